Context: an optimization exercise on an open-source flow, tuned for small area, a short achievable clock period and few clock cycles per item. The choices shown serve that exercise and are no tape-out recipe.
Where RTL was checked, it was by simulation tests only, not by an equivalence proof against the original.
Runs are listed by start time; runs that overlapped did not see each other's results, and the first one shown may already differ from the original design.
Some runs may be left out. An edit can pass the tests and still lose a function that they never use.
The RTL of run 3 was laid out without a check of its function.

### design.v
package sdeb_pkg;
	localparam int CordicSteps = 14;
	localparam logic [15:0] HalfTurn = 16'd32768;
	localparam logic [15:0] QuarterTurn = 16'd16384;
	typedef enum logic [1:0] {
		CFG_INCREMENT = 2'd0,
		CFG_CEILING = 2'd1,
		CFG_DECAY_STEP = 2'd2
	} cfg_idx_t;
	typedef struct packed {
		logic signed [15:0] x_pos;
		logic signed [15:0] y_pos;
		logic [15:0] source_energy;
		logic frame_start;
	} in_item_t;
	typedef struct packed {
		logic [5:0] hit_bin;
		logic [8:0] peak_angle;
		logic [7:0] peak_level;
	} out_item_t;
	function automatic logic [15:0] turn_atan(input logic [3:0] i);
		logic [15:0] r;
		case (i)
			4'd0: r = 16'd8192;
			4'd1: r = 16'd4836;
			4'd2: r = 16'd2555;
			4'd3: r = 16'd1297;
			4'd4: r = 16'd651;
			4'd5: r = 16'd326;
			4'd6: r = 16'd163;
			4'd7: r = 16'd81;
			4'd8: r = 16'd41;
			4'd9: r = 16'd20;
			4'd10: r = 16'd10;
			4'd11: r = 16'd5;
			4'd12: r = 16'd3;
			4'd13: r = 16'd1;
			default: r = 16'd0;
		endcase
		turn_atan = r;
	endfunction
endpackage
module sdeb_cordic (
	input  logic clk,
	input  logic arst_n,
	input  logic start,
	input  logic signed [15:0] x_in,
	input  logic signed [15:0] y_in,
	output logic done,
	output logic [15:0] turns
);
	logic signed [20:0] x_q, y_q;
	logic [15:0] z_q;
	logic [3:0] i_q;
	logic busy_q;
	logic signed [20:0] dx, dy;
	assign dx = y_q >>> i_q;
	assign dy = x_q >>> i_q;
	assign turns = z_q;
	always_ff @(posedge clk or negedge arst_n) begin
		if (!arst_n) begin
			busy_q <= 1'b0;
			done <= 1'b0;
			i_q <= '0;
		end else begin
			done <= 1'b0;
			if (start) begin
				i_q <= '0;
				if (y_in == 16'sd0) begin
					z_q <= (x_in < 0) ? sdeb_pkg::HalfTurn : 16'd0;
					done <= 1'b1;
				end else if (x_in == 16'sd0) begin
					z_q <= (y_in > 0) ? sdeb_pkg::QuarterTurn
						: sdeb_pkg::HalfTurn + sdeb_pkg::QuarterTurn;
					done <= 1'b1;
				end else begin
					busy_q <= 1'b1;
					if (x_in < 0) begin
						x_q <= -({{5{x_in[15]}}, x_in} <<< 2);
						y_q <= -({{5{y_in[15]}}, y_in} <<< 2);
						z_q <= sdeb_pkg::HalfTurn;
					end else begin
						x_q <= {{5{x_in[15]}}, x_in} <<< 2;
						y_q <= {{5{y_in[15]}}, y_in} <<< 2;
						z_q <= 16'd0;
					end
				end
			end else if (busy_q) begin
				if (y_q >= 0) begin
					x_q <= x_q + dx;
					y_q <= y_q - dy;
					z_q <= z_q + sdeb_pkg::turn_atan(i_q);
				end else begin
					x_q <= x_q - dx;
					y_q <= y_q + dy;
					z_q <= z_q - sdeb_pkg::turn_atan(i_q);
				end
				i_q <= i_q + 4'd1;
				if (i_q == 4'(sdeb_pkg::CordicSteps - 1)) begin
					busy_q <= 1'b0;
					done <= 1'b1;
				end
			end
		end
	end
endmodule
module sound_direction_energy_bins #(
	parameter int BIN_COUNT = 36
) (
	input  logic clk,
	input  logic arst_n,
	input  logic in_valid,
	output logic in_stall,
	input  sdeb_pkg::in_item_t in_data,
	output logic out_valid,
	input  logic out_stall,
	output sdeb_pkg::out_item_t out_data,
	input  logic cfg_we,
	input  logic [1:0] cfg_index,
	input  logic [7:0] cfg_data
);
	localparam int AW = $clog2(BIN_COUNT);
	localparam int AngStep = 360 / BIN_COUNT;
	localparam int AngRem = 360 % BIN_COUNT;
	typedef enum logic [7:0] {
		ST_CLEAR = 8'b0000_0001,
		ST_IDLE = 8'b0000_0010,
		ST_DECAY = 8'b0000_0100,
		ST_HITRD = 8'b0000_1000,
		ST_HITWR = 8'b0001_0000,
		ST_PEAK = 8'b0010_0000,
		ST_OUT = 8'b0100_0000,
		ST_WAIT = 8'b1000_0000
	} state_t;
	state_t state_q;
	logic [7:0] increment_q, ceiling_q, decay_step_q;
	sdeb_pkg::in_item_t item_q;
	logic [AW:0] rd_cnt_q;    
	logic [AW:0] wr_cnt_q;    
	logic rd_valid_q;
	logic second_q, cordic_done_q;
	logic [AW-1:0] hit_q;
	logic [7:0] add_q, best_q;
	logic [8:0] ang_q, best_ang_q;
	logic [AW:0] rem_q, rem_sum;
	logic [7:0] mem [BIN_COUNT];
	logic mem_we;
	logic [AW-1:0] mem_waddr, mem_raddr;
	logic [7:0] mem_wdata, mem_rdata;
	always_ff @(posedge clk) begin
		if (mem_we) mem[mem_waddr] <= mem_wdata;
		mem_rdata <= mem[mem_raddr];
	end
	logic cordic_start, cordic_done;
	logic [15:0] turns;
	sdeb_cordic u_cordic (
		.clk(clk), .arst_n(arst_n), .start(cordic_start),
		.x_in(in_data.x_pos), .y_in(in_data.y_pos),
		.done(cordic_done), .turns(turns)
	);
	logic [31:0] bin_prod;
	logic [23:0] add_prod;
	logic [7:0] decayed;
	logic [8:0] level;
	assign bin_prod = 32'(turns) * 32'(BIN_COUNT);
	assign add_prod = increment_q * item_q.source_energy;
	assign decayed = (mem_rdata > decay_step_q) ? mem_rdata - decay_step_q : 8'd0;
	assign level = ({1'b0, mem_rdata} + {1'b0, add_q} > {1'b0, ceiling_q})
		? {1'b0, ceiling_q} : {1'b0, mem_rdata} + {1'b0, add_q};
	assign rem_sum = rem_q + (AW+1)'(AngRem);
	assign in_stall = (state_q != ST_IDLE);
	assign cordic_start = (state_q == ST_IDLE) && in_valid;
	assign out_valid = (state_q == ST_WAIT);
	always_comb begin
		mem_we = 1'b0;
		mem_waddr = wr_cnt_q[AW-1:0];
		mem_wdata = decayed;
		mem_raddr = rd_cnt_q[AW-1:0];
		case (state_q)
			ST_CLEAR: begin
				mem_we = 1'b1;
				mem_waddr = rd_cnt_q[AW-1:0];
				mem_wdata = 8'd0;
			end
			ST_DECAY: mem_we = rd_valid_q;
			ST_HITRD: mem_raddr = hit_q;
			ST_HITWR: begin
				mem_raddr = hit_q;
				mem_we = rd_valid_q;
				mem_waddr = hit_q;
				mem_wdata = level[7:0];
			end
			default: ;
		endcase
	end
	always_ff @(posedge clk or negedge arst_n) begin
		if (!arst_n) begin
			increment_q <= 8'd20;
			ceiling_q <= 8'd200;
			decay_step_q <= 8'd1;
		end else if (cfg_we) begin
			case (cfg_index)
				sdeb_pkg::CFG_INCREMENT: increment_q <= cfg_data;
				sdeb_pkg::CFG_CEILING: ceiling_q <= cfg_data;
				sdeb_pkg::CFG_DECAY_STEP: decay_step_q <= cfg_data;
				default: ;
			endcase
		end
	end
	always_ff @(posedge clk or negedge arst_n) begin
		if (!arst_n) begin
			state_q <= ST_CLEAR;
			rd_cnt_q <= '0;
			wr_cnt_q <= '0;
			rd_valid_q <= 1'b0;
			second_q <= 1'b0;
			cordic_done_q <= 1'b0;
		end else begin
			if (cordic_done) begin
				cordic_done_q <= 1'b1;
				hit_q <= AW'(bin_prod[31:16]);
			end
			case (state_q)
				ST_CLEAR: begin
					if (rd_cnt_q == (AW+1)'(BIN_COUNT - 1)) begin
						rd_cnt_q <= '0;
						state_q <= ST_IDLE;
					end else begin
						rd_cnt_q <= rd_cnt_q + 1'b1;
					end
				end
				ST_IDLE: if (in_valid) begin
					item_q <= in_data;
					second_q <= !in_data.frame_start;
					cordic_done_q <= 1'b0;
					rd_cnt_q <= '0;
					rd_valid_q <= 1'b0;
					state_q <= ST_DECAY;
				end
				ST_DECAY: begin
					add_q <= add_prod[23:16];
					wr_cnt_q <= rd_cnt_q;
					rd_valid_q <= (rd_cnt_q < (AW+1)'(BIN_COUNT));
					if (rd_cnt_q < (AW+1)'(BIN_COUNT)) rd_cnt_q <= rd_cnt_q + 1'b1;
					else if (!rd_valid_q) begin
						rd_cnt_q <= '0;
						if (second_q) state_q <= ST_HITRD;
						else second_q <= 1'b1;
					end
				end
				ST_HITRD: begin
					rd_valid_q <= 1'b0;
					if (cordic_done_q) begin
						state_q <= ST_HITWR;
					end
				end
				ST_HITWR: begin
					if (rd_valid_q) begin
						state_q <= ST_PEAK;
						rd_cnt_q <= '0;
						rd_valid_q <= 1'b0;
						best_q <= 8'd0;
						best_ang_q <= '0;
						ang_q <= '0;
						rem_q <= '0;
					end else begin
						rd_valid_q <= 1'b1;
					end
				end
				ST_PEAK: begin
					wr_cnt_q <= rd_cnt_q;
					rd_valid_q <= (rd_cnt_q < (AW+1)'(BIN_COUNT));
					if (rd_cnt_q < (AW+1)'(BIN_COUNT)) rd_cnt_q <= rd_cnt_q + 1'b1;
					if (rd_valid_q) begin
						if (mem_rdata > best_q) begin
							best_q <= mem_rdata;
							best_ang_q <= ang_q;
						end
						if (rem_sum >= (AW+1)'(BIN_COUNT)) begin
							rem_q <= rem_sum - (AW+1)'(BIN_COUNT);
							ang_q <= ang_q + 9'(AngStep + 1);
						end else begin
							rem_q <= rem_sum;
							ang_q <= ang_q + 9'(AngStep);
						end
					end
					if (rd_cnt_q == (AW+1)'(BIN_COUNT) && !rd_valid_q) state_q <= ST_OUT;
				end
				ST_OUT: begin
					out_data.hit_bin <= 6'(hit_q);
					out_data.peak_angle <= best_ang_q;
					out_data.peak_level <= best_q;
					state_q <= ST_WAIT;
				end
				ST_WAIT: if (!out_stall) state_q <= ST_IDLE;
				default: state_q <= ST_IDLE;
			endcase
		end
	end
endmodule
module sdeb_top (
	input  logic clk,
	input  logic arst_n,
	input  logic in_valid,
	output logic in_stall,
	input  logic signed [15:0] in_x,
	input  logic signed [15:0] in_y,
	input  logic [15:0] in_energy,
	input  logic in_frame_start,
	output logic out_valid,
	input  logic out_stall,
	output logic [5:0] out_hit_bin,
	output logic [8:0] out_peak_angle,
	output logic [7:0] out_peak_level,
	input  logic cfg_we,
	input  logic [1:0] cfg_index,
	input  logic [7:0] cfg_data
);
	sdeb_pkg::in_item_t in_data;
	sdeb_pkg::out_item_t out_data;
	assign in_data.x_pos = in_x;
	assign in_data.y_pos = in_y;
	assign in_data.source_energy = in_energy;
	assign in_data.frame_start = in_frame_start;
	assign out_hit_bin = out_data.hit_bin;
	assign out_peak_angle = out_data.peak_angle;
	assign out_peak_level = out_data.peak_level;
	sound_direction_energy_bins #(.BIN_COUNT(36)) u_bins (
		.clk(clk), .arst_n(arst_n),
		.in_valid(in_valid), .in_stall(in_stall), .in_data(in_data),
		.out_valid(out_valid), .out_stall(out_stall), .out_data(out_data),
		.cfg_we(cfg_we), .cfg_index(cfg_index), .cfg_data(cfg_data)
	);
endmodule
### run.sh
#!/bin/bash
# synth_recipe.tcl (not shown) runs the flow's synth.tcl, then flattens the netlist and writes it again
# the make line also repeats each setting of config.mk as NAME=value (left out here)
make -C /OpenROAD-flow-scripts/flow DESIGN_CONFIG=/design/flow/config.mk WORK_HOME=/design/flow/orfs CLKGATE_MAP_FILE= SYNTH_SCRIPT=/design/flow/synth_recipe.tcl finish
### config.mk
export PLATFORM = sky130hd
export DESIGN_NAME = sdeb_top
export DESIGN_NICKNAME = sdeb_top
export VERILOG_FILES = /design/flow/design.v
export SDC_FILE = /design/flow/constraint.sdc
export NUM_CORES = 4
export LEC_CHECK = 0
export CAP_MARGIN = 20
export CORE_MARGIN = 2
export CORE_UTILIZATION = 40
export SLEW_MARGIN = 20
### constraint.sdc
create_clock -name core_clock -period 7.0 [get_ports {clk}]
set_input_delay 1.4000 -clock core_clock [delete_from_list [all_inputs] [get_ports {clk}]]
set_output_delay 1.4000 -clock core_clock [all_outputs]
set_load 0.01 [all_outputs]
==> impl_metrics.tcl, run 1 <==
set metrics [dict create \
    synth_edf_count 430 \
    pin_count 89 \
    dr.pass1.iters 7 \
    tns_ns 0 \
    endpoint_kind "register" \
    grt_first_pass_wirelength_mm 123 \
    synth.most_common_cell "edfxtp_1" \
    routed_wl_mm 77.4 \
    die_y_um 284 \
    postCtsSetupBuffers 0 \
    grt.overflow.total 0 \
    fmax_mhz 170 \
    drtIter0Drc 1420 \
    fillCellCount 6945 \
    synth_comb_area_leader "simple AND/OR/NAND/NOR gates" \
    start_kind "register" \
    hpwl_mm 54.7 \
    area_growth_pct 12.7 \
    num_rows 102 \
    diodes 0 \
    final.min_clock_period_ns 5.89 \
    cts_root_buf "clkbuf_16" \
    cp_slowest_cell "dfrtp_2" \
    rsz0062_at_grt "no" \
    vias 21544 \
    critical_path.max_stage_delay_ns 0.96 \
    worstSetupStartpoint "u_bins.u_cordic.i_q[1]" \
    htree_levels 2 \
    post_drt_wl_per_cell_um 20.1 \
    start_util_pct 40.4 \
    fin_area_mm2 0.0353 \
    ys_seq_area_share_pct 46.1 \
    r2r_start "u_bins.u_cordic.i_q[1]" \
    cts_buffer_depth 3 \
    portBuffers 88 \
    path_depth 18 \
    syn_area_mm2 0.0313 \
    numCtsBuffers 55 \
    crit_chain "buf_4, mux4_2, mux2_2, a21o_1, nor4b_2, nand2_1, nand3_1, o21ai_0, o2bb2ai_1, ha_1, a21o_1, nor3b_1, a211oi_1, o41ai_1, a21boi_0, a31oi_1, xnor2_1, nor2_1" \
    drcViolationCount 0 \
    synthArstFlopShare_pct 11.0 \
    synthMuxAreaShare_pct 9.94 \
    synthTopCellsByCount "edfxtp_1 (430), nand2_1 (219), ha_1 (170)" \
    hp-class "register to register" \
    cts-resized-gates 0 \
    post_synth_inst_count 2694 \
    place_ws_ns 1.16 \
    status "no timing/DRC/antenna violations" \
    synth-compound-area-share_pct 10.9 \
    synth_top_area_cell "edfxtp_1" \
    die_x_um 284 \
    fin_crit_sh_pct 84.1 \
    routabilityCongestion 0.896 \
    cp_max_fo 40 \
    crit_required_ns 7.35 \
    synth_top_area_share_pct 41.2 \
    viasPerCell 5.60 \
    layout-drive-gt1-share_pct 11.1 \
    max_cap_viol_count 0 \
    yosys_register_bits 492 \
    r2r_slack_ns 1.11 \
    hold_viol 0 \
    crit_buf_inv 1 \
    layout_setup_ws_ns 1.11 \
    dpl-instance-area_mm2 0.0333 \
    rr_endpoint "u_bins.u_cordic.x_q[20]" \
    finalMaxSlewViolations 0 \
    cts_sinks 492 \
    synth.avg_cell_area_um2 11.6 \
    synth_xor_area_share_pct 4.17 \
    skew_ns 0.0310 \
    cts_tree "done" \
    synth.distinct_cells 83 \
    path_common_cell "a21o_1" \
    crit_arrival_ns 6.24 \
    synth_area_leaders "edfxtp_1 (41%), ha_1 (6.8%), fa_1 (5.6%), mux4_2 (5.5%), dfrtp_1 (3.8%)" \
    synth_ff_type "edfxtp_1" \
    synth_simple_gate_area_share_pct 12.7 \
    dieArea_mm2 0.0806 \
    antenna_found_initial 1 \
    endpoint "u_bins.u_cordic.x_q[20]" \
    worstMarginPinSlew_ns 1.02 \
    core_mm2 0.0775 \
    slew_headroom_pct 31.9 \
    cts.clk_slew.worst_paths_ns 0.06 \
    ant_nets 0 \
    fin_nets 3080 \
    grt_pass1_vias 21790 \
    r2r_cells 18 \
    yosysWarnings 2 \
    clk-insertion-delay-late_ns 0.64 \
    grt_util_all_layers_pct 19.1 \
    synthAdderAreaFrac_pct 12.4 \
    ctsHoldBuffers 0 \
    path_class "register to register" \
    grt_max_degree 67 \
    critical-path-top-delay-family "compound AO/OA/AOI/OAI gates" \
    setup_viol 0 \
]
worst min path at each step:
stage                               startpoint                  end  slack (ns)  cells past startpoint
after floorplan           u_bins.best_ang_q[2]  u_bins.out_data[10]        0.40                      0
after global placement    u_bins.best_ang_q[8]  u_bins.out_data[16]        0.40                      0
after detailed placement  u_bins.best_ang_q[0]   u_bins.out_data[8]        0.40                      0
after CTS                 u_bins.best_ang_q[0]   u_bins.out_data[8]        0.42                      0
after global routing      u_bins.best_ang_q[8]  u_bins.out_data[16]        0.42                      0
final                     u_bins.best_ang_q[8]  u_bins.out_data[16]        0.42                      0
layer usage:
metal | global-route usage, % | wire (um) | up-vias
met5 | 0 | 12 | -
met4 | 5.08 | 1900 | 2
met3 | 3.02 | 4440 | 116
met2 | 32.3 | 37300 | 662
met1 | 25.5 | 33700 | 10747
li1 | - | - | 10017
cell usage in the layout, fill, tap and decap left out, types with 32 or more instances in the layout:
cell / synthesis / final
xnor2_1: 87 / 87
clkbuf_16: 0 / 55
and2_1: 154 / 153
o21ai_0: 114 / 114
a21o_1: 37 / 37
mux4_2: 77 / 77
nor2b_1: 38 / 37
a21oi_1: 124 / 124
nand2_1: 219 / 219
buf_4: 7 / 32
nor2_1: 168 / 168
ha_1: 170 / 170
fa_1: 88 / 88
mux2_2: 56 / 56
xor2_1: 62 / 62
nand3_1: 33 / 33
dfrtp_1: 47 / 43
nor3_1: 37 / 37
mux2i_1: 71 / 68
a211oi_1: 44 / 44
inv_1: 161 / 161
clkdlybuf4s50_1: 0 / 87
edfxtp_1: 430 / 430
sequential cells by signal (all words and copies together), names as in the netlist, 4 cells and up:
name / flops
u_bins.best_q: 8
u_bins.mem: 288
u_bins.rd_cnt_q: 7
u_bins.add_q: 8
u_bins.u_cordic.z_q: 16
u_bins.u_cordic.y_q: 21
u_bins.ceiling_q: 8
u_bins.rem_q: 5
u_bins.mem_rdata: 8
u_bins.out_data: 23
u_bins.u_cordic.i_q: 4
u_bins.wr_cnt_q: 6
u_bins.best_ang_q: 9
u_bins.increment_q: 8
u_bins.decay_step_q: 8
u_bins.item_q: 16
u_bins.state_q: 8
u_bins.hit_q: 6
u_bins.u_cordic.x_q: 21
u_bins.ang_q: 9
stage by stage:
stage | util (%) | hold slack (ns) | std cells
global placement | 43.0 | 0.404 | 3740
detailed placement | 43.0 | 0.405 | 3741
global route | 45.6 | 0.425 | 3844
finish | 45.6 | 0.417 | 3844
CTS | 45.6 | 0.420 | 3844
floorplan | - | 0.400 | 2694
kinds of logic (layout without fill, tap and decap cells):
group,Yosys count,in the layout
multiplexers,206,206
flip-flops,492,492
buffers and inverters,277,387
XOR/XNOR,149,149
AND/OR/NAND/NOR,790,790
AO/OA/AOI/OAI,522,522
adder cells (fa/ha/maj),258,258
cell type report:
type / count / area [um^2] / share of cell area (%)
repair buffers: 122 / 1160 / 3.30
clock buffers: 70 / 1450 / 4.11
well taps: 1040 / 1300 / 3.69
flip-flops and latches: 492 / 14400 / 40.9
clock inverters: 33 / 532 / 1.51
inverters: 162 / 608 / 1.72
multi-input cells: 1925 / 15800 / 44.8
Testbench counts, summed over its fixed seeds: cycles 209,642, items 2,400.
Power of run 1 is not shown: the default activity estimate is doubtful for this run.
==> run 2, diff against run 1 <==
==> design.v (replaced) <==
package sdeb_pkg;
	localparam int CordicSteps = 14;
	localparam logic [15:0] HalfTurn = 16'd32768;
	localparam logic [15:0] QuarterTurn = 16'd16384;
	typedef enum logic [1:0] {
		CFG_INCREMENT = 2'd0,
		CFG_CEILING = 2'd1,
		CFG_DECAY_STEP = 2'd2
	} cfg_idx_t;
	typedef struct packed {
		logic signed [15:0] x_pos;
		logic signed [15:0] y_pos;
		logic [15:0] source_energy;
		logic frame_start;
	} in_item_t;
	typedef struct packed {
		logic [5:0] hit_bin;
		logic [8:0] peak_angle;
		logic [7:0] peak_level;
	} out_item_t;
	function automatic logic [15:0] turn_atan(input logic [3:0] i);
		logic [15:0] r;
		case (i)
			4'd0: r = 16'd8192;
			4'd1: r = 16'd4836;
			4'd2: r = 16'd2555;
			4'd3: r = 16'd1297;
			4'd4: r = 16'd651;
			4'd5: r = 16'd326;
			4'd6: r = 16'd163;
			4'd7: r = 16'd81;
			4'd8: r = 16'd41;
			4'd9: r = 16'd20;
			4'd10: r = 16'd10;
			4'd11: r = 16'd5;
			4'd12: r = 16'd3;
			4'd13: r = 16'd1;
			default: r = 16'd0;
		endcase
		turn_atan = r;
	endfunction
endpackage
module sdeb_cordic #(
	parameter logic [13:0] REG_AFTER = 14'b00_1001_0010_0100,
	parameter int SW = 1
) (
	input  logic clk,
	input  logic arst_n,
	input  logic en,
	input  logic in_valid,
	input  logic [18:0] x_in,           
	input  logic signed [18:0] y_in,    
	input  logic [SW-1:0] side_in,
	output logic out_valid,
	output logic [13:0] dirs,           
	output logic [SW-1:0] side_out
);
	function automatic int yw(input int i);
		case (i)
			0, 1, 2: yw = 19;
			3: yw = 18;
			4, 5: yw = 16;
			default: yw = 21 - i;
		endcase
	endfunction
	logic [18:0] xs [15];
	logic [18:0] ys [15];
	logic [13:0] ds [15];
	logic vs [15];
	logic [SW-1:0] ss [15];
	assign xs[0] = x_in;
	assign ys[0] = y_in;
	assign ds[0] = '0;
	assign vs[0] = in_valid;
	assign ss[0] = side_in;
	for (genvar i = 0; i < 14; i++) begin : g_it
		localparam int WI = yw(i);
		localparam int WO = (i < 13) ? yw(i + 1) : 1;
		logic signed [WI-1:0] y;
		logic [18:0] x, xn;
		logic signed [WO-1:0] yn;
		logic [13:0] dn;
		logic s;
		assign x = xs[i];
		assign y = ys[i][WI-1:0];
		assign s = !y[WI-1];
		if (i < 12) begin : g_x
			logic signed [18:0] dx;
			assign dx = 19'(y >>> i);
			assign xn = s ? x + dx : x - dx;
		end else begin : g_nx
			assign xn = x;
		end
		if (i < 13) begin : g_y
			logic [WO-1:0] dy;
			assign dy = WO'(x >> i);
			assign yn = s ? WO'(y) - dy : WO'(y) + dy;
		end else begin : g_ny
			assign yn = '0;
		end
		always_comb begin
			dn = ds[i];
			dn[i] = s;
		end
		if (REG_AFTER[i]) begin : g_r
			logic v_q;
			logic [18:0] x_q, y_q;
			logic [13:0] d_q;
			logic [SW-1:0] s_q;
			always_ff @(posedge clk or negedge arst_n)
				if (!arst_n) v_q <= 1'b0;
				else if (en) v_q <= vs[i];
			always_ff @(posedge clk)
				if (en) begin
					x_q <= xn;
					y_q <= 19'(yn);
					d_q <= dn;
					s_q <= ss[i];
				end
			assign vs[i+1] = v_q;
			assign xs[i+1] = x_q;
			assign ys[i+1] = y_q;
			assign ds[i+1] = d_q;
			assign ss[i+1] = s_q;
		end else begin : g_c
			assign vs[i+1] = vs[i];
			assign xs[i+1] = xn;
			assign ys[i+1] = 19'(yn);
			assign ds[i+1] = dn;
			assign ss[i+1] = ss[i];
		end
	end
	assign out_valid = vs[14];
	assign dirs = ds[14];
	assign side_out = ss[14];
endmodule
module sound_direction_energy_bins #(
	parameter int BIN_COUNT = 36
) (
	input  logic clk,
	input  logic arst_n,
	input  logic in_valid,
	output logic in_stall,
	input  sdeb_pkg::in_item_t in_data,
	output logic out_valid,
	input  logic out_stall,
	output sdeb_pkg::out_item_t out_data,
	input  logic cfg_we,
	input  logic [1:0] cfg_index,
	input  logic [7:0] cfg_data
);
	localparam int NB = 36;
	localparam logic [15:0] ASUM = 16'd18181;
	logic [7:0] increment_q, ceiling_q, decay_step_q;
	logic en, clr_q, scan_q;
	logic ov_q;
	logic v0_q, neg0_q, sp0_q, fs0_q;
	logic [1:0] spk0_q;
	logic [15:0] ax0_q;          
	logic signed [16:0] y0_q;    
	logic [15:0] e0_q;
	logic xneg, xz, yz;
	assign xneg = in_data.x_pos[15];
	assign xz = (in_data.x_pos == 16'sd0);
	assign yz = (in_data.y_pos == 16'sd0);
	always_ff @(posedge clk or negedge arst_n)
		if (!arst_n) v0_q <= 1'b0;
		else if (en) v0_q <= in_valid;
	always_ff @(posedge clk)
		if (en) begin
			neg0_q <= xneg;
			sp0_q <= xz | yz;
			spk0_q <= yz ? {1'b0, xneg} : {1'b1, in_data.y_pos[15]};
			ax0_q <= xneg ? 16'(-in_data.x_pos) : in_data.x_pos;
			y0_q <= xneg ? -{in_data.y_pos[15], in_data.y_pos} : {in_data.y_pos[15], in_data.y_pos};
			e0_q <= in_data.source_energy;
			fs0_q <= in_data.frame_start;
		end
	logic [23:0] prod;
	logic [7:0] add0;
	assign prod = increment_q * e0_q;
	assign add0 = prod[23:16];
	localparam int SW = 1 + 1 + 2 + 1 + 8;
	logic cv;
	logic [13:0] dirs;
	logic [SW-1:0] side_o;
	sdeb_cordic #(.SW(SW)) u_cordic (
		.clk(clk), .arst_n(arst_n), .en(en),
		.in_valid(v0_q),
		.x_in({1'b0, ax0_q, 2'b00}),
		.y_in({y0_q, 2'b00}),
		.side_in({neg0_q, sp0_q, spk0_q, fs0_q, add0}),
		.out_valid(cv), .dirs(dirs), .side_out(side_o)
	);
	logic c_neg, c_sp, c_fs;
	logic [1:0] c_spk;
	logic [7:0] c_add;
	assign {c_neg, c_sp, c_spk, c_fs, c_add} = side_o;
	logic [15:0] z;
	logic [19:0] z9;
	logic [5:0] hz;
	always_comb begin
		z = {c_neg, 15'd0} - ASUM;
		for (int i = 0; i < 14; i++)
			if (dirs[i]) z = z + {sdeb_pkg::turn_atan(4'(i)), 1'b0};
	end
	assign z9 = {4'd0, z} + {1'b0, z, 3'd0};
	assign hz = z9[19:14];
	logic b_v, b_fs;
	logic [5:0] b_h;
	logic [7:0] b_add;
	always_ff @(posedge clk or negedge arst_n)
		if (!arst_n) b_v <= 1'b0;
		else if (en) b_v <= cv;
	always_ff @(posedge clk)
		if (en) begin
			if (!c_sp) b_h <= hz;
			else case (c_spk)
				2'd0: b_h <= 6'd0;
				2'd1: b_h <= 6'd18;
				2'd2: b_h <= 6'd9;
				default: b_h <= 6'd27;
			endcase
			b_add <= c_add;
			b_fs <= c_fs;
		end
	logic [NB-1:0][7:0] bins_q;
	logic [5:0] p_q, scnt_q, sbest_i_q;
	logic [7:0] pl_q, sbest_q;
	logic [5:0] h_q;
	logic go;
	logic [8:0] dd;
	assign go = en & b_v;
	assign dd = !go ? 9'd0 : b_fs ? {decay_step_q, 1'b0} : {1'b0, decay_step_q};
	logic [5:0] raddr;
	logic [7:0] rv, vd, pd, lvl;
	logic [8:0] sum;
	assign raddr = scan_q ? scnt_q : b_h;
	assign rv = bins_q[raddr];
	assign vd = ({1'b0, rv} > dd) ? 8'(rv - dd) : 8'd0;
	assign pd = ({1'b0, pl_q} > dd) ? 8'(pl_q - dd) : 8'd0;
	assign sum = {1'b0, vd} + {1'b0, b_add};
	assign lvl = (sum > {1'b0, ceiling_q}) ? ceiling_q : sum[7:0];
	logic take, rescan;
	always_comb begin
		take = 1'b0;
		rescan = 1'b0;
		if (pd == 8'd0) take = (lvl != 8'd0);
		else if (b_h == p_q) begin
			take = 1'b1;
			rescan = (lvl < pd);
		end else take = (lvl > pd) || ((lvl == pd) && (b_h < p_q));
	end
	always_ff @(posedge clk)
		for (int j = 0; j < NB; j++) begin
			if (clr_q) bins_q[j] <= 8'd0;
			else if (go && b_h == 6'(j)) bins_q[j] <= lvl;
			else bins_q[j] <= ({1'b0, bins_q[j]} > dd) ? 8'(bins_q[j] - dd) : 8'd0;
		end
	always_ff @(posedge clk or negedge arst_n)
		if (!arst_n) begin
			clr_q <= 1'b1;
			scan_q <= 1'b0;
			ov_q <= 1'b0;
			p_q <= '0;
			pl_q <= '0;
		end else begin
			clr_q <= 1'b0;
			if (en) begin
				ov_q <= b_v;
				if (b_v) begin
					if (take) begin
						p_q <= b_h;
						pl_q <= lvl;
					end else if (pd == 8'd0) begin
						p_q <= '0;
						pl_q <= 8'd0;
					end else pl_q <= pd;
					scan_q <= rescan;
				end
			end else if (scan_q) begin
				if (scnt_q == 6'(NB - 1)) begin
					scan_q <= 1'b0;
					if (rv > sbest_q) begin
						p_q <= scnt_q;
						pl_q <= rv;
					end else begin
						p_q <= sbest_i_q;
						pl_q <= sbest_q;
					end
				end
			end
		end
	always_ff @(posedge clk)
		if (!scan_q) begin
			scnt_q <= '0;
			sbest_q <= '0;
			sbest_i_q <= '0;
		end else begin
			scnt_q <= scnt_q + 6'd1;
			if (rv > sbest_q) begin
				sbest_q <= rv;
				sbest_i_q <= scnt_q;
			end
		end
	always_ff @(posedge clk)
		if (en) h_q <= b_h;
	assign en = !clr_q && !scan_q && !(ov_q && out_stall);
	assign in_stall = !en;
	assign out_valid = ov_q && !scan_q;
	assign out_data.hit_bin = h_q;
	assign out_data.peak_angle = 9'(p_q) * 9'd10;
	assign out_data.peak_level = pl_q;
	always_ff @(posedge clk or negedge arst_n) begin
		if (!arst_n) begin
			increment_q <= 8'd20;
			ceiling_q <= 8'd200;
			decay_step_q <= 8'd1;
		end else if (cfg_we) begin
			case (cfg_index)
				sdeb_pkg::CFG_INCREMENT: increment_q <= cfg_data;
				sdeb_pkg::CFG_CEILING: ceiling_q <= cfg_data;
				sdeb_pkg::CFG_DECAY_STEP: decay_step_q <= cfg_data;
				default: ;
			endcase
		end
	end
endmodule
module sdeb_top (
	input  logic clk,
	input  logic arst_n,
	input  logic in_valid,
	output logic in_stall,
	input  logic signed [15:0] in_x,
	input  logic signed [15:0] in_y,
	input  logic [15:0] in_energy,
	input  logic in_frame_start,
	output logic out_valid,
	input  logic out_stall,
	output logic [5:0] out_hit_bin,
	output logic [8:0] out_peak_angle,
	output logic [7:0] out_peak_level,
	input  logic cfg_we,
	input  logic [1:0] cfg_index,
	input  logic [7:0] cfg_data
);
	sdeb_pkg::in_item_t in_data;
	sdeb_pkg::out_item_t out_data;
	assign in_data.x_pos = in_x;
	assign in_data.y_pos = in_y;
	assign in_data.source_energy = in_energy;
	assign in_data.frame_start = in_frame_start;
	assign out_hit_bin = out_data.hit_bin;
	assign out_peak_angle = out_data.peak_angle;
	assign out_peak_level = out_data.peak_level;
	sound_direction_energy_bins #(.BIN_COUNT(36)) u_bins (
		.clk(clk), .arst_n(arst_n),
		.in_valid(in_valid), .in_stall(in_stall), .in_data(in_data),
		.out_valid(out_valid), .out_stall(out_stall), .out_data(out_data),
		.cfg_we(cfg_we), .cfg_index(cfg_index), .cfg_data(cfg_data)
	);
endmodule
==> run 2 against run 1 <==
The layout now fails its checks (negative setup slack). Sequential share of layout area shrank 24 points. Area after synthesis grew 110%. Cell count grew to 3.0 times the previous value. Synthesized cell count grew to 2.7 times the previous value. Clock skew grew 0.038 ns. Register-to-register slack lost 3.6 ns. Critical path depth grew 46. Wire length grew to 2.7 times the previous value. Hold slack lost 0.033 ns. Clock-buffer cell count grew 36. Non-clock buffer count grew 2030.
==> impl_metrics.tcl, run 2 <==
set metrics [dict create \
    finalMaxSlewViolations 0 \
    synth_top_area_share_pct 16.3 \
    whs_path_depth 0 \
    htree_levels 3 \
    antenna_found_initial 1 \
    slew_headroom_pct 24.2 \
    ctsHoldBuffers 0 \
    final_cell_mix "buf_4 (1909), ha_1 (798), nor2_1 (705)" \
    routabilityCongestion 0.924 \
    synth_ff_type "dfxtp_1" \
    post_synth_inst_count 7337 \
    hpwl_mm 146 \
    r2r_slack_ns -2.51 \
    max_cap_viol_count 0 \
    synth_simple_gate_area_share_pct 15.3 \
    diodes 0 \
    rr_endpoint "u_bins.u_cordic.g_it[5].g_r.x_q[18]" \
    r2r_cells 64 \
    die_y_um 406 \
    dpl-instance-area_mm2 0.0828 \
    portBuffers 87 \
    cts.clk_slew.worst_paths_ns 0.06 \
    synthMuxAreaShare_pct 4.15 \
    worstMarginPinSlew_ns 1.13 \
    setup_viol 411 \
    core_mm2 0.161 \
    synth.avg_cell_area_um2 8.81 \
    grt_pass1_vias 61621 \
    status "failed layout checks" \
    ant_nets 0 \
    cp_slowest_cell "edfxtp_1" \
    fin_area_mm2 0.0922 \
    post_drt_wl_per_cell_um 17.8 \
    area_growth_pct 42.7 \
    skew_ns 0.0693 \
    routed_wl_mm 206 \
    yosysWarnings 7 \
    final_common_cell "buf_4" \
    worstHoldStart "u_bins.u_cordic.g_it[11].g_r.s_q[1]" \
    synthArstFlopShare_pct 7.46 \
    rsz0062_at_grt "yes" \
    top_register "u_bins.bins_q" \
    path_common_cell "a21oi_2" \
    r2r_start "u_bins.u_cordic.g_it[2].g_r.x_q[4]" \
    vias 61700 \
    top_regs "u_bins.bins_q x288, u_bins.u_cordic.g_it.g_r.x_q x64, u_bins.u_cordic.g_it.g_r.y_q x54" \
    fin_nets 10418 \
    viasPerCell 5.32 \
    fillCellCount 13765 \
    fmax_mhz 105 \
    drcViolationCount 0 \
    crit_arrival_ns 9.96 \
    whs_endpoint "u_bins.b_add[1]" \
    final.min_clock_period_ns 9.51 \
    so_faults "negative setup slack" \
    largest_reg_flops 288 \
    dr.pass1.iters 5 \
    synth.most_common_cell "ha_1" \
    pin_count 89 \
    synth_edf_count 275 \
    synth_comb_area_leader "adder cells" \
    cts_tree "done" \
    num_rows 147 \
    start_kind "register" \
    layout-drive-gt1-share_pct 35.9 \
    cts_sinks 630 \
    path_class "register to register" \
    grt_first_pass_wirelength_mm 317 \
    synth_area_leaders "ha_1 (16%), edfxtp_1 (13%), dfxtp_1 (9.5%), xnor2_1 (6.1%), xor2_1 (5.2%)" \
    start_util_pct 40.2 \
    syn_area_mm2 0.0646 \
    crit_required_ns 7.46 \
    grt.overflow.total 0 \
    synth-compound-area-share_pct 18.9 \
    cts_buffer_depth 3 \
    synthTopCellsByCount "ha_1 (844), nor2_1 (765), inv_1 (589)" \
    critical_path.max_stage_delay_ns 0.40 \
    die_x_um 406 \
    synth.distinct_cells 115 \
    numCtsBuffers 82 \
    grt_max_degree 93 \
    cts_root_buf "clkbuf_16" \
    layout_setup_ws_ns -2.51 \
    clk-insertion-delay-late_ns 0.74 \
    synth_top_area_cell "ha_1" \
    synthAdderAreaFrac_pct 20.9 \
    cp_max_fo 5 \
    endpoint_kind "register" \
    fin_crit_sh_pct 136 \
    ys_seq_area_share_pct 24.2 \
    synth_xor_area_share_pct 11.9 \
    hold_viol 0 \
    hold_slack_ns 0.384 \
    drtIter0Drc 3512 \
    grt_util_all_layers_pct 23.6 \
    hp-class "register to register" \
    yosys_register_bits 630 \
    dieArea_mm2 0.165 \
]
run 2: cell families after synthesis:
| logic type | after synthesis |
|---|---|
| AOI/OAI and AO/OA | 1830 |
| xor gates and xnor gates | 854 |
| adders and majority gates | 990 |
| buffers and inverters | 802 |
| DFF | 630 |
| muxes | 170 |
| other | 1 |
| and+or+nand+nor | 2060 |
run 2: area by class of cell:
type	count	area, um^2	area share [%]
repair buffers	2152	17500	19.0
flip-flops and latches	630	15600	16.9
clock buffers	106	2290	2.49
clock inverters	45	652	0.707
multi-input cells	5906	51200	55.5
inverters	592	2240	2.43
well taps	2160	2700	2.93
run 2: worst max-delay path by stage:
| stage | startpoint | endpoint | cells after the start |
|---|---|---|---|
| after global placement | u_bins.u_cordic.g_it[2].g_r.x_q[4] | u_bins.u_cordic.g_it[5].g_r.x_q[18] | 64 |
| after detailed placement | u_bins.u_cordic.g_it[2].g_r.x_q[3] | u_bins.u_cordic.g_it[5].g_r.x_q[18] | 64 |
| after global routing | u_bins.u_cordic.g_it[2].g_r.x_q[4] | u_bins.u_cordic.g_it[5].g_r.x_q[17] | 64 |
| final | u_bins.u_cordic.g_it[2].g_r.x_q[4] | u_bins.u_cordic.g_it[5].g_r.x_q[18] | 64 |
| after CTS | u_bins.u_cordic.g_it[2].g_r.x_q[3] | u_bins.u_cordic.g_it[5].g_r.x_q[17] | 65 |
| after floorplan | u_bins.u_cordic.g_it[2].g_r.x_q[3] | u_bins.u_cordic.g_it[5].g_r.x_q[18] | 66 |
run 2: through the flow:
step | worst slack (ns) | util (%) | instances | setup TNS [ns]
after detailed placement | -2.93 | 51.6 | 11154 | -560.21
after global routing | -3.24 | 57.4 | 11591 | -444.59
final | -2.51 | 57.4 | 11591 | -335.95
after global placement | -2.92 | 51.6 | 11154 | -517.00
after floorplan | -2.75 | - | 7338 | -342.71
after CTS | -2.58 | 55.3 | 11545 | -368.75
run 2: timing repair:
action | CTS | global route
endpoints found under the setup margin | 418 | 421
resized for setup | 298 | 707
gates cloned | 2 | 21
pin swaps | 256 | 416
setup buffers | 248 | 161
run 2: worst max-delay path, delay by kind of cell (launching register included):
kind	cells	cell delay (ns)
fa+ha+maj	4	0.85
simple gates	11	0.97
compound gates	41	5.69
buf+inv	4	0.46
mux	2	0.49
flops	1	0.40
xor+xnor	2	0.36
run 2: routing by layer:
metal / GRT usage [%] / vias to the layer above / part of all wire [%]
met5: 0 / - / 0
met4: 6.10 / 0 / 2.5
met3: 2.60 / 305 / 5.2
met2: 40.6 / 1371 / 48
met1: 31.3 / 29826 / 44
li1: - / 30198 / -
Testbench counts for the RTL of run 2, summed over its fixed seeds: cycles 2,456, items 2,400.
Power of run 2 is left out: the tool's default activity adds up to more than one toggle a clock period on the data nets, which glitch-free logic cannot reach.
==> run 3, diff against run 2 <==
--- a/design.v
+++ b/design.v
@@ -43,3 +43,3 @@
 module sdeb_cordic #(
-	parameter logic [13:0] REG_AFTER = 14'b00_1001_0010_0100,
+	parameter logic [13:0] REG_AFTER = 14'b11_1111_1111_1111,
 	parameter int SW = 1
@@ -48,3 +48,2 @@
 	input  logic arst_n,
-	input  logic en,
 	input  logic in_valid,
@@ -61,3 +60,3 @@
 			3: yw = 18;
-			4, 5: yw = 16;
+			4: yw = 16;
 			default: yw = 21 - i;
@@ -87,5 +86,8 @@
 		if (i < 12) begin : g_x
-			logic signed [18:0] dx;
-			assign dx = 19'(y >>> i);
-			assign xn = s ? x + dx : x - dx;
+			localparam int MW = (WI - i - 1 > 0) ? WI - i - 1 : 1;
+			logic [MW-1:0] m;
+			logic [19:0] xa;
+			assign m = MW'(y >>> i) ^ {MW{~s}};
+			assign xa = {x, 1'b1} + {(19-MW)'(0), m, ~s};
+			assign xn = xa[19:1];
 		end else begin : g_nx
@@ -95,4 +97,6 @@
 			logic [WO-1:0] dy;
-			assign dy = WO'(x >> i);
-			assign yn = s ? WO'(y) - dy : WO'(y) + dy;
+			logic [WO:0] ya;
+			assign dy = WO'(x >> i) ^ {WO{s}};
+			assign ya = {WO'(y), 1'b1} + {dy, s};
+			assign yn = ya[WO:1];
 		end else begin : g_ny
@@ -111,10 +115,9 @@
 				if (!arst_n) v_q <= 1'b0;
-				else if (en) v_q <= vs[i];
-			always_ff @(posedge clk)
-				if (en) begin
-					x_q <= xn;
-					y_q <= 19'(yn);
-					d_q <= dn;
-					s_q <= ss[i];
-				end
+				else v_q <= vs[i];
+			always_ff @(posedge clk) begin
+				x_q <= xn;
+				y_q <= 19'(yn);
+				d_q <= dn;
+				s_q <= ss[i];
+			end
 			assign vs[i+1] = v_q;
@@ -154,23 +157,26 @@
 	logic [7:0] increment_q, ceiling_q, decay_step_q;
-	logic en, clr_q, scan_q;
-	logic ov_q;
-	logic v0_q, neg0_q, sp0_q, fs0_q;
-	logic [1:0] spk0_q;
-	logic [15:0] ax0_q;          
-	logic signed [16:0] y0_q;    
-	logic [15:0] e0_q;
-	logic xneg, xz, yz;
-	assign xneg = in_data.x_pos[15];
-	assign xz = (in_data.x_pos == 16'sd0);
-	assign yz = (in_data.y_pos == 16'sd0);
+	logic clr_q, scan_q, seek_q;
+	logic [1:0] cnt_q;
+	logic blocked, recirc, consume, taken;
+	logic b_v, b_fs, b_head;
+	logic [5:0] b_h;
+	logic [7:0] b_add;
+	logic v0_q, rc0_q, hd0_q, fs0_q;
+	logic [15:0] x0_q, y0_q, e0_q;
 	always_ff @(posedge clk or negedge arst_n)
 		if (!arst_n) v0_q <= 1'b0;
-		else if (en) v0_q <= in_valid;
+		else v0_q <= recirc || (in_valid && !in_stall);
 	always_ff @(posedge clk)
-		if (en) begin
-			neg0_q <= xneg;
-			sp0_q <= xz | yz;
-			spk0_q <= yz ? {1'b0, xneg} : {1'b1, in_data.y_pos[15]};
-			ax0_q <= xneg ? 16'(-in_data.x_pos) : in_data.x_pos;
-			y0_q <= xneg ? -{in_data.y_pos[15], in_data.y_pos} : {in_data.y_pos[15], in_data.y_pos};
+		if (recirc) begin
+			rc0_q <= 1'b1;
+			hd0_q <= b_head || !seek_q;
+			x0_q <= {10'd0, b_h};
+			y0_q <= in_data.y_pos;
+			e0_q <= {8'd0, b_add};
+			fs0_q <= b_fs;
+		end else begin
+			rc0_q <= 1'b0;
+			hd0_q <= 1'b0;
+			x0_q <= in_data.x_pos;
+			y0_q <= in_data.y_pos;
 			e0_q <= in_data.source_energy;
@@ -178,7 +184,18 @@
 		end
+	logic xneg, xz, yz;
+	logic [15:0] ax;
+	logic signed [16:0] yf;
+	assign xneg = x0_q[15];
+	assign xz = (x0_q == 16'd0);
+	assign yz = (y0_q == 16'd0);
+	assign ax = xneg ? -x0_q : x0_q;
+	assign yf = xneg ? -{y0_q[15], y0_q} : {y0_q[15], y0_q};
 	logic [23:0] prod;
 	logic [7:0] add0;
+	logic [5:0] tag0;
 	assign prod = increment_q * e0_q;
-	assign add0 = prod[23:16];
-	localparam int SW = 1 + 1 + 2 + 1 + 8;
+	assign add0 = rc0_q ? e0_q[7:0] : prod[23:16];
+	assign tag0 = rc0_q ? x0_q[5:0]
+		: {2'b00, xneg, xz | yz, yz ? {1'b0, xneg} : {1'b1, y0_q[15]}};
+	localparam int SW = 1 + 1 + 1 + 8 + 6;
 	logic cv;
@@ -187,13 +204,13 @@
 	sdeb_cordic #(.SW(SW)) u_cordic (
-		.clk(clk), .arst_n(arst_n), .en(en),
+		.clk(clk), .arst_n(arst_n),
 		.in_valid(v0_q),
-		.x_in({1'b0, ax0_q, 2'b00}),
-		.y_in({y0_q, 2'b00}),
-		.side_in({neg0_q, sp0_q, spk0_q, fs0_q, add0}),
+		.x_in({1'b0, ax, 2'b00}),
+		.y_in({yf, 2'b00}),
+		.side_in({rc0_q, hd0_q, fs0_q, add0, tag0}),
 		.out_valid(cv), .dirs(dirs), .side_out(side_o)
 	);
-	logic c_neg, c_sp, c_fs;
-	logic [1:0] c_spk;
+	logic c_rc, c_hd, c_fs;
 	logic [7:0] c_add;
-	assign {c_neg, c_sp, c_spk, c_fs, c_add} = side_o;
+	logic [5:0] c_tag;
+	assign {c_rc, c_hd, c_fs, c_add, c_tag} = side_o;
 	logic [15:0] z;
@@ -202,3 +219,3 @@
 	always_comb begin
-		z = {c_neg, 15'd0} - ASUM;
+		z = {c_tag[3], 15'd0} - ASUM;
 		for (int i = 0; i < 14; i++)
@@ -208,37 +225,47 @@
 	assign hz = z9[19:14];
-	logic b_v, b_fs;
-	logic [5:0] b_h;
-	logic [7:0] b_add;
 	always_ff @(posedge clk or negedge arst_n)
 		if (!arst_n) b_v <= 1'b0;
-		else if (en) b_v <= cv;
-	always_ff @(posedge clk)
-		if (en) begin
-			if (!c_sp) b_h <= hz;
-			else case (c_spk)
-				2'd0: b_h <= 6'd0;
-				2'd1: b_h <= 6'd18;
-				2'd2: b_h <= 6'd9;
-				default: b_h <= 6'd27;
-			endcase
-			b_add <= c_add;
-			b_fs <= c_fs;
-		end
-	logic [NB-1:0][7:0] bins_q;
-	logic [5:0] p_q, scnt_q, sbest_i_q;
+		else b_v <= cv;
+	always_ff @(posedge clk) begin
+		if (c_rc) b_h <= c_tag;
+		else if (!c_tag[2]) b_h <= hz;
+		else case (c_tag[1:0])
+			2'd0: b_h <= 6'd0;
+			2'd1: b_h <= 6'd18;
+			2'd2: b_h <= 6'd9;
+			default: b_h <= 6'd27;
+		endcase
+		b_add <= c_add;
+		b_fs <= c_fs;
+		b_head <= c_hd;
+	end
+	assign blocked = clr_q || scan_q || (cnt_q == 2'd2);
+	assign consume = b_v && !blocked && (!seek_q || b_head);
+	assign recirc = b_v && !consume;
+	assign in_stall = seek_q || (b_v && blocked);
+	logic [NB-1:0][8:0] bins_q;
+	logic [7:0] base_q;
+	logic [5:0] p_q, scnt_q, sbest_i_q, h_q;
 	logic [7:0] pl_q, sbest_q;
-	logic [5:0] h_q;
-	logic go;
 	logic [8:0] dd;
-	assign go = en & b_v;
-	assign dd = !go ? 9'd0 : b_fs ? {decay_step_q, 1'b0} : {1'b0, decay_step_q};
+	logic [9:0] bn;      
+	logic [1:0] sh;      
+	assign dd = scan_q ? 9'd0 : b_fs ? {decay_step_q, 1'b0} : {1'b0, decay_step_q};
+	assign bn = {2'b00, base_q} + {1'b0, dd};
+	assign sh = consume ? bn[9:8] : 2'd0;
 	logic [5:0] raddr;
-	logic [7:0] rv, vd, pd, lvl;
+	logic [8:0] rs, snew;
+	logic [7:0] vd, pd, lvl;
+	logic [10:0] vdt;
+	logic [9:0] pdt;
 	logic [8:0] sum;
 	assign raddr = scan_q ? scnt_q : b_h;
-	assign rv = bins_q[raddr];
-	assign vd = ({1'b0, rv} > dd) ? 8'(rv - dd) : 8'd0;
-	assign pd = ({1'b0, pl_q} > dd) ? 8'(pl_q - dd) : 8'd0;
+	assign rs = bins_q[raddr];
+	assign vdt = {2'b00, rs} - {1'b0, bn};
+	assign vd = (vdt[10] || vdt[9:0] == 10'd0) ? 8'd0 : vdt[7:0];
+	assign pdt = {2'b00, pl_q} - {1'b0, dd};
+	assign pd = pdt[9] ? 8'd0 : pdt[7:0];
 	assign sum = {1'b0, vd} + {1'b0, b_add};
 	assign lvl = (sum > {1'b0, ceiling_q}) ? ceiling_q : sum[7:0];
+	assign snew = {1'b0, lvl} + {1'b0, bn[7:0]};
 	logic take, rescan;
@@ -255,7 +282,16 @@
 		for (int j = 0; j < NB; j++) begin
-			if (clr_q) bins_q[j] <= 8'd0;
-			else if (go && b_h == 6'(j)) bins_q[j] <= lvl;
-			else bins_q[j] <= ({1'b0, bins_q[j]} > dd) ? 8'(bins_q[j] - dd) : 8'd0;
+			if (clr_q) bins_q[j] <= 9'd0;
+			else if (consume && b_h == 6'(j)) bins_q[j] <= snew;
+			else if (sh == 2'd1) bins_q[j] <= bins_q[j][8] ? {1'b0, bins_q[j][7:0]} : 9'd0;
+			else if (sh != 2'd0) bins_q[j] <= 9'd0;
 		end
 	always_ff @(posedge clk or negedge arst_n)
+		if (!arst_n) base_q <= 8'd0;
+		else if (clr_q) base_q <= 8'd0;
+		else if (consume) base_q <= bn[7:0];
+	logic [5:0] oh_q, op_q;
+	logic [7:0] opl_q;
+	assign out_valid = cnt_q[1] || (cnt_q[0] && !scan_q);
+	assign taken = out_valid && !out_stall;
+	always_ff @(posedge clk or negedge arst_n)
 		if (!arst_n) begin
@@ -263,3 +299,4 @@
 			scan_q <= 1'b0;
-			ov_q <= 1'b0;
+			seek_q <= 1'b0;
+			cnt_q <= 2'd0;
 			p_q <= '0;
@@ -268,14 +305,14 @@
 			clr_q <= 1'b0;
-			if (en) begin
-				ov_q <= b_v;
-				if (b_v) begin
-					if (take) begin
-						p_q <= b_h;
-						pl_q <= lvl;
-					end else if (pd == 8'd0) begin
-						p_q <= '0;
-						pl_q <= 8'd0;
-					end else pl_q <= pd;
-					scan_q <= rescan;
-				end
+			cnt_q <= cnt_q + 2'(consume) - 2'(taken);
+			if (recirc && !seek_q) seek_q <= 1'b1;
+			else if (consume && b_head) seek_q <= 1'b0;
+			if (consume) begin
+				if (take) begin
+					p_q <= b_h;
+					pl_q <= lvl;
+				end else if (pd == 8'd0) begin
+					p_q <= '0;
+					pl_q <= 8'd0;
+				end else pl_q <= pd;
+				scan_q <= rescan;
 			end else if (scan_q) begin
@@ -283,5 +320,5 @@
 					scan_q <= 1'b0;
-					if (rv > sbest_q) begin
+					if (vd > sbest_q) begin
 						p_q <= scnt_q;
-						pl_q <= rv;
+						pl_q <= vd;
 					end else begin
@@ -293,2 +330,10 @@
 		end
+	always_ff @(posedge clk) begin
+		if (consume) h_q <= b_h;
+		if (consume && cnt_q[0] && !taken) begin
+			oh_q <= h_q;
+			op_q <= p_q;
+			opl_q <= pl_q;
+		end
+	end
 	always_ff @(posedge clk)
@@ -300,4 +345,4 @@
 			scnt_q <= scnt_q + 6'd1;
-			if (rv > sbest_q) begin
-				sbest_q <= rv;
+			if (vd > sbest_q) begin
+				sbest_q <= vd;
 				sbest_i_q <= scnt_q;
@@ -305,10 +350,7 @@
 		end
-	always_ff @(posedge clk)
-		if (en) h_q <= b_h;
-	assign en = !clr_q && !scan_q && !(ov_q && out_stall);
-	assign in_stall = !en;
-	assign out_valid = ov_q && !scan_q;
-	assign out_data.hit_bin = h_q;
-	assign out_data.peak_angle = 9'(p_q) * 9'd10;
-	assign out_data.peak_level = pl_q;
+	logic [5:0] out_p;
+	assign out_p = cnt_q[1] ? op_q : p_q;
+	assign out_data.hit_bin = cnt_q[1] ? oh_q : h_q;
+	assign out_data.peak_angle = 9'(out_p) * 9'd10;
+	assign out_data.peak_level = cnt_q[1] ? opl_q : pl_q;
 	always_ff @(posedge clk or negedge arst_n) begin
==> run 3 against run 2 <==
Still fails the layout checks on negative setup slack. Critical path depth shrank 12. Sequential share of layout area grew 16 points. Flip-flop and latch count grew 599. Register-to-register slack is essentially flat. Utilization shrank 6.7 points. Hold slack lost 0.10 ns. Highest routed layer is now met5.
==> impl_metrics.tcl, run 3 <==
set metrics [dict create \
    status "failed layout checks" \
    so_faults "negative setup slack" \
    grt_first_pass_wirelength_mm 232 \
    fmax_mhz 105 \
    grt.overflow.total 0 \
    rsz0062_at_grt "yes" \
    final_common_cell "dfxtp_1" \
    synthArstFlopShare_pct 5.45 \
    synth_area_leaders "dfxtp_1 (37%), ha_1 (9.0%), xnor2_1 (7.1%), nor2_1 (4.0%), xor2_1 (3.7%)" \
    numCtsBuffers 135 \
    cts.clk_slew.worst_paths_ns 0.06 \
    slew_headroom_pct 13.3 \
    largest_reg_flops 324 \
    synth_ff_type "dfxtp_1" \
    setup_viol 345 \
    final_cell_mix "dfxtp_1 (1131), nor2_1 (643), buf_4 (542)" \
    postLayoutCoreUtil_pct 50.8 \
    start_util_pct 40.1 \
    dieArea_mm2 0.155 \
    fin_crit_sh_pct 136 \
    fin_nets 7379 \
    layout_setup_ws_ns -2.52 \
    start_kind "register" \
    vias 45808 \
    dr.pass1.iters 8 \
    synthTopCellsByCount "dfxtp_1 (1136), nor2_1 (654), xnor2_1 (496)" \
    routed-wl-met3_mm 9.04 \
    place_ws_ns -2.52 \
    r2r_start "u_bins.scan_q" \
    critical-path-top-delay-family "compound AO/OA/AOI/OAI gates" \
    finalMaxSlewViolations 0 \
    area_growth_pct 26.4 \
    pin_count 89 \
    yosys_register_bits 1229 \
    cts_root_buf "clkbuf_16" \
    synth.avg_cell_area_um2 9.85 \
    grt_util_all_layers_pct 18.1 \
    rr_endpoint "u_bins.bins_q[195]" \
    cp_slowest_cell "or4_4" \
    die_x_um 394 \
    wl_met1_mm 68.2 \
    drcViolationCount 0 \
    synth_edf_count 26 \
    grt_max_degree 105 \
    viasPerCell 5.13 \
    synth.distinct_cells 121 \
    clk-insertion-delay-late_ns 0.80 \
    cts_tree "done" \
    skew_ns 0.0632 \
    wl_met2_mm 70.2 \
    htree_levels 4 \
    path_common_cell "a21oi_2" \
    worstMarginPinSlew_ns 1.30 \
    path_class "register to register" \
    layout-drive-gt1-share_pct 23.1 \
    cts_sinks 1229 \
    post_drt_wl_per_cell_um 17.0 \
    tns_ns -693.88 \
    core_mm2 0.151 \
    critical_path.max_stage_delay_ns 0.52 \
    ant_nets 0 \
    num_rows 143 \
    drtIter0Drc 2857 \
    routabilityCongestion 0.894 \
    crit_arrival_ns 10.13 \
    hpwl_mm 103 \
    post_synth_inst_count 6169 \
    endpoint_kind "register" \
    grt_pass1_vias 44635 \
    top_regs "u_bins.bins_q x324, u_bins.u_cordic.g_it.g_r.s_q x238, u_bins.u_cordic.g_it.g_r.x_q x213" \
    cp_max_fo 8 \
    syn_area_mm2 0.0608 \
    r2r_slack_ns -2.52 \
    synth.most_common_cell "dfxtp_1" \
    antenna_found_initial 5 \
    crit_buf_inv 11 \
    whs_endpoint "u_bins.u_cordic.g_it[5].g_r.s_q[10]" \
    synth_top_area_share_pct 37.4 \
    synth_top_area_cell "dfxtp_1" \
    cts_buffer_depth 3 \
    hold_slack_ns 0.281 \
    whs_path_depth 0 \
    routed_wl_mm 152 \
    hold_viol 0 \
    max_cap_viol_count 0 \
    hp-class "register to register" \
    ys_seq_area_share_pct 41.5 \
    r2r_cells 52 \
    top_register "u_bins.bins_q" \
    worstHoldStart "u_bins.u_cordic.g_it[4].g_r.s_q[10]" \
    crit_required_ns 7.62 \
    final.min_clock_period_ns 9.52 \
    die_y_um 394 \
    portBuffers 87 \
    top_layer_used "met5" \
    yosysWarnings 7 \
]
[run 3: changes by cell type after synthesis, sizes merged, moves of 50 or more]
cell / delta
inv: -313
o21ai: -94
nor4: -74
xor2: -120
edfxtp: -249
dfxtp: +828
o21a: +95
a21o: -318
nand4: -63
nor2: -111
a21boi: -50
fa: -57
a21oi: -152
ha: -408
[run 3: layout make-up]
type	instances	area, um^2
fillers	13699	74500
multi-input cells	4410	36200
flip-flops and latches	1229	25200
repair buffers	734	6930
clock buffers	194	3960
well taps	2030	2540
inverters	280	1060
clock inverters	55	900
diodes	2	5.00
[run 3: worst max path at each step]
stage | cells after the start | endpoint | slack (ns) | startpoint
4_1_cts | 52 | u_bins.p_q[5] | -2.30 | u_bins.scan_q
3_5_place_dp | 49 | u_bins.pl_q[5] | -2.52 | u_bins.scan_q
3_3_place_gp | 50 | u_bins.pl_q[5] | -2.39 | u_bins.scan_q
6_report | 52 | u_bins.bins_q[195] | -2.52 | u_bins.scan_q
2_1_floorplan | 52 | u_bins.pl_q[7] | -2.06 | u_bins.scan_q
5_1_grt | 54 | u_bins.bins_q[305] | -2.93 | u_bins.scan_q
[run 3: kinds of logic (layout without fill, tap and decap cells)]
family          after synthesis  count (layout)  share of synthesized area, %
xor+xnor                    776             776                          11.6
simple gates               1671            1671                          12.7
buf+inv                     531            1263                          3.33
compound gates             1238            1238                          13.8
mux                         197             197                          5.06
other cells                   1               4                       0.00617
fa+ha+maj                   526             526                          11.9
flops                      1229            1229                          41.5
[run 3: worst reg2reg max path, delay by kind of cell (launching register included)]
| family | cells | cell delay [ns] |
|---|---|---|
| DFF | 1 | 0.43 |
| AOI/OAI and AO/OA | 18 | 2.78 |
| adders and majority gates | 6 | 1.66 |
| muxes | 3 | 1.04 |
| buffers and inverters | 11 | 1.49 |
| xor gates and xnor gates | 3 | 0.41 |
| and+or+nand+nor | 11 | 1.56 |
[run 3: per-stage QoR]
stage          instance area, um^2  cells
6_report                     76800   8934
3_3_place_gp                 67700   8576
2_1_floorplan                61100   6170
4_1_cts                      74000   8870
3_5_place_dp                 67700   8576
5_1_grt                      76800   8932
[run 3: repair_timing]
item | CTS | global route
hold buffers | 0 | 0
setup endpoints to repair | 345 | 347
gates resized for setup | 198 | 400
pin swaps | 36 | 142
setup buffers | 32 | 40
cloned | 13 | 35
[run 3: routing by layer]
layer	track usage, %	vias to the layer above
met3	3.32	323
met5	0	-
met4	6.19	4
met2	30.0	1078
met1	23.7	21906
li1	-	22497
Power of run 3 is left out for the same reason.
==> run 4, diff against run 3 <==
--- a/design.v
+++ b/design.v
@@ -43,3 +43,3 @@
 module sdeb_cordic #(
-	parameter logic [13:0] REG_AFTER = 14'b11_1111_1111_1111,
+	parameter logic [13:0] REG_AFTER = 14'b10_1010_1010_1010,
 	parameter int SW = 1
@@ -228,11 +228,15 @@
 		else b_v <= cv;
-	always_ff @(posedge clk) begin
-		if (c_rc) b_h <= c_tag;
-		else if (!c_tag[2]) b_h <= hz;
+	logic [5:0] hn;
+	always_comb begin
+		if (c_rc) hn = c_tag;
+		else if (!c_tag[2]) hn = hz;
 		else case (c_tag[1:0])
-			2'd0: b_h <= 6'd0;
-			2'd1: b_h <= 6'd18;
-			2'd2: b_h <= 6'd9;
-			default: b_h <= 6'd27;
+			2'd0: hn = 6'd0;
+			2'd1: hn = 6'd18;
+			2'd2: hn = 6'd9;
+			default: hn = 6'd27;
 		endcase
+	end
+	always_ff @(posedge clk) begin
+		b_h <= hn;
 		b_add <= c_add;
@@ -247,4 +251,5 @@
 	logic [7:0] base_q;
-	logic [5:0] p_q, scnt_q, sbest_i_q, h_q;
+	logic [5:0] p_q, scnt_q, sbest_i_q, h_q, ra_q;
 	logic [7:0] pl_q, sbest_q;
+	logic scan_last;
 	logic [8:0] dd;
@@ -252,30 +257,58 @@
 	logic [1:0] sh;      
-	assign dd = scan_q ? 9'd0 : b_fs ? {decay_step_q, 1'b0} : {1'b0, decay_step_q};
+	assign dd = b_fs ? {decay_step_q, 1'b0} : {1'b0, decay_step_q};
 	assign bn = {2'b00, base_q} + {1'b0, dd};
 	assign sh = consume ? bn[9:8] : 2'd0;
-	logic [5:0] raddr;
-	logic [8:0] rs, snew;
-	logic [7:0] vd, pd, lvl;
-	logic [10:0] vdt;
+	logic signed [11:0] kk, c1, c2, c3, addw, bnw, ceilw, pdw;
 	logic [9:0] pdt;
-	logic [8:0] sum;
-	assign raddr = scan_q ? scnt_q : b_h;
-	assign rs = bins_q[raddr];
-	assign vdt = {2'b00, rs} - {1'b0, bn};
-	assign vd = (vdt[10] || vdt[9:0] == 10'd0) ? 8'd0 : vdt[7:0];
+	logic [7:0] pd, mca;
+	logic pd0, gt_d, ge_d, cgt, cge, hlt, heq;
+	assign addw = {4'd0, b_add};
+	assign bnw = {2'd0, bn};
+	assign ceilw = {4'd0, ceiling_q};
+	assign kk = addw - bnw;
+	assign c1 = ceilw - kk;
 	assign pdt = {2'b00, pl_q} - {1'b0, dd};
 	assign pd = pdt[9] ? 8'd0 : pdt[7:0];
-	assign sum = {1'b0, vd} + {1'b0, b_add};
-	assign lvl = (sum > {1'b0, ceiling_q}) ? ceiling_q : sum[7:0];
-	assign snew = {1'b0, lvl} + {1'b0, bn[7:0]};
+	assign pd0 = (pd == 8'd0);
+	assign pdw = {4'd0, pd};
+	assign c2 = pdw - kk;
+	assign c3 = c2 - 12'sd1;
+	assign mca = (b_add > ceiling_q) ? ceiling_q : b_add;
+	assign gt_d = mca > pd;
+	assign ge_d = mca >= pd;
+	assign cgt = ceiling_q > pd;
+	assign cge = ceiling_q >= pd;
+	assign hlt = b_h < p_q;
+	assign heq = b_h == p_q;
+	logic [8:0] rs, snew;
+	logic signed [11:0] rsw;
+	logic [9:0] rsa;
+	logic [10:0] rsk;
+	logic alive, clampa, gt, ge;
+	logic [7:0] lvl;
+	assign rs = bins_q[ra_q];
+	assign rsw = {3'd0, rs};
+	assign alive = rs > bn[8:0] && !bn[9];
+	assign clampa = rsw > c1;
+	assign rsk = 11'(rsw + kk);
+	assign rsa = {1'b0, rs} + {2'b00, b_add} - {bn[9:8], 8'd0};
+	assign gt = alive ? (cgt && rsw > c2) : gt_d;
+	assign ge = alive ? (cge && rsw > c3) : ge_d;
+	assign lvl = !alive ? mca : clampa ? ceiling_q : rsk[7:0];
+	assign snew = !alive ? {1'b0, mca} + {1'b0, bn[7:0]}
+		: clampa ? {1'b0, ceiling_q} + {1'b0, bn[7:0]} : rsa[8:0];
 	logic take, rescan;
 	always_comb begin
-		take = 1'b0;
 		rescan = 1'b0;
-		if (pd == 8'd0) take = (lvl != 8'd0);
-		else if (b_h == p_q) begin
+		if (pd0) take = gt;
+		else if (heq) begin
 			take = 1'b1;
-			rescan = (lvl < pd);
-		end else take = (lvl > pd) || ((lvl == pd) && (b_h < p_q));
+			rescan = !ge;
+		end else take = hlt ? ge : gt;
 	end
+	logic [9:0] svt;
+	logic [7:0] sval;
+	assign svt = {1'b0, rs} - {2'b00, base_q};
+	assign sval = (svt[9] || svt == 10'd0) ? 8'd0 : svt[7:0];
+	assign scan_last = (scnt_q == 6'(NB));
 	always_ff @(posedge clk)
@@ -291,2 +324,4 @@
 		else if (consume) base_q <= bn[7:0];
+	always_ff @(posedge clk)
+		ra_q <= (scan_q && !scan_last) ? scnt_q : hn;
 	logic [5:0] oh_q, op_q;
@@ -317,12 +352,10 @@
 				scan_q <= rescan;
-			end else if (scan_q) begin
-				if (scnt_q == 6'(NB - 1)) begin
-					scan_q <= 1'b0;
-					if (vd > sbest_q) begin
-						p_q <= scnt_q;
-						pl_q <= vd;
-					end else begin
-						p_q <= sbest_i_q;
-						pl_q <= sbest_q;
-					end
+			end else if (scan_q && scan_last) begin
+				scan_q <= 1'b0;
+				if (sval > sbest_q) begin
+					p_q <= 6'(NB - 1);
+					pl_q <= sval;
+				end else begin
+					p_q <= sbest_i_q;
+					pl_q <= sbest_q;
 				end
@@ -345,5 +378,5 @@
 			scnt_q <= scnt_q + 6'd1;
-			if (vd > sbest_q) begin
-				sbest_q <= vd;
-				sbest_i_q <= scnt_q;
+			if (scnt_q != 6'd0 && sval > sbest_q) begin
+				sbest_q <= sval;
+				sbest_i_q <= scnt_q - 6'd1;
 			end
==> run 4 against run 3 <==
Sequential share of layout area is 6.7 points lower. Largest cell class unchanged. Critical path type unchanged. The layout still fails its checks (negative setup slack). Via count is 0.80% lower. Hold slack better by 0.0031 ns. Clock skew is 0.024 ns higher.
==> impl_metrics.tcl, run 4 <==
set metrics [dict create \
    start_util_pct 40.2 \
    endpoint "u_bins.ra_q[2]" \
    syn_area_mm2 0.0569 \
    start_kind "register" \
    cts_sinks 860 \
    final_cell_mix "dfxtp_1 (760), nor2_1 (638), xnor2_1 (534)" \
    cp_slowest_cell "dfxtp_4" \
    pin_count 89 \
    portBuffers 87 \
    yosys_register_bits 860 \
    finalMaxSlewViolations 0 \
    grt_max_degree 246 \
    core_mm2 0.141 \
    endpoint_kind "register" \
    worstSetupStartpoint "u_bins.u_cordic.g_it[13].g_r.d_q[2]" \
    synth_area_leaders "dfxtp_1 (27%), ha_1 (12%), xnor2_1 (8.6%), nor2_1 (4.3%), a22oi_1 (3.9%)" \
    crit_arrival_ns 7.85 \
    crit_required_ns 7.63 \
    hpwl_mm 111 \
    whs_path_depth 0 \
    largest_reg_flops 324 \
    top_layer_used "met5" \
    fillCellCount 13232 \
    setup_viol 11 \
    top_register "u_bins.bins_q" \
    status "failed layout checks" \
    vias 45441 \
    so_faults "negative setup slack" \
    ant_nets 0 \
    synth.distinct_cells 119 \
    cts_root_buf "clkbuf_16" \
    post_drt_wl_per_cell_um 17.2 \
    area_growth_pct 19.9 \
    top_regs "u_bins.bins_q x324, u_bins.u_cordic.g_it.g_r.s_q x119, u_bins.u_cordic.g_it.g_r.x_q x101" \
    r2r_slack_ns -0.22 \
    cts_tree "done" \
    synth_ff_type "dfxtp_1" \
    hold_slack_ns 0.284 \
    post_synth_inst_count 6221 \
    slew_headroom_pct 23.4 \
    cts.clk_slew.worst_paths_ns 0.06 \
    fin_crit_sh_pct 103 \
    path_class "register to register" \
    postLayoutCoreUtil_pct 48.2 \
    grt_util_all_layers_pct 20.0 \
    synthArstFlopShare_pct 6.98 \
    grt_first_pass_wirelength_mm 238 \
    r2r_cells 35 \
    antenna_found_initial 2 \
    worstMarginPinSlew_ns 1.15 \
    final.min_clock_period_ns 7.22 \
    final_common_cell "dfxtp_1" \
    hp-class "register to register" \
    routabilityCongestion 0.928 \
    numCtsBuffers 94 \
    layout_setup_ws_ns -0.223 \
    die_x_um 381 \
    synth.avg_cell_area_um2 9.14 \
    num_rows 138 \
    r2r_start "u_bins.u_cordic.g_it[13].g_r.d_q[2]" \
    hold_viol 0 \
    wl_met2_mm 69.4 \
    dr.pass1.iters 6 \
    routed_wl_mm 148 \
    dieArea_mm2 0.145 \
    yosysWarnings 7 \
    layout-drive-gt1-share_pct 17.0 \
    skew_ns 0.0869 \
    synth_edf_count 26 \
    synth_top_area_cell "dfxtp_1" \
    drtIter0Drc 2905 \
    cp_max_fo 5 \
    routed-wl-met3_mm 7.02 \
    clk-insertion-delay-late_ns 0.76 \
    ys_seq_area_share_pct 31.3 \
    fmax_mhz 138 \
    die_y_um 381 \
    place_ws_ns -0.360 \
    rr_endpoint "u_bins.ra_q[2]" \
    synth_top_area_share_pct 27.2 \
    synth.most_common_cell "dfxtp_1" \
    htree_levels 3 \
    drcViolationCount 0 \
    dpl-instance-area_mm2 0.0631 \
    rsz0062_at_grt "yes" \
    max_cap_viol_count 0 \
    grt.overflow.total 0 \
    fin_nets 7308 \
    cts_buffer_depth 3 \
    fin_area_mm2 0.0682 \
    ctsHoldBuffers 0 \
    synthTopCellsByCount "dfxtp_1 (774), nor2_1 (657), xnor2_1 (561)" \
    wl_met1_mm 67.3 \
    viasPerCell 5.29 \
    critical_path.max_stage_delay_ns 0.37 \
    grt_pass1_vias 44766 \
]
## run 4: cell type report
| type | instances | area [um^2] | share of cell area, % |
|---|---|---|---|
| antenna | 3 | 7.51 | 0.0110 |
| clock buffer | 124 | 2650 | 3.88 |
| clock inverter | 53 | 803 | 1.18 |
| inverter | 333 | 1260 | 1.85 |
| multi-input combinational | 4769 | 38500 | 56.4 |
| sequential | 860 | 17800 | 26.1 |
| tap | 1890 | 2360 | 3.47 |
| timing repair buffer | 565 | 4800 | 7.04 |
## run 4: stage by stage
step | instances | TNS (ns)
finish | 8597 | -1.37
global route | 8594 | -8.81
CTS | 8556 | -0.551
detailed placement | 8358 | -6.80
global placement | 8358 | -3.23
floorplan | 6222 | -2.01
## run 4: worst min-delay path by stage
stage	slack (ns)	to	startpoint
after floorplan	0.31	u_bins.u_cordic.g_it[13].g_r.d_q[1]	u_bins.u_cordic.g_it[11].g_r.d_q[1]
after global routing	0.29	u_bins.u_cordic.g_it[9].g_r.s_q[0]	u_bins.u_cordic.g_it[7].g_r.s_q[0]
final	0.28	u_bins.u_cordic.g_it[9].g_r.s_q[0]	u_bins.u_cordic.g_it[7].g_r.s_q[0]
after CTS	0.28	u_bins.u_cordic.g_it[13].g_r.s_q[6]	u_bins.u_cordic.g_it[11].g_r.s_q[6]
after detailed placement	0.31	u_bins.b_add[1]	u_bins.u_cordic.g_it[13].g_r.s_q[7]
after global placement	0.31	u_bins.u_cordic.g_it[7].g_r.s_q[6]	u_bins.u_cordic.g_it[5].g_r.s_q[6]
## run 4: per-layer routing
metal / vias to the layer above / track usage [%]
met5: - / 0
met4: 2 / 5.72
met3: 228 / 2.78
met2: 948 / 33.7
met1: 21767 / 26.6
li1: 22496 / -
## run 4: cell families after synthesis
kind of cell	count (synthesis)	share of synthesized area [%]
AOI/OAI and AO/OA	1384	16.2
buffers and inverters	593	4.00
adders and majority gates	622	14.9
xor gates and xnor gates	823	13.0
and+or+nand+nor	1724	14.7
DFF	860	31.3
muxes	214	5.93
other	1	0.00659
## run 4: timing repair
item	CTS	global route
pin swaps	58	112
endpoints found under the setup margin	30	132
gates resized for setup	79	213
setup buffers	21	38
cloned	1	1
## run 4: worst max-delay path, delay by kind of cell, from the launching register on
family | cells | cell delay (ns)
compound gates | 11 | 2.52
xor+xnor | 5 | 0.96
buf+inv | 7 | 0.91
simple gates | 7 | 1.10
mux | 2 | 0.35
flops | 1 | 0.37
fa+ha+maj | 3 | 0.89
Testbench counts for the RTL of run 4, summed over its fixed seeds: cycles 2,480, items 2,400.
Power of run 4 is left out for the same reason.
==> run 5, diff against run 4 <==
==> design.v (replaced) <==
package sdeb_pkg;
	localparam int CordicSteps = 14;
	localparam logic [15:0] HalfTurn = 16'd32768;
	localparam logic [15:0] QuarterTurn = 16'd16384;
	typedef enum logic [1:0] {
		CFG_INCREMENT = 2'd0,
		CFG_CEILING = 2'd1,
		CFG_DECAY_STEP = 2'd2
	} cfg_idx_t;
	typedef struct packed {
		logic signed [15:0] x_pos;
		logic signed [15:0] y_pos;
		logic [15:0] source_energy;
		logic frame_start;
	} in_item_t;
	typedef struct packed {
		logic [5:0] hit_bin;
		logic [8:0] peak_angle;
		logic [7:0] peak_level;
	} out_item_t;
	function automatic logic [15:0] turn_atan(input logic [3:0] i);
		logic [15:0] r;
		case (i)
			4'd0: r = 16'd8192;
			4'd1: r = 16'd4836;
			4'd2: r = 16'd2555;
			4'd3: r = 16'd1297;
			4'd4: r = 16'd651;
			4'd5: r = 16'd326;
			4'd6: r = 16'd163;
			4'd7: r = 16'd81;
			4'd8: r = 16'd41;
			4'd9: r = 16'd20;
			4'd10: r = 16'd10;
			4'd11: r = 16'd5;
			4'd12: r = 16'd3;
			4'd13: r = 16'd1;
			default: r = 16'd0;
		endcase
		turn_atan = r;
	endfunction
endpackage
module sdeb_cordic #(
	parameter logic [13:0] REG_AFTER = 14'b10_1111_1111_1111,
	parameter int SW = 1,
	parameter int SW2 = 1,
	parameter int J2 = 2
) (
	input  logic clk,
	input  logic arst_n,
	input  logic in_valid,
	input  logic [18:0] x_in,           
	input  logic signed [18:0] y_in,    
	input  logic [SW-1:0] side_in,
	input  logic [SW2-1:0] side2_in,
	output logic out_valid,
	output logic [13:0] dirs,           
	output logic [SW-1:0] side_out,
	output logic [SW2-1:0] side2_out
);
	function automatic int yw(input int i);
		case (i)
			0, 1, 2: yw = 19;
			3: yw = 18;
			4: yw = 16;
			default: yw = 21 - i;
		endcase
	endfunction
	logic [18:0] xs [15];
	logic [18:0] ys [15];
	logic [13:0] ds [15];
	logic vs [15];
	logic [SW-1:0] ss [15];
	logic [SW2-1:0] s2 [15];
	assign xs[0] = x_in;
	assign ys[0] = y_in;
	assign ds[0] = '0;
	assign vs[0] = in_valid;
	assign ss[0] = side_in;
	assign s2[0] = '0;
	for (genvar i = 0; i < 14; i++) begin : g_it
		localparam int WI = yw(i);
		localparam int WO = (i < 13) ? yw(i + 1) : 1;
		logic signed [WI-1:0] y;
		logic [18:0] x, xn;
		logic signed [WO-1:0] yn;
		logic [13:0] dn;
		logic [SW2-1:0] s2n;
		logic s;
		assign x = xs[i];
		assign y = ys[i][WI-1:0];
		assign s = !y[WI-1];
		assign s2n = (i + 1 == J2) ? side2_in : s2[i];
		if (i < 12) begin : g_x
			localparam int MW = (WI - i - 1 > 0) ? WI - i - 1 : 1;
			logic [MW-1:0] m;
			logic [19:0] xa;
			assign m = MW'(y >>> i) ^ {MW{~s}};
			assign xa = {x, 1'b1} + {(19-MW)'(0), m, ~s};
			assign xn = xa[19:1];
		end else begin : g_nx
			assign xn = x;
		end
		if (i < 13) begin : g_y
			logic [WO-1:0] dy;
			logic [WO:0] ya;
			assign dy = WO'(x >> i) ^ {WO{s}};
			assign ya = {WO'(y), 1'b1} + {dy, s};
			assign yn = ya[WO:1];
		end else begin : g_ny
			assign yn = '0;
		end
		always_comb begin
			dn = ds[i];
			dn[i] = s;
		end
		if (REG_AFTER[i]) begin : g_r
			logic v_q;
			logic [18:0] x_q, y_q;
			logic [13:0] d_q;
			logic [SW-1:0] s_q;
			logic [SW2-1:0] s2_q;
			always_ff @(posedge clk or negedge arst_n)
				if (!arst_n) v_q <= 1'b0;
				else v_q <= vs[i];
			always_ff @(posedge clk) begin
				x_q <= xn;
				y_q <= 19'(yn);
				d_q <= dn;
				s_q <= ss[i];
				s2_q <= s2n;
			end
			assign vs[i+1] = v_q;
			assign xs[i+1] = x_q;
			assign ys[i+1] = y_q;
			assign ds[i+1] = d_q;
			assign ss[i+1] = s_q;
			assign s2[i+1] = s2_q;
		end else begin : g_c
			assign vs[i+1] = vs[i];
			assign xs[i+1] = xn;
			assign ys[i+1] = 19'(yn);
			assign ds[i+1] = dn;
			assign ss[i+1] = ss[i];
			assign s2[i+1] = s2n;
		end
	end
	assign out_valid = vs[14];
	assign dirs = ds[14];
	assign side_out = ss[14];
	assign side2_out = s2[14];
endmodule
module sound_direction_energy_bins #(
	parameter int BIN_COUNT = 36
) (
	input  logic clk,
	input  logic arst_n,
	input  logic in_valid,
	output logic in_stall,
	input  sdeb_pkg::in_item_t in_data,
	output logic out_valid,
	input  logic out_stall,
	output sdeb_pkg::out_item_t out_data,
	input  logic cfg_we,
	input  logic [1:0] cfg_index,
	input  logic [7:0] cfg_data
);
	localparam int NB = 36;
	logic [7:0] increment_q, ceiling_q, decay_step_q;
	logic clr_q, scan_q, seek_q, stall_q, ov_q;
	logic [1:0] cnt_q;
	logic blocked, consume, recirc, taken;
	logic u_v, u_fs, u_head;
	logic [5:0] u_h;
	logic [7:0] u_add;
	logic v0_q, rc0_q, hd0_q, fs0_q;
	logic [15:0] ax0_q, e0_q;
	logic [16:0] yf0_q;
	logic [5:0] tag0_q;
	logic [15:0] ix, iy;
	logic xneg, xz, yz;
	assign ix = in_data.x_pos;
	assign iy = in_data.y_pos;
	assign xneg = ix[15];
	assign xz = (ix == 16'd0);
	assign yz = (iy == 16'd0);
	always_ff @(posedge clk or negedge arst_n)
		if (!arst_n) v0_q <= 1'b0;
		else v0_q <= recirc || (in_valid && !stall_q);
	always_ff @(posedge clk) begin
		ax0_q <= xneg ? 16'd0 - ix : ix;
		yf0_q <= xneg ? 17'd0 - {iy[15], iy} : {iy[15], iy};
		if (recirc) begin
			rc0_q <= 1'b1;
			hd0_q <= u_head || !seek_q;
			tag0_q <= u_h;
			e0_q <= {8'd0, u_add};
			fs0_q <= u_fs;
		end else begin
			rc0_q <= 1'b0;
			hd0_q <= 1'b0;
			tag0_q <= {2'b00, xneg, xz | yz, yz ? {1'b0, xneg} : {1'b1, iy[15]}};
			e0_q <= in_data.source_energy;
			fs0_q <= in_data.frame_start;
		end
	end
	logic m1_rc;
	logic [7:0] m1_q, m1_ehi, add1;
	logic [15:0] plo, phi;
	assign plo = increment_q * e0_q[7:0];
	always_ff @(posedge clk) begin
		m1_rc <= rc0_q;
		m1_q <= rc0_q ? e0_q[7:0] : plo[15:8];
		m1_ehi <= e0_q[15:8];
	end
	assign phi = increment_q * m1_ehi + {8'd0, m1_q};
	assign add1 = m1_rc ? m1_q : phi[15:8];
	localparam int SW = 1 + 1 + 1 + 6;
	logic cv;
	logic [13:0] dirs;
	logic [SW-1:0] side_o;
	logic [7:0] c_add;
	sdeb_cordic #(.SW(SW), .SW2(8), .J2(2)) u_cordic (
		.clk(clk), .arst_n(arst_n),
		.in_valid(v0_q),
		.x_in({1'b0, ax0_q, 2'b00}),
		.y_in({yf0_q, 2'b00}),
		.side_in({rc0_q, hd0_q, fs0_q, tag0_q}),
		.side2_in(add1),
		.out_valid(cv), .dirs(dirs), .side_out(side_o), .side2_out(c_add)
	);
	logic [15:0] z;
	always_comb begin
		z = side_o[3] ? 16'd14587 : 16'd47355;
		for (int i = 0; i < 14; i++)
			z = z + (dirs[i] ? {sdeb_pkg::turn_atan(4'(i)), 1'b0} : 16'd0);
	end
	logic za_v;
	logic [15:0] za_q;
	logic [SW-1:0] za_s;
	logic [7:0] za_add;
	always_ff @(posedge clk or negedge arst_n)
		if (!arst_n) za_v <= 1'b0;
		else za_v <= cv;
	always_ff @(posedge clk) begin
		za_q <= z;
		za_s <= side_o;
		za_add <= c_add;
	end
	logic z_rc, z_hd, z_fs;
	logic [5:0] z_tag, hn;
	logic [19:0] z9;
	assign {z_rc, z_hd, z_fs, z_tag} = za_s;
	assign z9 = {4'd0, za_q} + {1'b0, za_q, 3'd0};
	always_comb begin
		if (z_rc) hn = z_tag;
		else if (!z_tag[2]) hn = z9[19:14];
		else case (z_tag[1:0])
			2'd0: hn = 6'd0;
			2'd1: hn = 6'd18;
			2'd2: hn = 6'd9;
			default: hn = 6'd27;
		endcase
	end
	logic b_v, b_fs, b_head;
	logic [5:0] b_h;
	logic [7:0] b_add;
	always_ff @(posedge clk or negedge arst_n)
		if (!arst_n) b_v <= 1'b0;
		else b_v <= za_v;
	always_ff @(posedge clk) begin
		b_h <= hn;
		b_add <= za_add;
		b_fs <= z_fs;
		b_head <= z_hd;
	end
	logic [NB-1:0][8:0] bins_q;
	logic [7:0] base_q, base_n;
	logic [8:0] sp_q;             
	logic [5:0] p_q;              
	logic [8:0] ang_q;            
	logic [5:0] scnt_q, sidx_q, sh_q;
	logic [7:0] sbest_q;
	logic [8:0] sraw_q;
	logic scan_last;
	logic [8:0] rs_q, snew_q, snew;
	logic fw_q;
	logic [1:0] c_q;
	logic [9:0] u_bn;
	logic signed [11:0] u_c1;
	logic [7:0] u_mca;
	logic [5:0] raddr;
	logic [8:0] bdd;
	logic [9:0] bnb;
	logic signed [11:0] c1b;
	logic [7:0] mcab;
	assign scan_last = (scnt_q == 6'(NB));
	assign raddr = (scan_q && !scan_last) ? scnt_q : b_h;
	assign bdd = b_fs ? {decay_step_q, 1'b0} : {1'b0, decay_step_q};
	assign base_n = clr_q ? 8'd0 : consume ? u_bn[7:0] : base_q;
	assign bnb = {2'b00, base_n} + {1'b0, bdd};
	assign c1b = 12'({4'd0, ceiling_q}) - 12'({4'd0, b_add}) + 12'({2'd0, bnb});
	assign mcab = (b_add > ceiling_q) ? ceiling_q : b_add;
	always_ff @(posedge clk or negedge arst_n)
		if (!arst_n) u_v <= 1'b0;
		else u_v <= b_v;
	always_ff @(posedge clk) begin
		u_h <= b_h;
		u_add <= b_add;
		u_fs <= b_fs;
		u_head <= b_head;
		rs_q <= bins_q[raddr];
		fw_q <= consume && (u_h == b_h);
		snew_q <= snew;
		c_q <= consume ? u_bn[9:8] : 2'd0;
		u_bn <= bnb;
		u_c1 <= c1b;
		u_mca <= mcab;
	end
	logic [8:0] rsf;
	logic [1:0] cc;
	logic [7:0] bnl;
	assign cc = u_bn[9:8];
	assign bnl = u_bn[7:0];
	always_comb begin
		if (fw_q) rsf = snew_q;
		else case (c_q)
			2'd0: rsf = rs_q;
			2'd1: rsf = rs_q[8] ? {1'b0, rs_q[7:0]} : 9'd0;
			default: rsf = 9'd0;
		endcase
	end
	logic alive, clampa, pd0, gt, ge, gta, gea, gtc, gec, gtm, gem, heq, hlt;
	logic signed [11:0] rsw, t1;
	logic [10:0] cbn, mbn;
	logic [9:0] rsa, lvt;
	logic [8:0] pdt;
	logic [7:0] lvl, pdv;
	assign rsw = {3'd0, rsf};
	assign t1 = 12'({3'd0, sp_q}) - 12'({4'd0, u_add});
	assign alive = {1'b0, rsf} > u_bn;
	assign clampa = rsw > u_c1;
	assign pd0 = {1'b0, sp_q} <= u_bn;
	assign cbn = {3'd0, ceiling_q} + {1'b0, u_bn};
	assign mbn = {3'd0, u_mca} + {1'b0, u_bn};
	assign gta = pd0 || (rsw > t1);
	assign gea = pd0 || (rsw >= t1);
	assign gtc = pd0 ? (ceiling_q != 8'd0) : (cbn > {2'd0, sp_q});
	assign gec = pd0 || (cbn >= {2'd0, sp_q});
	assign gtm = pd0 ? (u_mca != 8'd0) : (mbn > {2'd0, sp_q});
	assign gem = pd0 || (mbn >= {2'd0, sp_q});
	assign gt = alive ? (clampa ? gtc : gta) : gtm;
	assign ge = alive ? (clampa ? gec : gea) : gem;
	assign heq = (u_h == p_q);
	assign hlt = (u_h < p_q);
	assign rsa = {1'b0, rsf} + {2'b00, u_add} - {cc, 8'd0};
	assign lvt = {1'b0, rsf} + {2'b00, u_add} - u_bn;
	assign lvl = !alive ? u_mca : clampa ? ceiling_q : lvt[7:0];
	assign snew = !alive ? {1'b0, u_mca} + {1'b0, bnl}
		: clampa ? {1'b0, ceiling_q} + {1'b0, bnl} : rsa[8:0];
	assign pdt = sp_q - {1'b0, bnl};
	assign pdv = pdt[7:0];      
	logic take, rescan;
	always_comb begin
		rescan = 1'b0;
		if (pd0) take = gt;
		else if (heq) begin
			take = 1'b1;
			rescan = !ge;
		end else take = hlt ? ge : gt;
	end
	logic [9:0] svt;
	logic [7:0] sval;
	logic [5:0] fidx;
	logic [7:0] fbest;
	logic [8:0] fraw;
	assign svt = {1'b0, rsf} - {2'b00, base_q};
	assign sval = (svt[9] || svt == 10'd0) ? 8'd0 : svt[7:0];
	assign fidx = (sval > sbest_q) ? 6'(NB - 1) : sidx_q;
	assign fbest = (sval > sbest_q) ? sval : sbest_q;
	assign fraw = (sval > sbest_q) ? rsf : sraw_q;
	always_ff @(posedge clk)
		if (!scan_q) begin
			scnt_q <= '0;
			sbest_q <= '0;
			sidx_q <= '0;
			sraw_q <= '0;
		end else begin
			scnt_q <= scnt_q + 6'd1;
			if (scnt_q != 6'd0 && sval > sbest_q) begin
				sbest_q <= sval;
				sidx_q <= scnt_q - 6'd1;
				sraw_q <= rsf;
			end
		end
	always_ff @(posedge clk)
		for (int j = 0; j < NB; j++) begin
			if (clr_q) bins_q[j] <= 9'd0;
			else if (consume && u_h == 6'(j)) bins_q[j] <= snew;
			else if (consume && cc == 2'd1) bins_q[j] <= bins_q[j][8] ? {1'b0, bins_q[j][7:0]} : 9'd0;
			else if (consume && cc != 2'd0) bins_q[j] <= 9'd0;
		end
	assign blocked = clr_q || scan_q || cnt_q[1];
	assign consume = u_v && !blocked && (!seek_q || u_head);
	assign recirc = u_v && !consume;
	assign taken = ov_q && !out_stall;
	logic push, scan_done;
	logic [5:0] nh;
	logic [8:0] nang;
	logic [7:0] nlvl;
	logic [1:0] cnt_n;
	logic scan_n, seek_n;
	logic [5:0] a_h, q_h;
	logic [8:0] a_ang, q_ang;
	logic [7:0] a_lvl, q_lvl;
	logic [8:0] ang_h, ang_f;
	assign ang_h = 9'(u_h) * 9'd10;
	assign ang_f = 9'(fidx) * 9'd10;
	assign scan_done = scan_q && scan_last;
	assign push = (consume && !rescan) || scan_done;
	always_comb begin
		if (scan_q) begin
			nh = sh_q;
			nang = ang_f;
			nlvl = fbest;
		end else begin
			nh = u_h;
			nang = take ? ang_h : pd0 ? 9'd0 : ang_q;
			nlvl = take ? lvl : pd0 ? 8'd0 : pdv;
		end
	end
	assign cnt_n = cnt_q - 2'(taken) + 2'(push);
	assign scan_n = consume ? rescan : (scan_q && !scan_last);
	assign seek_n = (recirc && !seek_q) ? 1'b1 : (consume && u_head) ? 1'b0 : seek_q;
	always_ff @(posedge clk or negedge arst_n)
		if (!arst_n) begin
			clr_q <= 1'b1;
			scan_q <= 1'b0;
			seek_q <= 1'b0;
			cnt_q <= 2'd0;
			ov_q <= 1'b0;
			stall_q <= 1'b0;
			base_q <= 8'd0;
			p_q <= '0;
			ang_q <= '0;
			sp_q <= '0;
		end else begin
			clr_q <= 1'b0;
			scan_q <= scan_n;
			seek_q <= seek_n;
			cnt_q <= cnt_n;
			ov_q <= (cnt_n != 2'd0);
			stall_q <= seek_n || (b_v && (scan_n || cnt_n[1]));
			base_q <= base_n;
			if (consume) begin
				if (take) begin
					p_q <= u_h;
					ang_q <= ang_h;
					sp_q <= snew;
				end else if (pd0) begin
					p_q <= '0;
					ang_q <= '0;
					sp_q <= '0;
				end else sp_q <= sp_q - {cc, 8'd0};
			end else if (scan_done) begin
				p_q <= fidx;
				ang_q <= ang_f;
				sp_q <= fraw;
			end
		end
	always_ff @(posedge clk) begin
		if (consume && rescan) sh_q <= u_h;
		if (push && (cnt_q == 2'd0 || (cnt_q == 2'd1 && taken))) begin
			a_h <= nh;
			a_ang <= nang;
			a_lvl <= nlvl;
		end else if (taken && cnt_q[1]) begin
			a_h <= q_h;
			a_ang <= q_ang;
			a_lvl <= q_lvl;
		end
		if (push && ((cnt_q == 2'd1 && !taken) || (cnt_q == 2'd2 && taken))) begin
			q_h <= nh;
			q_ang <= nang;
			q_lvl <= nlvl;
		end
	end
	assign in_stall = stall_q;
	assign out_valid = ov_q;
	assign out_data.hit_bin = a_h;
	assign out_data.peak_angle = a_ang;
	assign out_data.peak_level = a_lvl;
	always_ff @(posedge clk or negedge arst_n) begin
		if (!arst_n) begin
			increment_q <= 8'd20;
			ceiling_q <= 8'd200;
			decay_step_q <= 8'd1;
		end else if (cfg_we) begin
			case (cfg_index)
				sdeb_pkg::CFG_INCREMENT: increment_q <= cfg_data;
				sdeb_pkg::CFG_CEILING: ceiling_q <= cfg_data;
				sdeb_pkg::CFG_DECAY_STEP: decay_step_q <= cfg_data;
				default: ;
			endcase
		end
	end
endmodule
module sdeb_top (
	input  logic clk,
	input  logic arst_n,
	input  logic in_valid,
	output logic in_stall,
	input  logic signed [15:0] in_x,
	input  logic signed [15:0] in_y,
	input  logic [15:0] in_energy,
	input  logic in_frame_start,
	output logic out_valid,
	input  logic out_stall,
	output logic [5:0] out_hit_bin,
	output logic [8:0] out_peak_angle,
	output logic [7:0] out_peak_level,
	input  logic cfg_we,
	input  logic [1:0] cfg_index,
	input  logic [7:0] cfg_data
);
	sdeb_pkg::in_item_t in_data;
	sdeb_pkg::out_item_t out_data;
	assign in_data.x_pos = in_x;
	assign in_data.y_pos = in_y;
	assign in_data.source_energy = in_energy;
	assign in_data.frame_start = in_frame_start;
	assign out_hit_bin = out_data.hit_bin;
	assign out_peak_angle = out_data.peak_angle;
	assign out_peak_level = out_data.peak_level;
	sound_direction_energy_bins #(.BIN_COUNT(36)) u_bins (
		.clk(clk), .arst_n(arst_n),
		.in_valid(in_valid), .in_stall(in_stall), .in_data(in_data),
		.out_valid(out_valid), .out_stall(out_stall), .out_data(out_data),
		.cfg_we(cfg_we), .cfg_index(cfg_index), .cfg_data(cfg_data)
	);
endmodule
==> run 5 against run 4 <==
The layout fails its checks (max-slew violations). Highest routed layer unchanged. Non-clock buffer count fell by 420. Fmax is 14% higher. First-iteration DRC count increased by 8.7%. Critical path depth is 6 lower. Die area grew 19%.
==> impl_metrics.tcl, run 5 <==
set metrics [dict create \
    cts.clk_slew.worst_paths_ns 0.06 \
    layout-drive-gt1-share_pct 8.35 \
    tns_ns 0 \
    hpwl_mm 120 \
    grt.overflow.total 0 \
    num_rows 150 \
    finalMaxSlewViolations 108 \
    final_common_cell "dfxtp_1" \
    final_cell_mix "dfxtp_1 (1225), nor2_1 (732), ha_1 (568)" \
    path_common_cell "ha_1" \
    synthArstFlopShare_pct 5.87 \
    antenna_found_initial 4 \
    ant_nets 0 \
    cts_buffer_depth 3 \
    grt_util_all_layers_pct 18.8 \
    start_kind "register" \
    post_synth_inst_count 6853 \
    grt_pass1_vias 48200 \
    vias 48561 \
    syn_area_mm2 0.0676 \
    postLayoutCoreUtil_pct 45.5 \
    drcViolationCount 0 \
    grt_max_degree 244 \
    yosys_register_bits 1362 \
    setup_viol 0 \
    routed_wl_mm 164 \
    largest_reg_flops 324 \
    viasPerCell 5.26 \
    crit_required_ns 7.55 \
    routabilityCongestion 0.890 \
    core_mm2 0.168 \
    synth.distinct_cells 98 \
    synth_top_area_share_pct 36.4 \
    path_class "register to register" \
    synth_area_leaders "dfxtp_1 (36%), ha_1 (11%), xnor2_1 (6.7%), nor2_1 (4.1%), a22oi_1 (3.3%)" \
    endpoint_kind "register" \
    synthTopCellsByCount "dfxtp_1 (1230), nor2_1 (735), ha_1 (568)" \
    hp-class "register to register" \
    max_cap_viol_count 0 \
    cp_max_fo 10 \
    start_util_pct 40.4 \
    top_regs "u_bins.bins_q x324, u_bins.u_cordic.g_it.g_r.x_q x213, u_bins.u_cordic.g_it.g_r.y_q x169" \
    hold_slack_ns 0.305 \
    critical_path.max_stage_delay_ns 0.43 \
    synth.avg_cell_area_um2 9.87 \
    pin_count 89 \
    numCtsBuffers 149 \
    crit_arrival_ns 6.86 \
    dr.pass1.iters 5 \
    final.min_clock_period_ns 6.32 \
    skew_ns 0.0497 \
    status "failed layout checks" \
    area_growth_pct 12.8 \
    portBuffers 88 \
    synth_edf_count 52 \
    fmax_mhz 158 \
    post_drt_wl_per_cell_um 17.7 \
    ys_seq_area_share_pct 41.7 \
    yosysWarnings 8 \
    die_x_um 415 \
    dieArea_mm2 0.172 \
    grt_first_pass_wirelength_mm 262 \
    slew_headroom_pct -2.86 \
    clk-insertion-delay-late_ns 0.81 \
    so_faults "max-slew violations" \
    die_y_um 415 \
    worstMarginPinSlew_ns 1.54 \
    synth_ff_type "dfxtp_1" \
    cts_tree "done" \
    synth.most_common_cell "dfxtp_1" \
    rsz0062_at_grt "no" \
    drtIter0Drc 3157 \
    fin_nets 7651 \
    cp_slowest_cell "fa_1" \
    cts_sinks 1362 \
    cts_root_buf "clkbuf_16" \
    fin_crit_sh_pct 90.2 \
    synth_top_area_cell "dfxtp_1" \
    htree_levels 4 \
    top_register "u_bins.bins_q" \
    fillCellCount 15741 \
    hold_viol 0 \
]
## run 5: stage by stage
step / std cells / worst slack [ns] / cell area (um^2)
floorplan: 6853 / 0.279 / 67600
global placement: 8960 / 0.497 / 70900
detailed placement: 8961 / 0.520 / 70900
CTS: 9237 / 0.512 / 76300
global route: 9239 / 0.0833 / 76300
finish: 9239 / 0.683 / 76300
## run 5: logic make-up after synthesis
family                     count (synthesis)  synth area share [%]
buffers and inverters                    660                  3.85
other                                      1               0.00554
DFF                                     1362                  41.7
AOI/OAI and AO/OA                       1358                  13.6
and+or+nand+nor                         1812                  12.2
xor gates and xnor gates                 734                  9.50
muxes                                    248                  5.42
adders and majority gates                678                  13.8
## run 5: path summary, 6_finish.rpt
path,start,endpoint,cells after the start,slack (ns)
hold reg to reg,u_bins.u_cordic.g_it[9].g_r.d_q[8],u_bins.u_cordic.g_it[10].g_r.d_q[8],0,0.30
hold / removal,u_bins.u_cordic.g_it[9].g_r.d_q[8],u_bins.u_cordic.g_it[10].g_r.d_q[8],0,0.30
max in group asynchronous,arst_n,u_bins.p_q[2],2,5.28
min in group asynchronous,arst_n,u_bins.decay_step_q[3],1,0.50
setup reg to reg,u_bins.fw_q,u_bins.a_ang[8],29,0.68
setup / recovery,u_bins.fw_q,u_bins.a_ang[8],29,0.68
## run 5: final cells by class
type                            count  area [um^2]  share of cell area (%)
Antenna cell                        1         2.50                 0.00328
Inverter                          420         1580                    2.07
Timing Repair Buffer              145         1370                    1.80
Clock inverter                     67         1020                    1.34
Multi-Input combinational cell   4831        37100                    48.5
Sequential cell                  1362        28200                    37.0
Clock buffer                      209         4330                    5.68
Tap cell                         2204         2760                    3.61
## run 5: critical path, delay by kind of cell, from the launching register on
family	cells	cell delay (ns)
AO/OA/AOI/OAI	12	2.63
XOR/XNOR	2	0.42
flip-flops	1	0.31
adder cells (fa/ha/maj)	6	1.71
AND/OR/NAND/NOR	5	0.66
buffers and inverters	4	0.37
## run 5: timing repair
| item | in CTS | in global routing |
|---|---|---|
| setup endpoints to repair | 0 | 2 |
| hold buffers | 0 | 0 |
| gates resized for setup | 0 | 4 |
| setup buffers | 0 | 0 |
| endpoints found under the hold margin | 0 | 0 |
## run 5: layer usage
metal	wire length, um	up-vias	track usage (%)
met3	7960	251	2.88
met2	76000	1119	31.1
met4	4530	2	6.15
met5	13	-	0
met1	75300	23205	25.1
li1	-	23984	-
Testbench counts for the RTL of run 5, summed over its fixed seeds: cycles 2,544, items 2,400.
Power of run 5 is left out for the same reason.
==> run 6, diff against run 5 <==
--- a/design.v
+++ b/design.v
@@ -206,13 +206,24 @@
 	end
-	logic m1_rc;
-	logic [7:0] m1_q, m1_ehi, add1;
-	logic [15:0] plo, phi;
-	assign plo = increment_q * e0_q[7:0];
+	logic m1_rc, m2_rc, m3_rc;
+	logic [7:0] m1_q, m2_q, m3_q, add1;
+	logic [11:0] m1_e;
+	logic [7:0] m2_e;
+	logic [3:0] m3_e;
+	logic [11:0] pp0, pp1, pp2, pp3;
+	assign pp0 = increment_q * e0_q[3:0];
+	assign pp1 = increment_q * m1_e[3:0] + {4'd0, m1_q};
+	assign pp2 = increment_q * m2_e[3:0] + {4'd0, m2_q};
+	assign pp3 = increment_q * m3_e + {4'd0, m3_q};
 	always_ff @(posedge clk) begin
 		m1_rc <= rc0_q;
-		m1_q <= rc0_q ? e0_q[7:0] : plo[15:8];
-		m1_ehi <= e0_q[15:8];
+		m1_q <= rc0_q ? e0_q[7:0] : pp0[11:4];
+		m1_e <= e0_q[15:4];
+		m2_rc <= m1_rc;
+		m2_q <= m1_rc ? m1_q : pp1[11:4];
+		m2_e <= m1_e[11:4];
+		m3_rc <= m2_rc;
+		m3_q <= m2_rc ? m2_q : pp2[11:4];
+		m3_e <= m2_e[7:4];
 	end
-	assign phi = increment_q * m1_ehi + {8'd0, m1_q};
-	assign add1 = m1_rc ? m1_q : phi[15:8];
+	assign add1 = m3_rc ? m3_q : pp3[11:4];
 	localparam int SW = 1 + 1 + 1 + 6;
@@ -222,3 +233,3 @@
 	logic [7:0] c_add;
-	sdeb_cordic #(.SW(SW), .SW2(8), .J2(2)) u_cordic (
+	sdeb_cordic #(.SW(SW), .SW2(8), .J2(4)) u_cordic (
 		.clk(clk), .arst_n(arst_n),
@@ -266,3 +277,4 @@
 	logic [5:0] b_h;
-	logic [7:0] b_add;
+	logic [7:0] b_add, b_mca;
+	logic signed [9:0] b_ca;      
 	always_ff @(posedge clk or negedge arst_n)
@@ -273,2 +285,4 @@
 		b_add <= za_add;
+		b_ca <= 10'({2'd0, ceiling_q}) - 10'({2'd0, za_add});
+		b_mca <= (za_add > ceiling_q) ? ceiling_q : za_add;
 		b_fs <= z_fs;
@@ -296,4 +310,3 @@
 	logic [7:0] mcab;
-	assign scan_last = (scnt_q == 6'(NB));
-	assign raddr = (scan_q && !scan_last) ? scnt_q : b_h;
+	assign raddr = (scan_q && scnt_q < 6'(NB)) ? scnt_q : b_h;
 	assign bdd = b_fs ? {decay_step_q, 1'b0} : {1'b0, decay_step_q};
@@ -301,4 +314,4 @@
 	assign bnb = {2'b00, base_n} + {1'b0, bdd};
-	assign c1b = 12'({4'd0, ceiling_q}) - 12'({4'd0, b_add}) + 12'({2'd0, bnb});
-	assign mcab = (b_add > ceiling_q) ? ceiling_q : b_add;
+	assign c1b = 12'({2'd0, bnb}) + 12'(b_ca);
+	assign mcab = b_mca;
 	always_ff @(posedge clk or negedge arst_n)
@@ -332,6 +345,6 @@
 	end
-	logic alive, clampa, pd0, gt, ge, gta, gea, gtc, gec, gtm, gem, heq, hlt;
+	logic alive, clampa, pd0, gt, ge, vgt, vge, gtc, gec, gtm, gem, heq, hlt;
 	logic signed [11:0] rsw, t1;
 	logic [10:0] cbn, mbn;
-	logic [9:0] rsa, lvt;
+	logic [9:0] rsa, vsum, lvt;
 	logic [8:0] pdt;
@@ -345,14 +358,15 @@
 	assign mbn = {3'd0, u_mca} + {1'b0, u_bn};
-	assign gta = pd0 || (rsw > t1);
-	assign gea = pd0 || (rsw >= t1);
+	assign vgt = rsw > t1;
+	assign vge = rsw >= t1;
 	assign gtc = pd0 ? (ceiling_q != 8'd0) : (cbn > {2'd0, sp_q});
-	assign gec = pd0 || (cbn >= {2'd0, sp_q});
+	assign gec = cbn >= {2'd0, sp_q};
 	assign gtm = pd0 ? (u_mca != 8'd0) : (mbn > {2'd0, sp_q});
-	assign gem = pd0 || (mbn >= {2'd0, sp_q});
-	assign gt = alive ? (clampa ? gtc : gta) : gtm;
-	assign ge = alive ? (clampa ? gec : gea) : gem;
+	assign gem = mbn >= {2'd0, sp_q};
+	assign gt = alive ? (clampa ? gtc : (pd0 || vgt)) : gtm;
+	assign ge = alive ? (clampa ? gec : vge) : gem;
 	assign heq = (u_h == p_q);
 	assign hlt = (u_h < p_q);
-	assign rsa = {1'b0, rsf} + {2'b00, u_add} - {cc, 8'd0};
-	assign lvt = {1'b0, rsf} + {2'b00, u_add} - u_bn;
+	assign vsum = {1'b0, rsf} + {2'b00, u_add};
+	assign rsa = vsum - {cc, 8'd0};
+	assign lvt = vsum - u_bn;
 	assign lvl = !alive ? u_mca : clampa ? ceiling_q : lvt[7:0];
@@ -373,10 +387,5 @@
 	logic [7:0] sval;
-	logic [5:0] fidx;
-	logic [7:0] fbest;
-	logic [8:0] fraw;
 	assign svt = {1'b0, rsf} - {2'b00, base_q};
 	assign sval = (svt[9] || svt == 10'd0) ? 8'd0 : svt[7:0];
-	assign fidx = (sval > sbest_q) ? 6'(NB - 1) : sidx_q;
-	assign fbest = (sval > sbest_q) ? sval : sbest_q;
-	assign fraw = (sval > sbest_q) ? rsf : sraw_q;
+	assign scan_last = (scnt_q == 6'(NB + 1));
 	always_ff @(posedge clk)
@@ -389,3 +398,3 @@
 			scnt_q <= scnt_q + 6'd1;
-			if (scnt_q != 6'd0 && sval > sbest_q) begin
+			if (scnt_q != 6'd0 && scnt_q <= 6'(NB) && sval > sbest_q) begin
 				sbest_q <= sval;
@@ -417,3 +426,3 @@
 	assign ang_h = 9'(u_h) * 9'd10;
-	assign ang_f = 9'(fidx) * 9'd10;
+	assign ang_f = 9'(sidx_q) * 9'd10;
 	assign scan_done = scan_q && scan_last;
@@ -424,3 +433,3 @@
 			nang = ang_f;
-			nlvl = fbest;
+			nlvl = sbest_q;
 		end else begin
@@ -465,5 +474,5 @@
 			end else if (scan_done) begin
-				p_q <= fidx;
+				p_q <= sidx_q;
 				ang_q <= ang_f;
-				sp_q <= fraw;
+				sp_q <= sraw_q;
 			end
==> run 6 against run 5 <==
The run now finishes clean. Final area fell by 0.57%. Clock-buffer cell count shrank 12. Non-clock buffer count unchanged. Die area fell by 0.57%. Hold slack got worse by 0.00057 ns. Register-to-register slack better by 0.34 ns. Critical path depth decreased by 4. Flip-flop and latch count grew 33. Clock skew fell by 0.019 ns. Fmax is 5.7% higher. Largest cell class unchanged.
==> impl_metrics.tcl, run 6 <==
set metrics [dict create \
    status "no timing/DRC/antenna violations" \
    ant_nets 0 \
    num_rows 150 \
    crit_arrival_ns 6.63 \
    setup_viol 0 \
    slew_headroom_pct 15.4 \
    layout-drive-gt1-share_pct 7.75 \
    rsz0062_at_grt "no" \
    top_layer_used "met4" \
    cts_tree "done" \
    synth_top_area_cell "dfxtp_1" \
    area_growth_pct 12.8 \
    crit_buf_inv 3 \
    synth.avg_cell_area_um2 9.94 \
    synthArstFlopShare_pct 5.73 \
    antenna_found_initial 3 \
    syn_area_mm2 0.0673 \
    crit_required_ns 7.66 \
    fin_crit_sh_pct 85.4 \
    grt_first_pass_wirelength_mm 266 \
    die_x_um 414 \
    drtIter0Drc 3268 \
    numCtsBuffers 150 \
    core_mm2 0.167 \
    path_common_cell "o21ai_0" \
    cts_buffer_depth 3 \
    grt_pass1_vias 47196 \
    finalMaxSlewViolations 0 \
    wl_met2_mm 77.8 \
    cts_sinks 1395 \
    dr.pass1.iters 6 \
    routed-wl-met3_mm 8.41 \
    grt_util_all_layers_pct 19.5 \
    dpl-instance-area_mm2 0.0705 \
    fin_nets 7539 \
    vias 47767 \
    synth_top_area_share_pct 37.6 \
    synthTopCellsByCount "dfxtp_1 (1263), nor2_1 (719), ha_1 (576)" \
    fillCellCount 15714 \
    cts_root_buf "clkbuf_16" \
    yosys_register_bits 1395 \
    ff_latch_area_mm2 0.0289 \
    top_regs "u_bins.bins_q x324, u_bins.u_cordic.g_it.g_r.x_q x213, u_bins.u_cordic.g_it.g_r.y_q x169" \
    cp_max_fo 16 \
    post_drt_wl_per_cell_um 18.6 \
    fmax_mhz 167 \
    ys_seq_area_share_pct 42.9 \
    skew_ns 0.0311 \
    tns_ns 0 \
    portBuffers 88 \
    viasPerCell 5.23 \
    synth.distinct_cells 89 \
    start_util_pct 40.3 \
    critical-path-top-delay-family "compound AO/OA/AOI/OAI gates" \
    cts.clk_slew.worst_paths_ns 0.07 \
    hpwl_mm 125 \
    clk-insertion-delay-late_ns 0.79 \
    endpoint_kind "register" \
    multi_input_area_mm2 0.0364 \
    final_cell_mix "dfxtp_1 (1259), nor2_1 (718), ha_1 (576)" \
    max_cap_viol_count 0 \
    fin_area_mm2 0.0759 \
    start_kind "register" \
    hold_viol 0 \
    routabilityCongestion 0.894 \
    post_synth_inst_count 6765 \
    yosysWarnings 8 \
    grt_max_degree 245 \
    synth_area_leaders "dfxtp_1 (38%), ha_1 (11%), xnor2_1 (6.7%), nor2_1 (4.0%), a22oi_1 (3.5%)" \
    path_class "register to register" \
    htree_levels 4 \
    hp-class "register to register" \
    synth.most_common_cell "dfxtp_1" \
    cts-resized-gates 0 \
    dieArea_mm2 0.171 \
    largest_reg_flops 324 \
    final_common_cell "dfxtp_1" \
    wl_met1_mm 78.6 \
    top_register "u_bins.bins_q" \
    worstMarginPinSlew_ns 1.27 \
    cp_slowest_cell "o311a_1" \
    drcViolationCount 0 \
    die_y_um 414 \
    synth_ff_type "dfxtp_1" \
    final.min_clock_period_ns 5.98 \
    ctsHoldBuffers 0 \
    synth_edf_count 52 \
    critical_path.max_stage_delay_ns 0.57 \
    routed_wl_mm 170 \
    pin_count 89 \
    grt.overflow.total 0 \
    postCtsSetupBuffers 0 \
]
==> run 6: cell count changes in the layout (fill, tap and decap cells not counted), sizes merged, moves of 22 or more <==
cell	previous run	this run
o21bai	68	45
a21o	73	115
xor2	218	244
o211ai	58	26
mux2	116	59
dfxtp	1230	1263
o21ai	203	226
nor2b	48	92
o21a	50	72
inv	428	329
a21oi	293	335
==> run 6: cell type report <==
class	count	share of cell area (%)
Tap cell	2204	3.63
Clock buffer	197	5.65
Inverter	318	1.57
Timing Repair Buffer	145	1.75
Clock inverter	82	1.39
Sequential cell	1395	38.0
Antenna cell	2	0.00659
Multi-Input combinational cell	4792	48.0
==> run 6: final timing paths <==
kind,from,end,slack [ns],depth (start not counted)
worst max-delay path,u_bins.fw_q,u_bins.sraw_q[5],1.02,25
worst min-delay path,u_bins.u_cordic.g_it[6].g_r.s_q[8],u_bins.u_cordic.g_it[7].g_r.s_q[8],0.30,0
worst max register to register,u_bins.fw_q,u_bins.sraw_q[5],1.02,25
worst min register to register,u_bins.u_cordic.g_it[6].g_r.s_q[8],u_bins.u_cordic.g_it[7].g_r.s_q[8],0.30,0
max in group asynchronous,arst_n,u_bins.u_cordic.g_it[4].g_r.v_q,5.27,2
min in group asynchronous,arst_n,u_bins.increment_q[3],0.49,1
==> run 6: per-layer routing <==
layer	vias to the layer above	global-route usage, %
met5	-	0
met4	0	6.54
met3	243	3.19
met2	1012	31.9
met1	22885	26.1
li1	23627	-
==> run 6: cell families after synthesis <==
kind of cell    Yosys count  synth area share (%)
simple gates           1762                  11.8
compound gates         1405                  14.0
flops                  1395                  42.9
xor+xnor                757                  9.86
fa+ha+maj               673                  13.6
buf+inv                 578                  3.29
mux                     194                  4.50
other cells               1               0.00558
==> run 6: through the flow <==
stage	instances	setup WS (ns)	hold WS, ns	util [%]
final	9135	1.02	0.304	45.4
after global routing	9133	0.398	0.312	45.4
after CTS	9133	1.02	0.297	45.4
after detailed placement	8854	1.05	0.312	42.2
after global placement	8854	1.05	0.310	42.2
after floorplan	6765	1.63	0.310	-
Testbench counts for the RTL of run 6, summed over its fixed seeds: cycles 2,544, items 2,400.
Power of run 6 is not shown: the default activity estimate is doubtful for this run.
==> run 7, diff against run 6 <==
--- a/design.v
+++ b/design.v
@@ -169,3 +169,3 @@
 	logic [7:0] increment_q, ceiling_q, decay_step_q;
-	logic clr_q, scan_q, seek_q, stall_q, ov_q;
+	logic scan_q, seek_q, stall_q, ov_q;
 	logic [1:0] cnt_q;
@@ -242,10 +242,14 @@
 	);
-	logic [15:0] z;
+	logic [19:0] th, tl;
 	always_comb begin
-		z = side_o[3] ? 16'd14587 : 16'd47355;
-		for (int i = 0; i < 14; i++)
-			z = z + (dirs[i] ? {sdeb_pkg::turn_atan(4'(i)), 1'b0} : 16'd0);
+		th = side_o[3] ? 20'd131283 : 20'd426195;
+		for (int i = 0; i < 7; i++)
+			th = th + (dirs[i] ? 20'(18 * int'(sdeb_pkg::turn_atan(4'(i)))) : 20'd0);
+		tl = 20'd0;
+		for (int i = 7; i < 14; i++)
+			tl = tl + (dirs[i] ? 20'(18 * int'(sdeb_pkg::turn_atan(4'(i)))) : 20'd0);
 	end
 	logic za_v;
-	logic [15:0] za_q;
+	logic [19:0] za_th;
+	logic [11:0] za_tl;
 	logic [SW-1:0] za_s;
@@ -256,3 +260,4 @@
 	always_ff @(posedge clk) begin
-		za_q <= z;
+		za_th <= th;
+		za_tl <= tl[11:0];
 		za_s <= side_o;
@@ -261,9 +266,10 @@
 	logic z_rc, z_hd, z_fs;
-	logic [5:0] z_tag, hn;
-	logic [19:0] z9;
+	logic [5:0] z_tag, hn, t6;
+	logic [19:0] tt;
 	assign {z_rc, z_hd, z_fs, z_tag} = za_s;
-	assign z9 = {4'd0, za_q} + {1'b0, za_q, 3'd0};
+	assign tt = za_th + {8'd0, za_tl};
+	assign t6 = tt[19:14];
 	always_comb begin
 		if (z_rc) hn = z_tag;
-		else if (!z_tag[2]) hn = z9[19:14];
+		else if (!z_tag[2]) hn = (t6 >= 6'd36) ? t6 - 6'd36 : t6;
 		else case (z_tag[1:0])
@@ -296,8 +302,5 @@
 	logic [5:0] scnt_q, sidx_q, sh_q;
-	logic [7:0] sbest_q;
-	logic [8:0] sraw_q;
+	logic [8:0] thr_q;
 	logic scan_last;
-	logic [8:0] rs_q, snew_q, snew;
-	logic fw_q;
-	logic [1:0] c_q;
+	logic [8:0] rs_q, snew;
 	logic [9:0] u_bn;
@@ -305,2 +308,5 @@
 	logic [7:0] u_mca;
+	logic [10:0] u_cbn, u_mbn;
+	logic signed [10:0] spa_q, spa_n;    
+	logic [1:0] cc;
 	logic [5:0] raddr;
@@ -312,6 +318,25 @@
 	assign bdd = b_fs ? {decay_step_q, 1'b0} : {1'b0, decay_step_q};
-	assign base_n = clr_q ? 8'd0 : consume ? u_bn[7:0] : base_q;
-	assign bnb = {2'b00, base_n} + {1'b0, bdd};
-	assign c1b = 12'({2'd0, bnb}) + 12'(b_ca);
+	assign base_n = consume ? u_bn[7:0] : base_q;
+	logic [9:0] bnb0, bnb1;
+	logic signed [11:0] c1b0, c1b1;
+	logic [10:0] cbb0, cbb1, mbb0, mbb1;
+	assign bnb0 = {2'b00, base_q} + {1'b0, bdd};
+	assign bnb1 = {2'b00, u_bn[7:0]} + {1'b0, bdd};
+	assign c1b0 = 12'({2'd0, bnb0}) + 12'(b_ca);
+	assign c1b1 = 12'({2'd0, bnb1}) + 12'(b_ca);
+	assign cbb0 = {3'd0, ceiling_q} + {1'b0, bnb0};
+	assign cbb1 = {3'd0, ceiling_q} + {1'b0, bnb1};
+	assign mbb0 = {3'd0, b_mca} + {1'b0, bnb0};
+	assign mbb1 = {3'd0, b_mca} + {1'b0, bnb1};
+	assign bnb = consume ? bnb1 : bnb0;
+	assign c1b = consume ? c1b1 : c1b0;
 	assign mcab = b_mca;
+	logic [8:0] rsb, rsn;
+	assign rsb = bins_q[raddr];
+	always_comb begin
+		if (consume && u_h == b_h) rsn = snew;
+		else if (!consume || cc == 2'd0) rsn = rsb;
+		else if (cc == 2'd1) rsn = rsb[8] ? {1'b0, rsb[7:0]} : 9'd0;
+		else rsn = 9'd0;
+	end
 	always_ff @(posedge clk or negedge arst_n)
@@ -324,6 +349,3 @@
 		u_head <= b_head;
-		rs_q <= bins_q[raddr];
-		fw_q <= consume && (u_h == b_h);
-		snew_q <= snew;
-		c_q <= consume ? u_bn[9:8] : 2'd0;
+		rs_q <= rsn;
 		u_bn <= bnb;
@@ -331,19 +353,13 @@
 		u_mca <= mcab;
+		u_cbn <= consume ? cbb1 : cbb0;
+		u_mbn <= consume ? mbb1 : mbb0;
+		spa_q <= spa_n;
 	end
 	logic [8:0] rsf;
-	logic [1:0] cc;
 	logic [7:0] bnl;
+	assign rsf = rs_q;
 	assign cc = u_bn[9:8];
 	assign bnl = u_bn[7:0];
-	always_comb begin
-		if (fw_q) rsf = snew_q;
-		else case (c_q)
-			2'd0: rsf = rs_q;
-			2'd1: rsf = rs_q[8] ? {1'b0, rs_q[7:0]} : 9'd0;
-			default: rsf = 9'd0;
-		endcase
-	end
 	logic alive, clampa, pd0, gt, ge, vgt, vge, gtc, gec, gtm, gem, heq, hlt;
-	logic signed [11:0] rsw, t1;
-	logic [10:0] cbn, mbn;
+	logic signed [11:0] rsw;
 	logic [9:0] rsa, vsum, lvt;
@@ -352,3 +368,2 @@
 	assign rsw = {3'd0, rsf};
-	assign t1 = 12'({3'd0, sp_q}) - 12'({4'd0, u_add});
 	assign alive = {1'b0, rsf} > u_bn;
@@ -356,10 +371,10 @@
 	assign pd0 = {1'b0, sp_q} <= u_bn;
-	assign cbn = {3'd0, ceiling_q} + {1'b0, u_bn};
-	assign mbn = {3'd0, u_mca} + {1'b0, u_bn};
-	assign vgt = rsw > t1;
-	assign vge = rsw >= t1;
-	assign gtc = pd0 ? (ceiling_q != 8'd0) : (cbn > {2'd0, sp_q});
-	assign gec = cbn >= {2'd0, sp_q};
-	assign gtm = pd0 ? (u_mca != 8'd0) : (mbn > {2'd0, sp_q});
-	assign gem = mbn >= {2'd0, sp_q};
+	logic signed [10:0] rs11;
+	assign rs11 = {2'd0, rsf};
+	assign vgt = rs11 > spa_q;
+	assign vge = rs11 >= spa_q;
+	assign gtc = pd0 ? (ceiling_q != 8'd0) : (u_cbn > {2'd0, sp_q});
+	assign gec = u_cbn >= {2'd0, sp_q};
+	assign gtm = pd0 ? (u_mca != 8'd0) : (u_mbn > {2'd0, sp_q});
+	assign gem = u_mbn >= {2'd0, sp_q};
 	assign gt = alive ? (clampa ? gtc : (pd0 || vgt)) : gtm;
@@ -376,2 +391,12 @@
 	assign pdv = pdt[7:0];      
+	logic signed [10:0] ba11, dab, sn_a, sn_c, sn_m, sp_k, sp_h, sr_a, sz_a;
+	assign ba11 = {3'd0, b_add};
+	assign dab = 11'({3'd0, u_add}) - ba11 - 11'({cc, 8'd0});
+	assign sn_a = rs11 + dab;
+	assign sn_c = 11'({3'd0, ceiling_q}) + 11'({3'd0, bnl}) - ba11;
+	assign sn_m = 11'({3'd0, u_mca}) + 11'({3'd0, bnl}) - ba11;
+	assign sp_k = 11'({2'd0, sp_q}) - 11'({cc, 8'd0}) - ba11;
+	assign sp_h = 11'({2'd0, sp_q}) - ba11;
+	assign sr_a = 11'({2'd0, thr_q}) - ba11;
+	assign sz_a = 11'd0 - ba11;
 	logic take, rescan;
@@ -385,6 +410,4 @@
 	end
-	logic [9:0] svt;
-	logic [7:0] sval;
-	assign svt = {1'b0, rsf} - {2'b00, base_q};
-	assign sval = (svt[9] || svt == 10'd0) ? 8'd0 : svt[7:0];
+	logic better;
+	assign better = rsf > thr_q;
 	assign scan_last = (scnt_q == 6'(NB + 1));
@@ -393,17 +416,16 @@
 			scnt_q <= '0;
-			sbest_q <= '0;
 			sidx_q <= '0;
-			sraw_q <= '0;
+			thr_q <= {1'b0, base_q};
 		end else begin
 			scnt_q <= scnt_q + 6'd1;
-			if (scnt_q != 6'd0 && scnt_q <= 6'(NB) && sval > sbest_q) begin
-				sbest_q <= sval;
+			if (scnt_q == 6'd0) thr_q <= {1'b0, base_q};
+			else if (scnt_q <= 6'(NB) && better) begin
 				sidx_q <= scnt_q - 6'd1;
-				sraw_q <= rsf;
+				thr_q <= rsf;
 			end
 		end
-	always_ff @(posedge clk)
-		for (int j = 0; j < NB; j++) begin
-			if (clr_q) bins_q[j] <= 9'd0;
-			else if (consume && u_h == 6'(j)) bins_q[j] <= snew;
+	always_ff @(posedge clk or negedge arst_n)
+		if (!arst_n) bins_q <= '0;
+		else for (int j = 0; j < NB; j++) begin
+			if (consume && u_h == 6'(j)) bins_q[j] <= snew;
 			else if (consume && cc == 2'd1) bins_q[j] <= bins_q[j][8] ? {1'b0, bins_q[j][7:0]} : 9'd0;
@@ -411,3 +433,3 @@
 		end
-	assign blocked = clr_q || scan_q || cnt_q[1];
+	assign blocked = scan_q || cnt_q[1];
 	assign consume = u_v && !blocked && (!seek_q || u_head);
@@ -415,3 +437,3 @@
 	assign taken = ov_q && !out_stall;
-	logic push, scan_done;
+	logic push, scan_done, wr;
 	logic [5:0] nh;
@@ -429,2 +451,3 @@
 	assign push = (consume && !rescan) || scan_done;
+	assign wr = consume || scan_done;
 	always_comb begin
@@ -433,3 +456,3 @@
 			nang = ang_f;
-			nlvl = sbest_q;
+			nlvl = 8'(thr_q - {1'b0, base_q});
 		end else begin
@@ -441,2 +464,10 @@
 	assign cnt_n = cnt_q - 2'(taken) + 2'(push);
+	always_comb begin
+		if (consume) begin
+			if (take) spa_n = !alive ? sn_m : clampa ? sn_c : sn_a;
+			else if (pd0) spa_n = sz_a;
+			else spa_n = sp_k;
+		end else if (scan_done) spa_n = sr_a;
+		else spa_n = sp_h;
+	end
 	assign scan_n = consume ? rescan : (scan_q && !scan_last);
@@ -445,3 +476,2 @@
 		if (!arst_n) begin
-			clr_q <= 1'b1;
 			scan_q <= 1'b0;
@@ -456,3 +486,2 @@
 		end else begin
-			clr_q <= 1'b0;
 			scan_q <= scan_n;
@@ -476,3 +505,3 @@
 				ang_q <= ang_f;
-				sp_q <= sraw_q;
+				sp_q <= thr_q;
 			end
@@ -481,3 +510,3 @@
 		if (consume && rescan) sh_q <= u_h;
-		if (push && (cnt_q == 2'd0 || (cnt_q == 2'd1 && taken))) begin
+		if (wr && (cnt_q == 2'd0 || (cnt_q == 2'd1 && taken))) begin
 			a_h <= nh;
@@ -490,3 +519,3 @@
 		end
-		if (push && ((cnt_q == 2'd1 && !taken) || (cnt_q == 2'd2 && taken))) begin
+		if (wr && ((cnt_q == 2'd1 && !taken) || (cnt_q == 2'd2 && taken))) begin
 			q_h <= nh;
==> run 7 against run 6 <==
Still clean. Area after synthesis is 8.6% higher. Via count grew 12%. Clock skew rose by 0.0075 ns. Global-route usage up 0.98 points. First-iteration DRC count rose by 23%. Cell count is 8.8% higher. Hold slack got worse by 0.0036 ns. Final area is 8.1% higher. Clock-buffer cell count rose by 13. Die area up 8.5%. Largest cell class unchanged.
==> impl_metrics.tcl, run 7 <==
set metrics [dict create \
    synth_ff_type "dfxtp_1" \
    synthArstFlopShare_pct 28.4 \
    postCtsSetupBuffers 0 \
    wl_met1_mm 84.8 \
    hpwl_mm 142 \
    postLayoutCoreUtil_pct 45.3 \
    fillCellCount 17067 \
    start_util_pct 40.3 \
    pin_count 89 \
    grt_first_pass_wirelength_mm 302 \
    wl_met2_mm 88.4 \
    ant_nets 0 \
    ctsHoldBuffers 0 \
    synth_top_area_share_pct 26.3 \
    antenna_found_initial 6 \
    skew_ns 0.0385 \
    path_common_cell "a21oi_1" \
    multi_input_area_mm2 0.0395 \
    cts-resized-gates 0 \
    core_mm2 0.181 \
    num_rows 156 \
    top_regs "u_bins.bins_q x324, u_bins.u_cordic.g_it.g_r.x_q x213, u_bins.u_cordic.g_it.g_r.y_q x169" \
    cts_buffer_depth 3 \
    die_y_um 431 \
    largest_reg_flops 324 \
    yosys_register_bits 1421 \
    path_class "register to register" \
    cts_root_buf "clkbuf_16" \
    numCtsBuffers 155 \
    synth_top_area_cell "dfxtp_1" \
    critical-path-top-delay-family "compound AO/OA/AOI/OAI gates" \
    hp-class "register to register" \
    routed_wl_mm 192 \
    dr.pass1.iters 6 \
    cp_max_fo 20 \
    fmax_mhz 187 \
    synth.distinct_cells 90 \
    worstMarginPinSlew_ns 1.19 \
    final.min_clock_period_ns 5.35 \
    htree_levels 4 \
    viasPerCell 5.40 \
    grt_util_all_layers_pct 20.5 \
    tns_ns 0 \
    routed-wl-met3_mm 10.7 \
    fin_crit_sh_pct 76.5 \
    layout-drive-gt1-share_pct 6.51 \
    routabilityCongestion 0.947 \
    cts_sinks 1421 \
    critical_path.max_stage_delay_ns 0.72 \
    rsz0062_at_grt "no" \
    post_synth_inst_count 7361 \
    post_drt_wl_per_cell_um 19.3 \
    dieArea_mm2 0.186 \
    die_x_um 431 \
    area_growth_pct 12.3 \
    grt_pass1_vias 53450 \
    drtIter0Drc 4022 \
    final_common_cell "dfxtp_1" \
    ff_latch_area_mm2 0.0311 \
    grt_max_degree 153 \
    grt.overflow.total 0 \
    crit_chain "nor3_1, and2_2, nand2_1, o21ai_0, ha_1, a21o_1, a21oi_1, o21ai_0, a21oi_1, nor2b_1, o31ai_1, a21boi_0, ha_1, a21oi_1, o21ai_0, a21oi_1, xnor2_1" \
    whs_path_depth 0 \
    crit_buf_inv 0 \
    synth.most_common_cell "dfxtp_1" \
    crit_arrival_ns 6.08 \
    max_cap_viol_count 0 \
    yosysWarnings 8 \
    portBuffers 88 \
    endpoint_kind "register" \
    cts_tree "done" \
    status "no timing/DRC/antenna violations" \
    cts.clk_slew.worst_paths_ns 0.06 \
    crit_required_ns 7.72 \
    synth_edf_count 60 \
    setup_viol 0 \
    final_cell_mix "dfxtp_1 (953), ha_1 (653), nand2_1 (620)" \
    path_depth 17 \
    clk-insertion-delay-late_ns 0.81 \
    synthTopCellsByCount "dfxtp_1 (958), ha_1 (653), nand2_1 (622)" \
    slew_headroom_pct 19.4 \
    syn_area_mm2 0.0730 \
    ys_seq_area_share_pct 42.5 \
    top_layer_used "met5" \
    fin_nets 8264 \
    vias 53675 \
    synth.avg_cell_area_um2 9.92 \
    finalMaxSlewViolations 0 \
    synth_area_leaders "dfxtp_1 (26%), dfrtp_1 (14%), ha_1 (11%), xnor2_1 (6.9%), nand2_1 (3.2%)" \
    r2r_cells 17 \
    start_kind "register" \
    hold_viol 0 \
    drcViolationCount 0 \
    top_register "u_bins.bins_q" \
    cp_slowest_cell "a21boi_0" \
]
run 7: cell type report:
cell class                 count  share of cell area (%)
timing repair buffer         146                    1.63
sequential                  1421                    37.9
antenna                        3                 0.00915
multi-input combinational   5270                    48.2
clock inverter                77                    1.25
inverter                     445                    2.04
tap                         2370                    3.61
clock buffer                 210                    5.40
run 7: worst reg2reg max path: cells and delay by family (launching register included):
kind / cells / cell delay [ns]
AOI/OAI and AO/OA: 10 / 2.84
and+or+nand+nor: 4 / 1.14
adders and majority gates: 2 / 0.71
DFF: 1 / 0.45
xor gates and xnor gates: 1 / 0.13
run 7: per-stage QoR:
step / setup slack, ns / cells / area [um^2] / hold WS [ns]
2_1_floorplan: 2.16 / 7361 / 73000 / 0.310
6_report: 1.65 / 9942 / 82100 / 0.301
4_1_cts: 1.73 / 9939 / 82100 / 0.308
3_3_place_gp: 1.76 / 9652 / 76600 / 0.310
3_5_place_dp: 1.75 / 9652 / 76600 / 0.312
5_1_grt: 1.29 / 9940 / 82100 / 0.311
run 7: logic make-up after synthesis:
group | count (synthesis) | share of synthesized area (%)
AND/OR/NAND/NOR | 1937 | 12.4
AO/OA/AOI/OAI | 1582 | 14.7
flip-flops | 1421 | 42.5
XOR/XNOR | 820 | 9.83
adder cells (fa/ha/maj) | 761 | 14.1
buffers and inverters | 670 | 3.57
multiplexers | 170 | 2.82
run 7: final timing paths:
| path | from | end | slack [ns] |
|---|---|---|---|
| max | u_bins.cnt_q[1] | u_bins.u_c1[10] | 1.65 |
| min | u_bins.u_cordic.g_it[3].g_r.s_q[3] | u_bins.u_cordic.g_it[4].g_r.s_q[3] | 0.30 |
| max reg2reg | u_bins.cnt_q[1] | u_bins.u_c1[10] | 1.65 |
| min reg2reg | u_bins.u_cordic.g_it[3].g_r.s_q[3] | u_bins.u_cordic.g_it[4].g_r.s_q[3] | 0.30 |
| max in group asynchronous | arst_n | u_bins.bins_q[159] | 4.75 |
| min in group asynchronous | arst_n | u_bins.bins_q[110] | 0.63 |
run 7: routing by layer:
| layer | vias up | GRT usage (%) |
|---|---|---|
| met1 | 25889 | 26.6 |
| met4 | 2 | 8.44 |
| met3 | 393 | 3.39 |
| met2 | 1448 | 33.8 |
| met5 | - | 0 |
| li1 | 25943 | - |
Testbench counts for the RTL of run 7, summed over its fixed seeds: cycles 2,544, items 2,400.
Power of run 7 is left out: the tool's default activity adds up to more than one toggle a clock period on the data nets, which glitch-free logic cannot reach.
==> run 8, diff against run 7 <==
--- a/design.v
+++ b/design.v
@@ -233,3 +233,3 @@
 	logic [7:0] c_add;
-	sdeb_cordic #(.SW(SW), .SW2(8), .J2(4)) u_cordic (
+	sdeb_cordic #(.SW(SW), .SW2(8), .J2(4), .REG_AFTER(14'b10_1010_1111_1111)) u_cordic (
 		.clk(clk), .arst_n(arst_n),
--- a/config.mk
+++ b/config.mk
@@ -10,2 +10,3 @@
 export CORE_UTILIZATION = 40
+export SETUP_SLACK_MARGIN = 1.5
 export SLEW_MARGIN = 20
==> run 8 against run 7 <==
Wire length fell by 8.0%. First-iteration DRC count is 18% lower. Final area is 4.2% lower. Clock skew hardly changed.
==> impl_metrics.tcl, run 8 <==
set metrics [dict create \
    status "no timing/DRC/antenna violations" \
    rr_endpoint "u_bins.u_cordic.g_it[9].g_r.x_q[12]" \
    drtIter0Drc 3314 \
    synthMuxAreaShare_pct 4.50 \
    path_class "register to register" \
    worstMarginPinSlew_ns 1.09 \
    synth.distinct_cells 93 \
    fillCellCount 16529 \
    cts_root_buf "clkbuf_16" \
    ctsHoldBuffers 0 \
    crit_arrival_ns 5.79 \
    synth.most_common_cell "dfxtp_1" \
    synth_area_leaders "dfxtp_1 (24%), dfrtp_1 (14%), ha_1 (12%), xnor2_1 (7.0%), o21ai_0 (3.9%)" \
    multi_input_area_mm2 0.0389 \
    ant_nets 0 \
    routed_wl_mm 176 \
    start_kind "register" \
    crit_required_ns 7.66 \
    setup_viol 0 \
    die_y_um 422 \
    antenna_found_initial 6 \
    yosys_register_bits 1305 \
    skew_ns 0.0382 \
    synth_top_area_share_pct 24.1 \
    largest_reg_flops 324 \
    hpwl_mm 132 \
    hp-class "register to register" \
    grt_pass1_vias 50447 \
    synth_simple_gate_area_share_pct 11.4 \
    routabilityCongestion 0.899 \
    postCtsSetupBuffers 0 \
    r2r_start "u_bins.u_cordic.g_it[7].g_r.y_q[12]" \
    synthTopCellsByCount "dfxtp_1 (844), ha_1 (653), nand2_1 (615)" \
    synth-compound-area-share_pct 14.5 \
    slew_headroom_pct 27.3 \
    area_growth_pct 12.3 \
    endpoint_kind "register" \
    post_synth_inst_count 7076 \
    r2r_slack_ns 1.87 \
    synth_edf_count 60 \
    synth_ff_type "dfxtp_1" \
    tns_ns 0 \
    dieArea_mm2 0.178 \
    rsz0062_at_grt "no" \
    pin_count 89 \
    r2r_cells 20 \
    synth_top_area_cell "dfxtp_1" \
    worstSetupStartpoint "u_bins.u_cordic.g_it[7].g_r.y_q[12]" \
    top_register "u_bins.bins_q" \
    fin_crit_sh_pct 73.4 \
    cp_max_fo 16 \
    fmax_mhz 195 \
    numCtsBuffers 146 \
    grt.overflow.total 0 \
    fin_nets 7989 \
    syn_area_mm2 0.0700 \
    grt_max_degree 172 \
    cts-resized-gates 1 \
    ys_seq_area_share_pct 41.0 \
    postLayoutCoreUtil_pct 45.2 \
    grt_first_pass_wirelength_mm 279 \
    vias 50586 \
    synth.avg_cell_area_um2 9.90 \
    final_common_cell "dfxtp_1" \
    dr.pass1.iters 8 \
    cts_sinks 1305 \
    num_rows 153 \
    cts.clk_slew.worst_paths_ns 0.07 \
    layout-drive-gt1-share_pct 7.17 \
    drcViolationCount 0 \
    final_cell_mix "dfxtp_1 (838), ha_1 (653), nand2_1 (615)" \
    synthArstFlopShare_pct 30.7 \
    htree_levels 4 \
    fin_area_mm2 0.0786 \
    post_drt_wl_per_cell_um 18.4 \
    endpoint "u_bins.u_cordic.g_it[9].g_r.x_q[12]" \
    start_util_pct 40.3 \
    dpl-instance-area_mm2 0.0735 \
    synth_xor_area_share_pct 10.1 \
    max_cap_viol_count 0 \
    synthAdderAreaFrac_pct 14.8 \
    portBuffers 88 \
    cts_tree "done" \
    cts_buffer_depth 3 \
    finalMaxSlewViolations 0 \
    yosysWarnings 8 \
    synth_comb_area_leader "adder cells" \
    die_x_um 422 \
    core_mm2 0.174 \
    hold_viol 0 \
    viasPerCell 5.27 \
    diodes 0 \
    clk-insertion-delay-late_ns 0.79 \
    final.min_clock_period_ns 5.13 \
    ff_latch_area_mm2 0.0287 \
    top_regs "u_bins.bins_q x324, u_bins.u_cordic.g_it.g_r.x_q x175, u_bins.u_cordic.g_it.g_r.y_q x147" \
    grt_util_all_layers_pct 19.5 \
]
run 8: metrics by stage:
| stage | hold WS [ns] | worst slack, ns | std cells |
|---|---|---|---|
| global placement | 0.310 | 1.43 | 9341 |
| global route | 0.313 | 1.56 | 9607 |
| CTS | 0.303 | 1.50 | 9607 |
| floorplan | 0.310 | 1.86 | 7076 |
| finish | 0.308 | 1.87 | 9607 |
| detailed placement | 0.312 | 1.43 | 9341 |
run 8: routing by layer:
metal	GRT usage [%]	up-vias	wire [um]
li1	-	24849	-
met1	25.2	24232	78500
met2	33.0	1157	83400
met3	2.99	346	8210
met4	7.01	2	6210
met5	0	-	13
run 8: layout make-up:
cell class              instances  area share, %
inverters                     444           2.12
clock buffers                 199           5.24
well taps                    2325           3.70
clock inverters                67           1.22
repair buffers                142           1.71
multi-input cells            5125           49.4
flip-flops and latches       1305           36.6
run 8: logic make-up after synthesis:
family / after synthesis
AND/OR/NAND/NOR: 1713
flip-flops: 1305
buffers and inverters: 646
XOR/XNOR: 808
adder cells (fa/ha/maj): 761
multiplexers: 217
AO/OA/AOI/OAI: 1626
run 8: worst min path at each step:
stage,from,to,slack [ns],depth (start not counted)
after floorplan,u_bins.za_s[6],u_bins.b_fs,0.31,0
after global placement,u_bins.u_cordic.g_it[1].g_r.s_q[5],u_bins.u_cordic.g_it[2].g_r.s_q[5],0.31,0
after detailed placement,u_bins.e0_q[14],u_bins.m1_e[10],0.31,0
after CTS,u_bins.u_cordic.g_it[5].g_r.s2_q[0],u_bins.u_cordic.g_it[6].g_r.s2_q[0],0.30,0
after global routing,u_bins.u_cordic.g_it[9].g_r.s_q[4],u_bins.u_cordic.g_it[11].g_r.s_q[4],0.31,0
final,u_bins.u_cordic.g_it[5].g_r.s2_q[0],u_bins.u_cordic.g_it[6].g_r.s2_q[0],0.31,0
run 8: worst max-delay path, stage by stage (launching register included):
cell and delay (ns):
dfxtp_2 0.61, xnor2_1 0.14, ha_1 0.31, nor2b_1 0.14, o21ai_0 0.23, a21boi_0 0.18
o21a_1 0.21, a31o_2 0.25, or4_1 0.44, a31o_2 0.26, a21o_1 0.18, xor3_1 0.28
inv_1 0.06, ha_1 0.34, nand2_1 0.08, nor2_1 0.09, mux2i_1 0.10, a21oi_1 0.38
nand2b_1 0.25, o31a_1 0.34, xnor2_1 0.13
Testbench counts for the RTL of run 8, summed over its fixed seeds: cycles 2,528, items 2,400.
Power of run 8 is left out for the same reason.
==> run 9, diff against run 8 <==
--- a/design.v
+++ b/design.v
@@ -233,3 +233,3 @@
 	logic [7:0] c_add;
-	sdeb_cordic #(.SW(SW), .SW2(8), .J2(4), .REG_AFTER(14'b10_1010_1111_1111)) u_cordic (
+	sdeb_cordic #(.SW(SW), .SW2(8), .J2(4)) u_cordic (
 		.clk(clk), .arst_n(arst_n),
@@ -290,2 +290,3 @@
 		b_h <= hn;
+		ra_q <= (scan_q && scnt_q < 6'(NB)) ? scnt_q : hn;
 		b_add <= za_add;
@@ -305,4 +306,6 @@
 	logic [8:0] rs_q, snew;
-	logic [9:0] u_bn;
-	logic signed [11:0] u_c1;
+	logic [9:0] u_bn, bn0_q, bn1_q;
+	logic signed [11:0] u_c1, c10_q, c11_q;
+	logic [10:0] cb0_q, cb1_q, mb0_q, mb1_q;
+	logic cons_q;
 	logic [7:0] u_mca;
@@ -311,8 +314,5 @@
 	logic [1:0] cc;
-	logic [5:0] raddr;
+	logic [5:0] ra_q;           
 	logic [8:0] bdd;
-	logic [9:0] bnb;
-	logic signed [11:0] c1b;
 	logic [7:0] mcab;
-	assign raddr = (scan_q && scnt_q < 6'(NB)) ? scnt_q : b_h;
 	assign bdd = b_fs ? {decay_step_q, 1'b0} : {1'b0, decay_step_q};
@@ -330,7 +330,9 @@
 	assign mbb1 = {3'd0, b_mca} + {1'b0, bnb1};
-	assign bnb = consume ? bnb1 : bnb0;
-	assign c1b = consume ? c1b1 : c1b0;
+	assign u_bn = cons_q ? bn1_q : bn0_q;
+	assign u_c1 = cons_q ? c11_q : c10_q;
+	assign u_cbn = cons_q ? cb1_q : cb0_q;
+	assign u_mbn = cons_q ? mb1_q : mb0_q;
 	assign mcab = b_mca;
 	logic [8:0] rsb, rsn;
-	assign rsb = bins_q[raddr];
+	assign rsb = bins_q[ra_q];
 	always_comb begin
@@ -350,7 +352,12 @@
 		rs_q <= rsn;
-		u_bn <= bnb;
-		u_c1 <= c1b;
+		bn0_q <= bnb0;
+		bn1_q <= bnb1;
+		c10_q <= c1b0;
+		c11_q <= c1b1;
+		cb0_q <= cbb0;
+		cb1_q <= cbb1;
+		mb0_q <= mbb0;
+		mb1_q <= mbb1;
+		cons_q <= consume;
 		u_mca <= mcab;
-		u_cbn <= consume ? cbb1 : cbb0;
-		u_mbn <= consume ? mbb1 : mbb0;
 		spa_q <= spa_n;
@@ -412,3 +419,3 @@
 	assign better = rsf > thr_q;
-	assign scan_last = (scnt_q == 6'(NB + 1));
+	assign scan_last = (scnt_q == 6'(NB + 2));
 	always_ff @(posedge clk)
@@ -421,4 +428,4 @@
 			if (scnt_q == 6'd0) thr_q <= {1'b0, base_q};
-			else if (scnt_q <= 6'(NB) && better) begin
-				sidx_q <= scnt_q - 6'd1;
+			else if (scnt_q >= 6'd2 && scnt_q <= 6'(NB + 1) && better) begin
+				sidx_q <= scnt_q - 6'd2;
 				thr_q <= rsf;
--- a/config.mk
+++ b/config.mk
@@ -10,2 +10,3 @@
 export CORE_UTILIZATION = 40
+export CTS_BUF_LIST = sky130_fd_sc_hd__clkbuf_8
 export SETUP_SLACK_MARGIN = 1.5
==> run 9 against run 8 <==
Die area is 7.4% higher. Utilization is 0.20 points lower. Area after synthesis is 7.5% higher. Wire length is 7.1% higher. Global-route usage is 0.090 points higher. First-iteration DRC count is 2.0% lower. Still clean. Register-to-register slack better by 0.11 ns. Setup slack better by 0.11 ns. Synthesized cell count is 5.7% higher. Non-clock buffer count is 13 higher. Via count is 6.5% higher.
==> impl_metrics.tcl, run 9 <==
set metrics [dict create \
    hold_viol 0 \
    viasPerCell 5.19 \
    routed_wl_mm 189 \
    crit_required_ns 7.67 \
    grt_first_pass_wirelength_mm 300 \
    cts-resized-gates 0 \
    r2r_slack_ns 1.98 \
    skew_ns 0.0625 \
    fin_crit_sh_pct 71.7 \
    r2r_cells 13 \
    postCtsSetupBuffers 0 \
    num_rows 159 \
    core_mm2 0.187 \
    worstMarginPinSlew_ns 1.19 \
    synthTopCellsByCount "dfxtp_1 (1009), nand2_1 (728), ha_1 (692)" \
    synthArstFlopShare_pct 27.4 \
    fin_nets 8538 \
    dr.pass1.iters 5 \
    crit_arrival_ns 5.69 \
    start_kind "register" \
    place_ws_ns 1.87 \
    largest_reg_flops 324 \
    die_y_um 438 \
    top_register "u_bins.bins_q" \
    final.min_clock_period_ns 5.02 \
    synth_top_area_share_pct 26.8 \
    synth_top_area_cell "dfxtp_1" \
    post_synth_inst_count 7477 \
    grt_util_all_layers_pct 19.6 \
    fillCellCount 17805 \
    cts_tree "done" \
    antenna_found_initial 9 \
    slew_headroom_pct 20.8 \
    tns_ns 0 \
    r2r_start "u_bins.cons_q" \
    cts_sinks 1472 \
    final_cell_mix "dfxtp_1 (1002), nand2_1 (725), ha_1 (692)" \
    grt.overflow.total 0 \
    syn_area_mm2 0.0753 \
    clk-insertion-delay-late_ns 0.99 \
    path_class "register to register" \
    hpwl_mm 141 \
    dieArea_mm2 0.192 \
    hold_slack_ns 0.279 \
    final_common_cell "dfxtp_1" \
    status "no timing/DRC/antenna violations" \
    synth.most_common_cell "dfxtp_1" \
    synth.distinct_cells 106 \
    cts_root_buf "clkbuf_8" \
    grt_max_degree 184 \
    post_drt_wl_per_cell_um 18.2 \
    htree_levels 4 \
    routabilityCongestion 0.910 \
    drcViolationCount 0 \
    area_growth_pct 12.1 \
    yosysWarnings 8 \
    vias 53849 \
    ctsHoldBuffers 0 \
    drtIter0Drc 3247 \
    max_cap_viol_count 0 \
    numCtsBuffers 241 \
    endpoint_kind "register" \
    die_x_um 438 \
    synth_edf_count 60 \
    rsz0062_at_grt "no" \
    pin_count 89 \
    cts_buffer_depth 3 \
    grt_pass1_vias 54376 \
    synth_ff_type "dfxtp_1" \
    setup_viol 0 \
    layout_setup_ws_ns 1.98 \
    layout-drive-gt1-share_pct 9.15 \
    ant_nets 0 \
    finalMaxSlewViolations 0 \
    ys_seq_area_share_pct 42.6 \
    fmax_mhz 199 \
    endpoint "u_bins.a_ang[5]" \
    rr_endpoint "u_bins.a_ang[5]" \
    synth_area_leaders "dfxtp_1 (27%), dfrtp_1 (13%), ha_1 (12%), xnor2_1 (6.6%), o21ai_0 (3.9%)" \
    cp_max_fo 31 \
    synth.avg_cell_area_um2 10.1 \
    cts.clk_slew.worst_paths_ns 0.06 \
    start_util_pct 40.2 \
    top_regs "u_bins.bins_q x324, u_bins.u_cordic.g_it.g_r.x_q x213, u_bins.u_cordic.g_it.g_r.y_q x169" \
    portBuffers 88 \
    yosys_register_bits 1472 \
    worstSetupStartpoint "u_bins.cons_q" \
    hp-class "register to register" \
]
## run 9: changes by cell type after synthesis, sizes merged, moves of 30 or more
| cell | before | now |
|---|---|---|
| mux4 | 69 | 99 |
| o21ai | 557 | 593 |
| dfxtp | 844 | 1009 |
| ha | 653 | 692 |
| nand2 | 616 | 728 |
| a22o | 68 | 13 |
## run 9: worst max-delay path: stages (launching register included)
cell,delay (ns)
dfxtp_4,0.68
mux2i_1,0.80
ha_1,0.37
nand2_1,0.10
nor4_1,0.47
nor4_4,0.10
buf_4,0.24
or2_1,0.27
o211ai_2,0.09
o22ai_4,0.14
nor2_2,0.66
buf_4,0.32
mux2i_1,0.28
o221ai_1,0.15
## run 9: kinds of logic after synthesis
kind of cell             after synthesis  synth area share (%)
buffers and inverters                676                  3.49
AO/OA/AOI/OAI                       1611                  13.2
adder cells (fa/ha/maj)              805                  14.5
AND/OR/NAND/NOR                     1815                  11.1
flip-flops                          1472                  42.6
multiplexers                         265                  5.35
XOR/XNOR                             833                  9.69
## run 9: metal layers
layer  global-route usage (%)  wire length, um  up-vias
met4                     6.97             6090        0
met3                     3.22             9710      370
li1                         -                -    26416
met1                     25.7            84600    25800
met5                        0                0        -
met2                     32.7            88400     1263
## run 9: how the worst min path moves through the flow
stage	from	endpoint	slack [ns]	cells past startpoint
detailed placement	u_bins.u_cordic.g_it[13].g_r.s_q[4]	u_bins.za_s[4]	0.31	0
floorplan	u_bins.za_s[6]	u_bins.b_fs	0.31	0
global route	u_bins.u_cordic.g_it[4].g_r.d_q[3]	u_bins.u_cordic.g_it[5].g_r.d_q[3]	0.29	0
CTS	u_bins.u_cordic.g_it[4].g_r.d_q[3]	u_bins.u_cordic.g_it[5].g_r.d_q[3]	0.28	0
global placement	u_bins.u_cordic.g_it[10].g_r.d_q[4]	u_bins.u_cordic.g_it[11].g_r.d_q[4]	0.31	0
finish	u_bins.u_cordic.g_it[8].g_r.d_q[4]	u_bins.u_cordic.g_it[9].g_r.d_q[4]	0.28	0
## run 9: final cells by class
type	instances	area, um^2	share of cell area, %
diodes	7	17.5	0.0208
clock buffers	304	4180	4.96
clock inverters	138	1080	1.28
inverters	470	1760	2.09
multi-input cells	5329	40700	48.2
flip-flops and latches	1472	32100	38.1
well taps	2495	3120	3.70
repair buffers	155	1420	1.68
## run 9: per-stage QoR
step / area (um^2) / std cells / util (%)
global placement: 79000 / 9919 / 42.2
CTS: 84300 / 10361 / 45.0
global route: 84400 / 10368 / 45.0
floorplan: 75300 / 7477 / -
detailed placement: 79000 / 9919 / 42.2
finish: 84400 / 10370 / 45.0
Testbench counts for the RTL of run 9, summed over its fixed seeds: cycles 2,544, items 2,400.
Power of run 9 is left out for the same reason.
==> run 10, diff against run 9 <==
--- a/config.mk
+++ b/config.mk
@@ -9,5 +9,5 @@
 export CORE_MARGIN = 2
-export CORE_UTILIZATION = 40
+export CORE_UTILIZATION = 55
 export CTS_BUF_LIST = sky130_fd_sc_hd__clkbuf_8
-export SETUP_SLACK_MARGIN = 1.5
+export SETUP_SLACK_MARGIN = 2.5
 export SLEW_MARGIN = 20
==> run 10 against run 9 <==
Clock-buffer cell count shrank 20. Area after synthesis did not move. Cell count shrank 6.7%. Via count shrank 0.40%. Critical path depth is 2 higher. Fmax increased by 15%. Highest routed layer is now met5.
==> impl_metrics.tcl, run 10 <==
set metrics [dict create \
    synth_comb_area_leader "adder cells" \
    htree_levels 4 \
    fin_area_mm2 0.0839 \
    top_regs "u_bins.bins_q x324, u_bins.u_cordic.g_it.g_r.x_q x213, u_bins.u_cordic.g_it.g_r.y_q x169" \
    cts_sinks 1472 \
    rsz0062_at_grt "yes" \
    final_cell_mix "dfxtp_1 (995), nand2_1 (725), ha_1 (692)" \
    dr.pass1.iters 5 \
    grt_first_pass_wirelength_mm 292 \
    portBuffers 88 \
    post_drt_wl_per_cell_um 19.1 \
    synth_edf_count 60 \
    numCtsBuffers 235 \
    synth.most_common_cell "dfxtp_1" \
    dpl-instance-area_mm2 0.0782 \
    routabilityCongestion 0.914 \
    fin_crit_sh_pct 62.1 \
    synth.distinct_cells 106 \
    core_mm2 0.136 \
    cts_tree "done" \
    tns_ns 0 \
    area_growth_pct 11.5 \
    routed_wl_mm 185 \
    r2r_start "u_bins.rs_q[0]" \
    final.min_clock_period_ns 4.35 \
    place_ws_ns 1.61 \
    hpwl_mm 137 \
    largest_reg_flops 324 \
    cp_max_fo 42 \
    synth_top_area_cell "dfxtp_1" \
    synthAdderAreaFrac_pct 14.5 \
    syn_area_mm2 0.0753 \
    cts_buffer_depth 3 \
    hold_viol 0 \
    dieArea_mm2 0.140 \
    synth_ff_type "dfxtp_1" \
    synth-compound-area-share_pct 13.2 \
    yosys_register_bits 1472 \
    setup_viol 0 \
    die_y_um 374 \
    synth_area_leaders "dfxtp_1 (27%), dfrtp_1 (13%), ha_1 (12%), xnor2_1 (6.6%), o21ai_0 (3.9%)" \
    synth.avg_cell_area_um2 10.1 \
    top_register "u_bins.bins_q" \
    yosysWarnings 8 \
    fmax_mhz 230 \
    worstMarginPinSlew_ns 1.07 \
    skew_ns 0.0749 \
    fin_nets 8553 \
    status "no timing/DRC/antenna violations" \
    max_cap_viol_count 0 \
    post_synth_inst_count 7477 \
    layout_setup_ws_ns 2.65 \
    synth_simple_gate_area_share_pct 11.1 \
    drtIter0Drc 3334 \
    endpoint_kind "register" \
    slew_headroom_pct 28.4 \
    grt.overflow.total 0 \
    crit_required_ns 7.84 \
    layout-drive-gt1-share_pct 9.66 \
    worstHoldStart "u_bins.u_cordic.g_it[6].g_r.d_q[6]" \
    crit_arrival_ns 5.19 \
    vias 53632 \
    cts_root_buf "clkbuf_8" \
    drcViolationCount 0 \
    clk-insertion-delay-late_ns 0.97 \
    pin_count 89 \
    worstSetupStartpoint "u_bins.rs_q[0]" \
    viasPerCell 5.54 \
    die_x_um 374 \
    synthTopCellsByCount "dfxtp_1 (1009), nand2_1 (728), ha_1 (692)" \
    grt_max_degree 120 \
    synth_top_area_share_pct 26.8 \
    start_util_pct 55.5 \
    start_kind "register" \
    ant_nets 0 \
    final_common_cell "dfxtp_1" \
    num_rows 135 \
    synth_xor_area_share_pct 9.69 \
    path_class "register to register" \
    grt_pass1_vias 53097 \
    cts.clk_slew.worst_paths_ns 0.07 \
    synthMuxAreaShare_pct 5.35 \
    synthArstFlopShare_pct 27.4 \
    finalMaxSlewViolations 0 \
    ys_seq_area_share_pct 42.6 \
    antenna_found_initial 10 \
    hp-class "register to register" \
    grt_util_all_layers_pct 26.3 \
]
==> run 10: cell families (layout without fill, tap and decap cells) <==
family,Yosys count,after routing
simple gates,1815,1815
compound gates,1611,1612
flops,1472,1472
xor+xnor,833,833
fa+ha+maj,805,805
buf+inv,676,1086
mux,265,265
other cells,0,5
==> run 10: what timing repair did <==
item                                    in CTS  in global routing
endpoints found under the setup margin      94                 27
pin swaps                                    2                  0
gates cloned                                 1                  0
setup buffers                                4                 18
hold buffers                                 0                  0
gates resized for setup                     15                 26
endpoints found under the hold margin        0                  0
==> run 10: area by class of cell <==
cell class | count | area [um^2]
flip-flops and latches | 1472 | 32100
inverters | 470 | 1770
well taps | 1781 | 2230
diodes | 5 | 12.5
clock buffers | 284 | 3910
clock inverters | 157 | 1530
fillers | 11517 | 51700
repair buffers | 175 | 1580
multi-input cells | 5330 | 40800
==> run 10: worst paths after layout <==
check / endpoint / slack (ns) / cells past startpoint
setup / recovery: u_bins.stall_q / 2.65 / 15
hold / removal: u_bins.u_cordic.g_it[7].g_r.d_q[6] / 0.28 / 0
setup reg to reg: u_bins.stall_q / 2.65 / 15
hold reg to reg: u_bins.u_cordic.g_it[7].g_r.d_q[6] / 0.28 / 0
max in group asynchronous: u_bins.bins_q[62] / 4.85 / 2
min in group asynchronous: u_bins.bins_q[185] / 0.51 / 1
==> run 10: worst max-delay path: stages, from the launching register on <==
cell and delay, ns:
dfxtp_1 0.63, clkinvlp_4 0.15, buf_4 0.20, ha_1 0.21, nor2b_1 0.11, o211ai_1 0.09, a21oi_1 0.23, o31ai_4 0.10
buf_4 0.29, or4_1 0.60, a311oi_2 0.53, o21ai_0 0.19, ha_1 0.25, xnor2_1 0.26, o21ai_0 0.13, o22a_1 0.19
==> run 10: layer usage <==
layer / wire length (um) / global-route usage [%] / vias to the layer above
met3: 9350 / 4.18 / 342
met1: 84200 / 35.2 / 25651
met4: 6250 / 9.67 / 6
li1: - / - / 26455
met5: 40 / 0 / -
met2: 84700 / 42.9 / 1178
==> run 10: per-stage QoR <==
step | hold slack, ns | cells | utilization, %
floorplan | 0.310 | 7477 | -
global placement | 0.310 | 9205 | 57.6
detailed placement | 0.312 | 9205 | 57.6
CTS | 0.282 | 9651 | 61.7
global route | 0.286 | 9671 | 61.9
finish | 0.277 | 9674 | 61.9
Power of run 10 is left out for the same reason.
==> run 11, diff against run 10 <==
--- a/design.v
+++ b/design.v
@@ -233,3 +233,3 @@
 	logic [7:0] c_add;
-	sdeb_cordic #(.SW(SW), .SW2(8), .J2(4)) u_cordic (
+	sdeb_cordic #(.SW(SW), .SW2(8), .J2(4), .REG_AFTER(14'b10_1011_1111_1111)) u_cordic (
 		.clk(clk), .arst_n(arst_n),
@@ -306,6 +306,4 @@
 	logic [8:0] rs_q, snew;
-	logic [9:0] u_bn, bn0_q, bn1_q;
-	logic signed [11:0] u_c1, c10_q, c11_q;
-	logic [10:0] cb0_q, cb1_q, mb0_q, mb1_q;
-	logic cons_q;
+	logic [9:0] u_bn;
+	logic signed [11:0] u_c1;
 	logic [7:0] u_mca;
@@ -316,2 +314,4 @@
 	logic [8:0] bdd;
+	logic [9:0] bnb;
+	logic signed [11:0] c1b;
 	logic [7:0] mcab;
@@ -330,6 +330,4 @@
 	assign mbb1 = {3'd0, b_mca} + {1'b0, bnb1};
-	assign u_bn = cons_q ? bn1_q : bn0_q;
-	assign u_c1 = cons_q ? c11_q : c10_q;
-	assign u_cbn = cons_q ? cb1_q : cb0_q;
-	assign u_mbn = cons_q ? mb1_q : mb0_q;
+	assign bnb = consume ? bnb1 : bnb0;
+	assign c1b = consume ? c1b1 : c1b0;
 	assign mcab = b_mca;
@@ -352,12 +350,7 @@
 		rs_q <= rsn;
-		bn0_q <= bnb0;
-		bn1_q <= bnb1;
-		c10_q <= c1b0;
-		c11_q <= c1b1;
-		cb0_q <= cbb0;
-		cb1_q <= cbb1;
-		mb0_q <= mbb0;
-		mb1_q <= mbb1;
-		cons_q <= consume;
+		u_bn <= bnb;
+		u_c1 <= c1b;
 		u_mca <= mcab;
+		u_cbn <= consume ? cbb1 : cbb0;
+		u_mbn <= consume ? mbb1 : mbb0;
 		spa_q <= spa_n;
==> run 11 against run 10 <==
Sequential share of layout area decreased by 0.21 points. Synthesized cell count is 7.2% lower. Wire length down 0.87%. Non-clock buffer count shrank 18. First-iteration DRC count decreased by 4.9%. Hold slack improved by 0.021 ns. Utilization decreased by 0.050 points. Final area fell by 5.9%. Setup slack got worse by 0.00061 ns.
==> impl_metrics.tcl, run 11 <==
set metrics [dict create \
    status "no timing/DRC/antenna violations" \
    synth.distinct_cells 92 \
    hold_viol 0 \
    cts_root_buf "clkbuf_8" \
    ant_nets 0 \
    portBuffers 88 \
    numCtsBuffers 222 \
    synth_edf_count 60 \
    crit_buf_inv 2 \
    top_register "u_bins.bins_q" \
    drtIter0Drc 3169 \
    ctsHoldBuffers 0 \
    synth_area_leaders "dfxtp_1 (26%), dfrtp_1 (14%), ha_1 (12%), xnor2_1 (6.9%), mux4_2 (3.1%)" \
    layout-drive-gt1-share_pct 9.45 \
    final.min_clock_period_ns 4.35 \
    grt_util_met2_pct 44.7 \
    fmax_mhz 230 \
    crit_chain "inv_1, ha_1, a21o_1, a21o_1, a21o_1, xnor2_1, ha_1, inv_1, ha_1, and3_1, a21oi_1, a31oi_1, o21a_1, nor2_1, o21ai_0, xnor2_1, o21ai_1, a211oi_1, o31ai_1" \
    use_met1_pct 36.9 \
    synth_top_area_share_pct 25.6 \
    dp_cells 8549 \
    clk-insertion-delay-late_ns 0.94 \
    synth.avg_cell_area_um2 10.2 \
    cts_sinks 1369 \
    stdcell_count 8980 \
    busiest_layer "met2" \
    cts_buffer_depth 3 \
    tns_ns 0 \
    grt_max_degree 157 \
    routabilityCongestion 0.935 \
    fin_crit_sh_pct 62.1 \
    critical-path-top-delay-family "compound AO/OA/AOI/OAI gates" \
    path_class "register to register" \
    yosysWarnings 8 \
    core_mm2 0.128 \
    crit_required_ns 7.84 \
    dr.pass1.iters 7 \
    viasPerCell 5.65 \
    start_util_pct 55.5 \
    area_growth_pct 11.4 \
    post_synth_inst_count 6939 \
    drcViolationCount 0 \
    die_y_um 363 \
    htree_levels 4 \
    endpoint_kind "register" \
    hpwl_mm 135 \
    synth.most_common_cell "dfxtp_1" \
    start_kind "register" \
    crit_arrival_ns 5.19 \
    fillCellCount 10845 \
    top_regs "u_bins.bins_q x324, u_bins.u_cordic.g_it.g_r.x_q x194, u_bins.u_cordic.g_it.g_r.y_q x159" \
    finalMaxSlewViolations 0 \
    max_cap_viol_count 0 \
    rsz0062_at_grt "yes" \
    die_x_um 363 \
    fin_nets 7953 \
    vias 50693 \
    pin_count 89 \
    grt_util_all_layers_pct 27.7 \
    synth_top_area_cell "dfxtp_1" \
    largest_reg_flops 324 \
    hp-class "register to register" \
    critical_path.max_stage_delay_ns 0.44 \
    cp_slowest_cell "dfxtp_1" \
    cp_max_fo 6 \
    use_met3_pct 4.99 \
    final_common_cell "dfxtp_1" \
    yosys_register_bits 1369 \
    dieArea_mm2 0.132 \
    cts_tree "done" \
    grt_first_pass_wirelength_mm 284 \
    post_drt_wl_per_cell_um 20.4 \
    synthArstFlopShare_pct 29.4 \
    skew_ns 0.0397 \
    synth_ff_type "dfxtp_1" \
    final_cell_mix "dfxtp_1 (893), ha_1 (657), nand2_1 (569)" \
    slew_headroom_pct 21.3 \
    routed_wl_mm 183 \
    antenna_found_initial 7 \
    cts.clk_slew.worst_paths_ns 0.07 \
    grt_pass1_vias 49762 \
    setup_viol 0 \
    ys_seq_area_share_pct 42.4 \
    worstMarginPinSlew_ns 1.18 \
    syn_area_mm2 0.0709 \
    grt.overflow.total 0 \
    num_rows 131 \
    synthTopCellsByCount "dfxtp_1 (907), ha_1 (657), nand2_1 (570)" \
]
run 11: layout make-up:
class                      count  area, um^2  share of cell area (%)
antenna                        3        7.51                 0.00951
multi-input combinational   4942       38700                    49.0
clock inverter               129        1150                    1.45
clock buffer                 286        3940                    4.99
timing repair buffer         157        1440                    1.82
sequential                  1369       30100                    38.1
tap                         1662        2080                    2.63
inverter                     432        1630                    2.06
run 11: what timing repair did:
item | in CTS | in global routing
endpoints found under the setup margin | 31 | 46
resized for setup | 8 | 28
gates cloned | 1 | 1
pin swaps | 1 | 5
setup buffers | 2 | 9
run 11: cell families after synthesis:
group | count (synthesis) | share of synthesized area [%]
DFF | 1369 | 42.4
adders and majority gates | 765 | 14.7
AOI/OAI and AO/OA | 1503 | 13.7
buffers and inverters | 630 | 3.38
xor gates and xnor gates | 806 | 9.96
muxes | 219 | 4.95
and+or+nand+nor | 1647 | 11.0
run 11: layer usage:
metal,part of all wire (%),up-vias
li1,-,24690
met1,45,24303
met2,46,1353
met3,5.7,347
met4,3.9,0
met5,0,-
run 11: worst paths after layout:
path | startpoint | end | slack (ns) | depth (start not counted)
max in group asynchronous | arst_n | u_bins.increment_q[3] | 4.96 | 2
max reg2reg | u_bins.b_add[2] | u_bins.spa_q[10] | 2.65 | 19
min in group asynchronous | arst_n | u_bins.bins_q[268] | 0.53 | 1
min | u_bins.u_cordic.g_it[11].g_r.d_q[3] | u_bins.u_cordic.g_it[13].g_r.d_q[3] | 0.30 | 0
max | u_bins.b_add[2] | u_bins.spa_q[10] | 2.65 | 19
min reg2reg | u_bins.u_cordic.g_it[11].g_r.d_q[3] | u_bins.u_cordic.g_it[13].g_r.d_q[3] | 0.30 | 0
run 11: through the flow:
step                util (%)  cell area [um^2]  hold WS (ns)  worst slack (ns)
floorplan                  -             70900         0.310              2.57
global placement        57.6             73600         0.310              2.27
detailed placement      57.7             73600         0.312              2.29
CTS                     61.7             78800         0.289              2.50
global route            61.8             79000         0.296              2.36
finish                  61.8             79000         0.298              2.65
Testbench counts for the RTL of run 11, summed over its fixed seeds: cycles 2,536, items 2,400.
Power of run 11 is left out for the same reason.
==> run 12, diff against run 11 <==
--- a/design.v
+++ b/design.v
@@ -233,3 +233,3 @@
 	logic [7:0] c_add;
-	sdeb_cordic #(.SW(SW), .SW2(8), .J2(4), .REG_AFTER(14'b10_1011_1111_1111)) u_cordic (
+	sdeb_cordic #(.SW(SW), .SW2(8), .J2(4)) u_cordic (
 		.clk(clk), .arst_n(arst_n),
@@ -306,4 +306,6 @@
 	logic [8:0] rs_q, snew;
-	logic [9:0] u_bn;
-	logic signed [11:0] u_c1;
+	logic [9:0] u_bn, bn0_q, bn1_q;
+	logic signed [11:0] u_c1, c10_q, c11_q;
+	logic [10:0] cb0_q, cb1_q, mb0_q, mb1_q;
+	logic cons_q;
 	logic [7:0] u_mca;
@@ -314,4 +316,2 @@
 	logic [8:0] bdd;
-	logic [9:0] bnb;
-	logic signed [11:0] c1b;
 	logic [7:0] mcab;
@@ -330,4 +330,6 @@
 	assign mbb1 = {3'd0, b_mca} + {1'b0, bnb1};
-	assign bnb = consume ? bnb1 : bnb0;
-	assign c1b = consume ? c1b1 : c1b0;
+	assign u_bn = cons_q ? bn1_q : bn0_q;
+	assign u_c1 = cons_q ? c11_q : c10_q;
+	assign u_cbn = cons_q ? cb1_q : cb0_q;
+	assign u_mbn = cons_q ? mb1_q : mb0_q;
 	assign mcab = b_mca;
@@ -350,7 +352,12 @@
 		rs_q <= rsn;
-		u_bn <= bnb;
-		u_c1 <= c1b;
+		bn0_q <= bnb0;
+		bn1_q <= bnb1;
+		c10_q <= c1b0;
+		c11_q <= c1b1;
+		cb0_q <= cbb0;
+		cb1_q <= cbb1;
+		mb0_q <= mbb0;
+		mb1_q <= mbb1;
+		cons_q <= consume;
 		u_mca <= mcab;
-		u_cbn <= consume ? cbb1 : cbb0;
-		u_mbn <= consume ? mbb1 : mbb0;
 		spa_q <= spa_n;
--- a/config.mk
+++ b/config.mk
@@ -9,5 +9,5 @@
 export CORE_MARGIN = 2
-export CORE_UTILIZATION = 55
+export CORE_UTILIZATION = 65
 export CTS_BUF_LIST = sky130_fd_sc_hd__clkbuf_8
-export SETUP_SLACK_MARGIN = 2.5
+export SETUP_SLACK_MARGIN = 4
 export SLEW_MARGIN = 20
==> run 12 against run 11 <==
Wire length increased by 25%. Flip-flop and latch count is 103 higher. Utilization rose by 21 points. Largest cell class unchanged. Fmax up 4.1%. Die area fell by 10%. Final area rose by 20%. Hold slack got worse by 0.030 ns. Non-clock buffer count is 513 higher. Critical path depth shrank 5. Critical endpoint is now u_bins.m2_q[6].
==> impl_metrics.tcl, run 12 <==
set metrics [dict create \
    status "no timing/DRC/antenna violations" \
    whs_endpoint "u_bins.u_cordic.g_it[10].g_r.d_q[8]" \
    synth.most_common_cell "dfxtp_1" \
    synth_top_area_share_pct 26.8 \
    fillCellCount 6483 \
    pin_count 89 \
    portBuffers 88 \
    top_register "u_bins.bins_q" \
    yosysWarnings 8 \
    hpwl_mm 136 \
    slew_headroom_pct 22.4 \
    cp_slowest_cell "dfstp_4" \
    path_class "register to register" \
    layout_setup_ws_ns 2.82 \
    cts.clk_slew.worst_paths_ns 0.06 \
    crit_chain "buf_12, and2_4, fa_1, fa_1, inv_2, fa_1, inv_1, ha_2, or3_4, o211a_1, or3_4, buf_4, xnor2_2, o21ai_1" \
    fin_crit_sh_pct 59.7 \
    num_rows 124 \
    crit_arrival_ns 5.00 \
    ctsHoldBuffers 0 \
    viasPerCell 6.17 \
    setup_viol 0 \
    critical-path-top-delay-family "adder cells" \
    area_growth_pct 25.8 \
    postLayoutCoreUtil_pct 82.6 \
    start_kind "register" \
    dieArea_mm2 0.119 \
    critical_path.max_stage_delay_ns 0.64 \
    whs_path_depth 0 \
    die_x_um 344 \
    fin_area_mm2 0.0947 \
    crit_required_ns 7.82 \
    fmax_mhz 239 \
    synth.distinct_cells 106 \
    layout-drive-gt1-share_pct 26.1 \
    drtIter0Drc 6210 \
    post_drt_wl_per_cell_um 23.2 \
    rr_endpoint "u_bins.m2_q[6]" \
    final.min_clock_period_ns 4.18 \
    synth_top_area_cell "dfxtp_1" \
    dpl-instance-area_mm2 0.0786 \
    final_cell_mix "dfxtp_1 (973), nand2_1 (718), ha_1 (610)" \
    endpoint_kind "register" \
    worstMarginPinSlew_ns 1.16 \
    dr.pass1.iters 8 \
    final_common_cell "dfxtp_1" \
    synth_ff_type "dfxtp_1" \
    synth_edf_count 60 \
    skew_ns 0.0968 \
    max_cap_viol_count 0 \
    start_util_pct 65.7 \
    ys_seq_area_share_pct 42.6 \
    finalMaxSlewViolations 0 \
    routed_wl_mm 229 \
    grt_first_pass_wirelength_mm 324 \
    grt_util_all_layers_pct 35.4 \
    cts_tree "done" \
    place_ws_ns 1.81 \
    synthTopCellsByCount "dfxtp_1 (1009), nand2_1 (728), ha_1 (692)" \
    grt.overflow.total 0 \
    routabilityCongestion 0.965 \
    core_mm2 0.115 \
    synth_area_leaders "dfxtp_1 (27%), dfrtp_1 (13%), ha_1 (12%), xnor2_1 (6.6%), o21ai_0 (3.9%)" \
    synth.avg_cell_area_um2 10.1 \
    clk-insertion-delay-late_ns 0.99 \
    drcViolationCount 0 \
    path_common_cell "fa_1" \
    htree_levels 4 \
    r2r_start "u_bins.increment_q[2]" \
    syn_area_mm2 0.0753 \
    yosys_register_bits 1472 \
    r2r_slack_ns 2.82 \
    r2r_cells 14 \
    vias 61079 \
    crit_buf_inv 4 \
    tns_ns 0 \
    largest_reg_flops 324 \
    cts_root_buf "clkbuf_8" \
    antenna_found_initial 18 \
    fin_nets 9047 \
    grt_max_degree 184 \
    grt_pass1_vias 58737 \
    numCtsBuffers 227 \
    post_synth_inst_count 7477 \
    ant_nets 0 \
    cts_buffer_depth 3 \
    hp-class "register to register" \
    cts_sinks 1472 \
    synthArstFlopShare_pct 27.4 \
    rsz0062_at_grt "yes" \
    top_regs "u_bins.bins_q x324, u_bins.u_cordic.g_it.g_r.x_q x213, u_bins.u_cordic.g_it.g_r.y_q x169" \
    hold_viol 0 \
    worstHoldStart "u_bins.u_cordic.g_it[9].g_r.d_q[8]" \
    cp_max_fo 6 \
    die_y_um 344 \
]
-- run 12: repair_timing --
action                                 in CTS  in global routing
pin swaps                                 346                393
cloned                                     40                 10
setup buffers                             321                163
gates resized for setup                   901                669
setup endpoints to repair                 666                610
endpoints found under the hold margin       0                  0
-- run 12: cell type report --
class | count | area [um^2] | share of cell area (%)
repair buffers | 670 | 7560 | 7.98
multi-input cells | 5337 | 46100 | 48.7
well taps | 1512 | 1890 | 2.00
clock inverters | 137 | 1080 | 1.14
inverters | 470 | 1800 | 1.90
clock buffers | 288 | 3960 | 4.19
flip-flops and latches | 1472 | 32200 | 34.0
diodes | 7 | 17.5 | 0.0185
-- run 12: stage by stage --
stage | hold WS [ns] | std cells
6_report | 0.268 | 9893
3_3_place_gp | 0.309 | 8926
4_1_cts | 0.272 | 9712
2_1_floorplan | 0.309 | 7477
3_5_place_dp | 0.312 | 8926
5_1_grt | 0.277 | 9891
-- run 12: logic make-up after synthesis --
| kind of cell | count (synthesis) | share of synthesized area, % |
|---|---|---|
| compound gates | 1611 | 13.2 |
| xor+xnor | 833 | 9.69 |
| fa+ha+maj | 805 | 14.5 |
| buf+inv | 676 | 3.49 |
| flops | 1472 | 42.6 |
| mux | 265 | 5.35 |
| simple gates | 1815 | 11.1 |
-- run 12: worst max-delay path by stage --
stage,startpoint,end,depth (start not counted)
floorplan,u_bins.increment_q[4],u_bins.m2_q[7],14
global placement,u_bins.cons_q,u_bins.ang_q[5],12
detailed placement,u_bins.cons_q,u_bins.ang_q[8],13
CTS,u_bins.increment_q[2],u_bins.m2_q[7],14
global route,u_bins.increment_q[2],u_bins.m2_q[7],14
finish,u_bins.increment_q[2],u_bins.m2_q[6],14
-- run 12: per-layer routing --
metal / GRT usage, % / share of wire (%)
met2: 56.4 / 45
met5: 0 / 0.037
met4: 18.9 / 6.9
met3: 8.81 / 11
met1: 44.5 / 37
Testbench counts for the RTL of run 12, summed over its fixed seeds: cycles 2,544, items 2,400.
Power of run 12 is left out for the same reason.
==> run 13, diff against run 12 <==
--- a/design.v
+++ b/design.v
@@ -233,3 +233,3 @@
 	logic [7:0] c_add;
-	sdeb_cordic #(.SW(SW), .SW2(8), .J2(4)) u_cordic (
+	sdeb_cordic #(.SW(SW), .SW2(8), .J2(4), .REG_AFTER(14'b10_1011_1111_1111)) u_cordic (
 		.clk(clk), .arst_n(arst_n),
@@ -306,6 +306,4 @@
 	logic [8:0] rs_q, snew;
-	logic [9:0] u_bn, bn0_q, bn1_q;
-	logic signed [11:0] u_c1, c10_q, c11_q;
-	logic [10:0] cb0_q, cb1_q, mb0_q, mb1_q;
-	logic cons_q;
+	logic [9:0] u_bn;
+	logic signed [11:0] u_c1;
 	logic [7:0] u_mca;
@@ -316,2 +314,4 @@
 	logic [8:0] bdd;
+	logic [9:0] bnb;
+	logic signed [11:0] c1b;
 	logic [7:0] mcab;
@@ -330,6 +330,4 @@
 	assign mbb1 = {3'd0, b_mca} + {1'b0, bnb1};
-	assign u_bn = cons_q ? bn1_q : bn0_q;
-	assign u_c1 = cons_q ? c11_q : c10_q;
-	assign u_cbn = cons_q ? cb1_q : cb0_q;
-	assign u_mbn = cons_q ? mb1_q : mb0_q;
+	assign bnb = consume ? bnb1 : bnb0;
+	assign c1b = consume ? c1b1 : c1b0;
 	assign mcab = b_mca;
@@ -352,12 +350,7 @@
 		rs_q <= rsn;
-		bn0_q <= bnb0;
-		bn1_q <= bnb1;
-		c10_q <= c1b0;
-		c11_q <= c1b1;
-		cb0_q <= cbb0;
-		cb1_q <= cbb1;
-		mb0_q <= mbb0;
-		mb1_q <= mbb1;
-		cons_q <= consume;
+		u_bn <= bnb;
+		u_c1 <= c1b;
 		u_mca <= mcab;
+		u_cbn <= consume ? cbb1 : cbb0;
+		u_mbn <= consume ? mbb1 : mbb0;
 		spa_q <= spa_n;
==> run 13 against run 12 <==
Still clean on timing, DRC and antenna. Non-clock buffer count fell by 52. Final area fell by 7.1%. First-iteration DRC count fell by 22%. Clock skew fell by 0.021 ns. Fmax rose by 3.7%. Synthesized cell count fell by 7.2%. Flip-flop and latch count fell by 103. Critical path depth rose by 3. Cell count fell by 7.2%.
==> impl_metrics.tcl, run 13 <==
set metrics [dict create \
    final.min_clock_period_ns 4.03 \
    hp-class "register to register" \
    yosysWarnings 8 \
    synthArstFlopShare_pct 29.4 \
    cts_buffer_depth 3 \
    synth_edf_count 60 \
    cts.clk_slew.worst_paths_ns 0.06 \
    dr.pass1.iters 6 \
    synth_top_area_share_pct 25.6 \
    crit_required_ns 7.76 \
    ff_latch_area_mm2 0.0302 \
    multi_input_area_mm2 0.0433 \
    skew_ns 0.0756 \
    top_regs "u_bins.bins_q x324, u_bins.u_cordic.g_it.g_r.x_q x194, u_bins.u_cordic.g_it.g_r.y_q x159" \
    fmax_mhz 248 \
    ctsHoldBuffers 0 \
    endpoint_kind "register" \
    routabilityCongestion 0.978 \
    grt_pass1_vias 54208 \
    largest_reg_flops 324 \
    clk-insertion-delay-late_ns 0.94 \
    fin_nets 8409 \
    viasPerCell 6.07 \
    synth.avg_cell_area_um2 10.2 \
    crit_buf_inv 2 \
    grt_first_pass_wirelength_mm 302 \
    htree_levels 4 \
    numCtsBuffers 212 \
    tns_ns 0 \
    post_drt_wl_per_cell_um 22.6 \
    vias 55768 \
    drcViolationCount 0 \
    synth.most_common_cell "dfxtp_1" \
    crit_chain "and2_4, ha_1, ha_1, inv_1, fa_1, inv_1, ha_1, and3_1, a31o_2, a21o_1, a21oi_4, o21ai_2, a41o_1, o21ai_2, nand2b_1, xnor2_1, o21ai_1" \
    fillCellCount 6491 \
    critical_path.max_stage_delay_ns 0.53 \
    start_util_pct 65.3 \
    grt_max_degree 172 \
    synth_ff_type "dfxtp_1" \
    cts_root_buf "clkbuf_8" \
    ys_seq_area_share_pct 42.4 \
    syn_area_mm2 0.0709 \
    die_y_um 334 \
    synthTopCellsByCount "dfxtp_1 (907), ha_1 (657), nand2_1 (570)" \
    path_class "register to register" \
    grt.overflow.total 0 \
    synth.distinct_cells 92 \
    synth_area_leaders "dfxtp_1 (26%), dfrtp_1 (14%), ha_1 (12%), xnor2_1 (6.9%), mux4_2 (3.1%)" \
    crit_arrival_ns 4.78 \
    slew_headroom_pct 30.3 \
    area_growth_pct 24.1 \
    drtIter0Drc 4837 \
    setup_viol 0 \
    portBuffers 88 \
    antenna_found_initial 16 \
    top_register "u_bins.bins_q" \
    cts_tree "done" \
    ant_nets 0 \
    fin_crit_sh_pct 57.5 \
    die_x_um 334 \
    core_mm2 0.109 \
    max_cap_viol_count 0 \
    hpwl_mm 133 \
    finalMaxSlewViolations 0 \
    final_common_cell "dfxtp_1" \
    rsz0062_at_grt "yes" \
    cts_sinks 1369 \
    hold_viol 0 \
    dieArea_mm2 0.112 \
    start_kind "register" \
    pin_count 89 \
    status "no timing/DRC/antenna violations" \
    worstMarginPinSlew_ns 1.04 \
    yosys_register_bits 1369 \
    grt_util_all_layers_pct 34.9 \
    critical-path-top-delay-family "adder cells" \
    post_synth_inst_count 6939 \
    synth_top_area_cell "dfxtp_1" \
    postLayoutCoreUtil_pct 81.0 \
    path_common_cell "ha_1" \
    num_rows 121 \
    cp_slowest_cell "fa_1" \
    final_cell_mix "dfxtp_1 (844), ha_1 (576), nand2_1 (538)" \
    layout-drive-gt1-share_pct 24.1 \
    routed_wl_mm 208 \
    cp_max_fo 8 \
]
-- run 13: cell count changes in the layout (fill, tap and decap cells not counted), moves of 28 or more --
cell,previous run,this run
buf_6,148,101
dfxtp_1,973,844
nor2_1,326,295
ha_1,610,576
a22o_1,12,153
inv_1,485,442
nor2_2,11,40
o21ai_2,326,56
o21ai_0,158,268
a21oi_1,279,241
buf_4,315,343
nand2_1,718,538
-- run 13: stage by stage --
step	instances	instance area, um^2	hold WS, ns	worst slack, ns
2_1_floorplan	6939	71900	0.309	3.20
3_3_place_gp	8295	74100	0.310	2.52
3_5_place_dp	8295	74100	0.312	2.39
4_1_cts	9001	84200	0.287	3.07
5_1_grt	9178	87900	0.293	2.88
6_report	9182	87900	0.299	2.97
-- run 13: final timing paths --
| path | from | cells after the start | slack (ns) | endpoint |
|---|---|---|---|---|
| worst max-delay path | u_bins.increment_q[1] | 17 | 2.97 | u_bins.m3_q[7] |
| max in group asynchronous | arst_n | 2 | 5.08 | u_bins.bins_q[77] |
| worst min register to register | u_bins.u_cordic.g_it[6].g_r.s2_q[7] | 0 | 0.30 | u_bins.u_cordic.g_it[7].g_r.s2_q[7] |
| worst min-delay path | u_bins.u_cordic.g_it[6].g_r.s2_q[7] | 0 | 0.30 | u_bins.u_cordic.g_it[7].g_r.s2_q[7] |
| worst max register to register | u_bins.increment_q[1] | 17 | 2.97 | u_bins.m3_q[7] |
| min in group asynchronous | arst_n | 1 | 0.46 | u_bins.p_q[4] |
-- run 13: cell type report --
cell class	count	area share, %
Multi-Input combinational cell	4947	49.2
Sequential cell	1369	34.4
Timing Repair Buffer	618	7.29
Clock buffer	269	4.21
Tap cell	1414	2.01
Inverter	432	1.92
Clock inverter	120	0.952
Antenna cell	13	0.0370
-- run 13: cell families (layout without fill, tap and decap cells) --
logic type / after synthesis / count (layout) / synth area share (%)
compound gates: 1503 / 1508 / 13.7
other cells: 0 / 13 / 0
flops: 1369 / 1369 / 42.4
mux: 219 / 219 / 4.95
fa+ha+maj: 765 / 765 / 14.7
buf+inv: 630 / 1439 / 3.38
simple gates: 1647 / 1649 / 11.0
xor+xnor: 806 / 806 / 9.96
-- run 13: per-layer routing --
layer  vias up  track usage [%]  wire, um
met3       648             8.67     19700
met4         6             17.2     11300
met1     26933             45.5     82200
met5         -                0        33
met2      2556             54.4     94500
li1      25625                -         -
-- run 13: timing repair --
action,4_1_cts,5_1_grt
pin swaps,304,315
gates resized for setup,676,521
setup buffers,299,161
setup endpoints to repair,638,571
gates cloned,18,7
Testbench counts for the RTL of run 13, summed over its fixed seeds: cycles 2,536, items 2,400.
Power of run 13 is left out for the same reason.
==> run 14, diff against run 13 <==
--- a/design.v
+++ b/design.v
@@ -186,5 +186,17 @@
 	assign yz = (iy == 16'd0);
+	logic rx_v, rx_hd, rx_fs;
+	logic [5:0] rx_h;
+	logic [7:0] rx_add;
+	always_ff @(posedge clk or negedge arst_n)
+		if (!arst_n) rx_v <= 1'b0;
+		else rx_v <= recirc;
+	always_ff @(posedge clk) begin
+		rx_hd <= u_head || !seek_q;
+		rx_h <= u_h;
+		rx_add <= u_add;
+		rx_fs <= u_fs;
+	end
 	always_ff @(posedge clk or negedge arst_n)
 		if (!arst_n) v0_q <= 1'b0;
-		else v0_q <= recirc || (in_valid && !stall_q);
+		else v0_q <= rx_v || (in_valid && !stall_q);
 	always_ff @(posedge clk) begin
@@ -192,8 +204,8 @@
 		yf0_q <= xneg ? 17'd0 - {iy[15], iy} : {iy[15], iy};
-		if (recirc) begin
+		if (rx_v) begin
 			rc0_q <= 1'b1;
-			hd0_q <= u_head || !seek_q;
-			tag0_q <= u_h;
-			e0_q <= {8'd0, u_add};
-			fs0_q <= u_fs;
+			hd0_q <= rx_hd;
+			tag0_q <= rx_h;
+			e0_q <= {8'd0, rx_add};
+			fs0_q <= rx_fs;
 		end else begin
@@ -407,3 +419,3 @@
 			take = 1'b1;
-			rescan = !ge;
+			rescan = !gec;
 		end else take = hlt ? ge : gt;
@@ -490,3 +502,3 @@
 			ov_q <= (cnt_n != 2'd0);
-			stall_q <= seek_n || (b_v && (scan_n || cnt_n[1]));
+			stall_q <= seek_n || recirc;
 			base_q <= base_n;
--- a/config.mk
+++ b/config.mk
@@ -11,3 +11,3 @@
 export CTS_BUF_LIST = sky130_fd_sc_hd__clkbuf_8
-export SETUP_SLACK_MARGIN = 4
+export SETUP_SLACK_MARGIN = 2.5
 export SLEW_MARGIN = 20
==> run 14 against run 13 <==
Still clean on timing, DRC and antenna. Hold slack got worse by 0.0094 ns. Critical path depth decreased by 5. Synthesized cell count increased by 0.82%. Critical path type unchanged. Highest routed layer unchanged.
==> impl_metrics.tcl, run 14 <==
set metrics [dict create \
    path_class "register to register" \
    routabilityCongestion 0.982 \
    num_rows 122 \
    worstMarginPinSlew_ns 1.23 \
    final_cell_mix "dfxtp_1 (912), ha_1 (657), xnor2_1 (540)" \
    dr.pass1.iters 6 \
    synth_area_leaders "dfxtp_1 (26%), dfrtp_1 (14%), ha_1 (11%), xnor2_1 (6.5%), a22o_1 (3.3%)" \
    start_kind "register" \
    numCtsBuffers 213 \
    fillCellCount 8220 \
    whs_path_depth 0 \
    area_growth_pct 10.4 \
    yosysWarnings 8 \
    drtIter0Drc 3278 \
    r2r_slack_ns 2.64 \
    synth.distinct_cells 93 \
    skew_ns 0.0503 \
    start_util_pct 65.4 \
    final.min_clock_period_ns 4.36 \
    postLayoutCoreUtil_pct 72.2 \
    grt.overflow.total 0 \
    post_drt_wl_per_cell_um 20.3 \
    cts.clk_slew.worst_paths_ns 0.06 \
    core_mm2 0.110 \
    synthArstFlopShare_pct 29.1 \
    status "no timing/DRC/antenna violations" \
    portBuffers 88 \
    synth_top_area_share_pct 25.6 \
    crit_required_ns 7.67 \
    final_common_cell "dfxtp_1" \
    grt_first_pass_wirelength_mm 282 \
    pin_count 89 \
    top_regs "u_bins.bins_q x324, u_bins.u_cordic.g_it.g_r.x_q x194, u_bins.u_cordic.g_it.g_r.y_q x159" \
    ff_latch_area_mm2 0.0304 \
    finalMaxSlewViolations 0 \
    rsz0062_at_grt "yes" \
    fmax_mhz 230 \
    hp-class "register to register" \
    cts_tree "done" \
    antenna_found_initial 6 \
    synth_top_area_cell "dfxtp_1" \
    dieArea_mm2 0.114 \
    ys_seq_area_share_pct 42.1 \
    grt_pass1_vias 51827 \
    die_y_um 337 \
    setup_viol 0 \
    ctsHoldBuffers 0 \
    fin_nets 7977 \
    synthTopCellsByCount "dfxtp_1 (923), ha_1 (657), xnor2_1 (540)" \
    syn_area_mm2 0.0722 \
    grt_max_degree 168 \
    cp_max_fo 35 \
    htree_levels 4 \
    top_register "u_bins.bins_q" \
    cts_buffer_depth 3 \
    post_synth_inst_count 6996 \
    vias 52270 \
    clk-insertion-delay-late_ns 0.95 \
    die_x_um 337 \
    yosys_register_bits 1386 \
    hpwl_mm 131 \
    synth_ff_type "dfxtp_1" \
    cts_sinks 1386 \
    r2r_cells 12 \
    ant_nets 0 \
    synth_edf_count 60 \
    hold_viol 0 \
    max_cap_viol_count 0 \
    crit_arrival_ns 5.02 \
    slew_headroom_pct 17.4 \
    synth.most_common_cell "dfxtp_1" \
    synth.avg_cell_area_um2 10.3 \
    endpoint_kind "register" \
    drcViolationCount 0 \
    viasPerCell 5.92 \
    fin_crit_sh_pct 62.2 \
    multi_input_area_mm2 0.0394 \
    layout-drive-gt1-share_pct 9.15 \
    tns_ns 0 \
    routed_wl_mm 179 \
    largest_reg_flops 324 \
    grt_util_all_layers_pct 31.6 \
    cts_root_buf "clkbuf_8" \
]
run 14: what timing repair did:
item                                    in CTS  in global routing
pin swaps                                    0                  1
endpoints found under the setup margin       4                 33
setup buffers                                0                  8
gates resized for setup                      1                 20
run 14: kinds of logic (layout without fill, tap and decap cells):
| kind of cell | after synthesis | after routing | synth area share (%) |
|---|---|---|---|
| multiplexers | 238 | 238 | 5.14 |
| flip-flops | 1386 | 1386 | 42.1 |
| adder cells (fa/ha/maj) | 765 | 765 | 14.4 |
| buffers and inverters | 686 | 1025 | 3.65 |
| AO/OA/AOI/OAI | 1543 | 1543 | 14.6 |
| XOR/XNOR | 783 | 783 | 9.52 |
| AND/OR/NAND/NOR | 1595 | 1595 | 10.6 |
| other | 0 | 4 | 0 |
run 14: worst paths after layout:
path | start | endpoint
worst min register to register | u_bins.e0_q[11] | u_bins.m1_e[7]
worst max register to register | u_bins.u_bn[8] | u_bins.a_lvl[3]
worst max-delay path | u_bins.u_bn[8] | u_bins.a_lvl[3]
worst min-delay path | u_bins.e0_q[11] | u_bins.m1_e[7]
max in group asynchronous | arst_n | u_bins.increment_q[1]
min in group asynchronous | arst_n | u_bins.bins_q[300]
run 14: stage by stage:
step / instance area, um^2 / hold WS, ns / std cells / worst slack [ns]
after CTS: 79600 / 0.285 / 8815 / 2.57
after detailed placement: 74700 / 0.312 / 8413 / 2.29
after floorplan: 72200 / 0.310 / 6996 / 2.65
after global routing: 79700 / 0.295 / 8826 / 2.42
final: 79700 / 0.289 / 8827 / 2.64
after global placement: 74700 / 0.310 / 8412 / 2.43
run 14: routing by layer:
layer / global-route usage, % / up-vias / wire length, um
met5: 0 / - / 41
met4: 13.5 / 6 / 7730
met3: 5.36 / 411 / 11200
met2: 51.7 / 1651 / 83300
met1: 41.6 / 25128 / 76700
li1: - / 25074 / -
run 14: layout make-up:
class                      count  area share (%)
antenna                        4          0.0126
clock buffer                 275            4.75
clock inverter               127            1.38
inverter                     482            2.27
multi-input combinational   4924            49.5
sequential                  1386            38.1
tap                         1488            2.34
timing repair buffer         141            1.64
run 14: worst max-delay path, stage by stage (launching register included):
cell and delay [ns]:
dfxtp_1 0.57, inv_1 0.24, ha_1 0.26, a211oi_1 0.19, nor3_1 0.10, a311oi_1 0.40
or2_1 0.16, buf_4 0.45, o211ai_1 0.17, o211ai_1 0.32, or2_1 0.57, o221ai_1 0.31
mux2_2 0.32
Testbench counts for the RTL of run 14, summed over its fixed seeds: cycles 2,536, items 2,400.
Power of run 14 is left out for the same reason.
==> run 15, diff against run 14 <==
--- a/config.mk
+++ b/config.mk
@@ -9,5 +9,5 @@
 export CORE_MARGIN = 2
-export CORE_UTILIZATION = 65
+export CORE_UTILIZATION = 60
 export CTS_BUF_LIST = sky130_fd_sc_hd__clkbuf_8
-export SETUP_SLACK_MARGIN = 2.5
+export SETUP_SLACK_MARGIN = 2.0
 export SLEW_MARGIN = 20
==> run 15 against run 14 <==
Setup slack worse by 0.22 ns. Die area up 8.2%. Global-route usage down 2.1 points. Still clean on timing, DRC and antenna. Utilization down 5.4 points. Critical endpoint is now u_bins.sp_q[8]. Critical path depth down 2. Clock-buffer cell count down 2. First-iteration DRC count up 8.5%. Critical path type unchanged.
==> impl_metrics.tcl, run 15 <==
set metrics [dict create \
    layout_setup_ws_ns 2.42 \
    slew_headroom_pct 23.1 \
    fin_nets 7983 \
    fin_crit_sh_pct 65.4 \
    dp_cells 8546 \
    synthMuxAreaShare_pct 5.14 \
    syn_area_mm2 0.0722 \
    htree_levels 4 \
    pin_count 89 \
    drcViolationCount 0 \
    synth_ff_type "dfxtp_1" \
    final_cell_mix "dfxtp_1 (916), ha_1 (657), xnor2_1 (540)" \
    r2r_cells 10 \
    skew_ns 0.0439 \
    ctsHoldBuffers 0 \
    r2r_start "u_bins.u_bn[8]" \
    synth_top_area_cell "dfxtp_1" \
    cts_sinks 1386 \
    vias 51879 \
    critical-path-top-delay-family "simple AND/OR/NAND/NOR gates" \
    yosysWarnings 8 \
    status "no timing/DRC/antenna violations" \
    cts_root_buf "clkbuf_8" \
    layout-drive-gt1-share_pct 9.04 \
    setup_viol 0 \
    synth_edf_count 60 \
    post_synth_inst_count 6996 \
    ys_seq_area_share_pct 42.1 \
    yosys_register_bits 1386 \
    area_growth_pct 10.7 \
    clk-insertion-delay-late_ns 0.95 \
    synthTopCellsByCount "dfxtp_1 (923), ha_1 (657), xnor2_1 (540)" \
    post_drt_wl_per_cell_um 20.2 \
    postCtsSetupBuffers 0 \
    crit_required_ns 7.79 \
    critical_path.max_stage_delay_ns 0.63 \
    largest_reg_flops 324 \
    cp_max_fo 33 \
    finalMaxSlewViolations 0 \
    path_class "register to register" \
    routabilityCongestion 0.945 \
    synthAdderAreaFrac_pct 14.4 \
    tns_ns 0 \
    die_x_um 351 \
    start_kind "register" \
    crit_buf_inv 2 \
    grt.overflow.total 0 \
    hpwl_mm 134 \
    numCtsBuffers 218 \
    cts.clk_slew.worst_paths_ns 0.06 \
    synth.distinct_cells 93 \
    synth_area_leaders "dfxtp_1 (26%), dfrtp_1 (14%), ha_1 (11%), xnor2_1 (6.5%), a22o_1 (3.3%)" \
    synth_simple_gate_area_share_pct 10.6 \
    cts_tree "done" \
    worstMarginPinSlew_ns 1.15 \
    die_y_um 351 \
    final_common_cell "dfxtp_1" \
    cp_slowest_cell "dfxtp_1" \
    synth_top_area_share_pct 25.6 \
    fillCellCount 9539 \
    cts-resized-gates 0 \
    grt_pass1_vias 51715 \
    final.min_clock_period_ns 4.58 \
    grt_max_degree 164 \
    grt_first_pass_wirelength_mm 285 \
    r2r_slack_ns 2.42 \
    cts_buffer_depth 3 \
    ant_nets 0 \
    synth_xor_area_share_pct 9.52 \
    whs_path_depth 0 \
    drtIter0Drc 3556 \
    num_rows 127 \
    crit_arrival_ns 5.37 \
    top_register "u_bins.bins_q" \
    worstHoldStart "u_bins.u_cordic.g_it[8].g_r.s2_q[4]" \
    viasPerCell 5.79 \
    hold_viol 0 \
    grt_util_all_layers_pct 29.5 \
    core_mm2 0.120 \
    crit_chain "inv_1, ha_1, or4_1, a21oi_1, or4_1, o21ai_0, o21ai_4, buf_4, or2_0, o21ai_0" \
    place_ws_ns 2.22 \
    rsz0062_at_grt "no" \
    antenna_found_initial 4 \
    fmax_mhz 219 \
    top_regs "u_bins.bins_q x324, u_bins.u_cordic.g_it.g_r.x_q x194, u_bins.u_cordic.g_it.g_r.y_q x159" \
    start_util_pct 60.3 \
    portBuffers 88 \
    synth.most_common_cell "dfxtp_1" \
    synth.avg_cell_area_um2 10.3 \
    rr_endpoint "u_bins.sp_q[8]" \
    stdcell_count 8960 \
    whs_endpoint "u_bins.u_cordic.g_it[9].g_r.s2_q[4]" \
    synth-compound-area-share_pct 14.6 \
    dr.pass1.iters 8 \
    synth_comb_area_leader "compound AO/OA/AOI/OAI gates" \
    synthArstFlopShare_pct 29.1 \
    hp-class "register to register" \
    routed_wl_mm 181 \
    max_cap_viol_count 0 \
    endpoint_kind "register" \
    dieArea_mm2 0.123 \
]
run 15: cell counts after synthesis:
Identical to the previous run, type by type.
run 15: through the flow:
stage | utilization, % | hold slack, ns | cell area, um^2
after CTS | 66.8 | 0.294 | 79900
final | 66.8 | 0.301 | 79900
after global placement | 62.6 | 0.310 | 74900
after detailed placement | 62.6 | 0.312 | 74900
after global routing | 66.8 | 0.305 | 79900
after floorplan | - | 0.310 | 72200
run 15: kinds of logic after synthesis:
group           count (synthesis)
simple gates                 1595
compound gates               1543
fa+ha+maj                     765
xor+xnor                      783
mux                           238
buf+inv                       686
flops                        1386
run 15: worst max path at each step:
stage / slack, ns / cells after the start / endpoint / start
finish: 2.42 / 10 / u_bins.sp_q[8] / u_bins.u_bn[8]
global route: 2.04 / 14 / u_bins.u_cordic.g_it[11].g_r.y_q[8] / u_bins.u_cordic.g_it[9].g_r.y_q[10]
CTS: 2.18 / 14 / u_bins.u_cordic.g_it[11].g_r.y_q[8] / u_bins.u_cordic.g_it[9].g_r.y_q[10]
detailed placement: 2.22 / 14 / u_bins.u_cordic.g_it[11].g_r.y_q[8] / u_bins.u_cordic.g_it[9].g_r.y_q[10]
global placement: 2.32 / 19 / u_bins.u_c1[11] / u_bins.cnt_q[1]
floorplan: 2.65 / 21 / u_bins.u_c1[11] / u_bins.scan_q
run 15: final cells by class:
cell class              count  area (um^2)  area share (%)
flip-flops and latches   1386        30400            38.0
repair buffers            142         1310            1.63
clock buffers             273         3760            4.70
multi-input cells        4924        39400            49.3
diodes                      3         7.51         0.00939
well taps                1612         2020            2.52
inverters                 482         1810            2.26
clock inverters           138         1220            1.53
run 15: per-layer routing:
metal / wire [um] / track usage [%] / share of wire, %
met2: 83500 / 48.1 / 46
met5: 0 / 0 / 0
met3: 10400 / 5.07 / 5.8
met1: 79500 / 39.1 / 44
met4: 7240 / 12.0 / 4.0
Power of run 15 is left out for the same reason.
==> run 16, diff against run 15 <==
--- a/design.v
+++ b/design.v
@@ -186,17 +186,5 @@
 	assign yz = (iy == 16'd0);
-	logic rx_v, rx_hd, rx_fs;
-	logic [5:0] rx_h;
-	logic [7:0] rx_add;
-	always_ff @(posedge clk or negedge arst_n)
-		if (!arst_n) rx_v <= 1'b0;
-		else rx_v <= recirc;
-	always_ff @(posedge clk) begin
-		rx_hd <= u_head || !seek_q;
-		rx_h <= u_h;
-		rx_add <= u_add;
-		rx_fs <= u_fs;
-	end
 	always_ff @(posedge clk or negedge arst_n)
 		if (!arst_n) v0_q <= 1'b0;
-		else v0_q <= rx_v || (in_valid && !stall_q);
+		else v0_q <= recirc || (in_valid && !stall_q);
 	always_ff @(posedge clk) begin
@@ -204,8 +192,8 @@
 		yf0_q <= xneg ? 17'd0 - {iy[15], iy} : {iy[15], iy};
-		if (rx_v) begin
+		if (recirc) begin
 			rc0_q <= 1'b1;
-			hd0_q <= rx_hd;
-			tag0_q <= rx_h;
-			e0_q <= {8'd0, rx_add};
-			fs0_q <= rx_fs;
+			hd0_q <= u_head || !seek_q;
+			tag0_q <= u_h;
+			e0_q <= {8'd0, u_add};
+			fs0_q <= u_fs;
 		end else begin
@@ -419,3 +407,3 @@
 			take = 1'b1;
-			rescan = !gec;
+			rescan = !ge;
 		end else take = hlt ? ge : gt;
@@ -502,3 +490,3 @@
 			ov_q <= (cnt_n != 2'd0);
-			stall_q <= seek_n || recirc;
+			stall_q <= seek_n || (b_v && (scan_n || cnt_n[1]));
 			base_q <= base_n;
--- a/config.mk
+++ b/config.mk
@@ -9,5 +9,5 @@
 export CORE_MARGIN = 2
-export CORE_UTILIZATION = 60
+export CORE_UTILIZATION = 55
 export CTS_BUF_LIST = sky130_fd_sc_hd__clkbuf_8
-export SETUP_SLACK_MARGIN = 2.0
+export SETUP_SLACK_MARGIN = 3.0
 export SLEW_MARGIN = 20
==> run 16 against run 15 <==
Still clean on timing, DRC and antenna. Synthesized cell count is 0.81% lower. Via count down 1.2%. Setup slack improved by 0.66 ns. Hold slack lost 0.0026 ns. Cell count is 1.0% higher. Wire length up 3.1%. Global-route usage is 1.7 points lower. Non-clock buffer count rose by 95. Final area rose by 0.26%. Flip-flop and latch count decreased by 17. Die area up 7.0%. Sequential share of layout area decreased by 0.41 points. Critical endpoint is now u_bins.u_c1[10]. Highest routed layer is now met5.
==> impl_metrics.tcl, run 16 <==
set metrics [dict create \
    status "no timing/DRC/antenna violations" \
    synth.distinct_cells 92 \
    tns_ns 0 \
    cts_root_buf "clkbuf_8" \
    yosys_register_bits 1369 \
    cts_tree "done" \
    synthArstFlopShare_pct 29.4 \
    antenna_found_initial 8 \
    num_rows 131 \
    numCtsBuffers 220 \
    clk-insertion-delay-late_ns 0.95 \
    final.min_clock_period_ns 3.92 \
    grt_util_all_layers_pct 27.8 \
    start_util_pct 55.5 \
    pin_count 89 \
    grt_max_degree 177 \
    dieArea_mm2 0.132 \
    die_y_um 363 \
    yosysWarnings 8 \
    grt_first_pass_wirelength_mm 285 \
    r2r_cells 20 \
    crit_required_ns 7.82 \
    cp_slowest_cell "fa_2" \
    fin_crit_sh_pct 55.9 \
    top_register "u_bins.bins_q" \
    endpoint_kind "register" \
    slew_headroom_pct 19.2 \
    synth_area_leaders "dfxtp_1 (26%), dfrtp_1 (14%), ha_1 (12%), xnor2_1 (6.9%), mux4_2 (3.1%)" \
    start_kind "register" \
    whs_path_depth 0 \
    synth.most_common_cell "dfxtp_1" \
    hp-class "register to register" \
    drcViolationCount 0 \
    crit_buf_inv 2 \
    cp_max_fo 3 \
    synth_edf_count 60 \
    setup_viol 0 \
    fin_nets 8030 \
    ant_nets 0 \
    ys_seq_area_share_pct 42.4 \
    routed_wl_mm 186 \
    cts.clk_slew.worst_paths_ns 0.06 \
    die_x_um 363 \
    hpwl_mm 135 \
    portBuffers 88 \
    ctsHoldBuffers 0 \
    largest_reg_flops 324 \
    drtIter0Drc 3704 \
    critical_path.max_stage_delay_ns 0.59 \
    fmax_mhz 255 \
    rsz0062_at_grt "yes" \
    syn_area_mm2 0.0709 \
    post_synth_inst_count 6939 \
    crit_arrival_ns 4.74 \
    max_cap_viol_count 0 \
    final_cell_mix "dfxtp_1 (863), ha_1 (639), nand2_1 (561)" \
    synthTopCellsByCount "dfxtp_1 (907), ha_1 (657), nand2_1 (570)" \
    vias 51242 \
    cts_sinks 1369 \
    cts_buffer_depth 3 \
    path_class "register to register" \
    htree_levels 4 \
    hold_viol 0 \
    grt_pass1_vias 49799 \
    post_drt_wl_per_cell_um 20.6 \
    routabilityCongestion 0.933 \
    grt.overflow.total 0 \
    critical-path-top-delay-family "compound AO/OA/AOI/OAI gates" \
    synth_top_area_share_pct 25.6 \
    synth_ff_type "dfxtp_1" \
    synth.avg_cell_area_um2 10.2 \
    path_common_cell "a21oi_2" \
    layout-drive-gt1-share_pct 12.2 \
    viasPerCell 5.66 \
    skew_ns 0.0537 \
    core_mm2 0.128 \
    top_regs "u_bins.bins_q x324, u_bins.u_cordic.g_it.g_r.x_q x194, u_bins.u_cordic.g_it.g_r.y_q x159" \
    synth_top_area_cell "dfxtp_1" \
    path_depth 20 \
    area_growth_pct 13.1 \
    finalMaxSlewViolations 0 \
    worstMarginPinSlew_ns 1.21 \
    final_common_cell "dfxtp_1" \
    dr.pass1.iters 5 \
    crit_chain "nor2b_4, nor3b_4, and2_4, nand2_4, nand2_4, ha_4, inv_2, fa_2, clkinvlp_4, fa_2, a21o_1, a21oi_2, o21bai_1, a21oi_2, nor2b_1, o21a_1, o21ai_1, nand2b_1, a21oi_2, xnor2_1" \
]
[run 16: cell count changes in the layout (fill, tap and decap cells not counted), sizes merged, moves of 18 or more]
cell,before,now
nor2,400,366
o21ai,298,418
buf,55,144
a21o,104,123
nand2,441,570
inv,543,513
clkinv,52,32
a22o,276,153
a21oi,352,370
[run 16: path summary, 6_finish.rpt]
path                                                    start                                  end  slack, ns
max                                             u_bins.seek_q                      u_bins.u_c1[10]       3.08
min                        u_bins.u_cordic.g_it[9].g_r.s_q[1]  u_bins.u_cordic.g_it[11].g_r.s_q[1]       0.30
max reg2reg                                     u_bins.seek_q                      u_bins.u_c1[10]       3.08
min reg2reg                u_bins.u_cordic.g_it[9].g_r.s_q[1]  u_bins.u_cordic.g_it[11].g_r.s_q[1]       0.30
max in group asynchronous                              arst_n                u_bins.increment_q[3]       5.08
min in group asynchronous                              arst_n                     u_bins.bins_q[1]       0.39
[run 16: cells by family after synthesis]
| group | share of synthesized area, % |
|---|---|
| DFF | 42.4 |
| and+or+nand+nor | 11.0 |
| AOI/OAI and AO/OA | 13.7 |
| adders and majority gates | 14.7 |
| muxes | 4.95 |
| buffers and inverters | 3.38 |
| xor gates and xnor gates | 9.96 |
[run 16: area by class of cell]
class	count	area [um^2]
inverter	432	1640
antenna	5	12.5
clock inverter	133	946
timing repair buffer	237	2150
multi-input combinational	4941	39400
sequential	1369	30100
tap	1662	2080
clock buffer	273	3760
fill	10713	47600
[run 16: stage by stage]
| step | hold WS (ns) | util (%) | worst slack (ns) | area, um^2 | instances |
|---|---|---|---|---|---|
| 2_1_floorplan | 0.310 | - | 2.95 | 70900 | 6939 |
| 3_3_place_gp | 0.310 | 57.7 | 2.43 | 73600 | 8547 |
| 3_5_place_dp | 0.312 | 57.7 | 2.31 | 73600 | 8547 |
| 4_1_cts | 0.296 | 61.8 | 2.93 | 78900 | 8979 |
| 5_1_grt | 0.300 | 62.7 | 2.89 | 80100 | 9049 |
| 6_report | 0.299 | 62.7 | 3.08 | 80100 | 9052 |
[run 16: timing repair]
action	in CTS	in global routing
pin swaps	25	96
cloned	1	0
resized for setup	96	169
endpoints found under the setup margin	123	126
setup buffers	25	68
[run 16: metal layers]
layer / GRT usage, % / wire length, um / vias to the layer above
met2: 44.1 / 84800 / 1412
li1: - / - / 24842
met1: 38.0 / 84500 / 24637
met5: 0 / 34 / -
met4: 10.8 / 6710 / 4
met3: 4.78 / 10200 / 347
Testbench counts for the RTL of run 16, summed over its fixed seeds: cycles 2,536, items 2,400.
Power of run 16 is left out for the same reason.
==> run 17, diff against run 16 <==
--- a/config.mk
+++ b/config.mk
@@ -10,4 +10,6 @@
 export CORE_UTILIZATION = 55
-export CTS_BUF_LIST = sky130_fd_sc_hd__clkbuf_8
-export SETUP_SLACK_MARGIN = 3.0
+export CTS_BUF_LIST = sky130_fd_sc_hd__clkbuf_16
+export CTS_CLUSTER_DIAMETER = 60
+export CTS_CLUSTER_SIZE = 20
+export SETUP_SLACK_MARGIN = 2.5
 export SLEW_MARGIN = 20
==> run 17 against run 16 <==
Still clean on timing, DRC and antenna. Final area is 2.6% lower. Die area unchanged. Cell count fell by 3.0%.
==> impl_metrics.tcl, run 17 <==
set metrics [dict create \
    grt_first_pass_wirelength_mm 281 \
    top_regs "u_bins.bins_q x324, u_bins.u_cordic.g_it.g_r.x_q x194, u_bins.u_cordic.g_it.g_r.y_q x159" \
    num_rows 131 \
    dieArea_mm2 0.132 \
    crit_required_ns 7.64 \
    synth.avg_cell_area_um2 10.2 \
    synth_simple_gate_area_share_pct 11.0 \
    multi_input_area_mm2 0.0387 \
    post_drt_wl_per_cell_um 20.7 \
    finalMaxSlewViolations 0 \
    fmax_mhz 228 \
    htree_levels 3 \
    viasPerCell 5.71 \
    yosys_register_bits 1369 \
    antenna_found_initial 9 \
    synth_top_area_cell "dfxtp_1" \
    pin_count 89 \
    grt.overflow.total 0 \
    skew_ns 0.0359 \
    synth_edf_count 60 \
    cp_max_fo 6 \
    fin_crit_sh_pct 62.6 \
    ff_latch_area_mm2 0.0301 \
    cts_tree "done" \
    synth_top_area_share_pct 25.6 \
    fillCellCount 10895 \
    synth_xor_area_share_pct 9.96 \
    start_kind "register" \
    start_util_pct 55.5 \
    synth.most_common_cell "dfxtp_1" \
    max_cap_viol_count 0 \
    grt_pass1_vias 48615 \
    vias 50155 \
    cts_sinks 1369 \
    synth.distinct_cells 92 \
    drtIter0Drc 3314 \
    setup_viol 0 \
    portBuffers 88 \
    dr.pass1.iters 6 \
    tns_ns 0 \
    hpwl_mm 135 \
    synthArstFlopShare_pct 29.4 \
    routabilityCongestion 0.935 \
    yosysWarnings 8 \
    crit_arrival_ns 5.02 \
    cts_buffer_depth 3 \
    crit_buf_inv 2 \
    hold_viol 0 \
    ant_nets 0 \
    ys_seq_area_share_pct 42.4 \
    clk-insertion-delay-late_ns 0.75 \
    drcViolationCount 0 \
    synth_area_leaders "dfxtp_1 (26%), dfrtp_1 (14%), ha_1 (12%), xnor2_1 (6.9%), mux4_2 (3.1%)" \
    critical-path-top-delay-family "compound AO/OA/AOI/OAI gates" \
    path_class "register to register" \
    synth-compound-area-share_pct 13.7 \
    synth_ff_type "dfxtp_1" \
    final_cell_mix "dfxtp_1 (893), ha_1 (657), nand2_1 (569)" \
    die_x_um 363 \
    fin_nets 7848 \
    rsz0062_at_grt "yes" \
    synth_comb_area_leader "adder cells" \
    status "no timing/DRC/antenna violations" \
    cts_root_buf "clkbuf_16" \
    layout-drive-gt1-share_pct 7.55 \
    cts.clk_slew.worst_paths_ns 0.08 \
    synthMuxAreaShare_pct 4.95 \
    post_synth_inst_count 6939 \
    grt_max_degree 157 \
    final.min_clock_period_ns 4.38 \
    crit_chain "inv_1, ha_1, a21o_1, a21o_1, a21o_1, xnor2_1, ha_1, inv_1, ha_1, and3_1, a21oi_1, a31oi_1, o21a_1, nor2_1, o21ai_0, xnor2_1, o21ai_1, a211oi_1, o31ai_1" \
    syn_area_mm2 0.0709 \
    core_mm2 0.128 \
    die_y_um 363 \
    routed_wl_mm 182 \
    hp-class "register to register" \
    top_register "u_bins.bins_q" \
    numCtsBuffers 116 \
    synthAdderAreaFrac_pct 14.7 \
    grt_util_all_layers_pct 27.4 \
    slew_headroom_pct 23.1 \
    synthTopCellsByCount "dfxtp_1 (907), ha_1 (657), nand2_1 (570)" \
    ctsHoldBuffers 0 \
    area_growth_pct 10.1 \
    endpoint_kind "register" \
    largest_reg_flops 324 \
    final_common_cell "dfxtp_1" \
    critical_path.max_stage_delay_ns 0.45 \
    worstMarginPinSlew_ns 1.15 \
    cp_slowest_cell "dfxtp_1" \
]
run 17: path summary, 6_finish.rpt:
check                                                      from               endpoint  slack, ns  cells after the start
setup / recovery                                u_bins.b_add[2]       u_bins.spa_q[10]       2.62                     19
max in group asynchronous                                arst_n  u_bins.increment_q[1]       4.82                      2
hold reg to reg            u_bins.u_cordic.g_it[13].g_r.s2_q[1]       u_bins.za_add[1]       0.31                      0
hold / removal             u_bins.u_cordic.g_it[13].g_r.s2_q[1]       u_bins.za_add[1]       0.31                      0
setup reg to reg                                u_bins.b_add[2]       u_bins.spa_q[10]       2.62                     19
min in group asynchronous                                arst_n     u_bins.bins_q[259]       0.72                      1
run 17: layer usage:
metal / wire length, um / global-route usage, %
met1: 80700 / 37.2
met2: 83700 / 44.8
met3: 10200 / 4.03
met4: 6950 / 9.45
met5: 8 / 0
run 17: cell families (layout without fill, tap and decap cells):
logic type / Yosys count / in the layout
and+or+nand+nor: 1647 / 1648
AOI/OAI and AO/OA: 1503 / 1504
DFF: 1369 / 1369
xor gates and xnor gates: 806 / 806
adders and majority gates: 765 / 765
buffers and inverters: 630 / 804
muxes: 219 / 219
other: 0 / 1
run 17: worst reg2reg max path: stages (launching register included):
cell      delay, ns
dfxtp_1        0.45
inv_1          0.24
ha_1           0.41
a21o_1         0.21
a21o_1         0.18
a21o_1         0.20
xnor2_1        0.14
ha_1           0.28
inv_1          0.04
ha_1           0.35
and3_1         0.19
a21oi_1        0.16
a31oi_1        0.13
o21a_1         0.18
nor2_1         0.23
o21ai_0        0.17
xnor2_1        0.15
o21ai_1        0.20
a211oi_1       0.11
o31ai_1        0.24
run 17: timing repair:
| action | CTS | global route |
|---|---|---|
| setup buffers | 2 | 10 |
| pin swaps | 1 | 5 |
| resized for setup | 9 | 28 |
| setup endpoints to repair | 31 | 54 |
| cloned | 1 | 1 |
run 17: final cells by class:
| class | count | share of cell area (%) |
|---|---|---|
| diodes | 1 | 0.00321 |
| clock buffers | 119 | 3.82 |
| clock inverters | 95 | 1.50 |
| inverters | 432 | 2.08 |
| multi-input cells | 4942 | 49.5 |
| flip-flops and latches | 1369 | 38.5 |
| well taps | 1662 | 2.66 |
| repair buffers | 158 | 1.88 |
run 17: through the flow:
stage               util, %  setup slack, ns  area [um^2]  instances  hold slack (ns)
finish                 61.1             2.62        78000       8778            0.309
global route           61.1             2.34        78000       8777            0.326
CTS                    60.9             2.53        77800       8766            0.318
detailed placement     57.7             2.29        73600       8549            0.312
global placement       57.6             2.27        73600       8548            0.310
floorplan                 -             2.57        70900       6939            0.310
Power of run 17 is left out for the same reason.
==> run 18, diff against run 17 <==
--- a/config.mk
+++ b/config.mk
@@ -10,6 +10,4 @@
 export CORE_UTILIZATION = 55
-export CTS_BUF_LIST = sky130_fd_sc_hd__clkbuf_16
-export CTS_CLUSTER_DIAMETER = 60
-export CTS_CLUSTER_SIZE = 20
-export SETUP_SLACK_MARGIN = 2.5
+export CTS_BUF_LIST = sky130_fd_sc_hd__clkbuf_8
+export SETUP_SLACK_MARGIN = 3.5
 export SLEW_MARGIN = 20
==> run 18 against run 17 <==
Still clean on timing, DRC and antenna. Non-clock buffer count up 282. Flip-flop and latch count is the same. Critical path depth shrank 4. Clock-buffer cell count increased by 157. Final area grew 7.9%.
==> impl_metrics.tcl, run 18 <==
set metrics [dict create \
    cp_max_fo 7 \
    synth_area_leaders "dfxtp_1 (26%), dfrtp_1 (14%), ha_1 (12%), xnor2_1 (6.9%), mux4_2 (3.1%)" \
    synthTopCellsByCount "dfxtp_1 (907), ha_1 (657), nand2_1 (570)" \
    post_synth_inst_count 6939 \
    synth_ff_type "dfxtp_1" \
    core_mm2 0.128 \
    crit_required_ns 7.80 \
    max_cap_viol_count 0 \
    final_cell_mix "dfxtp_1 (856), ha_1 (601), nand2_1 (555)" \
    ctsHoldBuffers 0 \
    wl_met2_mm 87.5 \
    grt_pass1_vias 51792 \
    tns_ns 0 \
    synthArstFlopShare_pct 29.4 \
    routed_wl_mm 194 \
    layout_setup_ws_ns 3.07 \
    finalMaxSlewViolations 0 \
    grt_util_all_layers_pct 28.9 \
    numCtsBuffers 221 \
    cts.clk_slew.worst_paths_ns 0.07 \
    skew_ns 0.0573 \
    top_layer_used "met5" \
    post_drt_wl_per_cell_um 21.0 \
    fin_crit_sh_pct 56.1 \
    yosys_register_bits 1369 \
    synth_edf_count 60 \
    cts_buffer_depth 3 \
    status "no timing/DRC/antenna violations" \
    fin_nets 8237 \
    cts_tree "done" \
    pin_count 89 \
    wl_met1_mm 85.8 \
    drcViolationCount 0 \
    fmax_mhz 254 \
    top_regs "u_bins.bins_q x324, u_bins.u_cordic.g_it.g_r.x_q x194, u_bins.u_cordic.g_it.g_r.y_q x159" \
    ys_seq_area_share_pct 42.4 \
    yosysWarnings 8 \
    hpwl_mm 133 \
    endpoint_kind "register" \
    synth.avg_cell_area_um2 10.2 \
    dieArea_mm2 0.132 \
    clk-insertion-delay-late_ns 0.95 \
    vias 52673 \
    rsz0062_at_grt "yes" \
    routabilityCongestion 0.937 \
    num_rows 131 \
    path_class "register to register" \
    largest_reg_flops 324 \
    hp-class "register to register" \
    die_x_um 363 \
    htree_levels 4 \
    grt_max_degree 142 \
    antenna_found_initial 12 \
    worstMarginPinSlew_ns 1.08 \
    hold_viol 0 \
    routed-wl-met3_mm 12.6 \
    grt.overflow.total 0 \
    syn_area_mm2 0.0709 \
    drtIter0Drc 4157 \
    slew_headroom_pct 27.4 \
    top_register "u_bins.bins_q" \
    setup_viol 0 \
    place_ws_ns 2.42 \
    layout-drive-gt1-share_pct 18.3 \
    final_common_cell "dfxtp_1" \
    cts_sinks 1369 \
    synth_top_area_share_pct 25.6 \
    start_util_pct 55.5 \
    synth.most_common_cell "dfxtp_1" \
    area_growth_pct 18.8 \
    viasPerCell 5.69 \
    portBuffers 88 \
    ant_nets 0 \
    synth.distinct_cells 92 \
    grt_first_pass_wirelength_mm 296 \
    synth_top_area_cell "dfxtp_1" \
    crit_arrival_ns 4.73 \
    final.min_clock_period_ns 3.93 \
    start_kind "register" \
    cts_root_buf "clkbuf_8" \
    die_y_um 363 \
    dr.pass1.iters 6 \
]
==> run 18: final cells by class <==
| class | instances | area [um^2] |
|---|---|---|
| Sequential cell | 1369 | 30200 |
| Clock inverter | 134 | 1110 |
| Tap cell | 1662 | 2080 |
| Fill cell | 10201 | 43500 |
| Multi-Input combinational cell | 4944 | 41200 |
| Clock buffer | 276 | 3800 |
| Antenna cell | 4 | 10.0 |
| Inverter | 432 | 1660 |
| Timing Repair Buffer | 440 | 4220 |
==> run 18: path summary, 6_finish.rpt <==
check	start	to	slack, ns	cells past startpoint
max	u_bins.increment_q[2]	u_bins.m2_q[7]	3.07	15
min	u_bins.u_cordic.g_it[4].g_r.s_q[2]	u_bins.u_cordic.g_it[5].g_r.s_q[2]	0.29	0
max reg2reg	u_bins.increment_q[2]	u_bins.m2_q[7]	3.07	15
min reg2reg	u_bins.u_cordic.g_it[4].g_r.s_q[2]	u_bins.u_cordic.g_it[5].g_r.s_q[2]	0.29	0
max in group asynchronous	arst_n	u_bins.increment_q[5]	5.09	2
min in group asynchronous	arst_n	u_bins.bins_q[6]	0.40	1
==> run 18: per-stage QoR <==
stage | hold WS [ns] | area, um^2 | utilization (%) | std cells
floorplan | 0.310 | 71300 | - | 6939
detailed placement | 0.312 | 74000 | 57.9 | 8548
global route | 0.304 | 84200 | 65.9 | 9260
finish | 0.291 | 84200 | 66.0 | 9261
global placement | 0.310 | 74000 | 57.9 | 8548
CTS | 0.287 | 81700 | 64.0 | 9149
==> run 18: critical path: stages, from the launching register on <==
cell      delay [ns]
dfstp_4         0.72
buf_4           0.14
nand2_2         0.05
fa_1            0.53
fa_1            0.43
fa_1            0.50
inv_1           0.05
ha_1            0.29
a21o_1          0.19
a21oi_4         0.14
o21ai_2         0.08
a41o_1          0.21
o21ai_2         0.16
nand2b_1        0.08
xnor2_1         0.13
o21ai_0         0.10
==> run 18: cell families after synthesis <==
family / Yosys count / share of synthesized area (%)
AO/OA/AOI/OAI: 1503 / 13.7
adder cells (fa/ha/maj): 765 / 14.7
buffers and inverters: 630 / 3.38
AND/OR/NAND/NOR: 1647 / 11.0
multiplexers: 219 / 4.95
XOR/XNOR: 806 / 9.96
flip-flops: 1369 / 42.4
==> run 18: routing by layer <==
layer / up-vias / track usage, %
met2: 1664 / 45.5
met4: 4 / 11.9
met1: 25327 / 39.5
met5: - / 0
li1: 25224 / -
met3: 454 / 5.21
==> run 18: repair_timing <==
| item | in CTS | in global routing |
|---|---|---|
| setup buffers | 185 | 104 |
| gates cloned | 6 | 4 |
| gates resized for setup | 331 | 325 |
| pin swaps | 183 | 254 |
| endpoints found under the setup margin | 508 | 250 |
Power of run 18 is left out for the same reason.
==> run 19, diff against run 18 <==
--- a/config.mk
+++ b/config.mk
@@ -10,4 +10,6 @@
 export CORE_UTILIZATION = 55
-export CTS_BUF_LIST = sky130_fd_sc_hd__clkbuf_8
-export SETUP_SLACK_MARGIN = 3.5
+export CTS_BUF_LIST = sky130_fd_sc_hd__clkbuf_16
+export CTS_CLUSTER_DIAMETER = 60
+export CTS_CLUSTER_SIZE = 20
+export SETUP_SLACK_MARGIN = 3.0
 export SLEW_MARGIN = 20
==> run 19 against run 18 <==
Still clean. First-iteration DRC count fell by 19%. Non-clock buffer count fell by 202. Register-to-register slack got worse by 0.05 ns. Wire length fell by 5.6%. Via count fell by 4.1%. Flip-flop and latch count did not move. Fmax fell by 1.3%. Utilization fell by 3.7 points. Cell count fell by 4.4%. Critical path type unchanged. Critical endpoint is now u_bins.u_c1[10]. Largest cell class unchanged.
==> impl_metrics.tcl, run 19 <==
set metrics [dict create \
    synth_edf_count 60 \
    r2r_cells 20 \
    syn_area_mm2 0.0709 \
    ant_nets 0 \
    cts_root_buf "clkbuf_16" \
    vias 50517 \
    post_synth_inst_count 6939 \
    path_class "register to register" \
    yosys_register_bits 1369 \
    htree_levels 3 \
    fillCellCount 10656 \
    r2r_slack_ns 3.02 \
    cp_max_fo 6 \
    top_regs "u_bins.bins_q x324, u_bins.u_cordic.g_it.g_r.x_q x194, u_bins.u_cordic.g_it.g_r.y_q x159" \
    dieArea_mm2 0.132 \
    worstMarginPinSlew_ns 1.21 \
    routabilityCongestion 0.933 \
    path_common_cell "a21oi_2" \
    critical_path.max_stage_delay_ns 0.58 \
    synth.avg_cell_area_um2 10.2 \
    ys_seq_area_share_pct 42.4 \
    fmax_mhz 251 \
    grt_max_degree 177 \
    cts_tree "done" \
    cp_slowest_cell "fa_2" \
    synth_comb_area_leader "adder cells" \
    synth_simple_gate_area_share_pct 11.0 \
    synthMuxAreaShare_pct 4.95 \
    start_kind "register" \
    fin_crit_sh_pct 56.9 \
    grt_pass1_vias 48793 \
    crit_buf_inv 2 \
    start_util_pct 55.5 \
    synth_ff_type "dfxtp_1" \
    slew_headroom_pct 19.2 \
    synthArstFlopShare_pct 29.4 \
    worstHoldStart "u_bins.u_cordic.g_it[6].g_r.s2_q[6]" \
    synthAdderAreaFrac_pct 14.7 \
    core_mm2 0.128 \
    final_common_cell "dfxtp_1" \
    crit_chain "nor2b_4, nor3b_4, and2_4, nand2_4, nand2_4, ha_4, inv_2, fa_2, clkinvlp_4, fa_2, a21o_1, a21oi_2, o21bai_1, a21oi_2, nor2b_1, o21a_1, o21ai_1, nand2b_1, a21oi_2, xnor2_1" \
    finalMaxSlewViolations 0 \
    die_y_um 363 \
    cts_buffer_depth 3 \
    yosysWarnings 8 \
    drcViolationCount 0 \
    synth-compound-area-share_pct 13.7 \
    hp-class "register to register" \
    synth.most_common_cell "dfxtp_1" \
    ctsHoldBuffers 0 \
    crit_required_ns 7.66 \
    critical-path-top-delay-family "compound AO/OA/AOI/OAI gates" \
    r2r_start "u_bins.seek_q" \
    numCtsBuffers 115 \
    tns_ns 0 \
    area_growth_pct 12.2 \
    portBuffers 88 \
    largest_reg_flops 324 \
    die_x_um 363 \
    routed_wl_mm 183 \
    whs_path_depth 0 \
    endpoint_kind "register" \
    cts.clk_slew.worst_paths_ns 0.07 \
    num_rows 131 \
    final.min_clock_period_ns 3.98 \
    final_cell_mix "dfxtp_1 (863), ha_1 (638), nand2_1 (561)" \
    viasPerCell 5.70 \
    worstSetupStartpoint "u_bins.seek_q" \
    synth.distinct_cells 92 \
    grt.overflow.total 0 \
    clk-insertion-delay-late_ns 0.75 \
    synthTopCellsByCount "dfxtp_1 (907), ha_1 (657), nand2_1 (570)" \
    hpwl_mm 135 \
    antenna_found_initial 3 \
    post_drt_wl_per_cell_um 20.7 \
    setup_viol 0 \
    synth_top_area_share_pct 25.6 \
    dr.pass1.iters 8 \
    synth_top_area_cell "dfxtp_1" \
    drtIter0Drc 3361 \
    status "no timing/DRC/antenna violations" \
    top_register "u_bins.bins_q" \
    crit_arrival_ns 4.64 \
    max_cap_viol_count 0 \
    rsz0062_at_grt "yes" \
    synth_area_leaders "dfxtp_1 (26%), dfrtp_1 (14%), ha_1 (12%), xnor2_1 (6.9%), mux4_2 (3.1%)" \
    fin_nets 7926 \
    pin_count 89 \
    rr_endpoint "u_bins.u_c1[10]" \
    cts_sinks 1369 \
    synth_xor_area_share_pct 9.96 \
    grt_first_pass_wirelength_mm 282 \
    grt_util_all_layers_pct 27.5 \
    whs_endpoint "u_bins.u_cordic.g_it[7].g_r.s2_q[6]" \
    layout-drive-gt1-share_pct 10.9 \
    hold_viol 0 \
    skew_ns 0.0304 \
]
## run 19: logic make-up after synthesis
logic type / Yosys count
simple gates: 1647
compound gates: 1503
flops: 1369
xor+xnor: 806
fa+ha+maj: 765
buf+inv: 630
mux: 219
## run 19: final cells by class
class	instances	area [um^2]	area share [%]
Tap cell	1662	2080	2.62
Clock inverter	93	1000	1.26
Sequential cell	1369	30100	37.9
Antenna cell	2	5.00	0.00630
Multi-Input combinational cell	4941	39400	49.6
Inverter	432	1630	2.05
Clock buffer	121	3030	3.81
Timing Repair Buffer	238	2180	2.74
## run 19: worst max path at each step
| stage | end | slack (ns) | depth (start not counted) |
|---|---|---|---|
| after detailed placement | u_bins.a_ang[6] | 2.31 | 12 |
| after CTS | u_bins.m2_q[7] | 2.93 | 14 |
| after floorplan | u_bins.u_c1[10] | 2.95 | 23 |
| after global routing | u_bins.u_c1[10] | 2.84 | 19 |
| final | u_bins.u_c1[10] | 3.02 | 20 |
| after global placement | u_bins.a_ang[6] | 2.43 | 12 |
## run 19: layer usage
| metal | track usage, % | up-vias | wire length, um |
|---|---|---|---|
| met1 | 38.2 | 24396 | 83700 |
| met4 | 9.86 | 0 | 6770 |
| met5 | 0 | - | 0 |
| met3 | 3.93 | 296 | 9250 |
| met2 | 43.8 | 1222 | 83700 |
| li1 | - | 24603 | - |
## run 19: timing repair
action / in CTS / in global routing
setup buffers: 24 / 70
endpoints found under the setup margin: 116 / 130
hold endpoints to repair: 0 / 0
pin swaps: 23 / 101
gates cloned: 1 / 0
gates resized for setup: 94 / 184
## run 19: stage by stage
stage,worst slack (ns),utilization [%],hold WS [ns],instances,area (um^2)
floorplan,2.95,-,0.310,6939,70900
global placement,2.43,57.7,0.310,8547,73600
detailed placement,2.31,57.7,0.312,8547,73600
CTS,2.93,61.2,0.318,8786,78200
global route,2.84,62.3,0.330,8857,79500
finish,3.02,62.3,0.320,8858,79500
Power of run 19 is left out for the same reason.
==> run 20, diff against run 19 <==
--- a/design.v
+++ b/design.v
@@ -186,5 +186,17 @@
 	assign yz = (iy == 16'd0);
+	logic rx_v, rx_hd, rx_fs;
+	logic [5:0] rx_h;
+	logic [7:0] rx_add;
+	always_ff @(posedge clk or negedge arst_n)
+		if (!arst_n) rx_v <= 1'b0;
+		else rx_v <= recirc;
+	always_ff @(posedge clk) begin
+		rx_hd <= u_head || !seek_q;
+		rx_h <= u_h;
+		rx_add <= u_add;
+		rx_fs <= u_fs;
+	end
 	always_ff @(posedge clk or negedge arst_n)
 		if (!arst_n) v0_q <= 1'b0;
-		else v0_q <= recirc || (in_valid && !stall_q);
+		else v0_q <= rx_v || (in_valid && !stall_q);
 	always_ff @(posedge clk) begin
@@ -192,8 +204,8 @@
 		yf0_q <= xneg ? 17'd0 - {iy[15], iy} : {iy[15], iy};
-		if (recirc) begin
+		if (rx_v) begin
 			rc0_q <= 1'b1;
-			hd0_q <= u_head || !seek_q;
-			tag0_q <= u_h;
-			e0_q <= {8'd0, u_add};
-			fs0_q <= u_fs;
+			hd0_q <= rx_hd;
+			tag0_q <= rx_h;
+			e0_q <= {8'd0, rx_add};
+			fs0_q <= rx_fs;
 		end else begin
@@ -407,3 +419,3 @@
 			take = 1'b1;
-			rescan = !ge;
+			rescan = !gec;
 		end else take = hlt ? ge : gt;
@@ -490,3 +502,3 @@
 			ov_q <= (cnt_n != 2'd0);
-			stall_q <= seek_n || (b_v && (scan_n || cnt_n[1]));
+			stall_q <= seek_n || recirc;
 			base_q <= base_n;
==> run 20 against run 19 <==
Die area increased by 1.9%. Area after synthesis rose by 1.9%. Highest routed layer is now met5. First-iteration DRC count increased by 2.9%. Critical endpoint is now u_bins.za_th[18]. Setup slack got worse by 0.0084 ns. Sequential share of layout area is essentially flat.
==> impl_metrics.tcl, run 20 <==
set metrics [dict create \
    rsz0062_at_grt "yes" \
    worstHoldStart "u_bins.u_cordic.g_it[11].g_r.s2_q[0]" \
    die_y_um 366 \
    drcViolationCount 0 \
    diodes 0 \
    ant_nets 0 \
    vias 51026 \
    start_kind "register" \
    skew_ns 0.0341 \
    synth.most_common_cell "dfxtp_1" \
    grt_pass1_vias 50170 \
    synth_edf_count 60 \
    hold_viol 0 \
    largest_reg_flops 324 \
    area_growth_pct 11.1 \
    hold_slack_ns 0.306 \
    dr.pass1.iters 5 \
    final.min_clock_period_ns 3.99 \
    final_common_cell "dfxtp_1" \
    worstMarginPinSlew_ns 1.17 \
    die_x_um 366 \
    finalMaxSlewViolations 0 \
    fin_crit_sh_pct 57.0 \
    hp-class "register to register" \
    portBuffers 88 \
    r2r_start "u_bins.u_cordic.g_it[13].g_r.d_q[5]" \
    cts_root_buf "clkbuf_16" \
    status "no timing/DRC/antenna violations" \
    synth_area_leaders "dfxtp_1 (26%), dfrtp_1 (14%), ha_1 (11%), xnor2_1 (6.5%), a22o_1 (3.3%)" \
    start_util_pct 55.6 \
    path_class "register to register" \
    critical-path-top-delay-family "compound AO/OA/AOI/OAI gates" \
    worstSetupStartpoint "u_bins.u_cordic.g_it[13].g_r.d_q[5]" \
    crit_chain "fa_1, fa_2, ha_4, a21oi_2, nor2b_2, o31a_1, o41a_1, a41o_1, o41a_1, a41o_1, o41a_1, xor2_1" \
    num_rows 132 \
    dieArea_mm2 0.134 \
    synthTopCellsByCount "dfxtp_1 (923), ha_1 (657), xnor2_1 (540)" \
    drtIter0Drc 3458 \
    htree_levels 3 \
    critical_path.max_stage_delay_ns 0.60 \
    hpwl_mm 136 \
    pin_count 89 \
    rr_endpoint "u_bins.za_th[18]" \
    synth.distinct_cells 93 \
    yosys_register_bits 1386 \
    path_depth 12 \
    antenna_found_initial 3 \
    syn_area_mm2 0.0722 \
    ys_seq_area_share_pct 42.1 \
    synthArstFlopShare_pct 29.1 \
    post_drt_wl_per_cell_um 20.6 \
    r2r_cells 12 \
    fmax_mhz 251 \
    crit_required_ns 7.63 \
    ctsHoldBuffers 0 \
    endpoint_kind "register" \
    path_common_cell "o41a_1" \
    grt_util_all_layers_pct 27.0 \
    fin_nets 7932 \
    post_synth_inst_count 6996 \
    numCtsBuffers 116 \
    final_cell_mix "dfxtp_1 (899), ha_1 (646), xnor2_1 (533)" \
    routabilityCongestion 0.933 \
    grt.overflow.total 0 \
    tns_ns 0 \
    synth.avg_cell_area_um2 10.3 \
    yosysWarnings 8 \
    cp_slowest_cell "fa_2" \
    synth_top_area_share_pct 25.6 \
    cts.clk_slew.worst_paths_ns 0.08 \
    grt_first_pass_wirelength_mm 288 \
    layout-drive-gt1-share_pct 9.29 \
    crit_arrival_ns 4.62 \
    core_mm2 0.130 \
    cts_sinks 1386 \
    slew_headroom_pct 21.9 \
    endpoint "u_bins.za_th[18]" \
    top_regs "u_bins.bins_q x324, u_bins.u_cordic.g_it.g_r.x_q x194, u_bins.u_cordic.g_it.g_r.y_q x159" \
    cp_max_fo 4 \
    crit_buf_inv 0 \
    max_cap_viol_count 0 \
    routed_wl_mm 185 \
    r2r_slack_ns 3.01 \
    top_register "u_bins.bins_q" \
    synth_top_area_cell "dfxtp_1" \
    clk-insertion-delay-late_ns 0.76 \
    cts_buffer_depth 3 \
    synth_ff_type "dfxtp_1" \
    setup_viol 0 \
    grt_max_degree 143 \
    viasPerCell 5.70 \
    cts_tree "done" \
]
## run 20: kinds of logic after synthesis
family | count (synthesis) | share of synthesized area, %
and+or+nand+nor | 1595 | 10.6
muxes | 238 | 5.14
AOI/OAI and AO/OA | 1543 | 14.6
buffers and inverters | 686 | 3.65
xor gates and xnor gates | 783 | 9.52
DFF | 1386 | 42.1
adders and majority gates | 765 | 14.4
## run 20: cell type report
type | count | area (um^2)
Multi-Input combinational cell | 4925 | 39900
Clock buffer | 121 | 3030
Sequential cell | 1386 | 30400
Clock inverter | 97 | 1030
Tap cell | 1742 | 2180
Fill cell | 10879 | 49800
Inverter | 482 | 1820
Timing Repair Buffer | 192 | 1800
## run 20: worst min-delay path by stage
stage                                           endpoint  cells after the start
floorplan                                    u_bins.b_fs                      0
global placement                          u_bins.m2_e[2]                      0
detailed placement   u_bins.u_cordic.g_it[11].g_r.d_q[2]                      0
CTS                 u_bins.u_cordic.g_it[13].g_r.s2_q[0]                      0
global route         u_bins.u_cordic.g_it[11].g_r.s_q[6]                      0
finish              u_bins.u_cordic.g_it[13].g_r.s2_q[0]                      0
## run 20: per-stage QoR
stage | instances | cell area (um^2) | utilization [%] | worst slack (ns)
after global routing | 8945 | 80200 | 61.7 | 2.79
after CTS | 8900 | 79300 | 61.0 | 2.96
after detailed placement | 8673 | 75100 | 57.7 | 2.55
final | 8945 | 80200 | 61.7 | 3.01
after global placement | 8673 | 75100 | 57.7 | 2.42
after floorplan | 6996 | 72200 | - | 2.90
## run 20: timing repair
item / CTS / global route
setup endpoints to repair: 99 / 103
gates resized for setup: 54 / 109
cloned: 1 / 1
pin swaps: 4 / 47
setup buffers: 8 / 44
## run 20: metal layers
metal  up-vias  share of wire [%]  track usage [%]
met5         -             0.0070                0
met4         2                3.2             8.37
met3       312                4.6             3.49
met2      1132                 47             45.1
met1     24661                 45             36.7
li1      24919                  -                -
## run 20: worst register-to-register path: cells and delay by family, from the launching register on
family / cells / cell delay (ns)
compound gates: 7 / 2.01
fa+ha+maj: 3 / 1.32
flops: 1 / 0.37
xor+xnor: 1 / 0.14
simple gates: 1 / 0.06
Testbench counts for the RTL of run 20, summed over its fixed seeds: cycles 2,536, items 2,400.
Power of run 20 is left out for the same reason.
==> run 21, diff against run 20 <==
--- a/design.v
+++ b/design.v
@@ -186,17 +186,5 @@
 	assign yz = (iy == 16'd0);
-	logic rx_v, rx_hd, rx_fs;
-	logic [5:0] rx_h;
-	logic [7:0] rx_add;
-	always_ff @(posedge clk or negedge arst_n)
-		if (!arst_n) rx_v <= 1'b0;
-		else rx_v <= recirc;
-	always_ff @(posedge clk) begin
-		rx_hd <= u_head || !seek_q;
-		rx_h <= u_h;
-		rx_add <= u_add;
-		rx_fs <= u_fs;
-	end
 	always_ff @(posedge clk or negedge arst_n)
 		if (!arst_n) v0_q <= 1'b0;
-		else v0_q <= rx_v || (in_valid && !stall_q);
+		else v0_q <= recirc || (in_valid && !stall_q);
 	always_ff @(posedge clk) begin
@@ -204,8 +192,8 @@
 		yf0_q <= xneg ? 17'd0 - {iy[15], iy} : {iy[15], iy};
-		if (rx_v) begin
+		if (recirc) begin
 			rc0_q <= 1'b1;
-			hd0_q <= rx_hd;
-			tag0_q <= rx_h;
-			e0_q <= {8'd0, rx_add};
-			fs0_q <= rx_fs;
+			hd0_q <= u_head || !seek_q;
+			tag0_q <= u_h;
+			e0_q <= {8'd0, u_add};
+			fs0_q <= u_fs;
 		end else begin
@@ -419,3 +407,3 @@
 			take = 1'b1;
-			rescan = !gec;
+			rescan = !ge;
 		end else take = hlt ? ge : gt;
@@ -502,3 +490,3 @@
 			ov_q <= (cnt_n != 2'd0);
-			stall_q <= seek_n || recirc;
+			stall_q <= seek_n || (b_v && (scan_n || cnt_n[1]));
 			base_q <= base_n;
--- a/config.mk
+++ b/config.mk
@@ -9,6 +9,5 @@
 export CORE_MARGIN = 2
-export CORE_UTILIZATION = 55
-export CTS_BUF_LIST = sky130_fd_sc_hd__clkbuf_16
-export CTS_CLUSTER_DIAMETER = 60
-export CTS_CLUSTER_SIZE = 20
+export CORE_UTILIZATION = 48
+export CTS_BUF_LIST = sky130_fd_sc_hd__clkbuf_8
+export PLACE_DENSITY = 0.65
 export SETUP_SLACK_MARGIN = 3.0
==> run 21 against run 20 <==
Cell count grew 4.2%. Flip-flop and latch count shrank 17. Still clean. Register-to-register slack lost 0.12 ns. Clock skew grew 0.055 ns.
==> impl_metrics.tcl, run 21 <==
set metrics [dict create \
    routed_wl_mm 185 \
    fillCellCount 12761 \
    ff_latch_area_mm2 0.0301 \
    antenna_found_initial 4 \
    portBuffers 88 \
    top_register "u_bins.bins_q" \
    crit_chain "ha_1, nand2_1, nor4_2, and3_1, a21o_2, buf_4, mux2i_1, a21o_2, o21ai_0" \
    die_y_um 388 \
    skew_ns 0.0889 \
    core_mm2 0.146 \
    hp-class "register to register" \
    tns_ns 0 \
    critical-path-top-delay-family "compound AO/OA/AOI/OAI gates" \
    fmax_mhz 243 \
    worstSetupStartpoint "u_bins.rs_q[8]" \
    synth.avg_cell_area_um2 10.2 \
    path_class "register to register" \
    drtIter0Drc 3576 \
    synth_top_area_share_pct 25.6 \
    synthArstFlopShare_pct 29.4 \
    synth.most_common_cell "dfxtp_1" \
    grt_util_all_layers_pct 23.8 \
    synth_edf_count 60 \
    drcViolationCount 0 \
    hpwl_mm 131 \
    synth.distinct_cells 92 \
    synth_area_leaders "dfxtp_1 (26%), dfrtp_1 (14%), ha_1 (12%), xnor2_1 (6.9%), mux4_2 (3.1%)" \
    grt_max_degree 192 \
    hold_viol 0 \
    synth_simple_gate_area_share_pct 11.0 \
    cts_root_buf "clkbuf_8" \
    dr.pass1.iters 8 \
    fin_nets 8044 \
    crit_required_ns 7.76 \
    pin_count 89 \
    grt.overflow.total 0 \
    final_common_cell "dfxtp_1" \
    yosys_register_bits 1369 \
    largest_reg_flops 324 \
    r2r_start "u_bins.rs_q[8]" \
    cts_tree "done" \
    slew_headroom_pct 18.8 \
    area_growth_pct 14.4 \
    cts_buffer_depth 3 \
    grt_first_pass_wirelength_mm 284 \
    worstMarginPinSlew_ns 1.18 \
    top_regs "u_bins.bins_q x324, u_bins.u_cordic.g_it.g_r.x_q x194, u_bins.u_cordic.g_it.g_r.y_q x159" \
    cp_max_fo 18 \
    rsz0062_at_grt "yes" \
    status "no timing/DRC/antenna violations" \
    viasPerCell 5.56 \
    setup_viol 0 \
    routabilityCongestion 0.946 \
    synthTopCellsByCount "dfxtp_1 (907), ha_1 (657), nand2_1 (570)" \
    place_ws_ns 2.39 \
    path_common_cell "a21o_2" \
    cp_slowest_cell "mux2i_1" \
    clk-insertion-delay-late_ns 0.98 \
    endpoint_kind "register" \
    cts_sinks 1369 \
    post_drt_wl_per_cell_um 19.8 \
    ant_nets 0 \
    htree_levels 4 \
    synth_xor_area_share_pct 9.96 \
    synthMuxAreaShare_pct 4.95 \
    num_rows 140 \
    start_kind "register" \
    syn_area_mm2 0.0709 \
    critical_path.max_stage_delay_ns 0.98 \
    crit_arrival_ns 4.87 \
    layout_setup_ws_ns 2.89 \
    synth_ff_type "dfxtp_1" \
    layout-drive-gt1-share_pct 12.7 \
    yosysWarnings 8 \
    post_synth_inst_count 6939 \
    numCtsBuffers 221 \
    grt_pass1_vias 51831 \
    fin_crit_sh_pct 58.7 \
    ys_seq_area_share_pct 42.4 \
    crit_buf_inv 1 \
    max_cap_viol_count 0 \
    finalMaxSlewViolations 0 \
    final.min_clock_period_ns 4.11 \
    cts.clk_slew.worst_paths_ns 0.06 \
    dieArea_mm2 0.151 \
    r2r_slack_ns 2.89 \
    synth-compound-area-share_pct 13.7 \
    die_x_um 388 \
    multi_input_area_mm2 0.0396 \
    synthAdderAreaFrac_pct 14.7 \
    worstHoldStart "u_bins.u_cordic.g_it[11].g_r.d_q[6]" \
    start_util_pct 48.5 \
    vias 51857 \
    final_cell_mix "dfxtp_1 (874), ha_1 (641), nand2_1 (565)" \
    synth_comb_area_leader "adder cells" \
    synth_top_area_cell "dfxtp_1" \
    postLayoutCoreUtil_pct 55.5 \
]
## run 21: cell types whose count changed in the layout (fill, tap and decap cells not counted), sizes merged, moves of 22 or more
cell and change:
a22o -123, nor2 -34, o21ai +120, inv -23, nand2 +129, a21oi +22
buf +55, clkbuf +160
## run 21: what timing repair did
item,CTS,global route
hold buffers,0,0
hold endpoints to repair,0,0
setup buffers,33,65
setup endpoints to repair,250,198
cloned,0,6
gates resized for setup,102,175
pin swaps,36,119
## run 21: path summary, 6_finish.rpt
path / end / depth (start not counted)
worst max-delay path: u_bins.rs_q[6] / 9
min in group asynchronous: u_bins.bins_q[23] / 1
worst max register to register: u_bins.rs_q[6] / 9
max in group asynchronous: u_bins.bins_q[267] / 3
worst min-delay path: u_bins.u_cordic.g_it[13].g_r.d_q[6] / 0
worst min register to register: u_bins.u_cordic.g_it[13].g_r.d_q[6] / 0
## run 21: area by class of cell
type                    instances  share of cell area [%]
diodes                          2                 0.00617
clock buffers                 282                    4.79
clock inverters               131                    1.42
inverters                     432                    2.02
multi-input cells            4946                    48.8
flip-flops and latches       1369                    37.1
well taps                    1917                    2.96
repair buffers                245                    2.86
## run 21: kinds of logic after synthesis
family,Yosys count
AO/OA/AOI/OAI,1503
adder cells (fa/ha/maj),765
AND/OR/NAND/NOR,1647
multiplexers,219
XOR/XNOR,806
flip-flops,1369
buffers and inverters,630
## run 21: metal layers
layer | vias to the layer above | GRT usage, % | routed length, um
met5 | - | 0 | 27
met4 | 4 | 9.49 | 6800
met3 | 412 | 4.14 | 12900
met2 | 1684 | 38.2 | 83900
met1 | 24912 | 31.9 | 81400
li1 | 24845 | - | -
## run 21: through the flow
step | area [um^2] | std cells | hold slack (ns)
final | 81100 | 9324 | 0.286
after floorplan | 70900 | 6939 | 0.310
after CTS | 79700 | 9250 | 0.260
after detailed placement | 74000 | 8804 | 0.312
after global placement | 74000 | 8802 | 0.310
after global routing | 81100 | 9323 | 0.269
Testbench counts for the RTL of run 21, summed over its fixed seeds: cycles 2,536, items 2,400.
Power of run 21 is left out for the same reason.

## re-timing with driven ports
The flow's constraints put no driver on any port. The routed layouts listed below were extracted and timed again, unchanged, in two steps.
Step 1, drivers: a clkbuf_16 drives clk and a buf_2 each remaining input, both assumed.
Step 2 moves the port delays by t, midway between the first and last clock arrival at a register: inputs arrive t later, outputs are due t later. That takes back most of the time a late clock gives input paths.
a / b / c = ideal / step 1 / step 2; a / b = the first two.
run | t, ns | slack for setup (ns) | slew at the worst register clock pin (ns) | worst data-port slew with drivers (ns) | cell pins on the clock port's net
run 1 | 0.693 | 1.113 / 1.113 / 1.113 | 0.06 / 0.06 | 0.12 | 1
run 2 | 0.780 | -2.508 / -2.508 / -2.508 | 0.08 / 0.08 | 0.07 | 1
run 3 | 0.847 | -2.516 / -2.516 / -2.516 | 0.07 / 0.07 | 0.08 | 1
run 4 | 0.789 | -0.223 / -0.223 / -0.223 | 0.07 / 0.07 | 0.08 | 1
run 5 | 0.869 | 0.683 / 0.683 / 0.683 | 0.07 / 0.07 | 0.11 | 1
run 6 | 0.857 | 1.024 / 1.024 / 1.024 | 0.07 / 0.07 | 0.08 | 1
run 7 | 0.872 | 1.646 / 1.646 / 1.646 | 0.07 / 0.07 | 0.11 | 1
run 8 | 0.851 | 1.865 / 1.865 / 1.865 | 0.07 / 0.07 | 0.10 | 1
run 9 | 1.041 | 1.980 / 1.980 / 1.980 | 0.07 / 0.07 | 0.22 | 1
run 10 | 1.016 | 2.654 / 2.654 / 2.654 | 0.07 / 0.07 | 0.14 | 1
run 11 | 1.000 | 2.653 / 2.653 / 2.653 | 0.07 / 0.07 | 0.10 | 1
run 12 | 1.019 | 2.824 / 2.824 / 2.824 | 0.08 / 0.08 | 0.13 | 1
run 13 | 0.972 | 2.974 / 2.974 / 2.974 | 0.08 / 0.08 | 0.16 | 1
run 14 | 0.999 | 2.643 / 2.643 / 2.643 | 0.08 / 0.08 | 0.15 | 1
run 15 | 1.002 | 2.424 / 2.424 / 2.424 | 0.07 / 0.07 | 0.13 | 1
run 16 | 1.005 | 3.084 / 3.084 / 3.084 | 0.07 / 0.07 | 0.11 | 1
run 17 | 0.823 | 2.620 / 2.620 / 2.620 | 0.08 / 0.08 | 0.10 | 1
run 18 | 0.998 | 3.070 / 3.070 / 3.070 | 0.07 / 0.07 | 0.11 | 1
run 19 | 0.815 | 3.018 / 3.018 / 3.018 | 0.09 / 0.09 | 0.11 | 1
run 20 | 0.825 | 3.010 / 3.010 / 3.010 | 0.08 / 0.08 | 0.11 | 1
run 21 | 1.018 | 2.888 / 2.888 / 2.801 | 0.07 / 0.07 | 0.06 | 1
For run 21, which loses most, drivers alone change the setup slack by 0.000 ns; drivers and shift together by -0.087 ns.
